This design comes from an exercise in tuning for small area and a short achievable clock period on the open sky130 flow, not from production work. Where RTL was checked, it was by simulation tests only, not by an equivalence proof against the original. The runs stand in the order in which they began. Some may have run side by side, so a run need not build on the results above it, and the first need not be the original design. The series may have gaps, and a smaller design here may also do less where the tests do not look. No functional check of the RTL was part of run 3. Power is estimated from default activity; no workload was simulated.

==> flow/design.v <==
module pram_fifo #(
    parameter int DEPTH  = 64,
    parameter int ADDR_W = 6
) (
    input  logic              clk,
    input  logic              reset,
    input  logic              cpu_we,
    input  logic [15:0]       cpu_wdata,
    input  logic              flush,
    input  logic              re,
    output logic [31:0]       PRAMdata,
    output logic              empty,
    output logic              full,
    output logic [ADDR_W:0]   count,
    output logic              half_pending,
    output logic              overflow,
    output logic              underflow
);
    typedef enum logic {
        S_IDLE = 1'b0,
        S_HALF = 1'b1
    } asm_state_t;
    localparam logic [ADDR_W:0] LP_DEPTH = (ADDR_W+1)'(DEPTH);
    localparam logic [15:0]     LP_SWAP  = 16'hFFFF;
    asm_state_t        r_state;
    asm_state_t        w_state_nxt;
    logic [15:0]       r_hi;
    logic [31:0]       r_mem [DEPTH];
    logic [ADDR_W-1:0] r_rptr;
    logic [ADDR_W-1:0] r_wptr;
    logic [ADDR_W:0]   r_count;
    logic [31:0]       r_data;
    logic              r_ovf;
    logic              r_udf;
    logic              w_push_req;
    logic              w_load_hi;
    logic [31:0]       w_push_word;
    logic              w_full;
    logic              w_empty;
    logic              w_pop;
    logic              w_push;
    logic              w_drop;
    logic              w_udf;
    assign w_full  = (r_count == LP_DEPTH);
    assign w_empty = (r_count == '0);
    assign w_pop   = re & ~w_empty & ~flush;
    assign w_udf   = re & w_empty & ~flush;
    assign w_push  = w_push_req & (~w_full | w_pop);
    assign w_drop  = w_push_req & ~w_push;
    always_ff @(posedge clk) begin
        if (!reset) begin
            r_state <= S_IDLE;
        end else begin
            r_state <= w_state_nxt;
        end
    end
    always_comb begin
        w_state_nxt = r_state;
        if (flush) begin
            w_state_nxt = S_IDLE;
        end else if (cpu_we) begin
            unique case (r_state)
                S_IDLE: begin
                    if (cpu_wdata != LP_SWAP) begin
                        w_state_nxt = S_HALF;
                    end
                end
                S_HALF: begin
                    w_state_nxt = S_IDLE;
                end
                default: begin
                    w_state_nxt = S_IDLE;
                end
            endcase
        end
    end
    always_comb begin
        w_push_req  = 1'b0;
        w_load_hi   = 1'b0;
        w_push_word = {r_hi, cpu_wdata};
        if (cpu_we && !flush) begin
            unique case (r_state)
                S_IDLE: begin
                    if (cpu_wdata == LP_SWAP) begin
                        w_push_req  = 1'b1;
                        w_push_word = 32'hFFFF_FFFF;
                    end else begin
                        w_load_hi = 1'b1;
                    end
                end
                S_HALF: begin
                    w_push_req = 1'b1;
                end
                default: begin
                    w_push_req = 1'b0;
                end
            endcase
        end
    end
    always_ff @(posedge clk) begin
        if (!reset) begin
            r_hi <= '0;
        end else if (w_load_hi) begin
            r_hi <= cpu_wdata;
        end
    end
    always_ff @(posedge clk) begin
        if (w_push) begin
            r_mem[r_wptr] <= w_push_word;
        end
    end
    always_ff @(posedge clk) begin
        if (!reset || flush) begin
            r_rptr  <= '0;
            r_wptr  <= '0;
            r_count <= '0;
        end else begin
            if (w_push) begin
                r_wptr <= r_wptr + 1'b1;
            end
            if (w_pop) begin
                r_rptr <= r_rptr + 1'b1;
            end
            unique case ({w_push, w_pop})
                2'b10:   r_count <= r_count + 1'b1;
                2'b01:   r_count <= r_count - 1'b1;
                default: r_count <= r_count;
            endcase
        end
    end
    always_ff @(posedge clk) begin
        if (!reset) begin
            r_data <= '0;
        end else if (w_pop) begin
            r_data <= r_mem[r_rptr];
        end
    end
    always_ff @(posedge clk) begin
        if (!reset || flush) begin
            r_ovf <= 1'b0;
            r_udf <= 1'b0;
        end else begin
            if (w_drop) begin
                r_ovf <= 1'b1;
            end
            if (w_udf) begin
                r_udf <= 1'b1;
            end
        end
    end
    assign PRAMdata     = r_data;
    assign empty        = w_empty;
    assign full         = w_full;
    assign count        = r_count;
    assign half_pending = (r_state == S_HALF);
    assign overflow     = r_ovf;
    assign underflow    = r_udf;
endmodule
==> flow/run.sh <==
#!/bin/bash
# synth_recipe.tcl (not shown) runs the flow's synth.tcl, then flattens the netlist and writes it again
# the make line also repeats each setting of config.mk as NAME=value (left out here)
make -C /OpenROAD-flow-scripts/flow DESIGN_CONFIG=/design/flow/config.mk WORK_HOME=/design/flow/orfs CLKGATE_MAP_FILE= SYNTH_SCRIPT=/design/flow/synth_recipe.tcl finish
==> flow/config.mk <==
export PLATFORM = sky130hd
export DESIGN_NAME = pram_fifo
export DESIGN_NICKNAME = pram_fifo
export VERILOG_FILES = /design/flow/design.v
export SDC_FILE = /design/flow/constraint.sdc
export NUM_CORES = 4
export LEC_CHECK = 0
export CAP_MARGIN = 20
export CORE_MARGIN = 2
export CORE_UTILIZATION = 40
export SLEW_MARGIN = 20
==> flow/constraint.sdc <==
create_clock -name core_clock -period 4.0 [get_ports {clk}]
set_input_delay 0.8000 -clock core_clock [delete_from_list [all_inputs] [get_ports {clk}]]
set_output_delay 0.8000 -clock core_clock [all_outputs]
set_load 0.01 [all_outputs]
==> results of run 1 <==
## cell type report
| type | instances | area, sq um |
|---|---|---|
| fill | 16400 | 106000 |
| antenna | 5 | 12.5 |
| clock inverter | 129 | 1380 |
| clock buffer | 247 | 5260 |
| multi-input combinational | 1412 | 17600 |
| tap | 2672 | 3340 |
| timing repair buffer | 397 | 4940 |
| inverter | 8 | 30.0 |
| sequential | 2118 | 62900 |
## critical path, stage by stage, from the launching register on
cell and delay, ns:
dfxtp_1 0.34, nor4_1 0.68, nand2_1 0.24, nor2_1 0.15
clkdlybuf4s50_1 0.55
## layout by cell type, fill, tap and decap left out, drive strengths merged, types with 18 or more instances in the layout
cell type	netlist	routed
edfxtp	2048	2048
mux4	466	466
buf	128	349
clkbuf	98	247
mux2i	234	234
nor2	128	128
nand2	99	99
clkinv	1	92
a22oi	84	84
a21oi	78	78
dfxtp	70	70
clkdlybuf4s50	0	48
o21ai	39	39
nand3	32	32
o221ai	30	30
nand2b	24	24
a211oi	23	23
bufinv	0	22
nor2b	21	21
nand4	18	18
## logic make-up (layout without fill, tap and decap cells)
| group | Yosys count | in the layout | share of synthesized area |
|---|---|---|---|
| buffers and inverters | 234 | 781 | 0.0151 |
| xor gates and xnor gates | 13 | 13 | 0.00140 |
| AOI/OAI and AO/OA | 320 | 320 | 0.0268 |
| other | 0 | 5 | 0 |
| and+or+nand+nor | 362 | 362 | 0.0205 |
| DFF | 2118 | 2118 | 0.775 |
| muxes | 709 | 709 | 0.159 |
| adders and majority gates | 8 | 8 | 0.00133 |
## state kept, by name, summed over array words and instances, names as in the netlist
name / cells
r_count: 7
r_data: 32
r_hi: 16
r_mem: 2048
r_ovf: 1
r_rptr: 6
r_state: 1
r_udf: 1
r_wptr: 6
## through the flow
| stage | worst slack (ns) | instances | hold slack (ns) | setup TNS (ns) | cell area [sq um] |
|---|---|---|---|---|---|
| after detailed placement | 0.0908 | 6607 | 0.474 | 0 | 88800 |
| after CTS | 0.327 | 6983 | 0.298 | 0 | 95400 |
| after global routing | 0.125 | 6983 | 0.314 | 0 | 95400 |
| after floorplan | 0.0761 | 3764 | 0.454 | 0 | 81100 |
| final | 0.398 | 6988 | 0.347 | 0 | 95400 |
| after global placement | -0.0137 | 6607 | 0.464 | -0.0137 | 88800 |
## power by group through the flow
stage,clock [mW],combinational (mW),sequential [mW]
after global placement,0,0.582,24.8
final,19.2,0.589,24.3
after global routing,20.4,0.629,24.3
after CTS,19.5,0.594,24.3
after detailed placement,0,0.596,24.8
after floorplan,0,0.233,24.8
## routing by layer
layer / global-route usage / vias up
met3: 0.0322 / 235
met2: 0.324 / 1490
li1: - / 16500
met4: 0.0400 / 0
met5: 0 / -
met1: 0.280 / 21200
## how the worst max path moves through the flow
stage / to / depth (start not counted) / startpoint
2_1_floorplan: r_mem[61][0] / 7 / cpu_wdata[6]
5_1_grt: full / 4 / r_count[2]
4_1_cts: full / 4 / r_count[2]
6_report: full / 4 / r_count[2]
3_5_place_dp: r_count[6] / 16 / cpu_wdata[3]
3_3_place_gp: r_count[6] / 16 / cpu_wdata[3]
==> results.sh, run 1 <==
export IMPL_setup_violations=0
export IMPL_htreeDepth=4
export IMPL_cts_buffers=201
export IMPL_min_delay_start="cpu_wdata[12]"
export IMPL_ys_seq_area_frac=0.775
export IMPL_hold_class="in2reg"
export IMPL_wl_met3_um=13900
export IMPL_io_buffers=64
export IMPL_p_total_mw=44.0
export IMPL_synth_most_common_cell="edfxtp_1"
export IMPL_synth_edf_count=2048
export IMPL_rsz0062_at_grt="false"
export IMPL_yosys_warnings=1
export IMPL_die_width_um=454
export IMPL_worstReg2RegStart="r_rptr[0]"
export IMPL_ys_flop_type="edfxtp_1"
export IMPL_synthTopCellsByCount="edfxtp_1 (2048), mux4_2 (466), mux2i_1 (234)"
export IMPL_clockBufferDepth=3
export IMPL_cts_hold_buf=0
export IMPL_syn_area_per_cell_sq_um=21.6
export IMPL_arrival_ns=2.80
export IMPL_crit_required_ns=3.20
export IMPL_min_delay_path_depth=2
export IMPL_wl_met1_um=85600
export IMPL_p_sw_mw=8.80
export IMPL_cts_setup_buffers=0
export IMPL_skew_ns=0.0444
export IMPL_tritoncts="done"
export IMPL_synth_seq_cells=2118
export IMPL_power_density_nw_per_um2=462
export IMPL_grt_remaining_overflow=0
export IMPL_p_leak_nw=29.9
export IMPL_drv_slew=0
export IMPL_synth_nets=3793
export IMPL_ys_types=54
export IMPL_wirelength_um=204000
export IMPL_period_share=0.900
export IMPL_swShare=0.200
export IMPL_async_reset_ff_frac=0
export IMPL_via_count=39400
export IMPL_die_area_sq_um=206000
export IMPL_worstPathMaxFanout=4
export IMPL_ant_nets=0
export IMPL_synth_top_area_cell="edfxtp_1"
export IMPL_wl_met2_um=101000
export IMPL_syn_area_sq_um=81100
export IMPL_synth_top_cell_area_share=0.758
export IMPL_clkTransAtPathRegs_ns=0.06
export IMPL_wl_per_cell_um=29.2
export IMPL_grt_pass1_vias=39900
export IMPL_cts_root_buf="clkbuf_16"
export IMPL_syn2layout_area_growth_pct=17.6
export IMPL_status="timing/DRC/antenna clean"
export IMPL_drtIter0Drc=5046
export IMPL_die_h_um=454
export IMPL_synthCells=3764
export IMPL_nNetsFinal=4167
export IMPL_path_class="reg2out"
export IMPL_critPathCaptureType="primary output"
export IMPL_fin_crit_ns=3.60
export IMPL_post_cts_resized=0
export IMPL_drive_gt1_frac=0.282
export IMPL_fmax_ghz=0.278
export IMPL_rr_worst_depth=8
export IMPL_hold_path_endpoint="r_mem[4][12]"
export IMPL_internal_power_mw=35.3
export IMPL_rows=165
export IMPL_hold_viol=0
export IMPL_rrSetupSlack_ns=0.72
export IMPL_vias_per_cell=5.64
export IMPL_grt_max_degree=66
export IMPL_worstSetupStartpointType="flop"
export IMPL_worst_pin_slew_ns=1.04
export IMPL_drv_cap=0
export IMPL_relSlewSlack=0.303
export IMPL_initial_core_util=0.402
export IMPL_clkPwrFrac=0.435
export IMPL_irDropWorstVdd_uv=453
export IMPL_place_congestion=0.841
export IMPL_firstDrtPassIters=6
export IMPL_io_pins=65
export IMPL_synth_area_leaders="edfxtp_1 (76%), mux4_2 (13%), mux2i_1 (2.9%)"
export IMPL_clock_latency_ns=0.84
export IMPL_final_util=0.473
export IMPL_r2r_end="r_data[21]"
export IMPL_grt_pass1_wl_um=292000
export IMPL_p_comb_frac=0.013
export IMPL_cts_sinks=2118
export IMPL_antenna_found_initial=11
export IMPL_core_area_sq_um=202000
export IMPL_grt_usage=0.197
export IMPL_drc=0
export IMPL_power_frac_seq=0.552
export IMPL_top_layer_used="met4"
export IMPL_dp_hpwl_um=128000
==> run 2, diff against run 1 <==
==> flow/design.v (replaced) <==
module pram_fifo #(
    parameter int DEPTH  = 64,
    parameter int ADDR_W = 6
) (
    input  logic              clk,
    input  logic              reset,
    input  logic              cpu_we,
    input  logic [15:0]       cpu_wdata,
    input  logic              flush,
    input  logic              re,
    output logic [31:0]       PRAMdata,
    output logic              empty,
    output logic              full,
    output logic [ADDR_W:0]   count,
    output logic              half_pending,
    output logic              overflow,
    output logic              underflow
);
    localparam int NROW = DEPTH + 1;
    localparam logic [ADDR_W:0] LP_DEPTH = (ADDR_W+1)'(DEPTH);
    logic [NROW-1:0][31:0] r_mem;
    logic [NROW-1:0]       r_wsel;      
    logic [NROW-1:0]       r_rsel;      
    logic [15:0]           r_hi;        
    logic                  r_half;
    logic [ADDR_W:0]       r_count;
    logic                  r_empty;
    logic                  r_full;
    logic [31:0]           r_data;
    logic                  r_ovf;
    logic                  r_udf;
    logic w_swap, w_pop, w_udf, w_push_req, w_push, w_drop, w_clr;
    logic [31:0] w_rd;
    assign w_clr      = ~reset | flush;
    assign w_swap     = &cpu_wdata;
    assign w_pop      = re & ~r_empty;
    assign w_udf      = re & r_empty;
    assign w_push_req = cpu_we & (r_half | w_swap);
    assign w_push     = w_push_req & (~r_full | w_pop);
    assign w_drop     = w_push_req & r_full & ~w_pop;
    always_ff @(posedge clk) begin
        for (int i = 0; i < NROW; i++) begin
            if (r_wsel[i]) r_mem[i] <= {r_hi, cpu_wdata};
        end
    end
    always_ff @(posedge clk) begin
        if (w_clr) begin
            r_half <= 1'b0;
            r_hi   <= 16'hFFFF;
        end else if (cpu_we) begin
            r_half <= ~r_half & ~w_swap;
            r_hi   <= r_half ? 16'hFFFF : cpu_wdata;
        end
    end
    always_ff @(posedge clk) begin
        if (w_clr) begin
            r_wsel <= NROW'(1);
            r_rsel <= NROW'(1);
        end else begin
            if (w_push) r_wsel <= {r_wsel[NROW-2:0], r_wsel[NROW-1]};
            if (w_pop)  r_rsel <= {r_rsel[NROW-2:0], r_rsel[NROW-1]};
        end
    end
    always_ff @(posedge clk) begin
        if (w_clr) begin
            r_count <= '0;
            r_empty <= 1'b1;
            r_full  <= 1'b0;
        end else if (w_push & ~w_pop) begin
            r_count <= r_count + 1'b1;
            r_empty <= 1'b0;
            r_full  <= (r_count == LP_DEPTH - 1'b1);
        end else if (w_pop & ~w_push) begin
            r_count <= r_count - 1'b1;
            r_empty <= (r_count == (ADDR_W+1)'(1));
            r_full  <= 1'b0;
        end
    end
    always_comb begin
        w_rd = '0;
        for (int i = 0; i < NROW; i++) begin
            w_rd = w_rd | (r_mem[i] & {32{r_rsel[i]}});
        end
    end
    always_ff @(posedge clk) begin
        if (!reset) begin
            r_data <= '0;
        end else if (w_pop & ~flush) begin
            r_data <= w_rd;
        end
    end
    always_ff @(posedge clk) begin
        if (w_clr) begin
            r_ovf <= 1'b0;
            r_udf <= 1'b0;
        end else begin
            if (w_drop) r_ovf <= 1'b1;
            if (w_udf)  r_udf <= 1'b1;
        end
    end
    assign PRAMdata     = r_data;
    assign empty        = r_empty;
    assign full         = r_full;
    assign count        = r_count;
    assign half_pending = r_half;
    assign overflow     = r_ovf;
    assign underflow    = r_udf;
endmodule
==> results.sh, run 2 <==
export IMPL_slowest_stage="dfxtp_1"
export IMPL_ant_nets=0
export IMPL_drc=0
export IMPL_hold_path_endpoint="r_mem[1281]"
export IMPL_path_class="reg2out"
export IMPL_largest_register="r_mem"
export IMPL_fmax_ghz=0.331
export IMPL_worst_pin_slew_ns=1.33
export IMPL_initial_core_util=0.403
export IMPL_drtIter0Drc=13000
export IMPL_grt_usage=0.328
export IMPL_fin_cells=7521
export IMPL_dp_cells=7083
export IMPL_cts_root_buf="clkbuf_16"
export IMPL_cts_hold_buf=0
export IMPL_final_cell_mix="edfxtp_1 (2080), a22oi_1 (426), a22o_1 (283), a221oi_1 (283), clkbuf_16 (222)"
export IMPL_ys_types=38
export IMPL_post_cts_resized=0
export IMPL_synth_top_cell_area_share=0.775
export IMPL_yosys_warnings=1
export IMPL_dp_hpwl_um=186000
export IMPL_p_leak_nw=29.6
export IMPL_rsz0062_at_grt="false"
export IMPL_min_delay_path_depth=1
export IMPL_setup_slack_ns=0.980
export IMPL_period_share=0.755
export IMPL_critical_path_max_stage_delay_ns=0.69
export IMPL_placed_cell_area_sq_um=85500
export IMPL_worstPathMaxFanout=2
export IMPL_syn_area_per_cell_sq_um=18.1
export IMPL_crit_required_ns=3.20
export IMPL_irDropWorstVdd_uv=393
export IMPL_rrSetupSlack_ns=1.17
export IMPL_relSlewSlack=0.114
export IMPL_fin_crit_ns=3.02
export IMPL_power_density_nw_per_um2=504
export IMPL_critPathCaptureType="primary output"
export IMPL_r2r_end="r_data[2]"
export IMPL_synthTopCellsByCount="edfxtp_1 (2080), a22oi_1 (426), a221oi_1 (283), a22o_1 (283), nand2_1 (221)"
export IMPL_grt_pass1_wl_um=447000
export IMPL_grt_max_degree=91
export IMPL_antenna_found_initial=33
export IMPL_synth_area_leaders="edfxtp_1 (78%), dfxtp_1 (4.7%), a22oi_1 (4.0%)"
export IMPL_place_congestion=0.879
export IMPL_arrival_ns=2.22
export IMPL_crit_chain="clkdlybuf4s50_1"
export IMPL_fin_area_sq_um=92500
export IMPL_clock_latency_ns=0.88
export IMPL_hold_viol=0
export IMPL_whs_ns=0.336
export IMPL_synth_top_area_cell="edfxtp_1"
export IMPL_cp_top_family="flip-flops"
export IMPL_drv_cap=0
export IMPL_tritoncts="done"
export IMPL_nNetsFinal=4674
export IMPL_min_delay_start="cpu_wdata[1]"
export IMPL_p_total_mw=46.7
export IMPL_synth_edf_count=2080
export IMPL_wl_per_cell_um=45.8
export IMPL_worstReg2RegStart="r_rsel[16]"
export IMPL_io_pins=65
export IMPL_worstSetupStartpointType="flop"
export IMPL_die_area_sq_um=205000
export IMPL_syn_area_sq_um=80500
export IMPL_vias_per_cell=7.11
export IMPL_synth_nets=4477
export IMPL_synth_most_common_cell="edfxtp_1"
export IMPL_rows=164
export IMPL_die_h_um=453
export IMPL_grt_remaining_overflow=0
export IMPL_synthCells=4452
export IMPL_cts_setup_buffers=0
export IMPL_clkTransAtPathRegs_ns=0.06
export IMPL_final_util=0.463
export IMPL_ys_seq_area_frac=0.823
export IMPL_clockBufferDepth=3
export IMPL_finalSetupTns_ns=0
export IMPL_async_reset_ff_frac=0
export IMPL_drv_slew=0
export IMPL_cts_sinks=2270
export IMPL_syn2layout_area_growth_pct=14.9
export IMPL_drive_gt1_frac=0.156
export IMPL_dp_slack_ns=0.424
export IMPL_status="timing/DRC/antenna clean"
export IMPL_core_area_sq_um=200000
export IMPL_synth_seq_cells=2270
export IMPL_htreeDepth=4
export IMPL_layout_commonest_cell="edfxtp_1"
export IMPL_die_width_um=453
export IMPL_largest_reg_flops=2080
export IMPL_path_buf_inv=1
export IMPL_reg_top3="r_mem (2080), r_rsel (65), r_wsel (65)"
export IMPL_firstDrtPassIters=9
export IMPL_via_count=53400
export IMPL_cts_buffers=219
export IMPL_rr_worst_depth=5
export IMPL_ys_flop_type="edfxtp_1"
export IMPL_wirelength_um=344000
export IMPL_grt_pass1_vias=48200
export IMPL_setup_violations=0
export IMPL_io_buffers=64
export IMPL_skew_ns=0.0363
export IMPL_hold_class="in2reg"
==> run 2: routing by layer <==
layer  vias up  routed length (um)  global-route usage  part of all wire
li1      19000                   -                   -                 -
met4        28               22100               0.168             0.064
met1     27200              114000               0.436              0.33
met2      5961              145000               0.473              0.42
met3      1240               63000               0.119              0.18
met5         -                 214                   0           0.00062
==> run 2: worst max-delay path by stage <==
stage	startpoint	to	slack (ns)	cells after the start
finish	r_data[15]	PRAMdata[15]	0.98	1
detailed placement	cpu_wdata[5]	r_wsel[47]	0.42	10
floorplan	cpu_wdata[14]	r_empty	0.86	10
global placement	cpu_wdata[5]	r_wsel[39]	0.43	10
CTS	r_data[3]	PRAMdata[3]	1.09	1
global route	r_data[15]	PRAMdata[15]	1.03	1
==> run 2: layout make-up <==
type	count	area (sq um)
clock buffers	293	5950
multi-input cells	1852	12900
diodes	24	60.1
well taps	2656	3320
fillers	16800	107000
clock inverters	120	1010
flip-flops and latches	2270	66600
inverters	5	18.8
repair buffers	301	2660
==> run 2: cell families after synthesis <==
| family | after synthesis | synth area share |
|---|---|---|
| buffers and inverters | 330 | 0.0178 |
| flip-flops | 2270 | 0.823 |
| AO/OA/AOI/OAI | 1244 | 0.121 |
| adder cells (fa/ha/maj) | 4 | 0.000621 |
| AND/OR/NAND/NOR | 597 | 0.0375 |
| XOR/XNOR | 7 | 0.000761 |
==> run 2: power by group <==
group	internal, mW	leakage (nW)	total (mW)	switching (mW)
Clock	11.3	3.42	20.4	9.03
Sequential	25.8	21.5	25.9	0.100
Combinational	0.0819	4.64	0.443	0.361
Total	37.2	29.6	46.7	9.49
==> run 3, diff against run 2 <==
--- a/flow/design.v
+++ b/flow/design.v
@@ -16,11 +16,10 @@
     output logic              overflow,
     output logic              underflow
 );
-    localparam int NROW = DEPTH + 1;
     localparam logic [ADDR_W:0] LP_DEPTH = (ADDR_W+1)'(DEPTH);
-    logic [NROW-1:0][31:0] r_mem;
-    logic [NROW-1:0]       r_wsel;      
-    logic [NROW-1:0]       r_rsel;      
+    logic [31:0]           r_mem [DEPTH];
+    logic [ADDR_W-1:0]     r_wptr;
+    logic [DEPTH-1:0]      r_rsel;      
     logic [15:0]           r_hi;        
     logic                  r_half;
     logic [ADDR_W:0]       r_count;
@@ -29,19 +28,19 @@
     logic [31:0]           r_data;
     logic                  r_ovf;
     logic                  r_udf;
-    logic w_swap, w_pop, w_udf, w_push_req, w_push, w_drop, w_clr;
+    logic w_swap, w_pop, w_push_req, w_push, w_drop, w_clr, w_wen;
+    logic [ADDR_W:0] w_cnt_inc, w_cnt_dec;
+    logic w_one, w_almost;
     logic [31:0] w_rd;
     assign w_clr      = ~reset | flush;
     assign w_swap     = &cpu_wdata;
     assign w_pop      = re & ~r_empty;
-    assign w_udf      = re & r_empty;
     assign w_push_req = cpu_we & (r_half | w_swap);
-    assign w_push     = w_push_req & (~r_full | w_pop);
-    assign w_drop     = w_push_req & r_full & ~w_pop;
+    assign w_push     = w_push_req & (~r_full | re);
+    assign w_drop     = w_push_req & r_full & ~re;
+    assign w_wen      = ~r_full | re;
     always_ff @(posedge clk) begin
-        for (int i = 0; i < NROW; i++) begin
-            if (r_wsel[i]) r_mem[i] <= {r_hi, cpu_wdata};
-        end
+        if (w_wen) r_mem[r_wptr] <= {r_hi, cpu_wdata};
     end
     always_ff @(posedge clk) begin
         if (w_clr) begin
@@ -54,31 +53,35 @@
     end
     always_ff @(posedge clk) begin
         if (w_clr) begin
-            r_wsel <= NROW'(1);
-            r_rsel <= NROW'(1);
+            r_wptr <= '0;
+            r_rsel <= DEPTH'(1);
         end else begin
-            if (w_push) r_wsel <= {r_wsel[NROW-2:0], r_wsel[NROW-1]};
-            if (w_pop)  r_rsel <= {r_rsel[NROW-2:0], r_rsel[NROW-1]};
+            if (w_push) r_wptr <= r_wptr + 1'b1;
+            if (w_pop)  r_rsel <= {r_rsel[DEPTH-2:0], r_rsel[DEPTH-1]};
         end
     end
+    assign w_cnt_inc = r_count + 1'b1;
+    assign w_cnt_dec = r_count - 1'b1;
+    assign w_one     = (r_count == (ADDR_W+1)'(1));
+    assign w_almost  = (r_count == LP_DEPTH - 1'b1);
     always_ff @(posedge clk) begin
         if (w_clr) begin
             r_count <= '0;
             r_empty <= 1'b1;
             r_full  <= 1'b0;
         end else if (w_push & ~w_pop) begin
-            r_count <= r_count + 1'b1;
+            r_count <= w_cnt_inc;
             r_empty <= 1'b0;
-            r_full  <= (r_count == LP_DEPTH - 1'b1);
+            r_full  <= w_almost;
         end else if (w_pop & ~w_push) begin
-            r_count <= r_count - 1'b1;
-            r_empty <= (r_count == (ADDR_W+1)'(1));
+            r_count <= w_cnt_dec;
+            r_empty <= w_one;
             r_full  <= 1'b0;
         end
     end
     always_comb begin
         w_rd = '0;
-        for (int i = 0; i < NROW; i++) begin
+        for (int i = 0; i < DEPTH; i++) begin
             w_rd = w_rd | (r_mem[i] & {32{r_rsel[i]}});
         end
     end
@@ -94,8 +97,8 @@
             r_ovf <= 1'b0;
             r_udf <= 1'b0;
         end else begin
-            if (w_drop) r_ovf <= 1'b1;
-            if (w_udf)  r_udf <= 1'b1;
+            if (w_drop)         r_ovf <= 1'b1;
+            if (re & r_empty)   r_udf <= 1'b1;
         end
     end
     assign PRAMdata     = r_data;
--- a/flow/config.mk
+++ b/flow/config.mk
@@ -7,5 +7,7 @@
 export LEC_CHECK = 0
 export CAP_MARGIN = 20
 export CORE_MARGIN = 2
-export CORE_UTILIZATION = 40
+export CORE_UTILIZATION = 50
+export PLACE_DENSITY = 0.65
+export SETUP_SLACK_MARGIN = 2.0
 export SLEW_MARGIN = 20
==> results.sh, run 3 <==
export IMPL_io_pins=65
export IMPL_clkPwrFrac=0.437
export IMPL_power_frac_seq=0.550
export IMPL_grt_usage=0.429
export IMPL_reg_top3="r_mem (2048), r_rsel (64), r_data (32)"
export IMPL_internal_power_mw=36.0
export IMPL_crit_chain="buf_12, nand4_1, buf_4, o41ai_4, buf_6, nand3_4, inv_4, ha_4, and4b_1, buf_4, nand2_2, o31ai_4, xnor2_1, nor2_1"
export IMPL_n_fill_cell=10600
export IMPL_hold_viol=0
export IMPL_largest_register="r_mem"
export IMPL_grt_remaining_overflow=0
export IMPL_drc=0
export IMPL_rsz0062_at_grt="true"
export IMPL_tritoncts="done"
export IMPL_ant_nets=0
export IMPL_p_sw_mw=9.09
export IMPL_drv_slew=0
export IMPL_synth_most_common_cell="edfxtp_1"
export IMPL_via_count=54700
export IMPL_synthCells=4255
export IMPL_cts_hold_buf=0
export IMPL_synthTopCellsByCount="edfxtp_1 (2048), a22oi_1 (576), a221oi_1 (224), a22o_1 (224), clkbuf_1 (215)"
export IMPL_wirelength_um=349000
export IMPL_crit_required_ns=4.70
export IMPL_clockBufferDepth=3
export IMPL_final_cell_mix="edfxtp_1 (2048), a22oi_1 (569), buf_4 (340)"
export IMPL_cts_sinks=2178
export IMPL_final_util=0.621
export IMPL_path_class="in2reg"
export IMPL_initial_core_util=0.503
export IMPL_p_comb_frac=0.013
export IMPL_synth_nets=4281
export IMPL_synth_top_area_cell="edfxtp_1"
export IMPL_nNetsFinal=4827
export IMPL_arrival_ns=3.21
export IMPL_min_delay_path_depth=1
export IMPL_period_share=0.628
export IMPL_fin_crit_ns=2.51
export IMPL_hold_class="in2reg"
export IMPL_synth_area_leaders="edfxtp_1 (79%), a22oi_1 (5.6%), dfxtp_1 (3.4%)"
export IMPL_ys_types=43
export IMPL_power_density_nw_per_um2=472
export IMPL_htreeDepth=4
export IMPL_cts_root_buf="clkbuf_16"
export IMPL_clock_latency_ns=0.87
export IMPL_worstSetupStartpointType="input port"
export IMPL_firstDrtPassIters=9
export IMPL_die_width_um=398
export IMPL_dp_hpwl_um=190000
export IMPL_yosys_warnings=1
export IMPL_critPathCaptureType="flop"
export IMPL_worstSetupPathDepth=14
export IMPL_p_leak_nw=28.9
export IMPL_ys_seq_area_frac=0.827
export IMPL_ys_flop_type="edfxtp_1"
export IMPL_clkTransAtPathRegs_ns=0.06
export IMPL_grt_pass1_vias=49400
export IMPL_cp_common_cell="buf_4"
export IMPL_antenna_found_initial=29
export IMPL_synth_seq_cells=2178
export IMPL_status="timing/DRC/antenna clean"
export IMPL_drv_cap=0
export IMPL_grt_max_degree=66
export IMPL_rows=144
export IMPL_syn_area_per_cell_sq_um=18.2
export IMPL_fmax_ghz=0.398
export IMPL_cp_top_family="simple AND/OR/NAND/NOR gates"
export IMPL_io_buffers=64
export IMPL_synth_edf_count=2048
export IMPL_multi_input_area_sq_um=14300
export IMPL_vias_per_cell=7.76
export IMPL_drtIter0Drc=13600
export IMPL_irDropWorstVdd_uv=394
export IMPL_finalSetupTns_ns=0
export IMPL_worstPathMaxFanout=4
export IMPL_path_buf_inv=5
export IMPL_synth_top_cell_area_share=0.794
export IMPL_critical_path_max_stage_delay_ns=0.36
export IMPL_wl_per_cell_um=49.5
export IMPL_core_area_sq_um=154000
export IMPL_whs_ns=0.294
export IMPL_swShare=0.201
export IMPL_worst_pin_slew_ns=0.936
export IMPL_die_h_um=398
export IMPL_skew_ns=0.0556
export IMPL_place_congestion=0.949
export IMPL_rr_worst_depth=12
export IMPL_syn2layout_area_growth_pct=23.5
export IMPL_setup_violations=0
export IMPL_layout_commonest_cell="edfxtp_1"
export IMPL_largest_reg_flops=2048
export IMPL_drive_gt1_frac=0.266
export IMPL_grt_pass1_wl_um=446000
export IMPL_relSlewSlack=0.376
export IMPL_die_area_sq_um=158000
export IMPL_syn_area_sq_um=77500
export IMPL_slowest_stage="nand4_1"
export IMPL_ff_latch_area_sq_um=64500
export IMPL_async_reset_ff_frac=0
export IMPL_cts_buffers=205
[run 3: through the flow]
step	instances	setup slack [ns]	power (mW)	cell area, sq um
after floorplan	4255	1.30	25.5	78200
after global placement	6363	0.142	25.9	83300
after detailed placement	6363	0.230	25.9	83300
after CTS	6937	1.72	44.9	93900
after global routing	7026	1.49	45.8	95600
final	7048	1.49	45.1	95700
[run 3: cells by family after synthesis]
kind of cell,count (synthesis),synth area share
AND/OR/NAND/NOR,574,0.0374
flip-flops,2178,0.827
buffers and inverters,307,0.0160
AO/OA/AOI/OAI,1180,0.117
XOR/XNOR,11,0.00124
adder cells (fa/ha/maj),5,0.000807
[run 3: worst reg2reg max path, delay by kind of cell, from the launching register on]
kind | cells | cell delay, ns
buffers and inverters | 4 | 0.73
AND/OR/NAND/NOR | 4 | 0.46
flip-flops | 1 | 0.34
adder cells (fa/ha/maj) | 1 | 0.30
AO/OA/AOI/OAI | 2 | 0.24
XOR/XNOR | 1 | 0.16
[run 3: routing by layer]
layer  wire, um  share of wire  GRT usage
met5        185        0.00053    0.00333
met4      34300          0.098      0.317
met3      70100           0.20      0.199
met2     139000           0.40      0.579
met1     105000           0.30      0.538
[run 3: final cells by class]
type	count	share of cell area
sequential	2178	0.674
clock buffer	302	0.0610
timing repair buffer	640	0.0781
inverter	6	0.000262
clock inverter	82	0.00943
antenna	26	0.000680
tap	2044	0.0267
multi-input combinational	1770	0.150
[run 3: what timing repair did]
action                     4_1_cts  5_1_grt
gates cloned                     5        8
pin swaps                       83       79
setup endpoints to repair     2091      320
gates resized for setup        626      152
setup buffers                  185       77
[run 3: power groups by stage]
stage | logic, mW | clock network, mW | registers, mW
6_report | 0.592 | 19.7 | 24.8
5_1_grt | 0.590 | 20.4 | 24.8
4_1_cts | 0.548 | 19.5 | 24.8
3_5_place_dp | 0.511 | 0 | 25.4
3_3_place_gp | 0.501 | 0 | 25.4
2_1_floorplan | 0.100 | 0 | 25.4
[run 3: path summary, 6_finish.rpt]
check / slack (ns) / to / from
worst max register to register: 1.63 / r_count[4] / r_half
worst max-delay path: 1.49 / r_count[4] / cpu_wdata[5]
worst min-delay path: 0.29 / r_mem[21][14] / cpu_wdata[14]
worst min register to register: 0.48 / r_hi[7] / r_hi[7]
==> run 4, diff against run 3 <==
--- a/flow/design.v
+++ b/flow/design.v
@@ -51,32 +51,52 @@
             r_hi   <= r_half ? 16'hFFFF : cpu_wdata;
         end
     end
+    logic [ADDR_W-1:0] w_wptr_inc;
+    always_comb begin
+        logic c;
+        c = 1'b1;
+        for (int i = 0; i < ADDR_W; i++) begin
+            w_wptr_inc[i] = r_wptr[i] ^ c;
+            c = c & r_wptr[i];
+        end
+    end
     always_ff @(posedge clk) begin
         if (w_clr) begin
             r_wptr <= '0;
             r_rsel <= DEPTH'(1);
         end else begin
-            if (w_push) r_wptr <= r_wptr + 1'b1;
+            if (w_push) r_wptr <= w_wptr_inc;
             if (w_pop)  r_rsel <= {r_rsel[DEPTH-2:0], r_rsel[DEPTH-1]};
         end
     end
-    assign w_cnt_inc = r_count + 1'b1;
-    assign w_cnt_dec = r_count - 1'b1;
+    always_comb begin
+        logic c_inc, c_dec;
+        c_inc = 1'b1;
+        c_dec = 1'b1;
+        for (int i = 0; i <= ADDR_W; i++) begin
+            w_cnt_inc[i] = r_count[i] ^ c_inc;
+            w_cnt_dec[i] = r_count[i] ^ c_dec;
+            c_inc = c_inc & r_count[i];
+            c_dec = c_dec & ~r_count[i];
+        end
+    end
     assign w_one     = (r_count == (ADDR_W+1)'(1));
     assign w_almost  = (r_count == LP_DEPTH - 1'b1);
+    logic w_inc, w_dec, w_hold;
+    assign w_inc  = w_push & ~w_pop;
+    assign w_dec  = w_pop & ~w_push;
+    assign w_hold = ~(w_inc | w_dec);
     always_ff @(posedge clk) begin
         if (w_clr) begin
             r_count <= '0;
             r_empty <= 1'b1;
             r_full  <= 1'b0;
-        end else if (w_push & ~w_pop) begin
-            r_count <= w_cnt_inc;
-            r_empty <= 1'b0;
-            r_full  <= w_almost;
-        end else if (w_pop & ~w_push) begin
-            r_count <= w_cnt_dec;
-            r_empty <= w_one;
-            r_full  <= 1'b0;
+        end else begin
+            r_count <= ({(ADDR_W+1){w_inc}}  & w_cnt_inc) |
+                       ({(ADDR_W+1){w_dec}}  & w_cnt_dec) |
+                       ({(ADDR_W+1){w_hold}} & r_count);
+            r_empty <= (w_dec & w_one) | (w_hold & r_empty);
+            r_full  <= (w_inc & w_almost) | (w_hold & r_full);
         end
     end
     always_comb begin
--- a/flow/config.mk
+++ b/flow/config.mk
@@ -7,7 +7,8 @@
 export LEC_CHECK = 0
 export CAP_MARGIN = 20
 export CORE_MARGIN = 2
-export CORE_UTILIZATION = 50
-export PLACE_DENSITY = 0.65
-export SETUP_SLACK_MARGIN = 2.0
+export CORE_UTILIZATION = 55
+export PLACE_DENSITY = 0.7
+export SETUP_SLACK_MARGIN = 1.85
 export SLEW_MARGIN = 20
+export TNS_END_PERCENT = 5
==> results.sh, run 4 <==
export IMPL_worstReg2RegStart="r_rsel[58]"
export IMPL_synth_area_leaders="edfxtp_1 (79%), a22oi_1 (5.5%), dfxtp_1 (3.3%)"
export IMPL_placed_cell_area_sq_um=83500
export IMPL_skew_ns=0.0326
export IMPL_largest_register="r_mem"
export IMPL_relSlewSlack=0.221
export IMPL_nNetsFinal=4690
export IMPL_status="timing/DRC/antenna clean"
export IMPL_rrSetupSlack_ns=1.56
export IMPL_syn_area_per_cell_sq_um=18.4
export IMPL_antenna_found_initial=17
export IMPL_min_delay_path_depth=4
export IMPL_power_density_nw_per_um2=485
export IMPL_swShare=0.204
export IMPL_power_frac_seq=0.558
export IMPL_clockBufferDepth=3
export IMPL_layout_commonest_cell="edfxtp_1"
export IMPL_syn2layout_area_growth_pct=17.4
export IMPL_worst_pin_slew_ns=1.17
export IMPL_worstPathMaxFanout=19
export IMPL_crit_required_ns=4.75
export IMPL_fin_area_sq_um=91800
export IMPL_drive_gt1_frac=0.220
export IMPL_ys_types=35
export IMPL_synth_top_area_cell="edfxtp_1"
export IMPL_cts_root_buf="clkbuf_16"
export IMPL_reg_top3="r_mem (2048), r_rsel (64), r_data (32)"
export IMPL_firstDrtPassIters=10
export IMPL_fmax_ghz=0.409
export IMPL_tritoncts="done"
export IMPL_path_class="reg2reg"
export IMPL_min_delay_start="reset"
export IMPL_htreeDepth=4
export IMPL_drtIter0Drc=13400
export IMPL_rows=138
export IMPL_fin_crit_ns=2.44
export IMPL_io_buffers=64
export IMPL_final_cell_mix="edfxtp_1 (2048), a22oi_1 (574), buf_4 (315)"
export IMPL_drv_cap=0
export IMPL_drc=0
export IMPL_setup_violations=0
export IMPL_core_area_sq_um=141000
export IMPL_via_count=53000
export IMPL_die_width_um=381
export IMPL_grt_remaining_overflow=0
export IMPL_whs_ns=0.489
export IMPL_dp_hpwl_um=194000
export IMPL_clkTransAtPathRegs_ns=0.07
export IMPL_synth_top_cell_area_share=0.787
export IMPL_synth_edf_count=2048
export IMPL_synth_most_common_cell="edfxtp_1"
export IMPL_async_reset_ff_frac=0
export IMPL_cts_buffers=199
export IMPL_p_comb_frac=0.012
export IMPL_r2r_end="r_data[14]"
export IMPL_die_h_um=381
export IMPL_clkPwrFrac=0.430
export IMPL_grt_usage=0.450
export IMPL_wirelength_um=331000
export IMPL_cts_hold_buf=0
export IMPL_ys_seq_area_frac=0.820
export IMPL_place_congestion=0.975
export IMPL_synthTopCellsByCount="edfxtp_1 (2048), a22oi_1 (576), a22o_1 (224)"
export IMPL_syn_area_sq_um=78200
export IMPL_internal_power_mw=35.4
export IMPL_critPathCaptureType="flop"
export IMPL_worstSetupStartpointType="flop"
export IMPL_die_area_sq_um=145000
export IMPL_synthCells=4260
export IMPL_yosys_warnings=1
export IMPL_clock_latency_ns=0.89
export IMPL_hold_class="in2reg"
export IMPL_p_sw_mw=9.09
export IMPL_hold_path_endpoint="r_count[0]"
export IMPL_io_pins=65
export IMPL_period_share=0.611
export IMPL_initial_core_util=0.553
export IMPL_vias_per_cell=7.87
export IMPL_hold_viol=0
export IMPL_finalSetupTns_ns=0
export IMPL_grt_pass1_vias=48700
export IMPL_rr_worst_depth=6
export IMPL_grt_pass1_wl_um=432000
export IMPL_dp_slack_ns=0.491
export IMPL_p_leak_nw=27.2
export IMPL_irDropWorstVdd_uv=498
export IMPL_synth_nets=4298
export IMPL_wl_per_cell_um=49.1
export IMPL_rsz0062_at_grt="true"
export IMPL_grt_max_degree=66
export IMPL_arrival_ns=3.19
export IMPL_drv_slew=0
export IMPL_ys_flop_type="edfxtp_1"
export IMPL_setup_slack_ns=1.56
export IMPL_cts_sinks=2178
export IMPL_largest_reg_flops=2048
export IMPL_ant_nets=0
export IMPL_synth_seq_cells=2178
[run 4: cell count changes after synthesis, moves of 35 or more]
cell / delta
buf_6: +35
clkbuf_1: -52
a221oi_2: +59
buf_1: -43
a221oi_1: -59
buf_2: +65
[run 4: worst max path at each step]
stage	from	endpoint	slack, ns	depth (start not counted)
2_1_floorplan	cpu_wdata[6]	r_count[2]	1.49	9
3_3_place_gp	re	r_mem[30][22]	0.54	6
3_5_place_dp	re	r_mem[30][21]	0.49	6
4_1_cts	r_rsel[25]	r_data[12]	1.62	7
5_1_grt	r_wptr[4]	r_mem[19][6]	1.63	3
6_report	r_rsel[58]	r_data[14]	1.56	6
[run 4: cells by family after synthesis]
kind of cell             count (synthesis)  share of synthesized area
AO/OA/AOI/OAI                         1184                      0.121
XOR/XNOR                                 4                   0.000448
adder cells (fa/ha/maj)                 17                    0.00272
buffers and inverters                  315                     0.0201
flip-flops                            2178                      0.820
multiplexers                             1                   0.000128
AND/OR/NAND/NOR                        561                     0.0357
[run 4: final cells by class]
cell class / count / area [sq um]
diodes: 13 / 32.5
clock buffers: 269 / 5490
clock inverters: 108 / 996
fillers: 9195 / 49600
inverters: 13 / 48.8
multi-input cells: 1767 / 13500
flip-flops and latches: 2178 / 64400
well taps: 1890 / 2360
repair buffers: 493 / 5000
[run 4: worst max-delay path, stage by stage, from the launching register on]
cell and delay, ns:
dfxtp_2 0.60, buf_4 0.44, a22o_1 0.31, a221oi_1 0.28
nand4_1 0.13, nor4_1 0.36, a21oi_1 0.12
[run 4: power by group through the flow]
stage	combinational [mW]	sequential [mW]	clock, mW
2_1_floorplan	0.0906	25.4	0
3_3_place_gp	0.467	25.4	0
3_5_place_dp	0.476	25.4	0
4_1_cts	0.484	24.9	18.9
5_1_grt	0.513	24.9	19.8
6_report	0.519	24.9	19.1
[run 4: metal layers]
| metal | GRT usage | up-vias | wire [um] |
|---|---|---|---|
| li1 | - | 18600 | - |
| met2 | 0.606 | 7089 | 132000 |
| met1 | 0.547 | 25500 | 96700 |
| met3 | 0.222 | 1698 | 66900 |
| met5 | 0.000331 | - | 140 |
| met4 | 0.363 | 16 | 34600 |
[run 4: metrics by stage]
| step | util | std cells | power, mW |
|---|---|---|---|
| after floorplan | - | 4260 | 25.5 |
| after global placement | 0.591 | 6234 | 25.9 |
| after detailed placement | 0.591 | 6235 | 25.9 |
| after CTS | 0.646 | 6691 | 44.3 |
| after global routing | 0.649 | 6721 | 45.1 |
| final | 0.649 | 6731 | 44.5 |
[run 4: what timing repair did]
item / in CTS / in global routing
resized for setup: 386 / 23
setup endpoints to repair: 2022 / 1017
setup buffers: 79 / 27
pin swaps: 29 / 12
cloned: 0 / 0
endpoints found under the hold margin: 0 / 0
==> run 5, diff against run 4 <==
--- a/flow/config.mk
+++ b/flow/config.mk
@@ -7,8 +7,8 @@
 export LEC_CHECK = 0
 export CAP_MARGIN = 20
 export CORE_MARGIN = 2
-export CORE_UTILIZATION = 55
-export PLACE_DENSITY = 0.7
+export CORE_UTILIZATION = 50
+export PLACE_DENSITY = 0.65
 export SETUP_SLACK_MARGIN = 1.85
 export SLEW_MARGIN = 20
 export TNS_END_PERCENT = 5
==> results.sh, run 5 <==
export IMPL_die_h_um=399
export IMPL_syn_area_sq_um=78200
export IMPL_ff_latch_area_sq_um=64400
export IMPL_largest_reg_flops=2048
export IMPL_crit_chain="buf_4, a22o_1, a221oi_4, nand4_1, nor4_4, a21oi_1"
export IMPL_final_cell_mix="edfxtp_1 (2048), a22oi_1 (575), buf_4 (295)"
export IMPL_grt_pass1_vias=47900
export IMPL_finalSetupTns_ns=0
export IMPL_die_width_um=399
export IMPL_fmax_ghz=0.403
export IMPL_ys_types=35
export IMPL_cts_root_buf="clkbuf_16"
export IMPL_via_count=52900
export IMPL_ant_nets=0
export IMPL_grt_max_degree=66
export IMPL_ys_seq_area_frac=0.820
export IMPL_synth_area_leaders="edfxtp_1 (79%), a22oi_1 (5.5%), dfxtp_1 (3.3%)"
export IMPL_path_buf_inv=1
export IMPL_synth_top_cell_area_share=0.787
export IMPL_reg_top3="r_mem (2048), r_rsel (64), r_data (32)"
export IMPL_synthTopCellsByCount="edfxtp_1 (2048), a22oi_1 (576), a22o_1 (224)"
export IMPL_synth_nets=4298
export IMPL_dp_hpwl_um=194000
export IMPL_synth_edf_count=2048
export IMPL_initial_core_util=0.502
export IMPL_firstDrtPassIters=9
export IMPL_largest_register="r_mem"
export IMPL_p_leak_nw=27.2
export IMPL_nNetsFinal=4679
export IMPL_synth_seq_cells=2178
export IMPL_rows=145
export IMPL_layout_commonest_cell="edfxtp_1"
export IMPL_critPathCaptureType="flop"
export IMPL_grt_usage=0.422
export IMPL_hold_viol=0
export IMPL_cts_sinks=2178
export IMPL_skew_ns=0.0356
export IMPL_clkTransAtPathRegs_ns=0.07
export IMPL_synth_most_common_cell="edfxtp_1"
export IMPL_syn_area_per_cell_sq_um=18.4
export IMPL_syn2layout_area_growth_pct=17.9
export IMPL_arrival_ns=3.21
export IMPL_worst_pin_slew_ns=1.20
export IMPL_cp_top_family="simple AND/OR/NAND/NOR gates"
export IMPL_place_congestion=0.951
export IMPL_antenna_found_initial=23
export IMPL_io_pins=65
export IMPL_slowest_stage="nor4_4"
export IMPL_cts_buffers=203
export IMPL_hold_class="reg2reg"
export IMPL_htreeDepth=4
export IMPL_n_fill_cell=11200
export IMPL_critical_path_max_stage_delay_ns=0.49
export IMPL_wirelength_um=340000
export IMPL_io_buffers=64
export IMPL_power_density_nw_per_um2=484
export IMPL_wl_per_cell_um=49.4
export IMPL_core_area_sq_um=156000
export IMPL_period_share=0.621
export IMPL_synthCells=4260
export IMPL_drc=0
export IMPL_worstPathMaxFanout=11
export IMPL_cts_hold_buf=0
export IMPL_crit_required_ns=4.73
export IMPL_relSlewSlack=0.200
export IMPL_rsz0062_at_grt="true"
export IMPL_synth_top_area_cell="edfxtp_1"
export IMPL_grt_remaining_overflow=0
export IMPL_path_class="reg2reg"
export IMPL_drtIter0Drc=12700
export IMPL_tritoncts="done"
export IMPL_final_util=0.592
export IMPL_yosys_warnings=1
export IMPL_multi_input_area_sq_um=13600
export IMPL_clock_latency_ns=0.87
export IMPL_drive_gt1_frac=0.218
export IMPL_die_area_sq_um=160000
export IMPL_clockBufferDepth=3
export IMPL_status="timing/DRC/antenna clean"
export IMPL_grt_pass1_wl_um=440000
export IMPL_ys_flop_type="edfxtp_1"
export IMPL_fin_crit_ns=2.48
export IMPL_worstSetupStartpointType="flop"
export IMPL_drv_slew=0
export IMPL_irDropWorstVdd_uv=417
export IMPL_drv_cap=0
export IMPL_setup_violations=0
export IMPL_vias_per_cell=7.68
export IMPL_async_reset_ff_frac=0
[run 5: repair_timing]
item,4_1_cts,5_1_grt
gates cloned,2,1
resized for setup,430,55
hold endpoints to repair,0,0
setup buffers,78,11
setup endpoints to repair,1801,769
pin swaps,24,13
[run 5: tightest hold or removal path: stages (launching register included)]
cell and delay (ns):
dfxtp_2 0.33, o22ai_1 0.07, nand2_1 0.06
[run 5: through the flow]
stage / total power [mW] / hold slack [ns] / cells / area [sq um] / setup WS, ns
6_report: 44.6 / 0.482 / 6881 / 92200 / 1.52
5_1_grt: 45.3 / 0.509 / 6874 / 92200 / 1.60
4_1_cts: 44.4 / 0.475 / 6858 / 91800 / 1.57
3_5_place_dp: 25.9 / 0.462 / 6402 / 83700 / 0.482
3_3_place_gp: 25.9 / 0.455 / 6402 / 83700 / 0.551
2_1_floorplan: 25.5 / 0.502 / 4260 / 78700 / 1.49
[run 5: path summary, 6_finish.rpt]
check / end / cells after the start / start / slack, ns
hold / removal: r_hi[1] / 2 / r_hi[1] / 0.48
hold reg to reg: r_hi[1] / 2 / r_hi[1] / 0.48
setup reg to reg: r_data[21] / 6 / r_rsel[2] / 1.52
setup / recovery: r_data[21] / 6 / r_rsel[2] / 1.52
[run 5: cells by family (layout without fill, tap and decap cells)]
logic type	Yosys count	after routing	share of synthesized area
AO/OA/AOI/OAI	1184	1184	0.121
XOR/XNOR	4	4	0.000448
adder cells (fa/ha/maj)	17	17	0.00272
buffers and inverters	315	867	0.0201
flip-flops	2178	2178	0.820
multiplexers	1	1	0.000128
other	0	11	0
AND/OR/NAND/NOR	561	561	0.0357
[run 5: power by group]
group	internal (mW)	leakage, nW	switching, mW	total, mW
registers	24.8	17.9	0.0365	24.8
clock network	10.6	3.15	8.58	19.2
logic	0.0952	6.20	0.467	0.562
total	35.5	27.2	9.08	44.6
[run 5: routing by layer]
| metal | up-vias | track usage | part of all wire |
|---|---|---|---|
| met5 | - | 0.00242 | 0.00066 |
| met3 | 1504 | 0.167 | 0.19 |
| met2 | 6571 | 0.583 | 0.41 |
| met1 | 26200 | 0.536 | 0.31 |
| li1 | 18600 | - | - |
| met4 | 22 | 0.313 | 0.094 |
[run 5: area by class of cell]
class                      count  share of cell area
sequential                  2178               0.699
multi-input combinational   1767               0.147
clock buffer                 295              0.0614
timing repair buffer         478              0.0551
tap                         2058              0.0279
clock inverter                81             0.00889
inverter                      13            0.000529
antenna                       11            0.000299
==> run 6, diff against run 5 <==
--- a/flow/design.v
+++ b/flow/design.v
@@ -19,7 +19,8 @@
     localparam logic [ADDR_W:0] LP_DEPTH = (ADDR_W+1)'(DEPTH);
     logic [31:0]           r_mem [DEPTH];
     logic [ADDR_W-1:0]     r_wptr;
-    logic [DEPTH-1:0]      r_rsel;      
+    logic [DEPTH-1:0]      r_rsel_lo;
+    logic [DEPTH-1:0]      r_rsel_hi;
     logic [15:0]           r_hi;        
     logic                  r_half;
     logic [ADDR_W:0]       r_count;
@@ -63,10 +64,14 @@
     always_ff @(posedge clk) begin
         if (w_clr) begin
             r_wptr <= '0;
-            r_rsel <= DEPTH'(1);
+            r_rsel_lo <= DEPTH'(1);
+            r_rsel_hi <= DEPTH'(1);
         end else begin
             if (w_push) r_wptr <= w_wptr_inc;
-            if (w_pop)  r_rsel <= {r_rsel[DEPTH-2:0], r_rsel[DEPTH-1]};
+            if (w_pop) begin
+                r_rsel_lo <= {r_rsel_lo[DEPTH-2:0], r_rsel_lo[DEPTH-1]};
+                r_rsel_hi <= {r_rsel_hi[DEPTH-2:0], r_rsel_hi[DEPTH-1]};
+            end
         end
     end
     always_comb begin
@@ -102,7 +107,7 @@
     always_comb begin
         w_rd = '0;
         for (int i = 0; i < DEPTH; i++) begin
-            w_rd = w_rd | (r_mem[i] & {32{r_rsel[i]}});
+            w_rd = w_rd | (r_mem[i] & {{16{r_rsel_hi[i]}}, {16{r_rsel_lo[i]}}});
         end
     end
     always_ff @(posedge clk) begin
--- a/flow/config.mk
+++ b/flow/config.mk
@@ -7,8 +7,9 @@
 export LEC_CHECK = 0
 export CAP_MARGIN = 20
 export CORE_MARGIN = 2
-export CORE_UTILIZATION = 50
-export PLACE_DENSITY = 0.65
-export SETUP_SLACK_MARGIN = 1.85
+export CORE_UTILIZATION = 55
+export CTS_CLUSTER_DIAMETER = 100
+export CTS_CLUSTER_SIZE = 30
+export PLACE_DENSITY = 0.7
+export SETUP_SLACK_MARGIN = 1.9
 export SLEW_MARGIN = 20
-export TNS_END_PERCENT = 5
==> results.sh, run 6 <==
export IMPL_vias_per_cell=7.88
export IMPL_cp_startpoint="cpu_wdata[5]"
export IMPL_rows=139
export IMPL_irDropWorstVdd_uv=471
export IMPL_relSlewSlack=0.267
export IMPL_p_leak_nw=25.8
export IMPL_setup_violations=0
export IMPL_drtIter0Drc=13100
export IMPL_initial_core_util=0.555
export IMPL_period_share=0.648
export IMPL_drc=0
export IMPL_drive_gt1_frac=0.193
export IMPL_clock_latency_ns=0.79
export IMPL_cts_buffers=84
export IMPL_worstPathMaxFanout=8
export IMPL_ys_types=37
export IMPL_synth_seq_cells=2242
export IMPL_synthCells=4538
export IMPL_tritoncts="done"
export IMPL_synth_most_common_cell="edfxtp_1"
export IMPL_clockBufferDepth=3
export IMPL_critPathCaptureType="flop"
export IMPL_crit_chain="buf_6, nand4_1, o41ai_4, buf_4, nand3_4, inv_2, ha_4, a222oi_1, nor2_1"
export IMPL_async_reset_ff_frac=0
export IMPL_wl_per_cell_um=47.1
export IMPL_grt_remaining_overflow=0
export IMPL_grt_pass1_wl_um=415000
export IMPL_layout_commonest_cell="edfxtp_1"
export IMPL_firstDrtPassIters=6
export IMPL_path_class="in2reg"
export IMPL_antenna_found_initial=10
export IMPL_ys_flop_type="edfxtp_1"
export IMPL_ys_seq_area_frac=0.819
export IMPL_synthTopCellsByCount="edfxtp_1 (2048), a22oi_1 (576), nand2_1 (288)"
export IMPL_internal_power_mw=29.8
export IMPL_grt_usage=0.422
export IMPL_cts_root_buf="clkbuf_16"
export IMPL_fin_crit_ns=2.59
export IMPL_status="timing/DRC/antenna clean"
export IMPL_p_comb_frac=0.015
export IMPL_final_cell_mix="edfxtp_1 (2048), a22oi_1 (569), buf_4 (300)"
export IMPL_synth_top_cell_area_share=0.770
export IMPL_core_area_sq_um=144000
export IMPL_dp_hpwl_um=195000
export IMPL_grt_pass1_vias=47600
export IMPL_p_sw_mw=7.54
export IMPL_hold_class="reg2reg"
export IMPL_via_count=53100
export IMPL_path_buf_inv=3
export IMPL_syn_area_sq_um=79800
export IMPL_arrival_ns=3.25
export IMPL_fmax_ghz=0.386
export IMPL_nNetsFinal=4795
export IMPL_synth_top_area_cell="edfxtp_1"
export IMPL_clkPwrFrac=0.302
export IMPL_synth_nets=4576
export IMPL_io_pins=65
export IMPL_die_area_sq_um=148000
export IMPL_cts_hold_buf=0
export IMPL_io_buffers=64
export IMPL_drv_cap=0
export IMPL_crit_required_ns=4.66
export IMPL_rsz0062_at_grt="true"
export IMPL_yosys_warnings=1
export IMPL_swShare=0.202
export IMPL_clkTransAtPathRegs_ns=0.11
export IMPL_cts_sinks=2242
export IMPL_synth_area_leaders="edfxtp_1 (77%), a22oi_1 (5.4%), dfxtp_1 (4.9%)"
export IMPL_worst_pin_slew_ns=1.10
export IMPL_syn2layout_area_growth_pct=12.5
export IMPL_worstReg2RegStart="r_rsel_lo[30]"
export IMPL_htreeDepth=3
export IMPL_grt_max_degree=129
export IMPL_multi_input_area_sq_um=14900
export IMPL_wirelength_um=318000
export IMPL_hold_viol=0
export IMPL_ant_nets=0
export IMPL_critical_path_max_stage_delay_ns=0.83
export IMPL_place_congestion=0.979
export IMPL_p_total_mw=37.3
export IMPL_slowest_stage="o41ai_4"
export IMPL_syn_area_per_cell_sq_um=17.6
export IMPL_power_density_nw_per_um2=416
export IMPL_min_delay_start="r_rsel_lo[7]"
export IMPL_worstSetupStartpointType="input port"
export IMPL_reg_top3="r_mem (2048), r_rsel_hi (64), r_rsel_lo (64)"
export IMPL_largest_register="r_mem"
export IMPL_ff_latch_area_sq_um=65700
export IMPL_finalSetupTns_ns=0
export IMPL_skew_ns=0.0276
export IMPL_cp_top_family="compound AO/OA/AOI/OAI gates"
export IMPL_die_width_um=385
export IMPL_power_frac_seq=0.682
export IMPL_die_h_um=385
export IMPL_largest_reg_flops=2048
export IMPL_drv_slew=0
export IMPL_synth_edf_count=2048
export IMPL_n_fill_cell=9837
[run 6: area by class of cell]
type                            count  area share
Clock buffer                      153      0.0276
Inverter                           13    0.000571
Timing Repair Buffer              457      0.0474
Tap cell                         1903      0.0265
Clock inverter                      1   0.0000975
Multi-Input combinational cell   1959       0.166
Sequential cell                  2242       0.731
Antenna cell                       13    0.000362
[run 6: tightest hold or removal path, cell delays in order (launching register included)]
cell and delay [ns]:
dfxtp_1 0.33, nand2_1 0.06, a21oi_1 0.05
[run 6: kinds of logic after synthesis]
logic type / count (synthesis) / synth area share
compound gates: 1247 / 0.118
xor+xnor: 4 / 0.000439
fa+ha+maj: 17 / 0.00266
buf+inv: 337 / 0.0185
flops: 2242 / 0.819
mux: 1 / 0.000125
simple gates: 690 / 0.0411
[run 6: path summary, 6_finish.rpt]
kind	slack (ns)	depth (start not counted)	endpoint
setup / recovery	1.41	9	r_count[3]
hold / removal	0.48	2	r_rsel_lo[7]
setup reg to reg	1.76	5	r_data[8]
hold reg to reg	0.48	2	r_rsel_lo[7]
[run 6: what timing repair did]
action                     4_1_cts  5_1_grt
setup buffers                   27       27
setup endpoints to repair     2096      368
gates resized for setup        511      152
cloned                           0        1
pin swaps                       58       73
[run 6: through the flow]
step	area, sq um	utilization	worst slack (ns)	instances	hold WS (ns)
6_report	89800	0.625	1.41	6741	0.478
5_1_grt	89800	0.624	1.44	6729	0.504
4_1_cts	88800	0.618	1.46	6700	0.473
3_5_place_dp	85000	0.591	0.214	6519	0.458
3_3_place_gp	85000	0.591	0.143	6519	0.445
2_1_floorplan	80500	-	1.53	4538	0.502
[run 6: power by group through the flow]
stage | logic [mW] | registers [mW] | clock network (mW)
3_3_place_gp | 0.512 | 26.0 | 0
2_1_floorplan | 0.102 | 26.0 | 0
6_report | 0.573 | 25.5 | 11.3
4_1_cts | 0.534 | 25.5 | 11.1
5_1_grt | 0.568 | 25.5 | 11.8
3_5_place_dp | 0.522 | 26.0 | 0
[run 6: layer usage]
| layer | global-route usage | wire (um) | vias to the layer above |
|---|---|---|---|
| met2 | 0.563 | 128000 | 6792 |
| met3 | 0.213 | 67400 | 1201 |
| met5 | 0 | 45 | - |
| met1 | 0.559 | 100000 | 26100 |
| li1 | - | - | 19000 |
| met4 | 0.234 | 22400 | 4 |
==> run 7, diff against run 6 <==
--- a/flow/config.mk
+++ b/flow/config.mk
@@ -8,8 +8,6 @@
 export CAP_MARGIN = 20
 export CORE_MARGIN = 2
 export CORE_UTILIZATION = 55
-export CTS_CLUSTER_DIAMETER = 100
-export CTS_CLUSTER_SIZE = 30
 export PLACE_DENSITY = 0.7
 export SETUP_SLACK_MARGIN = 1.9
 export SLEW_MARGIN = 20
==> results.sh, run 7 <==
export IMPL_status="timing/DRC/antenna clean"
export IMPL_synth_most_common_cell="edfxtp_1"
export IMPL_n_fill_cell=9277
export IMPL_irDropWorstVdd_uv=440
export IMPL_place_congestion=0.979
export IMPL_syn2layout_area_growth_pct=18.4
export IMPL_period_share=0.619
export IMPL_via_count=54100
export IMPL_cts_root_buf="clkbuf_16"
export IMPL_dp_slack_ns=0.214
export IMPL_layout_commonest_cell="edfxtp_1"
export IMPL_cts_hold_buf=0
export IMPL_synth_nets=4576
export IMPL_yosys_warnings=1
export IMPL_synth_edf_count=2048
export IMPL_clkTransAtPathRegs_ns=0.06
export IMPL_wirelength_um=324000
export IMPL_largest_reg_flops=2048
export IMPL_ys_types=37
export IMPL_setup_slack_ns=1.52
export IMPL_largest_register="r_mem"
export IMPL_wl_per_cell_um=46.4
export IMPL_clock_latency_ns=0.86
export IMPL_antenna_found_initial=11
export IMPL_grt_usage=0.429
export IMPL_syn_area_per_cell_sq_um=17.6
export IMPL_fmax_ghz=0.404
export IMPL_drc=0
export IMPL_power_density_nw_per_um2=488
export IMPL_relSlewSlack=0.266
export IMPL_async_reset_ff_frac=0
export IMPL_synth_seq_cells=2242
export IMPL_ant_nets=0
export IMPL_fin_area_sq_um=94500
export IMPL_synthTopCellsByCount="edfxtp_1 (2048), a22oi_1 (576), nand2_1 (288)"
export IMPL_arrival_ns=3.21
export IMPL_drv_cap=0
export IMPL_io_pins=65
export IMPL_rrSetupSlack_ns=1.74
export IMPL_p_leak_nw=28.0
export IMPL_hold_viol=0
export IMPL_nNetsFinal=4926
export IMPL_setup_violations=0
export IMPL_vias_per_cell=7.75
export IMPL_core_area_sq_um=144000
export IMPL_final_util=0.657
export IMPL_tritoncts="done"
export IMPL_p_total_mw=46.1
export IMPL_finalSetupTns_ns=0
export IMPL_dp_hpwl_um=195000
export IMPL_crit_end="r_count[3]"
export IMPL_fin_crit_ns=2.48
export IMPL_placed_cell_area_sq_um=85000
export IMPL_cp_startpoint="cpu_wdata[5]"
export IMPL_grt_pass1_wl_um=422000
export IMPL_crit_required_ns=4.73
export IMPL_rows=139
export IMPL_fin_cells=6977
export IMPL_ys_seq_area_frac=0.819
export IMPL_multi_input_area_sq_um=15000
export IMPL_path_class="in2reg"
export IMPL_synthCells=4538
export IMPL_syn_area_sq_um=79800
export IMPL_die_area_sq_um=148000
export IMPL_whs_ns=0.469
export IMPL_hold_class="reg2reg"
export IMPL_firstDrtPassIters=9
export IMPL_ys_flop_type="edfxtp_1"
export IMPL_grt_max_degree=129
export IMPL_htreeDepth=4
export IMPL_cts_sinks=2242
export IMPL_rsz0062_at_grt="true"
export IMPL_synth_top_cell_area_share=0.770
export IMPL_dp_cells=6519
export IMPL_grt_remaining_overflow=0
export IMPL_clockBufferDepth=3
export IMPL_min_delay_start="r_rsel_lo[7]"
export IMPL_synth_area_leaders="edfxtp_1 (77%), a22oi_1 (5.4%), dfxtp_1 (4.9%)"
export IMPL_r2r_end="r_data[16]"
export IMPL_reg_top3="r_mem (2048), r_rsel_hi (64), r_rsel_lo (64)"
export IMPL_drive_gt1_frac=0.233
export IMPL_drtIter0Drc=13500
export IMPL_ff_latch_area_sq_um=65700
export IMPL_final_cell_mix="edfxtp_1 (2048), a22oi_1 (569), buf_4 (307)"
export IMPL_grt_pass1_vias=49200
export IMPL_worstPathMaxFanout=8
export IMPL_worstReg2RegStart="r_rsel_hi[8]"
export IMPL_cts_buffers=204
export IMPL_rr_worst_depth=6
export IMPL_initial_core_util=0.555
export IMPL_worstSetupStartpointType="input port"
export IMPL_die_h_um=385
export IMPL_skew_ns=0.0323
export IMPL_drv_slew=0
export IMPL_die_width_um=385
export IMPL_synth_top_area_cell="edfxtp_1"
export IMPL_critPathCaptureType="flop"
export IMPL_worst_pin_slew_ns=1.10
export IMPL_io_buffers=64
[run 7: worst max-delay path, cell delays in order]
cell      delay [ns]
buf_6           0.07
nand4_1         0.48
o41ai_4         0.82
buf_4           0.25
nand3_4         0.09
inv_2           0.09
ha_4            0.22
a222oi_1        0.31
nor2_1          0.07
[run 7: cell families (layout without fill, tap and decap cells)]
kind of cell             count (synthesis)  in the layout  synth area share
AO/OA/AOI/OAI                         1247           1247             0.118
XOR/XNOR                                 4              4          0.000439
adder cells (fa/ha/maj)                 17             17           0.00266
buffers and inverters                  337            867            0.0185
flip-flops                            2242           2242             0.819
multiplexers                             1              1          0.000125
other                                    0              6                 0
AND/OR/NAND/NOR                        690            690            0.0411
[run 7: power breakdown]
part	total, mW	internal (mW)	switching [mW]
registers	25.5	25.4	0.0569
clock network	20.0	11.4	8.66
logic	0.582	0.100	0.482
[run 7: per-layer routing]
| layer | GRT usage | wire [um] |
|---|---|---|
| met5 | 0.00390 | 210 |
| met4 | 0.241 | 24000 |
| met3 | 0.226 | 69000 |
| met2 | 0.575 | 129000 |
| met1 | 0.558 | 101000 |
[run 7: cell type report]
cell class / instances / area share
repair buffers: 468 / 0.0474
clock inverters: 87 / 0.00886
multi-input cells: 1959 / 0.159
diodes: 6 / 0.000159
inverters: 13 / 0.000543
well taps: 1903 / 0.0252
clock buffers: 299 / 0.0636
flip-flops and latches: 2242 / 0.696
[run 7: how the worst min path moves through the flow]
stage,end,slack (ns),depth (start not counted)
final,r_rsel_lo[7],0.47,2
after global routing,r_hi[12],0.49,2
after CTS,r_rsel_lo[7],0.47,2
after detailed placement,r_rsel_lo[16],0.46,2
after global placement,r_rsel_lo[16],0.44,2
after floorplan,r_udf,0.50,2
[run 7: timing repair]
| action | CTS | global route |
|---|---|---|
| setup buffers | 32 | 33 |
| endpoints found under the setup margin | 2064 | 273 |
| hold endpoints to repair | 0 | 0 |
| gates resized for setup | 571 | 161 |
| gates cloned | 0 | 1 |
| pin swaps | 64 | 62 |
==> run 8, diff against run 7 <==
==> flow/flow/run.sh (new file) <==
#!/bin/bash
# The standard layout, with the control pins grouped on one edge.
set -euo pipefail
here="$(cd "$(dirname "${BASH_SOURCE[0]}")" && pwd)"
cd "$here/.."
bash standard.sh IO_CONSTRAINTS="$here/io.tcl" finish > make_finish.log 2>&1
==> flow/flow/io.tcl (new file) <==
# Keep the control inputs and the status outputs together on one edge, so the
# swap-token detect and the occupancy logic are not spread across the die.
set_io_pin_constraint -region left:* -group -pin_names {cpu_wdata[0] cpu_wdata[1] cpu_wdata[2] cpu_wdata[3] cpu_wdata[4] cpu_wdata[5] cpu_wdata[6] cpu_wdata[7] cpu_wdata[8] cpu_wdata[9] cpu_wdata[10] cpu_wdata[11] cpu_wdata[12] cpu_wdata[13] cpu_wdata[14] cpu_wdata[15] cpu_we re flush reset count[0] count[1] count[2] count[3] count[4] count[5] count[6] empty full half_pending overflow underflow}
==> flow/standard.sh (new file) <==
#!/bin/bash
# synth_recipe.tcl (not shown) runs the flow's synth.tcl, then flattens the netlist and writes it again
# the make line also repeats each setting of config.mk as NAME=value (left out here)
make -C /OpenROAD-flow-scripts/flow DESIGN_CONFIG=/design/flow/config.mk WORK_HOME=/design/flow/orfs CLKGATE_MAP_FILE= SYNTH_SCRIPT=/design/flow/synth_recipe.tcl "${@:-finish}"
--- a/flow/config.mk
+++ b/flow/config.mk
@@ -8,6 +8,8 @@
 export CAP_MARGIN = 20
 export CORE_MARGIN = 2
 export CORE_UTILIZATION = 55
+export CTS_CLUSTER_DIAMETER = 80
+export CTS_CLUSTER_SIZE = 25
 export PLACE_DENSITY = 0.7
 export SETUP_SLACK_MARGIN = 1.9
 export SLEW_MARGIN = 20
removed: flow/run.sh
==> results.sh, run 8 <==
export IMPL_status="timing/DRC/antenna clean"
export IMPL_p_total_mw=37.9
export IMPL_place_congestion=1.00
export IMPL_synth_most_common_cell="edfxtp_1"
export IMPL_ys_seq_area_frac=0.819
export IMPL_power_frac_seq=0.674
export IMPL_hold_class="reg2reg"
export IMPL_worstPathMaxFanout=5
export IMPL_initial_core_util=0.555
export IMPL_drc=0
export IMPL_fin_crit_ns=2.54
export IMPL_syn2layout_area_growth_pct=13.1
export IMPL_swShare=0.200
export IMPL_drive_gt1_frac=0.201
export IMPL_synth_edf_count=2048
export IMPL_htreeDepth=3
export IMPL_die_area_sq_um=148000
export IMPL_yosys_warnings=1
export IMPL_period_share=0.635
export IMPL_ys_flop_type="edfxtp_1"
export IMPL_nNetsFinal=4818
export IMPL_crit_required_ns=4.65
export IMPL_worstSetupStartpointType="flop"
export IMPL_grt_remaining_overflow=0
export IMPL_cts_sinks=2242
export IMPL_wl_per_cell_um=47.2
export IMPL_ys_types=37
export IMPL_vias_per_cell=7.85
export IMPL_rsz0062_at_grt="true"
export IMPL_antenna_found_initial=15
export IMPL_finalSetupTns_ns=0
export IMPL_final_cell_mix="edfxtp_1 (2048), a22oi_1 (563), buf_4 (323)"
export IMPL_grt_max_degree=97
export IMPL_drv_cap=0
export IMPL_die_width_um=385
export IMPL_io_pins=65
export IMPL_synthTopCellsByCount="edfxtp_1 (2048), a22oi_1 (576), nand2_1 (288)"
export IMPL_p_leak_nw=26.0
export IMPL_critPathCaptureType="flop"
export IMPL_synth_area_leaders="edfxtp_1 (77%), a22oi_1 (5.4%), dfxtp_1 (4.9%)"
export IMPL_path_class="reg2reg"
export IMPL_arrival_ns=3.19
export IMPL_clkTransAtPathRegs_ns=0.10
export IMPL_rows=139
export IMPL_clkPwrFrac=0.313
export IMPL_irDropWorstVdd_uv=392
export IMPL_cts_hold_buf=0
export IMPL_via_count=53200
export IMPL_io_buffers=64
export IMPL_p_comb_frac=0.014
export IMPL_synthCells=4538
export IMPL_power_density_nw_per_um2=420
export IMPL_tritoncts="done"
export IMPL_drv_slew=0
export IMPL_clock_latency_ns=0.78
export IMPL_firstDrtPassIters=8
export IMPL_fmax_ghz=0.394
export IMPL_synth_top_cell_area_share=0.770
export IMPL_synth_nets=4576
export IMPL_setup_slack_ns=1.46
export IMPL_placed_cell_area_sq_um=85100
export IMPL_wirelength_um=320000
export IMPL_skew_ns=0.0339
export IMPL_relSlewSlack=0.168
export IMPL_dp_hpwl_um=199000
export IMPL_reg_top3="r_mem (2048), r_rsel_hi (64), r_rsel_lo (64)"
export IMPL_worst_pin_slew_ns=1.25
export IMPL_die_h_um=385
export IMPL_syn_area_per_cell_sq_um=17.6
export IMPL_largest_reg_flops=2048
export IMPL_internal_power_mw=30.3
export IMPL_grt_pass1_wl_um=420000
export IMPL_cts_buffers=99
export IMPL_drtIter0Drc=13900
export IMPL_grt_usage=0.427
export IMPL_layout_commonest_cell="edfxtp_1"
export IMPL_setup_violations=0
export IMPL_largest_register="r_mem"
export IMPL_whs_ns=0.468
export IMPL_hold_viol=0
export IMPL_fin_area_sq_um=90300
export IMPL_cts_root_buf="clkbuf_16"
export IMPL_syn_area_sq_um=79800
export IMPL_synth_top_area_cell="edfxtp_1"
export IMPL_async_reset_ff_frac=0
export IMPL_n_fill_cell=9818
export IMPL_ant_nets=0
export IMPL_clockBufferDepth=3
export IMPL_multi_input_area_sq_um=15100
export IMPL_synth_seq_cells=2242
export IMPL_ff_latch_area_sq_um=65700
export IMPL_dp_slack_ns=0.723
export IMPL_p_sw_mw=7.56
export IMPL_grt_pass1_vias=48200
export IMPL_core_area_sq_um=144000
==> run 8: cell counts after synthesis <==
No cell type changed its count.
==> run 8: cell families after synthesis <==
kind of cell / share of synthesized area
adder cells (fa/ha/maj): 0.00266
flip-flops: 0.819
AO/OA/AOI/OAI: 0.118
AND/OR/NAND/NOR: 0.0411
multiplexers: 0.000125
buffers and inverters: 0.0185
XOR/XNOR: 0.000439
==> run 8: final cells by class <==
cell class	count	share of cell area
Sequential cell	2242	0.728
Multi-Input combinational cell	1959	0.167
Timing Repair Buffer	465	0.0463
Clock buffer	181	0.0313
Tap cell	1903	0.0264
Inverter	13	0.000596
Clock inverter	3	0.000332
Antenna cell	11	0.000305
==> run 8: stage by stage <==
stage               cells  utilization
finish               6777        0.628
global route         6767        0.628
CTS                  6750        0.621
detailed placement   6528        0.592
global placement     6528        0.592
floorplan            4538            -
==> run 8: worst max-delay path, stage by stage, from the launching register on <==
cell and delay [ns]:
dfxtp_4 0.38, buf_12 0.16, a22o_4 0.27, a221oi_4 0.37, nand4_1 0.65, nor4_4 0.47
a21oi_1 0.11
==> run 8: path summary, 6_finish.rpt <==
kind / from / end / slack (ns) / cells past startpoint
worst min register to register: r_rsel_lo[17] / r_rsel_lo[17] / 0.47 / 2
worst max register to register: r_rsel_hi[19] / r_data[27] / 1.46 / 6
worst min-delay path: r_rsel_lo[17] / r_rsel_lo[17] / 0.47 / 2
worst max-delay path: r_rsel_hi[19] / r_data[27] / 1.46 / 6
==> run 8: repair_timing <==
| item | in CTS | in global routing |
|---|---|---|
| setup buffers | 38 | 16 |
| endpoints found under the setup margin | 2085 | 351 |
| gates resized for setup | 517 | 161 |
| pin swaps | 55 | 65 |
==> run 8: metal layers <==
layer  track usage  up-vias  wire length (um)
met3         0.218     1274             69200
met5       0.00357        -               391
li1              -    19100                 -
met4         0.232       18             22700
met2         0.578     6791            129000
met1         0.560    26000             99100
==> run 8: power by group through the flow <==
stage               registers [mW]  logic, mW  clock network [mW]
detailed placement            26.1      0.468                   0
CTS                           25.5      0.478                11.7
floorplan                     26.0      0.102                   0
global route                  25.5      0.511                12.5
global placement              26.1      0.457                   0
finish                        25.5      0.518                11.8
==> run 9, diff against run 8 <==
--- a/flow/config.mk
+++ b/flow/config.mk
@@ -11,5 +11,5 @@
 export CTS_CLUSTER_DIAMETER = 80
 export CTS_CLUSTER_SIZE = 25
 export PLACE_DENSITY = 0.7
-export SETUP_SLACK_MARGIN = 1.9
+export SETUP_SLACK_MARGIN = 2.0
 export SLEW_MARGIN = 20
==> results.sh, run 9 <==
export IMPL_clkTransAtPathRegs_ns=0.10
export IMPL_hold_viol=0
export IMPL_placed_cell_area_sq_um=85100
export IMPL_ant_nets=0
export IMPL_layout_commonest_cell="edfxtp_1"
export IMPL_antenna_found_initial=15
export IMPL_ys_seq_area_frac=0.819
export IMPL_grt_max_degree=97
export IMPL_dp_cells=6528
export IMPL_synthCells=4538
export IMPL_clkPwrFrac=0.314
export IMPL_synth_top_area_cell="edfxtp_1"
export IMPL_relSlewSlack=0.199
export IMPL_crit_required_ns=4.66
export IMPL_p_leak_nw=26.9
export IMPL_die_h_um=385
export IMPL_final_cell_mix="edfxtp_1 (2048), a22oi_1 (556), buf_4 (323)"
export IMPL_critPathCaptureType="flop"
export IMPL_finalSetupTns_ns=0
export IMPL_nNetsFinal=4912
export IMPL_rows=139
export IMPL_largest_reg_flops=2048
export IMPL_drtIter0Drc=13800
export IMPL_p_comb_frac=0.014
export IMPL_synth_most_common_cell="edfxtp_1"
export IMPL_firstDrtPassIters=7
export IMPL_ys_types=37
export IMPL_tritoncts="done"
export IMPL_skew_ns=0.0436
export IMPL_worstSetupStartpointType="flop"
export IMPL_yosys_warnings=1
export IMPL_die_width_um=385
export IMPL_async_reset_ff_frac=0
export IMPL_drv_cap=0
export IMPL_drv_slew=0
export IMPL_power_density_nw_per_um2=410
export IMPL_grt_use_met1=0.555
export IMPL_cp_top_family="simple AND/OR/NAND/NOR gates"
export IMPL_cts_root_buf="clkbuf_16"
export IMPL_cts_sinks=2242
export IMPL_synth_edf_count=2048
export IMPL_busiest_layer="met2"
export IMPL_irDropWorstVdd_uv=389
export IMPL_grt_usage=0.431
export IMPL_p_sw_mw=7.62
export IMPL_fmax_ghz=0.392
export IMPL_syn2layout_area_growth_pct=15.9
export IMPL_use_met3=0.229
export IMPL_die_area_sq_um=148000
export IMPL_critical_path_max_stage_delay_ns=0.66
export IMPL_path_buf_inv=1
export IMPL_drc=0
export IMPL_slowest_stage="nand4_1"
export IMPL_fin_cells=6871
export IMPL_synth_area_leaders="edfxtp_1 (77%), a22oi_1 (5.4%), dfxtp_1 (4.9%)"
export IMPL_initial_core_util=0.555
export IMPL_rsz0062_at_grt="true"
export IMPL_grt_pass1_wl_um=422000
export IMPL_synth_nets=4576
export IMPL_syn_area_per_cell_sq_um=17.6
export IMPL_grt_remaining_overflow=0
export IMPL_arrival_ns=3.21
export IMPL_reg_top3="r_mem (2048), r_rsel_hi (64), r_rsel_lo (64)"
export IMPL_io_buffers=64
export IMPL_worst_pin_slew_ns=1.20
export IMPL_crit_chain="buf_12, a22o_4, a221oi_4, nand4_1, nor4_4, a21oi_1"
export IMPL_core_area_sq_um=144000
export IMPL_whs_ns=0.492
export IMPL_worstPathMaxFanout=5
export IMPL_synthTopCellsByCount="edfxtp_1 (2048), a22oi_1 (576), nand2_1 (288)"
export IMPL_fin_crit_ns=2.55
export IMPL_ys_flop_type="edfxtp_1"
export IMPL_status="timing/DRC/antenna clean"
export IMPL_period_share=0.637
export IMPL_internal_power_mw=30.3
export IMPL_clock_latency_ns=0.79
export IMPL_via_count=54000
export IMPL_wirelength_um=328000
export IMPL_drive_gt1_frac=0.231
export IMPL_clockBufferDepth=3
export IMPL_grt_pass1_vias=48500
export IMPL_place_congestion=1.00
export IMPL_use_met2=0.579
export IMPL_power_frac_seq=0.672
export IMPL_swShare=0.201
export IMPL_io_pins=65
export IMPL_synth_top_cell_area_share=0.770
export IMPL_setup_violations=0
export IMPL_cts_hold_buf=0
export IMPL_synth_seq_cells=2242
export IMPL_path_class="reg2reg"
export IMPL_dp_hpwl_um=199000
export IMPL_vias_per_cell=7.85
export IMPL_wl_per_cell_um=47.7
export IMPL_cts_buffers=99
export IMPL_hold_class="reg2reg"
export IMPL_fin_area_sq_um=92500
export IMPL_syn_area_sq_um=79800
export IMPL_largest_register="r_mem"
export IMPL_htreeDepth=3
==> run 9: cell counts after synthesis <==
Identical to the previous run, type by type.
==> run 9: kinds of logic after synthesis <==
| logic type | Yosys count | share of synthesized area |
|---|---|---|
| AO/OA/AOI/OAI | 1247 | 0.118 |
| XOR/XNOR | 4 | 0.000439 |
| adder cells (fa/ha/maj) | 17 | 0.00266 |
| buffers and inverters | 337 | 0.0185 |
| flip-flops | 2242 | 0.819 |
| multiplexers | 1 | 0.000125 |
| AND/OR/NAND/NOR | 690 | 0.0411 |
==> run 9: timing repair <==
action / CTS / global route
setup endpoints to repair: 2210 / 620
gates cloned: 2 / 7
pin swaps: 102 / 86
gates resized for setup: 722 / 225
setup buffers: 67 / 71
==> run 9: cell type report <==
type | instances | area, sq um
clock inverters | 3 | 30.0
well taps | 1903 | 2380
fillers | 9526 | 51300
flip-flops and latches | 2242 | 65800
clock buffers | 181 | 2830
inverters | 13 | 56.3
diodes | 11 | 27.5
repair buffers | 559 | 5760
multi-input cells | 1959 | 15600
==> run 9: tightest hold or removal path, cell delays in order, from the launching register on <==
cell and delay (ns):
dfxtp_2 0.35, nand2_1 0.06, a21oi_1 0.06
==> run 9: per-stage QoR <==
| stage | util | power, mW | setup slack [ns] |
|---|---|---|---|
| final | 0.643 | 37.9 | 1.45 |
| after global routing | 0.643 | 38.5 | 1.57 |
| after CTS | 0.630 | 37.7 | 1.75 |
| after detailed placement | 0.592 | 26.6 | 0.723 |
| after global placement | 0.592 | 26.5 | 0.747 |
| after floorplan | - | 26.1 | 1.53 |
==> run 9: metal layers <==
| metal | part of all wire | vias up |
|---|---|---|
| li1 | - | 19300 |
| met1 | 0.31 | 26400 |
| met2 | 0.40 | 6885 |
| met3 | 0.22 | 1391 |
| met4 | 0.076 | 24 |
| met5 | 0.0011 | - |
==> run 9: final timing paths <==
path         depth (start not counted)  slack, ns          start             to
min reg2reg                          2       0.49  r_rsel_lo[17]  r_rsel_lo[17]
min                                  2       0.49  r_rsel_lo[17]  r_rsel_lo[17]
max reg2reg                          6       1.45  r_rsel_hi[19]     r_data[27]
max                                  6       1.45  r_rsel_hi[19]     r_data[27]
==> run 9: power groups by stage <==
stage	logic, mW	registers (mW)	clock network, mW
4_1_cts	0.487	25.5	11.7
5_1_grt	0.528	25.5	12.5
3_5_place_dp	0.468	26.1	0
2_1_floorplan	0.102	26.0	0
6_report	0.536	25.5	11.9
3_3_place_gp	0.457	26.1	0
==> run 10, diff against run 9 <==
--- a/flow/config.mk
+++ b/flow/config.mk
@@ -7,9 +7,9 @@
 export LEC_CHECK = 0
 export CAP_MARGIN = 20
 export CORE_MARGIN = 2
-export CORE_UTILIZATION = 55
+export CORE_UTILIZATION = 60
 export CTS_CLUSTER_DIAMETER = 80
 export CTS_CLUSTER_SIZE = 25
-export PLACE_DENSITY = 0.7
-export SETUP_SLACK_MARGIN = 2.0
+export PLACE_DENSITY = 0.75
+export SETUP_SLACK_MARGIN = 1.9
 export SLEW_MARGIN = 20
==> results.sh, run 10 <==
export IMPL_layout_commonest_cell="edfxtp_1"
export IMPL_syn_area_per_cell_sq_um=17.6
export IMPL_synth_nets=4576
export IMPL_synth_seq_cells=2242
export IMPL_p_sw_mw=7.60
export IMPL_tritoncts="done"
export IMPL_power_frac_seq=0.669
export IMPL_async_reset_ff_frac=0
export IMPL_rrSetupSlack_ns=1.70
export IMPL_path_class="reg2reg"
export IMPL_min_delay_path_depth=2
export IMPL_p_leak_nw=26.1
export IMPL_largest_reg_flops=2048
export IMPL_initial_core_util=0.606
export IMPL_worstReg2RegStart="r_rsel_lo[35]"
export IMPL_synth_top_cell_area_share=0.770
export IMPL_synth_edf_count=2048
export IMPL_synthCells=4538
export IMPL_critPathCaptureType="flop"
export IMPL_grt_pass1_vias=49400
export IMPL_arrival_ns=2.96
export IMPL_final_cell_mix="edfxtp_1 (2048), a22oi_1 (566), buf_4 (339)"
export IMPL_nNetsFinal=4841
export IMPL_dp_cells=6369
export IMPL_rows=133
export IMPL_wl_met3_um=68900
export IMPL_wl_met1_um=92400
export IMPL_wirelength_um=314000
export IMPL_top_layer_used="met5"
export IMPL_via_count=54000
export IMPL_status="timing/DRC/antenna clean"
export IMPL_ys_types=37
export IMPL_grt_usage=0.455
export IMPL_hold_class="reg2reg"
export IMPL_grt_remaining_overflow=0
export IMPL_htreeDepth=3
export IMPL_final_util=0.684
export IMPL_largest_register="r_mem"
export IMPL_synth_most_common_cell="edfxtp_1"
export IMPL_drtIter0Drc=13700
export IMPL_cp_startpoint="r_rsel_lo[35]"
export IMPL_die_width_um=369
export IMPL_yosys_warnings=1
export IMPL_ys_seq_area_frac=0.819
export IMPL_period_share=0.574
export IMPL_min_delay_start="r_udf"
export IMPL_drv_cap=0
export IMPL_core_area_sq_um=132000
export IMPL_firstDrtPassIters=10
export IMPL_drive_gt1_frac=0.203
export IMPL_synth_top_area_cell="edfxtp_1"
export IMPL_die_h_um=369
export IMPL_antenna_found_initial=20
export IMPL_grt_pass1_wl_um=414000
export IMPL_p_comb_frac=0.014
export IMPL_crit_required_ns=4.67
export IMPL_skew_ns=0.0515
export IMPL_irDropWorstVdd_uv=383
export IMPL_rsz0062_at_grt="true"
export IMPL_fin_cells=6653
export IMPL_cts_hold_buf=0
export IMPL_wl_per_cell_um=47.2
export IMPL_place_congestion=0.994
export IMPL_ant_nets=0
export IMPL_hold_path_endpoint="r_udf"
export IMPL_drc=0
export IMPL_vias_per_cell=8.12
export IMPL_rr_worst_depth=7
export IMPL_clockBufferDepth=3
export IMPL_io_pins=65
export IMPL_cts_buffers=100
export IMPL_setup_violations=0
export IMPL_fin_crit_ns=2.30
export IMPL_finalSetupTns_ns=0
export IMPL_syn_area_sq_um=79800
export IMPL_synthTopCellsByCount="edfxtp_1 (2048), a22oi_1 (576), nand2_1 (288)"
export IMPL_worstSetupStartpointType="flop"
export IMPL_synth_area_leaders="edfxtp_1 (77%), a22oi_1 (5.4%), dfxtp_1 (4.9%)"
export IMPL_dp_hpwl_um=190000
export IMPL_io_buffers=64
export IMPL_die_area_sq_um=136000
export IMPL_fmax_ghz=0.435
export IMPL_worst_pin_slew_ns=1.14
export IMPL_r2r_end="r_data[0]"
export IMPL_ys_flop_type="edfxtp_1"
export IMPL_clock_latency_ns=0.80
export IMPL_power_density_nw_per_um2=422
export IMPL_swShare=0.200
export IMPL_drv_slew=0
export IMPL_clkPwrFrac=0.316
export IMPL_clkTransAtPathRegs_ns=0.10
export IMPL_syn2layout_area_growth_pct=12.9
export IMPL_cts_root_buf="clkbuf_16"
export IMPL_internal_power_mw=30.4
export IMPL_p_total_mw=38.0
export IMPL_wl_met2_um=125000
export IMPL_reg_top3="r_mem (2048), r_rsel_hi (64), r_rsel_lo (64)"
export IMPL_cts_sinks=2242
export IMPL_relSlewSlack=0.241
export IMPL_grt_max_degree=129
export IMPL_hold_viol=0
export IMPL_worstPathMaxFanout=17
[run 10: cell count changes in the layout (fill, tap and decap cells not counted), moves of 18 or more]
cell,previous run,this run
buf_6,117,57
dfxtp_4,99,67
buf_12,67,39
a221oi_1,99,126
buf_2,17,42
a22o_1,195,219
dfxtp_2,61,82
a22o_4,20,1
a221oi_4,28,10
[run 10: how the worst max path moves through the flow]
stage                    endpoint  slack (ns)
floorplan              r_count[2]        1.53
global placement    r_mem[22][25]        0.66
detailed placement  r_mem[22][22]        0.65
CTS                    r_data[11]        1.61
global route            r_data[0]        1.71
finish                  r_data[0]        1.70
[run 10: stage by stage]
step	worst slack (ns)	cell area (sq um)	hold WS, ns
global placement	0.659	84600	0.454
CTS	1.61	88700	0.473
floorplan	1.53	80500	0.502
finish	1.70	90100	0.475
global route	1.71	90100	0.499
detailed placement	0.649	84600	0.468
[run 10: routing by layer]
layer  up-vias  track usage
met5         -      0.00499
met4        28        0.278
met3      1732        0.250
met2      7310        0.614
met1     25800        0.573
li1      19100            -
[run 10: area by class of cell]
cell class / instances / area [sq um]
flip-flops and latches: 2242 / 65700
clock buffers: 181 / 2890
inverters: 13 / 51.3
multi-input cells: 1959 / 14900
clock inverters: 3 / 41.3
diodes: 13 / 32.5
fillers: 8145 / 41600
repair buffers: 487 / 4340
well taps: 1755 / 2200
[run 10: power by group through the flow]
| stage | clock network, mW | logic (mW) | registers [mW] |
|---|---|---|---|
| 6_report | 12.0 | 0.551 | 25.5 |
| 5_1_grt | 12.5 | 0.541 | 25.5 |
| 4_1_cts | 11.8 | 0.506 | 25.5 |
| 3_5_place_dp | 0 | 0.499 | 26.0 |
| 3_3_place_gp | 0 | 0.484 | 26.0 |
| 2_1_floorplan | 0 | 0.102 | 26.0 |
[run 10: logic make-up (layout without fill, tap and decap cells)]
kind of cell	Yosys count	in the layout	share of synthesized area
flip-flops	2242	2242	0.819
AO/OA/AOI/OAI	1247	1247	0.118
AND/OR/NAND/NOR	690	690	0.0411
buffers and inverters	337	684	0.0185
adder cells (fa/ha/maj)	17	17	0.00266
XOR/XNOR	4	4	0.000439
multiplexers	1	1	0.000125
other	0	13	0
[run 10: repair_timing]
action | in CTS | in global routing
resized for setup | 473 | 197
setup endpoints to repair | 2041 | 271
setup buffers | 27 | 59
pin swaps | 52 | 55
cloned | 1 | 0
[run 10: critical path: stages, from the launching register on]
cell	delay (ns)
dfxtp_1	0.35
buf_4	0.30
a22o_1	0.33
a221oi_2	0.24
nand3_1	0.32
nor4_1	0.29
buf_4	0.25
a21oi_1	0.08
==> run 11, diff against run 10 <==
--- a/flow/design.v
+++ b/flow/design.v
@@ -19,8 +19,7 @@
     localparam logic [ADDR_W:0] LP_DEPTH = (ADDR_W+1)'(DEPTH);
     logic [31:0]           r_mem [DEPTH];
     logic [ADDR_W-1:0]     r_wptr;
-    logic [DEPTH-1:0]      r_rsel_lo;
-    logic [DEPTH-1:0]      r_rsel_hi;
+    logic [DEPTH-1:0]      r_rsel [4];
     logic [15:0]           r_hi;        
     logic                  r_half;
     logic [ADDR_W:0]       r_count;
@@ -64,13 +63,12 @@
     always_ff @(posedge clk) begin
         if (w_clr) begin
             r_wptr <= '0;
-            r_rsel_lo <= DEPTH'(1);
-            r_rsel_hi <= DEPTH'(1);
+            for (int k = 0; k < 4; k++) r_rsel[k] <= DEPTH'(1);
         end else begin
             if (w_push) r_wptr <= w_wptr_inc;
             if (w_pop) begin
-                r_rsel_lo <= {r_rsel_lo[DEPTH-2:0], r_rsel_lo[DEPTH-1]};
-                r_rsel_hi <= {r_rsel_hi[DEPTH-2:0], r_rsel_hi[DEPTH-1]};
+                for (int k = 0; k < 4; k++)
+                    r_rsel[k] <= {r_rsel[k][DEPTH-2:0], r_rsel[k][DEPTH-1]};
             end
         end
     end
@@ -107,7 +105,8 @@
     always_comb begin
         w_rd = '0;
         for (int i = 0; i < DEPTH; i++) begin
-            w_rd = w_rd | (r_mem[i] & {{16{r_rsel_hi[i]}}, {16{r_rsel_lo[i]}}});
+            w_rd = w_rd | (r_mem[i] & {{8{r_rsel[3][i]}}, {8{r_rsel[2][i]}},
+                                       {8{r_rsel[1][i]}}, {8{r_rsel[0][i]}}});
         end
     end
     always_ff @(posedge clk) begin
==> results.sh, run 11 <==
export IMPL_finalSetupTns_ns=0
export IMPL_whs_ns=0.445
export IMPL_layout_commonest_cell="edfxtp_1"
export IMPL_largest_reg_flops=2048
export IMPL_via_count=56300
export IMPL_clkTransAtPathRegs_ns=0.10
export IMPL_crit_required_ns=4.66
export IMPL_die_h_um=378
export IMPL_ys_types=34
export IMPL_grt_remaining_overflow=0
export IMPL_nNetsFinal=5244
export IMPL_placed_cell_area_sq_um=88500
export IMPL_hold_class="in2reg"
export IMPL_syn_area_per_cell_sq_um=16.5
export IMPL_syn_area_sq_um=84000
export IMPL_relSlewSlack=0.321
export IMPL_synth_nets=5141
export IMPL_htreeDepth=3
export IMPL_core_area_sq_um=139000
export IMPL_antenna_found_initial=12
export IMPL_skew_ns=0.0381
export IMPL_fin_area_sq_um=93500
export IMPL_synth_most_common_cell="edfxtp_1"
export IMPL_grt_usage=0.428
export IMPL_yosys_warnings=2
export IMPL_async_reset_ff_frac=0
export IMPL_clockBufferDepth=3
export IMPL_die_width_um=378
export IMPL_ys_flop_type="edfxtp_1"
export IMPL_cts_sinks=2370
export IMPL_cts_buffers=107
export IMPL_firstDrtPassIters=7
export IMPL_fmax_ghz=0.441
export IMPL_hold_viol=0
export IMPL_slowest_stage="nor4_4"
export IMPL_final_util=0.672
export IMPL_drv_cap=0
export IMPL_drtIter0Drc=13600
export IMPL_critPathCaptureType="flop"
export IMPL_path_class="reg2reg"
export IMPL_io_pins=65
export IMPL_cp_startpoint="r_rsel[3][32]"
export IMPL_worst_pin_slew_ns=1.02
export IMPL_final_cell_mix="edfxtp_1 (2048), a22oi_1 (572), nand2_1 (539)"
export IMPL_io_buffers=64
export IMPL_reg_top3="r_mem (2048), r_rsel (256), r_data (32)"
export IMPL_min_delay_start="re"
export IMPL_critical_path_max_stage_delay_ns=0.60
export IMPL_syn2layout_area_growth_pct=11.3
export IMPL_place_congestion=0.970
export IMPL_min_delay_path_depth=4
export IMPL_worstPathMaxFanout=10
export IMPL_crit_chain="a22oi_1, nand4_1, nor4_4, a21oi_1"
export IMPL_dp_hpwl_um=180000
export IMPL_n_fill_cell=8896
export IMPL_grt_pass1_vias=51700
export IMPL_power_density_nw_per_um2=430
export IMPL_wirelength_um=310000
export IMPL_synth_seq_cells=2370
export IMPL_rows=137
export IMPL_arrival_ns=2.92
export IMPL_synth_edf_count=2048
export IMPL_cts_hold_buf=0
export IMPL_ys_seq_area_frac=0.809
export IMPL_period_share=0.566
export IMPL_rsz0062_at_grt="true"
export IMPL_synthTopCellsByCount="edfxtp_1 (2048), a22oi_1 (576), nand2_1 (541)"
export IMPL_drc=0
export IMPL_irDropWorstVdd_uv=429
export IMPL_clock_latency_ns=0.80
export IMPL_synthCells=5103
export IMPL_grt_max_degree=128
export IMPL_vias_per_cell=7.83
export IMPL_grt_pass1_wl_um=414000
export IMPL_p_total_mw=40.2
export IMPL_fin_crit_ns=2.27
export IMPL_synth_area_leaders="edfxtp_1 (73%), dfxtp_1 (7.7%), a22oi_1 (5.1%)"
export IMPL_synth_top_area_cell="edfxtp_1"
export IMPL_largest_register="r_mem"
export IMPL_dp_cells=6940
export IMPL_drive_gt1_frac=0.157
export IMPL_wl_per_cell_um=43.1
export IMPL_rr_worst_depth=4
export IMPL_ant_nets=0
export IMPL_synth_top_cell_area_share=0.732
export IMPL_cts_root_buf="clkbuf_16"
export IMPL_initial_core_util=0.604
export IMPL_dp_slack_ns=0.615
export IMPL_drv_slew=0
export IMPL_setup_violations=0
export IMPL_status="timing/DRC/antenna clean"
export IMPL_worstSetupStartpointType="flop"
export IMPL_tritoncts="done"
export IMPL_die_area_sq_um=143000
export IMPL_fin_cells=7189
export IMPL_worstReg2RegStart="r_rsel[3][32]"
export IMPL_setup_slack_ns=1.73
export IMPL_p_leak_nw=28.1
[run 11: worst paths after layout]
path / to / slack [ns]
hold / removal: r_ovf / 0.45
setup reg to reg: r_data[31] / 1.73
setup / recovery: r_data[31] / 1.73
hold reg to reg: r_mem[37][24] / 0.45
[run 11: report_power, final]
group / internal (mW) / switching, mW / total (mW)
Combinational: 0.0877 / 0.496 / 0.584
Sequential: 26.7 / 0.0375 / 26.8
Clock: 5.37 / 7.53 / 12.9
[run 11: kinds of logic (layout without fill, tap and decap cells)]
group                      Yosys count  count (layout)  share of synthesized area
buffers and inverters              386             584                     0.0177
xor gates and xnor gates             3               3                   0.000313
AOI/OAI and AO/OA                 1375            1375                      0.120
adders and majority gates           17              17                    0.00253
and+or+nand+nor                    951             951                     0.0510
other                                0              12                          0
DFF                               2370            2370                      0.809
muxes                                1               1                   0.000119
[run 11: final cells by class]
class	count	area (sq um)	share of cell area
repair buffers	365	3410	0.0365
flip-flops and latches	2370	68200	0.729
inverters	15	97.6	0.00104
diodes	12	30.0	0.000321
clock inverters	13	170	0.00182
well taps	1876	2350	0.0251
clock buffers	191	3070	0.0328
multi-input cells	2347	16200	0.174
[run 11: routing by layer]
layer  vias up  GRT usage  share of wire
li1      20600          -              -
met5         -          0        0.00042
met1     27100      0.544           0.30
met2      6918      0.601           0.41
met4        14      0.290          0.094
met3      1651      0.180           0.20
[run 11: worst max-delay path: cells and delay by family (launching register included)]
family	cells	cell delay (ns)
AO/OA/AOI/OAI	2	0.61
flip-flops	1	0.59
AND/OR/NAND/NOR	2	0.94
[run 11: what timing repair did]
item,4_1_cts,5_1_grt
gates resized for setup,424,141
setup buffers,20,8
pin swaps,26,42
gates cloned,3,2
endpoints found under the setup margin,2200,369
==> run 12, diff against run 11 <==
--- a/flow/design.v
+++ b/flow/design.v
@@ -19,7 +19,8 @@
     localparam logic [ADDR_W:0] LP_DEPTH = (ADDR_W+1)'(DEPTH);
     logic [31:0]           r_mem [DEPTH];
     logic [ADDR_W-1:0]     r_wptr;
-    logic [DEPTH-1:0]      r_rsel [4];
+    logic [DEPTH-1:0]      r_rsel_lo;
+    logic [DEPTH-1:0]      r_rsel_hi;
     logic [15:0]           r_hi;        
     logic                  r_half;
     logic [ADDR_W:0]       r_count;
@@ -63,12 +64,13 @@
     always_ff @(posedge clk) begin
         if (w_clr) begin
             r_wptr <= '0;
-            for (int k = 0; k < 4; k++) r_rsel[k] <= DEPTH'(1);
+            r_rsel_lo <= DEPTH'(1);
+            r_rsel_hi <= DEPTH'(1);
         end else begin
             if (w_push) r_wptr <= w_wptr_inc;
             if (w_pop) begin
-                for (int k = 0; k < 4; k++)
-                    r_rsel[k] <= {r_rsel[k][DEPTH-2:0], r_rsel[k][DEPTH-1]};
+                r_rsel_lo <= {r_rsel_lo[DEPTH-2:0], r_rsel_lo[DEPTH-1]};
+                r_rsel_hi <= {r_rsel_hi[DEPTH-2:0], r_rsel_hi[DEPTH-1]};
             end
         end
     end
@@ -105,8 +107,7 @@
     always_comb begin
         w_rd = '0;
         for (int i = 0; i < DEPTH; i++) begin
-            w_rd = w_rd | (r_mem[i] & {{8{r_rsel[3][i]}}, {8{r_rsel[2][i]}},
-                                       {8{r_rsel[1][i]}}, {8{r_rsel[0][i]}}});
+            w_rd = w_rd | (r_mem[i] & {{16{r_rsel_hi[i]}}, {16{r_rsel_lo[i]}}});
         end
     end
     always_ff @(posedge clk) begin
--- a/flow/config.mk
+++ b/flow/config.mk
@@ -11,5 +11,5 @@
 export CTS_CLUSTER_DIAMETER = 80
 export CTS_CLUSTER_SIZE = 25
 export PLACE_DENSITY = 0.75
-export SETUP_SLACK_MARGIN = 1.9
+export SETUP_SLACK_MARGIN = 2.0
 export SLEW_MARGIN = 20
==> results.sh, run 12 <==
export IMPL_ys_types=37
export IMPL_largest_reg_flops=2048
export IMPL_worstSetupStartpointType="flop"
export IMPL_path_class="reg2reg"
export IMPL_grt_max_degree=129
export IMPL_synth_nets=4576
export IMPL_tritoncts="done"
export IMPL_drive_gt1_frac=0.234
export IMPL_largest_register="r_mem"
export IMPL_clockBufferDepth=3
export IMPL_clock_latency_ns=0.79
export IMPL_rows=133
export IMPL_fin_cells=6732
export IMPL_synth_comb_area_leader="compound AO/OA/AOI/OAI gates"
export IMPL_dp_cells=6369
export IMPL_drtIter0Drc=13800
export IMPL_wirelength_um=324000
export IMPL_synth_top_area_cell="edfxtp_1"
export IMPL_cts_sinks=2242
export IMPL_whs_ns=0.489
export IMPL_firstDrtPassIters=10
export IMPL_initial_core_util=0.606
export IMPL_drv_slew=0
export IMPL_irDropWorstVdd_uv=382
export IMPL_critPathCaptureType="flop"
export IMPL_synth_compound_gate_area_share=0.118
export IMPL_syn_area_per_cell_sq_um=17.6
export IMPL_arrival_ns=2.92
export IMPL_worst_pin_slew_ns=1.11
export IMPL_synth_xor_area_share=0.000439
export IMPL_hold_viol=0
export IMPL_synth_most_common_cell="edfxtp_1"
export IMPL_setup_violations=0
export IMPL_fin_crit_ns=2.26
export IMPL_place_congestion=0.994
export IMPL_final_cell_mix="edfxtp_1 (2048), a22oi_1 (561), buf_4 (339)"
export IMPL_synthTopCellsByCount="edfxtp_1 (2048), a22oi_1 (576), nand2_1 (288)"
export IMPL_skew_ns=0.0385
export IMPL_die_width_um=369
export IMPL_synth_seq_cells=2242
export IMPL_synth_top_cell_area_share=0.770
export IMPL_crit_required_ns=4.66
export IMPL_drc=0
export IMPL_core_area_sq_um=132000
export IMPL_synth_area_leaders="edfxtp_1 (77%), a22oi_1 (5.4%), dfxtp_1 (4.9%)"
export IMPL_wl_per_cell_um=48.1
export IMPL_yosys_warnings=1
export IMPL_worstPathMaxFanout=9
export IMPL_ys_flop_type="edfxtp_1"
export IMPL_die_h_um=369
export IMPL_fmax_ghz=0.443
export IMPL_synth_simple_area_share=0.0411
export IMPL_ys_seq_area_frac=0.819
export IMPL_drv_cap=0
export IMPL_syn2layout_area_growth_pct=15.7
export IMPL_reg_top3="r_mem (2048), r_rsel_hi (64), r_rsel_lo (64)"
export IMPL_rsz0062_at_grt="true"
export IMPL_dp_hpwl_um=190000
export IMPL_async_reset_ff_frac=0
export IMPL_grt_pass1_wl_um=418000
export IMPL_finalSetupTns_ns=0
export IMPL_cts_buffers=100
export IMPL_antenna_found_initial=10
export IMPL_power_density_nw_per_um2=412
export IMPL_cts_root_buf="clkbuf_16"
export IMPL_grt_remaining_overflow=0
export IMPL_io_buffers=64
export IMPL_p_leak_nw=26.9
export IMPL_grt_usage=0.460
export IMPL_hold_class="reg2reg"
export IMPL_die_area_sq_um=136000
export IMPL_ant_nets=0
export IMPL_synth_area_mux_share=0.000125
export IMPL_n_fill_cell=7807
export IMPL_clkTransAtPathRegs_ns=0.10
export IMPL_htreeDepth=3
export IMPL_syn_area_sq_um=79800
export IMPL_layout_commonest_cell="edfxtp_1"
export IMPL_period_share=0.565
export IMPL_via_count=55000
export IMPL_relSlewSlack=0.262
export IMPL_io_pins=65
export IMPL_nNetsFinal=4925
export IMPL_grt_pass1_vias=50000
export IMPL_synthCells=4538
export IMPL_vias_per_cell=8.18
export IMPL_synthAdderAreaFrac=0.00266
export IMPL_status="timing/DRC/antenna clean"
export IMPL_synth_edf_count=2048
## run 12: cell types whose count changed after synthesis, moves of 3 or more
cell	previous run	this run
nor2b_1	1	4
buf_1	33	62
nand2b_1	8	3
o21ai_0	39	32
o21ai_1	0	6
dfxtp_1	322	194
a22o_1	224	221
inv_1	14	11
buf_2	29	153
clkbuf_1	309	107
or3_1	4	1
a21oi_1	289	163
nand2_1	541	288
a22o_2	0	3
## run 12: metal layers
layer  vias up  part of all wire  track usage  wire length [um]
met5         -            0.0015            0               485
met4        15             0.093        0.287             30100
met3      1869              0.22        0.258             72100
met2      7546              0.39        0.619            127000
met1     26300              0.29        0.574             93700
li1      19300                 -            -                 -
## run 12: final cells by class
class	count	area, sq um	area share
multi-input combinational	1959	15600	0.169
inverter	13	53.8	0.000583
antenna	8	20.0	0.000217
clock inverter	3	41.3	0.000447
timing repair buffer	571	5740	0.0622
sequential	2242	65800	0.713
tap	1755	2200	0.0238
clock buffer	181	2890	0.0313
## run 12: worst max-delay path, cell delays in order, from the launching register on
cell      delay [ns]
dfxtp_2         0.59
a22o_1          0.32
a221oi_2        0.17
nand4_1         0.50
nor4_4          0.44
a21oi_2         0.11
## run 12: worst paths after layout
kind	start	to	slack [ns]	cells after the start
worst min register to register	r_hi[1]	r_hi[1]	0.49	2
worst max-delay path	r_rsel_hi[61]	r_data[27]	1.74	5
worst max register to register	r_rsel_hi[61]	r_data[27]	1.74	5
worst min-delay path	r_hi[1]	r_hi[1]	0.49	2
## run 12: logic make-up (layout without fill, tap and decap cells)
group                      count (synthesis)  in the layout
DFF                                     2242           2242
AOI/OAI and AO/OA                       1247           1247
and+or+nand+nor                          690            690
buffers and inverters                    337            768
adders and majority gates                 17             17
xor gates and xnor gates                   4              4
muxes                                      1              1
other                                      0              8
## run 12: power breakdown
part / internal [mW] / total [mW] / switching, mW / leakage [nW]
sequential: 25.4 / 25.4 / 0.0572 / 18.4
combinational: 0.0973 / 0.569 / 0.472 / 7.16
clock: 4.95 / 12.1 / 7.11 / 1.39
## run 12: timing repair
item	CTS	global route
setup endpoints to repair	2200	791
gates cloned	1	6
hold buffers	0	0
resized for setup	671	266
setup buffers	70	94
pin swaps	80	99
## run 12: through the flow
step	instance area, sq um	util	power (mW)	setup slack, ns
CTS	90000	0.683	37.8	1.87
floorplan	80500	-	26.1	1.53
finish	92400	0.701	38.1	1.74
global placement	84600	0.642	26.5	0.659
detailed placement	84600	0.642	26.5	0.649
global route	92300	0.701	38.5	1.79
==> run 13, diff against run 12 <==
--- a/flow/design.v
+++ b/flow/design.v
@@ -19,8 +19,7 @@
     localparam logic [ADDR_W:0] LP_DEPTH = (ADDR_W+1)'(DEPTH);
     logic [31:0]           r_mem [DEPTH];
     logic [ADDR_W-1:0]     r_wptr;
-    logic [DEPTH-1:0]      r_rsel_lo;
-    logic [DEPTH-1:0]      r_rsel_hi;
+    logic [DEPTH-1:0]      r_rsel;      
     logic [15:0]           r_hi;        
     logic                  r_half;
     logic [ADDR_W:0]       r_count;
@@ -64,14 +63,10 @@
     always_ff @(posedge clk) begin
         if (w_clr) begin
             r_wptr <= '0;
-            r_rsel_lo <= DEPTH'(1);
-            r_rsel_hi <= DEPTH'(1);
+            r_rsel <= DEPTH'(1);
         end else begin
             if (w_push) r_wptr <= w_wptr_inc;
-            if (w_pop) begin
-                r_rsel_lo <= {r_rsel_lo[DEPTH-2:0], r_rsel_lo[DEPTH-1]};
-                r_rsel_hi <= {r_rsel_hi[DEPTH-2:0], r_rsel_hi[DEPTH-1]};
-            end
+            if (w_pop)  r_rsel <= {r_rsel[DEPTH-2:0], r_rsel[DEPTH-1]};
         end
     end
     always_comb begin
@@ -107,7 +102,7 @@
     always_comb begin
         w_rd = '0;
         for (int i = 0; i < DEPTH; i++) begin
-            w_rd = w_rd | (r_mem[i] & {{16{r_rsel_hi[i]}}, {16{r_rsel_lo[i]}}});
+            w_rd = w_rd | (r_mem[i] & {32{r_rsel[i]}});
         end
     end
     always_ff @(posedge clk) begin
--- a/flow/config.mk
+++ b/flow/config.mk
@@ -11,5 +11,5 @@
 export CTS_CLUSTER_DIAMETER = 80
 export CTS_CLUSTER_SIZE = 25
 export PLACE_DENSITY = 0.75
-export SETUP_SLACK_MARGIN = 2.0
+export SETUP_SLACK_MARGIN = 1.9
 export SLEW_MARGIN = 20
==> results.sh, run 13 <==
export IMPL_worst_pin_slew_ns=1.33
export IMPL_placed_cell_area_sq_um=83100
export IMPL_min_delay_start="r_udf"
export IMPL_drtIter0Drc=15600
export IMPL_layout_commonest_cell="edfxtp_1"
export IMPL_power_frac_seq=0.668
export IMPL_initial_core_util=0.604
export IMPL_arrival_ns=3.13
export IMPL_crit_chain="buf_4, buf_12, a221oi_2, nand4_1, nor4_4, a21oi_2"
export IMPL_fmax_ghz=0.402
export IMPL_synth_top_area_cell="edfxtp_1"
export IMPL_dp_slack_ns=0.672
export IMPL_cp_startpoint="r_rsel[44]"
export IMPL_dp_hpwl_um=188000
export IMPL_synth_area_leaders="edfxtp_1 (79%), a22oi_1 (5.5%), dfxtp_1 (3.3%)"
export IMPL_ys_flop_type="edfxtp_1"
export IMPL_synth_seq_cells=2178
export IMPL_crit_required_ns=4.65
export IMPL_skew_ns=0.0553
export IMPL_worstReg2RegStart="r_rsel[44]"
export IMPL_cts_buffers=98
export IMPL_grt_max_degree=67
export IMPL_wl_per_cell_um=51.4
export IMPL_ant_nets=0
export IMPL_synth_edf_count=2048
export IMPL_final_cell_mix="edfxtp_1 (2048), a22oi_1 (572), buf_4 (381)"
export IMPL_place_congestion=0.990
export IMPL_critPathCaptureType="flop"
export IMPL_path_class="reg2reg"
export IMPL_ys_types=35
export IMPL_cts_hold_buf=0
export IMPL_tritoncts="done"
export IMPL_cts_sinks=2178
export IMPL_relSlewSlack=0.111
export IMPL_hold_viol=0
export IMPL_wirelength_um=335000
export IMPL_die_h_um=365
export IMPL_core_area_sq_um=129000
export IMPL_worstPathMaxFanout=16
export IMPL_htreeDepth=3
export IMPL_antenna_found_initial=31
export IMPL_drv_slew=0
export IMPL_grt_pass1_vias=49300
export IMPL_p_comb_frac=0.015
export IMPL_swShare=0.202
export IMPL_period_share=0.621
export IMPL_firstDrtPassIters=17
export IMPL_dp_cells=6076
export IMPL_die_width_um=365
export IMPL_p_sw_mw=7.50
export IMPL_fin_area_sq_um=90300
export IMPL_rsz0062_at_grt="true"
export IMPL_setup_violations=0
export IMPL_drv_cap=0
export IMPL_fin_cells=6524
export IMPL_setup_slack_ns=1.51
export IMPL_irDropWorstVdd_uv=457
export IMPL_syn2layout_area_growth_pct=15.5
export IMPL_synth_top_cell_area_share=0.787
export IMPL_power_density_nw_per_um2=411
export IMPL_rr_worst_depth=6
export IMPL_syn_area_per_cell_sq_um=18.4
export IMPL_min_delay_path_depth=2
export IMPL_critical_path_max_stage_delay_ns=0.60
export IMPL_hold_class="reg2reg"
export IMPL_cts_root_buf="clkbuf_16"
export IMPL_rows=132
export IMPL_internal_power_mw=29.6
export IMPL_grt_remaining_overflow=0
export IMPL_async_reset_ff_frac=0
export IMPL_ys_seq_area_frac=0.820
export IMPL_synthTopCellsByCount="edfxtp_1 (2048), a22oi_1 (576), a22o_1 (224)"
export IMPL_synth_nets=4298
export IMPL_clock_latency_ns=0.78
export IMPL_nNetsFinal=4716
export IMPL_largest_register="r_mem"
export IMPL_drc=0
export IMPL_yosys_warnings=1
export IMPL_clkPwrFrac=0.317
export IMPL_synth_most_common_cell="edfxtp_1"
export IMPL_whs_ns=0.484
export IMPL_fin_crit_ns=2.49
export IMPL_largest_reg_flops=2048
export IMPL_synthCells=4260
export IMPL_io_buffers=64
export IMPL_grt_pass1_wl_um=429000
export IMPL_clkTransAtPathRegs_ns=0.10
export IMPL_worstSetupStartpointType="flop"
export IMPL_p_leak_nw=26.5
export IMPL_clockBufferDepth=3
export IMPL_status="timing/DRC/antenna clean"
export IMPL_syn_area_sq_um=78200
export IMPL_via_count=55300
export IMPL_reg_top3="r_mem (2048), r_rsel (64), r_data (32)"
export IMPL_die_area_sq_um=133000
export IMPL_vias_per_cell=8.47
export IMPL_finalSetupTns_ns=0
export IMPL_io_pins=65
export IMPL_grt_usage=0.492
export IMPL_drive_gt1_frac=0.238
export IMPL_slowest_stage="nor4_4"
==> run 13: cell types whose count changed in the layout (fill, tap and decap cells not counted), sizes merged <==
cell / change
nand2: -128
dfxtp: -64
a21oi: -63
buf: +51
diode: +18
clkbuf: -17
inv: +5
bufbuf: +2
clkinv: +2
nand3: -1
==> run 13: metal layers <==
layer	wire [um]	vias to the layer above	global-route usage
met3	74400	2344	0.274
met5	555	-	0.00980
met2	130000	8319	0.655
met4	39400	28	0.400
li1	-	18600	-
met1	91000	26000	0.580
==> run 13: repair_timing <==
item                       4_1_cts  5_1_grt
setup endpoints to repair     2102      454
setup buffers                  151       87
resized for setup              493      156
pin swaps                       60       70
cloned                           3        3
==> run 13: final cells by class <==
| type | instances | area [sq um] |
|---|---|---|
| fill | 7688 | 39200 |
| multi-input combinational | 1767 | 14400 |
| clock buffer | 168 | 2740 |
| timing repair buffer | 620 | 6280 |
| antenna | 26 | 65.1 |
| inverter | 13 | 48.8 |
| clock inverter | 10 | 121 |
| tap | 1742 | 2180 |
| sequential | 2178 | 64500 |
==> run 13: final timing paths <==
kind,end,slack (ns)
min,r_udf,0.48
max reg2reg,r_data[14],1.51
max,r_data[14],1.51
min reg2reg,r_udf,0.48
==> run 13: cell families (layout without fill, tap and decap cells) <==
logic type / Yosys count / after routing / share of synthesized area
xor+xnor: 4 / 4 / 0.000448
mux: 1 / 1 / 0.000128
fa+ha+maj: 17 / 17 / 0.00272
compound gates: 1184 / 1184 / 0.121
simple gates: 561 / 561 / 0.0357
buf+inv: 315 / 811 / 0.0201
flops: 2178 / 2178 / 0.820
other cells: 0 / 26 / 0
==> run 13: power groups by stage <==
stage,Clock (mW),Combinational [mW],Sequential [mW]
2_1_floorplan,0,0.0936,25.4
3_3_place_gp,0,0.473,25.4
3_5_place_dp,0,0.485,25.4
4_1_cts,11.5,0.499,24.8
5_1_grt,12.2,0.536,24.8
6_report,11.8,0.549,24.8
==> run 13: worst max-delay path, delay by kind of cell (launching register included) <==
family	cells	cell delay [ns]
flops	1	0.47
compound gates	2	0.55
buf+inv	2	0.36
simple gates	2	0.94
==> run 13: per-stage QoR <==
stage	power, mW	util
after CTS	36.8	0.684
after global placement	25.8	0.642
final	37.1	0.697
after detailed placement	25.9	0.642
after floorplan	25.5	-
after global routing	37.5	0.697
==> run 14, diff against run 13 <==
--- a/flow/design.v
+++ b/flow/design.v
@@ -19,7 +19,8 @@
     localparam logic [ADDR_W:0] LP_DEPTH = (ADDR_W+1)'(DEPTH);
     logic [31:0]           r_mem [DEPTH];
     logic [ADDR_W-1:0]     r_wptr;
-    logic [DEPTH-1:0]      r_rsel;      
+    logic [DEPTH-1:0]      r_rsel_lo;
+    logic [DEPTH-1:0]      r_rsel_hi;
     logic [15:0]           r_hi;        
     logic                  r_half;
     logic [ADDR_W:0]       r_count;
@@ -63,10 +64,14 @@
     always_ff @(posedge clk) begin
         if (w_clr) begin
             r_wptr <= '0;
-            r_rsel <= DEPTH'(1);
+            r_rsel_lo <= DEPTH'(1);
+            r_rsel_hi <= DEPTH'(1);
         end else begin
             if (w_push) r_wptr <= w_wptr_inc;
-            if (w_pop)  r_rsel <= {r_rsel[DEPTH-2:0], r_rsel[DEPTH-1]};
+            if (w_pop) begin
+                r_rsel_lo <= {r_rsel_lo[DEPTH-2:0], r_rsel_lo[DEPTH-1]};
+                r_rsel_hi <= {r_rsel_hi[DEPTH-2:0], r_rsel_hi[DEPTH-1]};
+            end
         end
     end
     always_comb begin
@@ -102,7 +107,7 @@
     always_comb begin
         w_rd = '0;
         for (int i = 0; i < DEPTH; i++) begin
-            w_rd = w_rd | (r_mem[i] & {32{r_rsel[i]}});
+            w_rd = w_rd | (r_mem[i] & {{16{r_rsel_hi[i]}}, {16{r_rsel_lo[i]}}});
         end
     end
     always_ff @(posedge clk) begin
--- a/flow/config.mk
+++ b/flow/config.mk
@@ -7,9 +7,9 @@
 export LEC_CHECK = 0
 export CAP_MARGIN = 20
 export CORE_MARGIN = 2
-export CORE_UTILIZATION = 60
+export CORE_UTILIZATION = 62
 export CTS_CLUSTER_DIAMETER = 80
 export CTS_CLUSTER_SIZE = 25
-export PLACE_DENSITY = 0.75
-export SETUP_SLACK_MARGIN = 1.9
+export PLACE_DENSITY = 0.8
+export SETUP_SLACK_MARGIN = 1.85
 export SLEW_MARGIN = 20
==> results.sh, run 14 <==
export IMPL_setup_slack_ns=1.56
export IMPL_syn_area_per_cell_sq_um=17.6
export IMPL_power_density_nw_per_um2=423
export IMPL_top_layer_used="met5"
export IMPL_synth_top_cell_area_share=0.770
export IMPL_vias_per_cell=8.50
export IMPL_via_count=55700
export IMPL_hold_viol=0
export IMPL_placed_cell_area_sq_um=84500
export IMPL_largest_register="r_mem"
export IMPL_cts_sinks=2242
export IMPL_drv_slew=0
export IMPL_htreeDepth=3
export IMPL_ys_types=37
export IMPL_synth_compound_gate_area_share=0.118
export IMPL_crit_required_ns=4.64
export IMPL_drv_cap=0
export IMPL_grt_usage=0.462
export IMPL_critPathCaptureType="flop"
export IMPL_cts_root_buf="clkbuf_16"
export IMPL_drive_gt1_frac=0.187
export IMPL_wl_per_cell_um=47.6
export IMPL_synth_top_area_cell="edfxtp_1"
export IMPL_io_buffers=64
export IMPL_grt_max_degree=130
export IMPL_die_width_um=363
export IMPL_synth_seq_cells=2242
export IMPL_synth_comb_area_leader="compound AO/OA/AOI/OAI gates"
export IMPL_wl_met2_um=121000
export IMPL_r2r_end="r_data[2]"
export IMPL_slowest_stage="nand3_1"
export IMPL_worstPathMaxFanout=11
export IMPL_reg_top3="r_mem (2048), r_rsel_hi (64), r_rsel_lo (64)"
export IMPL_min_delay_path_depth=0
export IMPL_skew_ns=0.0250
export IMPL_layout_commonest_cell="edfxtp_1"
export IMPL_synth_edf_count=2048
export IMPL_synthTopCellsByCount="edfxtp_1 (2048), a22oi_1 (576), nand2_1 (288)"
export IMPL_clockBufferDepth=3
export IMPL_core_area_sq_um=128000
export IMPL_ys_flop_type="edfxtp_1"
export IMPL_syn_area_sq_um=79800
export IMPL_finalSetupTns_ns=0
export IMPL_fmax_ghz=0.410
export IMPL_cts_buffers=99
export IMPL_initial_core_util=0.625
export IMPL_synth_area_leaders="edfxtp_1 (77%), a22oi_1 (5.4%), dfxtp_1 (4.9%)"
export IMPL_clock_latency_ns=0.78
export IMPL_io_pins=65
export IMPL_rsz0062_at_grt="true"
export IMPL_synth_nets=4576
export IMPL_worstSetupStartpointType="flop"
export IMPL_grt_pass1_vias=50300
export IMPL_worst_pin_slew_ns=1.10
export IMPL_min_delay_start="r_hi[12]"
export IMPL_wl_met3_um=71500
export IMPL_syn2layout_area_growth_pct=12.1
export IMPL_worstReg2RegStart="r_rsel_lo[50]"
export IMPL_synthAdderAreaFrac=0.00266
export IMPL_fin_area_sq_um=89500
export IMPL_grt_remaining_overflow=0
export IMPL_async_reset_ff_frac=0
export IMPL_tritoncts="done"
export IMPL_rr_worst_depth=6
export IMPL_crit_chain="buf_4, a22o_1, a221oi_1, nand3_1, nor4_4, a21oi_1"
export IMPL_ant_nets=0
export IMPL_wl_met1_um=87600
export IMPL_yosys_warnings=1
export IMPL_critical_path_max_stage_delay_ns=0.50
export IMPL_hold_class="reg2reg"
export IMPL_die_h_um=363
export IMPL_synthCells=4538
export IMPL_final_util=0.701
export IMPL_dp_hpwl_um=185000
export IMPL_rrSetupSlack_ns=1.56
export IMPL_n_fill_cell=7252
export IMPL_wirelength_um=312000
export IMPL_status="timing/DRC/antenna clean"
export IMPL_fin_crit_ns=2.44
export IMPL_p_leak_nw=25.8
export IMPL_final_cell_mix="edfxtp_1 (2048), a22oi_1 (571), buf_4 (327)"
export IMPL_irDropWorstVdd_uv=420
export IMPL_dp_slack_ns=0.688
export IMPL_period_share=0.610
export IMPL_drc=0
export IMPL_synth_area_mux_share=0.000125
export IMPL_hold_path_endpoint="r_mem[61][28]"
export IMPL_synth_simple_area_share=0.0411
export IMPL_setup_violations=0
export IMPL_cts_hold_buf=0
export IMPL_clkTransAtPathRegs_ns=0.10
export IMPL_place_congestion=1.00
export IMPL_firstDrtPassIters=16
export IMPL_path_buf_inv=1
export IMPL_path_class="reg2reg"
export IMPL_relSlewSlack=0.265
export IMPL_rows=131
export IMPL_antenna_found_initial=17
export IMPL_nNetsFinal=4816
export IMPL_cp_top_family="simple AND/OR/NAND/NOR gates"
export IMPL_synth_xor_area_share=0.000439
export IMPL_die_area_sq_um=132000
export IMPL_synth_most_common_cell="edfxtp_1"
export IMPL_drtIter0Drc=15400
export IMPL_arrival_ns=3.09
export IMPL_grt_pass1_wl_um=408000
export IMPL_largest_reg_flops=2048
export IMPL_ys_seq_area_frac=0.819
[run 14: how the worst max path moves through the flow]
| stage | startpoint | end | slack (ns) | cells after the start |
|---|---|---|---|---|
| 4_1_cts | r_rsel_hi[63] | r_data[17] | 1.64 | 6 |
| 6_report | r_rsel_lo[50] | r_data[2] | 1.56 | 6 |
| 5_1_grt | r_rsel_lo[50] | r_data[2] | 1.65 | 6 |
| 3_5_place_dp | re | r_mem[54][11] | 0.69 | 6 |
| 3_3_place_gp | re | r_mem[54][8] | 0.67 | 6 |
| 2_1_floorplan | cpu_wdata[6] | r_count[2] | 1.53 | 9 |
[run 14: area by class of cell]
class / count / area, sq um / area share
multi-input cells: 1959 / 14800 / 0.165
repair buffers: 463 / 4020 / 0.0449
flip-flops and latches: 2242 / 65700 / 0.734
well taps: 1662 / 2080 / 0.0232
inverters: 13 / 51.3 / 0.000573
clock buffers: 181 / 2830 / 0.0316
diodes: 26 / 65.1 / 0.000727
clock inverters: 3 / 26.3 / 0.000294
[run 14: metal layers]
| metal | vias to the layer above | track usage |
|---|---|---|
| li1 | 19100 | - |
| met1 | 26200 | 0.558 |
| met2 | 8195 | 0.609 |
| met3 | 2147 | 0.282 |
| met4 | 18 | 0.322 |
| met5 | - | 0.00518 |
[run 14: cell families after synthesis]
logic type / after synthesis
DFF: 2242
muxes: 1
AOI/OAI and AO/OA: 1247
buffers and inverters: 337
and+or+nand+nor: 690
xor gates and xnor gates: 4
adders and majority gates: 17
[run 14: through the flow]
stage | power [mW] | instances | hold slack, ns
2_1_floorplan | 26.1 | 4538 | 0.502
3_3_place_gp | 26.5 | 6265 | 0.434
3_5_place_dp | 26.5 | 6265 | 0.448
4_1_cts | 37.6 | 6468 | 0.470
5_1_grt | 38.4 | 6525 | 0.475
6_report | 37.9 | 6549 | 0.475
[run 14: repair_timing]
action,in CTS,in global routing
pin swaps,40,54
resized for setup,394,175
setup buffers,18,53
cloned,1,0
endpoints found under the setup margin,1856,383
[run 14: power breakdown]
part           internal [mW]  leakage, nW  switching, mW
Combinational         0.0880         6.12          0.456
Sequential              25.4         18.4         0.0540
Clock                   4.83         1.35           7.06
Total                   30.3         25.8           7.57
[run 14: worst register-to-register path: stages, from the launching register on]
cell and delay (ns):
dfxtp_4 0.47, buf_4 0.25, a22o_1 0.23, a221oi_1 0.33
nand3_1 0.50, nor4_4 0.43, a21oi_1 0.11
==> run 15, diff against run 14 <==
--- a/flow/config.mk
+++ b/flow/config.mk
@@ -7,9 +7,9 @@
 export LEC_CHECK = 0
 export CAP_MARGIN = 20
 export CORE_MARGIN = 2
-export CORE_UTILIZATION = 62
+export CORE_UTILIZATION = 58
 export CTS_CLUSTER_DIAMETER = 80
 export CTS_CLUSTER_SIZE = 25
-export PLACE_DENSITY = 0.8
-export SETUP_SLACK_MARGIN = 1.85
+export PLACE_DENSITY = 0.72
+export SETUP_SLACK_MARGIN = 1.9
 export SLEW_MARGIN = 20
==> results.sh, run 15 <==
export IMPL_status="timing/DRC/antenna clean"
export IMPL_die_width_um=375
export IMPL_synthCells=4538
export IMPL_grt_pass1_vias=49400
export IMPL_synth_area_leaders="edfxtp_1 (77%), a22oi_1 (5.4%), dfxtp_1 (4.9%)"
export IMPL_crit_required_ns=4.66
export IMPL_largest_reg_flops=2048
export IMPL_ys_seq_area_frac=0.819
export IMPL_relSlewSlack=0.174
export IMPL_antenna_found_initial=16
export IMPL_power_frac_seq=0.670
export IMPL_setup_violations=0
export IMPL_rsz0062_at_grt="true"
export IMPL_clock_latency_ns=0.80
export IMPL_wirelength_um=321000
export IMPL_min_delay_start="r_rsel_hi[12]"
export IMPL_path_class="reg2reg"
export IMPL_skew_ns=0.0325
export IMPL_place_congestion=1.01
export IMPL_ys_flop_type="edfxtp_1"
export IMPL_ys_types=37
export IMPL_grt_pass1_wl_um=420000
export IMPL_drc=0
export IMPL_drv_slew=0
export IMPL_syn_area_sq_um=79800
export IMPL_die_h_um=375
export IMPL_core_area_sq_um=137000
export IMPL_nNetsFinal=4863
export IMPL_worstSetupStartpointType="flop"
export IMPL_cts_hold_buf=0
export IMPL_synth_top_area_cell="edfxtp_1"
export IMPL_swShare=0.201
export IMPL_htreeDepth=3
export IMPL_period_share=0.568
export IMPL_min_delay_path_depth=2
export IMPL_io_buffers=64
export IMPL_hold_path_endpoint="r_rsel_hi[13]"
export IMPL_synth_edf_count=2048
export IMPL_p_sw_mw=7.63
export IMPL_layout_commonest_cell="edfxtp_1"
export IMPL_irDropWorstVdd_uv=409
export IMPL_placed_cell_area_sq_um=84900
export IMPL_fmax_ghz=0.440
export IMPL_multi_input_area_sq_um=15000
export IMPL_synth_nets=4576
export IMPL_worst_pin_slew_ns=1.24
export IMPL_whs_ns=0.482
export IMPL_clkPwrFrac=0.315
export IMPL_cts_buffers=99
export IMPL_finalSetupTns_ns=0
export IMPL_dp_hpwl_um=196000
export IMPL_crit_chain="buf_4, a22oi_1, nand4_1, nor4_4, a21oi_1"
export IMPL_worstPathMaxFanout=11
export IMPL_rows=136
export IMPL_synth_seq_cells=2242
export IMPL_n_fill_cell=8797
export IMPL_io_pins=65
export IMPL_grt_max_degree=129
export IMPL_clkTransAtPathRegs_ns=0.10
export IMPL_via_count=54300
export IMPL_clockBufferDepth=3
export IMPL_p_comb_frac=0.014
export IMPL_power_density_nw_per_um2=419
export IMPL_die_area_sq_um=141000
export IMPL_async_reset_ff_frac=0
export IMPL_rrSetupSlack_ns=1.73
export IMPL_reg_top3="r_mem (2048), r_rsel_hi (64), r_rsel_lo (64)"
export IMPL_drtIter0Drc=13800
export IMPL_p_leak_nw=26.2
export IMPL_drv_cap=0
export IMPL_worstReg2RegStart="r_rsel_hi[52]"
export IMPL_synthTopCellsByCount="edfxtp_1 (2048), a22oi_1 (576), nand2_1 (288)"
export IMPL_firstDrtPassIters=9
export IMPL_critPathCaptureType="flop"
export IMPL_syn2layout_area_growth_pct=13.7
export IMPL_yosys_warnings=1
export IMPL_cts_sinks=2242
export IMPL_synth_most_common_cell="edfxtp_1"
export IMPL_r2r_end="r_data[20]"
export IMPL_drive_gt1_frac=0.208
export IMPL_grt_usage=0.448
export IMPL_slowest_stage="dfxtp_1"
export IMPL_cts_root_buf="clkbuf_16"
export IMPL_rr_worst_depth=5
export IMPL_critical_path_max_stage_delay_ns=0.49
export IMPL_largest_register="r_mem"
export IMPL_arrival_ns=2.93
export IMPL_syn_area_per_cell_sq_um=17.6
export IMPL_internal_power_mw=30.4
export IMPL_p_total_mw=38.0
export IMPL_ff_latch_area_sq_um=65700
export IMPL_fin_area_sq_um=90800
export IMPL_hold_class="reg2reg"
export IMPL_tritoncts="done"
export IMPL_vias_per_cell=8.07
export IMPL_fin_crit_ns=2.27
export IMPL_final_cell_mix="edfxtp_1 (2048), a22oi_1 (564), buf_4 (333)"
export IMPL_ant_nets=0
export IMPL_wl_per_cell_um=47.7
export IMPL_grt_remaining_overflow=0
export IMPL_initial_core_util=0.583
export IMPL_hold_viol=0
export IMPL_synth_top_cell_area_share=0.770
run 15: cell counts after synthesis:
Identical to the previous run, type by type.
run 15: worst max path at each step:
stage | from | endpoint | slack, ns | cells past startpoint
after floorplan | cpu_wdata[6] | r_count[2] | 1.53 | 9
after global placement | re | r_mem[3][30] | 0.60 | 6
after detailed placement | re | r_mem[3][30] | 0.55 | 6
after CTS | r_rsel_hi[23] | r_data[17] | 1.73 | 7
after global routing | r_rsel_hi[37] | r_data[17] | 1.79 | 7
final | r_rsel_hi[52] | r_data[20] | 1.73 | 5
run 15: per-layer routing:
layer | global-route usage | vias up | share of wire
li1 | - | 19200 | -
met4 | 0.277 | 14 | 0.085
met3 | 0.223 | 1686 | 0.21
met1 | 0.574 | 26300 | 0.30
met5 | 0.00343 | - | 0.0011
met2 | 0.608 | 7148 | 0.40
run 15: power by group through the flow:
stage / sequential (mW) / combinational [mW] / clock [mW]
4_1_cts: 25.5 / 0.499 / 11.8
5_1_grt: 25.5 / 0.542 / 12.6
6_report: 25.5 / 0.547 / 12.0
2_1_floorplan: 26.0 / 0.102 / 0
3_3_place_gp: 26.0 / 0.480 / 0
3_5_place_dp: 26.0 / 0.490 / 0
run 15: worst max-delay path, delay by kind of cell, from the launching register on:
family | cells | cell delay (ns)
AOI/OAI and AO/OA | 2 | 0.61
buffers and inverters | 1 | 0.32
DFF | 1 | 0.49
and+or+nand+nor | 2 | 0.71
run 15: cell families (layout without fill, tap and decap cells):
logic type,count (synthesis),after routing,synth area share
AOI/OAI and AO/OA,1247,1247,0.118
xor gates and xnor gates,4,4,0.000439
adders and majority gates,17,17,0.00266
buffers and inverters,337,708,0.0185
DFF,2242,2242,0.819
muxes,1,1,0.000125
other,0,30,0
and+or+nand+nor,690,691,0.0411
run 15: what timing repair did:
| action | in CTS | in global routing |
|---|---|---|
| cloned | 1 | 2 |
| setup buffers | 29 | 63 |
| setup endpoints to repair | 2024 | 267 |
| resized for setup | 518 | 206 |
| pin swaps | 57 | 62 |
run 15: layout make-up:
cell class / count / area share
Antenna cell: 30 / 0.000827
Clock buffer: 181 / 0.0314
Clock inverter: 5 / 0.000731
Inverter: 13 / 0.000565
Multi-Input combinational cell: 1960 / 0.166
Sequential cell: 2242 / 0.724
Tap cell: 1794 / 0.0247
Timing Repair Buffer: 509 / 0.0517
run 15: stage by stage:
stage,instances,util,worst slack [ns]
floorplan,4538,-,1.53
global placement,6423,0.620,0.598
detailed placement,6423,0.620,0.549
CTS,6639,0.651,1.73
global route,6706,0.662,1.79
finish,6734,0.663,1.73
==> run 16, diff against run 15 <==
--- a/flow/config.mk
+++ b/flow/config.mk
@@ -7,9 +7,10 @@
 export LEC_CHECK = 0
 export CAP_MARGIN = 20
 export CORE_MARGIN = 2
-export CORE_UTILIZATION = 58
+export CORE_UTILIZATION = 60
 export CTS_CLUSTER_DIAMETER = 80
 export CTS_CLUSTER_SIZE = 25
-export PLACE_DENSITY = 0.72
-export SETUP_SLACK_MARGIN = 1.9
+export PLACE_DENSITY = 0.75
+export SETUP_SLACK_MARGIN = 1.95
 export SLEW_MARGIN = 20
+export TNS_END_PERCENT = 50
==> results.sh, run 16 <==
export IMPL_drv_slew=0
export IMPL_tritoncts="done"
export IMPL_status="timing/DRC/antenna clean"
export IMPL_setup_slack_ns=1.76
export IMPL_skew_ns=0.0284
export IMPL_syn_area_per_cell_sq_um=17.6
export IMPL_cts_hold_buf=0
export IMPL_power_density_nw_per_um2=417
export IMPL_worst_pin_slew_ns=1.14
export IMPL_relSlewSlack=0.243
export IMPL_internal_power_mw=30.4
export IMPL_yosys_warnings=1
export IMPL_antenna_found_initial=21
export IMPL_rr_worst_depth=6
export IMPL_worstSetupStartpointType="flop"
export IMPL_firstDrtPassIters=8
export IMPL_hold_class="in2reg"
export IMPL_path_buf_inv=1
export IMPL_die_area_sq_um=136000
export IMPL_grt_pass1_vias=50200
export IMPL_async_reset_ff_frac=0
export IMPL_swShare=0.201
export IMPL_nNetsFinal=4878
export IMPL_drtIter0Drc=14100
export IMPL_worstPathMaxFanout=17
export IMPL_via_count=55500
export IMPL_irDropWorstVdd_uv=461
export IMPL_worstReg2RegStart="r_rsel_hi[6]"
export IMPL_n_fill_cell=7986
export IMPL_synth_seq_cells=2242
export IMPL_path_class="reg2reg"
export IMPL_min_delay_path_depth=3
export IMPL_largest_reg_flops=2048
export IMPL_core_area_sq_um=132000
export IMPL_clkTransAtPathRegs_ns=0.11
export IMPL_initial_core_util=0.606
export IMPL_reg_top3="r_mem (2048), r_rsel_hi (64), r_rsel_lo (64)"
export IMPL_wl_per_cell_um=48.3
export IMPL_htreeDepth=3
export IMPL_setup_violations=0
export IMPL_synth_nets=4576
export IMPL_wirelength_um=323000
export IMPL_largest_register="r_mem"
export IMPL_power_frac_seq=0.670
export IMPL_die_width_um=369
export IMPL_syn2layout_area_growth_pct=14.2
export IMPL_synthCells=4538
export IMPL_slowest_stage="nor4_2"
export IMPL_drive_gt1_frac=0.206
export IMPL_synthTopCellsByCount="edfxtp_1 (2048), a22oi_1 (576), nand2_1 (288)"
export IMPL_p_sw_mw=7.64
export IMPL_cts_root_buf="clkbuf_16"
export IMPL_synth_area_leaders="edfxtp_1 (77%), a22oi_1 (5.4%), dfxtp_1 (4.9%)"
export IMPL_synth_top_cell_area_share=0.770
export IMPL_synth_top_area_cell="edfxtp_1"
export IMPL_io_buffers=64
export IMPL_period_share=0.560
export IMPL_rrSetupSlack_ns=1.76
export IMPL_place_congestion=0.990
export IMPL_critPathCaptureType="flop"
export IMPL_io_pins=65
export IMPL_clkPwrFrac=0.316
export IMPL_ys_flop_type="edfxtp_1"
export IMPL_ys_types=37
export IMPL_cts_buffers=99
export IMPL_drv_cap=0
export IMPL_crit_chain="buf_4, a22o_1, a221oi_1, nand4_1, nor4_2, a21oi_1"
export IMPL_layout_commonest_cell="edfxtp_1"
export IMPL_dp_slack_ns=0.660
export IMPL_grt_max_degree=103
export IMPL_drc=0
export IMPL_finalSetupTns_ns=0
export IMPL_hold_path_endpoint="r_count[1]"
export IMPL_clockBufferDepth=3
export IMPL_clock_latency_ns=0.77
export IMPL_grt_pass1_wl_um=417000
export IMPL_cp_top_family="compound AO/OA/AOI/OAI gates"
export IMPL_synth_most_common_cell="edfxtp_1"
export IMPL_final_cell_mix="edfxtp_1 (2048), a22oi_1 (570), buf_4 (302)"
export IMPL_r2r_end="r_data[21]"
export IMPL_fmax_ghz=0.446
export IMPL_p_comb_frac=0.014
export IMPL_crit_required_ns=4.63
export IMPL_arrival_ns=2.87
export IMPL_hold_viol=0
export IMPL_vias_per_cell=8.29
export IMPL_cts_sinks=2242
export IMPL_min_delay_start="reset"
export IMPL_synth_edf_count=2048
export IMPL_dp_hpwl_um=187000
export IMPL_grt_remaining_overflow=0
export IMPL_ant_nets=0
export IMPL_die_h_um=369
export IMPL_syn_area_sq_um=79800
export IMPL_rows=133
export IMPL_p_leak_nw=26.4
export IMPL_rsz0062_at_grt="true"
export IMPL_ys_seq_area_frac=0.819
export IMPL_fin_crit_ns=2.24
export IMPL_critical_path_max_stage_delay_ns=0.41
export IMPL_grt_usage=0.458
run 16: changes by cell type in the layout (fill, tap and decap cells not counted), moves of 8 or more:
cell / previous run / this run
diode_2: 30 / 19
buf_2: 40 / 20
buf_6: 80 / 110
dfxtp_4: 63 / 80
buf_12: 47 / 55
dfxtp_2: 87 / 74
a221oi_1: 129 / 140
buf_8: 4 / 19
buf_4: 333 / 302
run 16: worst max path at each step:
stage / startpoint / endpoint / slack [ns] / depth (start not counted)
floorplan: cpu_wdata[6] / r_count[2] / 1.50 / 9
CTS: r_rsel_hi[27] / r_data[29] / 1.76 / 6
global route: r_rsel_hi[6] / r_data[21] / 1.79 / 6
detailed placement: re / r_mem[32][22] / 0.66 / 6
finish: r_rsel_hi[6] / r_data[21] / 1.76 / 6
global placement: re / r_mem[56][31] / 0.68 / 6
run 16: final cells by class:
class	instances	area (sq um)	area share
antenna	19	47.5	0.000521
clock inverter	2	17.5	0.000192
timing repair buffer	525	5430	0.0596
inverter	13	53.8	0.000590
clock buffer	182	2870	0.0315
sequential	2242	65800	0.721
tap	1755	2200	0.0241
multi-input combinational	1959	14800	0.162
run 16: power by group through the flow:
stage          registers (mW)  logic, mW  clock network [mW]
6_report                 25.5      0.546                12.0
2_1_floorplan            26.0      0.100                   0
3_5_place_dp             26.0      0.480                   0
3_3_place_gp             26.0      0.465                   0
5_1_grt                  25.5      0.534                12.5
4_1_cts                  25.5      0.498                11.8
run 16: cell families (layout without fill, tap and decap cells):
family | after synthesis | count (layout) | synth area share
compound gates | 1247 | 1247 | 0.118
xor+xnor | 4 | 4 | 0.000439
fa+ha+maj | 17 | 17 | 0.00266
buf+inv | 337 | 722 | 0.0185
flops | 2242 | 2242 | 0.819
mux | 1 | 1 | 0.000125
other cells | 0 | 19 | 0
simple gates | 690 | 690 | 0.0411
run 16: tightest hold or removal path: stages:
cell and delay (ns):
buf_2 0.12, nand2b_4 0.19, a21oi_1 0.06
run 16: repair_timing:
action	4_1_cts	5_1_grt
resized for setup	601	196
pin swaps	57	61
setup buffers	50	60
endpoints found under the hold margin	0	0
setup endpoints to repair	2116	1189
gates cloned	5	9
run 16: routing by layer:
layer  track usage  part of all wire  wire length (um)  vias to the layer above
met2         0.604              0.39            126000                     7934
met3         0.247              0.23             73200                     1852
met5       0.00214            0.0015               480                        -
li1              -                 -                 -                    19200
met4         0.307             0.090             29200                       34
met1         0.581              0.29             94000                    26500
run 16: through the flow:
stage               area [sq um]  instances  utilization  total power [mW]  hold slack, ns
floorplan                  80500       4538            -              26.1           0.502
global placement           84700       6370        0.642              26.5           0.451
CTS                        89600       6609        0.680              37.7           0.422
global route               91100       6678        0.691              38.5           0.464
finish                     91200       6697        0.692              38.0           0.440
detailed placement         84700       6370        0.642              26.5           0.466
==> run 17, diff against run 16 <==
--- a/flow/config.mk
+++ b/flow/config.mk
@@ -7,10 +7,10 @@
 export LEC_CHECK = 0
 export CAP_MARGIN = 20
 export CORE_MARGIN = 2
-export CORE_UTILIZATION = 60
+export CORE_UTILIZATION = 58
 export CTS_CLUSTER_DIAMETER = 80
 export CTS_CLUSTER_SIZE = 25
-export PLACE_DENSITY = 0.75
+export PLACE_DENSITY = 0.72
 export SETUP_SLACK_MARGIN = 1.95
 export SLEW_MARGIN = 20
 export TNS_END_PERCENT = 50
==> results.sh, run 17 <==
export IMPL_ys_types=37
export IMPL_core_area_sq_um=137000
export IMPL_fmax_ghz=0.441
export IMPL_grt_remaining_overflow=0
export IMPL_fin_crit_ns=2.27
export IMPL_wl_met3_um=72800
export IMPL_largest_register="r_mem"
export IMPL_final_util=0.668
export IMPL_synth_simple_area_share=0.0411
export IMPL_n_fill_cell=8673
export IMPL_clockBufferDepth=3
export IMPL_ant_nets=0
export IMPL_firstDrtPassIters=8
export IMPL_critPathCaptureType="flop"
export IMPL_drtIter0Drc=14300
export IMPL_p_sw_mw=7.57
export IMPL_antenna_found_initial=23
export IMPL_hold_viol=0
export IMPL_internal_power_mw=30.4
export IMPL_arrival_ns=2.91
export IMPL_rrSetupSlack_ns=1.73
export IMPL_worst_pin_slew_ns=1.21
export IMPL_synth_comb_area_leader="compound AO/OA/AOI/OAI gates"
export IMPL_irDropWorstVdd_uv=535
export IMPL_grt_pass1_wl_um=422000
export IMPL_path_class="reg2reg"
export IMPL_cts_sinks=2242
export IMPL_yosys_warnings=1
export IMPL_hold_class="in2reg"
export IMPL_largest_reg_flops=2048
export IMPL_synth_area_leaders="edfxtp_1 (77%), a22oi_1 (5.4%), dfxtp_1 (4.9%)"
export IMPL_cts_hold_buf=0
export IMPL_syn_area_per_cell_sq_um=17.6
export IMPL_crit_end="r_data[19]"
export IMPL_synth_edf_count=2048
export IMPL_async_reset_ff_frac=0
export IMPL_skew_ns=0.0266
export IMPL_swShare=0.200
export IMPL_htreeDepth=3
export IMPL_vias_per_cell=8.07
export IMPL_synth_area_mux_share=0.000125
export IMPL_syn_area_sq_um=79800
export IMPL_r2r_end="r_data[19]"
export IMPL_relSlewSlack=0.192
export IMPL_synth_top_cell_area_share=0.770
export IMPL_synthCells=4538
export IMPL_ys_seq_area_frac=0.819
export IMPL_cts_buffers=99
export IMPL_wl_met2_um=128000
export IMPL_worstReg2RegStart="r_rsel_hi[14]"
export IMPL_synth_most_common_cell="edfxtp_1"
export IMPL_rr_worst_depth=6
export IMPL_reg_top3="r_mem (2048), r_rsel_hi (64), r_rsel_lo (64)"
export IMPL_ys_flop_type="edfxtp_1"
export IMPL_io_buffers=64
export IMPL_synth_seq_cells=2242
export IMPL_dp_hpwl_um=193000
export IMPL_cts_root_buf="clkbuf_16"
export IMPL_synth_top_area_cell="edfxtp_1"
export IMPL_cp_startpoint="r_rsel_hi[14]"
export IMPL_clkPwrFrac=0.314
export IMPL_clock_latency_ns=0.77
export IMPL_setup_violations=0
export IMPL_p_leak_nw=26.5
export IMPL_status="timing/DRC/antenna clean"
export IMPL_synthAdderAreaFrac=0.00266
export IMPL_synth_compound_gate_area_share=0.118
export IMPL_drc=0
export IMPL_synthTopCellsByCount="edfxtp_1 (2048), a22oi_1 (576), nand2_1 (288)"
export IMPL_worstSetupStartpointType="flop"
export IMPL_grt_pass1_vias=48900
export IMPL_rows=136
export IMPL_layout_commonest_cell="edfxtp_1"
export IMPL_crit_required_ns=4.64
export IMPL_die_h_um=375
export IMPL_wl_per_cell_um=48.2
export IMPL_synth_xor_area_share=0.000439
export IMPL_clkTransAtPathRegs_ns=0.10
export IMPL_wl_met1_um=96000
export IMPL_power_frac_seq=0.672
export IMPL_die_area_sq_um=141000
export IMPL_synth_nets=4576
export IMPL_initial_core_util=0.583
export IMPL_die_width_um=375
export IMPL_final_cell_mix="edfxtp_1 (2048), a22oi_1 (567), buf_4 (306)"
export IMPL_grt_max_degree=119
export IMPL_syn2layout_area_growth_pct=14.6
export IMPL_p_comb_frac=0.014
export IMPL_place_congestion=0.980
export IMPL_drv_cap=0
export IMPL_period_share=0.566
export IMPL_top_layer_used="met5"
export IMPL_nNetsFinal=4879
export IMPL_rsz0062_at_grt="true"
export IMPL_wirelength_um=325000
export IMPL_via_count=54400
export IMPL_power_density_nw_per_um2=415
export IMPL_drive_gt1_frac=0.214
export IMPL_min_delay_start="re"
export IMPL_finalSetupTns_ns=0
export IMPL_grt_usage=0.451
export IMPL_worstPathMaxFanout=17
export IMPL_io_pins=65
export IMPL_drv_slew=0
export IMPL_tritoncts="done"
export IMPL_p_total_mw=37.9
-- run 17: cell types whose count changed in the layout (fill, tap and decap cells not counted), moves of 4 or more --
cell | previous run | this run
buf_8 | 19 | 12
nor4_4 | 16 | 12
buf_6 | 110 | 120
a221oi_4 | 16 | 29
dfxtp_4 | 80 | 75
dfxtp_2 | 74 | 79
a221oi_2 | 68 | 89
buf_4 | 302 | 306
a221oi_1 | 140 | 106
-- run 17: final cells by class --
| cell class | instances | area [sq um] | share of cell area |
|---|---|---|---|
| repair buffers | 526 | 5300 | 0.0579 |
| diodes | 21 | 52.6 | 0.000575 |
| flip-flops and latches | 2242 | 65800 | 0.719 |
| well taps | 1794 | 2240 | 0.0245 |
| multi-input cells | 1959 | 15200 | 0.166 |
| inverters | 13 | 51.3 | 0.000561 |
| clock inverters | 2 | 25.0 | 0.000274 |
| clock buffers | 180 | 2850 | 0.0311 |
-- run 17: worst min-delay path by stage --
stage | endpoint | slack, ns | cells past startpoint
floorplan | r_udf | 0.50 | 2
global placement | r_mem[47][24] | 0.44 | 0
detailed placement | r_mem[47][24] | 0.43 | 0
CTS | r_mem[47][24] | 0.45 | 0
global route | r_udf | 0.45 | 3
finish | r_udf | 0.43 | 3
-- run 17: power by group through the flow --
stage	Clock (mW)	Sequential, mW	Combinational, mW
final	11.9	25.5	0.550
after global routing	12.4	25.5	0.542
after CTS	11.7	25.5	0.503
after detailed placement	0	26.1	0.489
after global placement	0	26.0	0.477
after floorplan	0	26.0	0.100
-- run 17: kinds of logic after synthesis --
family | Yosys count
adder cells (fa/ha/maj) | 17
multiplexers | 1
AO/OA/AOI/OAI | 1247
XOR/XNOR | 4
buffers and inverters | 337
flip-flops | 2242
AND/OR/NAND/NOR | 690
-- run 17: worst max-delay path: stages (launching register included) --
cell and delay [ns]:
dfxtp_1 0.39, buf_6 0.28, a22o_1 0.29, a221oi_2 0.45, nand4_1 0.23, nor4_1 0.39
a21oi_1 0.12
-- run 17: through the flow --
step | std cells | cell area, sq um | hold WS, ns | setup WS [ns]
6_report | 6737 | 91500 | 0.428 | 1.73
4_1_cts | 6650 | 89900 | 0.447 | 1.84
5_1_grt | 6720 | 91400 | 0.450 | 1.78
3_3_place_gp | 6417 | 84800 | 0.436 | 0.445
2_1_floorplan | 4538 | 80500 | 0.502 | 1.50
3_5_place_dp | 6417 | 84800 | 0.434 | 0.396
-- run 17: routing by layer --
metal  vias up  track usage
met5         -      0.00412
met4        22        0.287
met3      1599        0.256
met2      7276        0.593
met1     26300        0.571
li1      19200            -
-- run 17: timing repair --
item                                     CTS  global route
endpoints found under the setup margin  2225          1471
gates resized for setup                  642           193
setup buffers                             47            60
pin swaps                                 64            61
gates cloned                               4             6

## what the ideal ports hide
No port has a modelled driver above. Below, the same layouts with a new extraction and two added sets of constraints. Step 1: set_driving_cell puts a clkbuf_16 on clk and a buf_2 on each other input, an assumption about the parent block. Step 2, shift: input delay + t, output delay - t, t = (earliest + latest rising clock arrival at the registers) / 2. This alone moves slack from input paths to output paths. Three values: no drivers, after step 1, after step 2; two values: the first two.
run	t (ns)	setup WS [ns]	hold slack, ns	slew at the worst register clock pin (ns)
run 1	0.907	0.398 / 0.317 / 0.101	0.347 / 0.285 / 0.486	0.07 / 0.07
run 2	0.954	0.980 / 0.882 / 0.304	0.336 / 0.257 / 0.475	0.07 / 0.07
run 3	0.935	1.489 / 1.502 / 0.567	0.294 / 0.225 / 0.485	0.07 / 0.07
run 4	0.959	1.556 / 1.556 / 0.806	0.489 / 0.426 / 0.517	0.07 / 0.07
run 5	0.939	1.517 / 1.517 / 0.838	0.482 / 0.482 / 0.482	0.07 / 0.07
run 6	0.859	1.409 / 1.452 / 0.592	0.478 / 0.478 / 0.478	0.12 / 0.12
run 7	0.925	1.522 / 1.570 / 0.644	0.469 / 0.460 / 0.469	0.07 / 0.07
run 8	0.852	1.461 / 1.461 / 1.150	0.468 / 0.468 / 0.468	0.10 / 0.10
run 9	0.857	1.452 / 1.452 / 1.209	0.492 / 0.492 / 0.492	0.11 / 0.11
run 10	0.859	1.702 / 1.702 / 1.125	0.475 / 0.475 / 0.475	0.10 / 0.10
run 11	0.853	1.734 / 1.734 / 0.990	0.445 / 0.398 / 0.454	0.11 / 0.11
run 12	0.853	1.740 / 1.740 / 1.200	0.489 / 0.472 / 0.489	0.11 / 0.11
run 13	0.843	1.515 / 1.515 / 1.107	0.484 / 0.484 / 0.484	0.11 / 0.11
run 14	0.845	1.558 / 1.558 / 1.103	0.475 / 0.475 / 0.475	0.11 / 0.11
run 15	0.867	1.729 / 1.729 / 1.046	0.482 / 0.482 / 0.482	0.11 / 0.11
run 16	0.846	1.760 / 1.748 / 1.176	0.440 / 0.384 / 0.491	0.11 / 0.11
run 17	0.847	1.735 / 1.735 / 1.125	0.428 / 0.365 / 0.449	0.11 / 0.11
After both steps every run listed still meets setup and hold. For run 3, which loses most, drivers alone change the setup slack by +0.013 ns; drivers and shift together by -0.922 ns.
